This is an optimization exercise on Yosys and OpenROAD, whose aim is small area, not a production implementation. The RTL was checked by simulation tests, not by an equivalence proof against the original design. Order is by start time. A run may have started before the one above it ended, and the first run may already hold edits. Not every run is shown, and edits may drop behaviour that the tests do not exercise.

File: flow/design.v
package gbn_pkg;
	localparam logic [1:0] CMD_DATA  = 2'd0;
	localparam logic [1:0] CMD_ACK   = 2'd1;
	localparam logic [1:0] CMD_ABORT = 2'd2;
	localparam logic [1:0] CMD_TICK  = 2'd3;
	localparam logic [2:0] KIND_DATA  = 3'd0;
	localparam logic [2:0] KIND_CONF  = 3'd1;
	localparam logic [2:0] KIND_ABORT = 3'd2;
	localparam logic [2:0] KIND_BREAK = 3'd3;
	localparam logic [2:0] KIND_DISC  = 3'd4;
	localparam logic [1:0] REG_CONNECT = 2'd0;
	localparam logic [1:0] REG_RETX    = 2'd1;
	localparam logic [1:0] REG_INACT   = 2'd2;
	localparam logic [15:0] CONNECT_RESET = 16'd5;
	localparam logic [15:0] RETX_RESET    = 16'd5;
	localparam logic [15:0] INACT_RESET   = 16'd10;
endpackage
module gbn_timers (
	input  logic        clk,
	input  logic        arst_n,
	input  logic        start_a,    
	input  logic        start_b,    
	input  logic        inc,        
	input  logic [15:0] lim,        
	output logic        ph,         
	output logic        idle,       
	output logic        fire        
);
	logic [15:0] t0_q, t1_q;
	logic        pa_q, pb_q, ph_q;
	logic        clr;
	logic [16:0] nxt;
	assign ph   = ph_q;
	assign idle = !pa_q && !pb_q;
	assign clr  = ph_q ? pb_q : pa_q;
	assign nxt  = {1'b0, t0_q} + 17'(inc);
	assign fire = nxt >= {1'b0, lim};
	always_ff @(posedge clk) begin
		t0_q <= t1_q;
		t1_q <= clr ? 16'd0 : nxt[15:0];
	end
	always_ff @(posedge clk or negedge arst_n) begin
		if (!arst_n) begin
			ph_q <= 1'b0;
			pa_q <= 1'b0;
			pb_q <= 1'b0;
		end else begin
			ph_q <= !ph_q;
			pa_q <= start_a || (pa_q && ph_q);
			pb_q <= start_b || (pb_q && !ph_q);
		end
	end
endmodule
import gbn_pkg::*;
module go_back_n_sender_top #(
	parameter int WINDOW = 5
) (
	input  logic        clk,
	input  logic        arst_n,
	input  logic        in_valid,
	output logic        in_stall,
	input  logic [1:0]  command,
	input  logic [15:0] seq_num,
	input  logic        end_of_message,
	input  logic [15:0] conn_id,
	input  logic [15:0] dest_address,
	input  logic [15:0] src_address,
	input  logic [9:0]  payload_len,
	input  logic [31:0] payload_word,
	output logic        out_valid,
	input  logic        out_stall,
	output logic [2:0]  kind,
	output logic [15:0] out_seq,
	output logic        out_eom,
	output logic [15:0] out_conn,
	output logic [15:0] out_dest,
	output logic [15:0] out_src,
	output logic [9:0]  out_len,
	output logic [31:0] out_payload,
	output logic        last_of_run,
	input  logic        psel,
	input  logic        penable,
	input  logic        pwrite,
	input  logic [3:0]  paddr,
	input  logic [31:0] pwdata,
	output logic [31:0] prdata,
	output logic        pready
);
	typedef enum logic [3:0] {
		S_IDLE, S_INS, S_TA, S_TB, S_SCAN, S_REL, S_DNEW, S_DCONF, S_RSND,
		S_EABT, S_EDISC, S_ECONF1
	} state_t;
	localparam logic [1:0] M_IDLE = 2'd0, M_AWAIT = 2'd1, M_CONN = 2'd2, M_BREAK = 2'd3;
	logic [106:0] d_q [5];
	logic [2:0]   rk_q [5];
	logic [106:0] in_f;
	logic [106:0] h;
	logic [15:0]  h_seq, h_conn;
	logic [2:0]   h_rk;
	logic         ins;
	logic [2:0]   rk_in;
	state_t      st_q;
	logic [1:0]  mode_q;
	logic [2:0]  cnt_q;
	logic [2:0]  k_q;
	logic [2:0]  sc_q;
	logic [2:0]  best_q;
	logic        fnd_q;
	logic        nm_q;
	logic        fa_q;
	logic        arm_q;
	logic [15:0] c_q;
	logic [15:0] f_q;
	logic [15:0] lim_q [3];
	logic        ov_q;
	logic [2:0]  kind_q;
	logic        last_q;
	logic [15:0] o_seq_q, o_conn_q;
	logic [74:0] o_rest_q;
	logic        acc;
	logic        out_free;
	logic        seq_hit;
	logic        at_k;
	logic        busy_conn;
	logic        t_ph, t_idle, t_fire, t_inc, t_sa, t_sb;
	logic [15:0] t_lim;
	gbn_timers u_timers (
		.clk(clk), .arst_n(arst_n), .start_a(t_sa), .start_b(t_sb), .inc(t_inc),
		.lim(t_lim), .ph(t_ph), .idle(t_idle), .fire(t_fire)
	);
	assign t_lim = t_ph ? lim_q[2] : (mode_q == M_AWAIT ? lim_q[0] : lim_q[1]);
	assign pready = 1'b1;
	always_comb begin
		unique case (paddr[3:2])
			REG_CONNECT: prdata = {16'd0, lim_q[0]};
			REG_RETX:    prdata = {16'd0, lim_q[1]};
			REG_INACT:   prdata = {16'd0, lim_q[2]};
			default:     prdata = '0;
		endcase
	end
	always_ff @(posedge clk or negedge arst_n) begin
		if (!arst_n) begin
			lim_q[0] <= CONNECT_RESET;
			lim_q[1] <= RETX_RESET;
			lim_q[2] <= INACT_RESET;
		end else if (psel && penable && pwrite) begin
			unique case (paddr[3:2])
				REG_CONNECT: lim_q[0] <= pwdata[15:0];
				REG_RETX:    lim_q[1] <= pwdata[15:0];
				REG_INACT:   lim_q[2] <= pwdata[15:0];
				default: ;
			endcase
		end
	end
	assign in_f   = {seq_num, conn_id, end_of_message, payload_len, src_address,
		dest_address, payload_word};
	assign h      = d_q[0];
	assign h_seq  = h[106:91];
	assign h_conn = h[90:75];
	assign h_rk   = rk_q[0];
	assign seq_hit = (h_seq == seq_num);
	assign at_k   = (h_rk == k_q);
	assign busy_conn = mode_q[1];
	always_comb begin
		ins   = 1'b0;
		rk_in = h_rk;
		if (st_q == S_INS && h_rk == cnt_q) ins = 1'b1;
		if (st_q == S_REL) begin
			if (h_rk == best_q) begin
				ins   = 1'b1;
				rk_in = 3'd4;
			end else if (h_rk > best_q) begin
				rk_in = h_rk - 3'd1;
			end
		end
	end
	always_ff @(posedge clk) begin
		for (int i = 0; i < 4; i++) d_q[i] <= d_q[i + 1];
		d_q[4] <= ins ? in_f : h;
	end
	always_ff @(posedge clk or negedge arst_n) begin
		if (!arst_n) begin
			for (int i = 0; i < 5; i++) rk_q[i] <= 3'(i);
		end else begin
			for (int i = 0; i < 4; i++) rk_q[i] <= rk_q[i + 1];
			rk_q[4] <= rk_in;
		end
	end
	always_comb begin
		acc = 1'b0;
		unique case (st_q)
			S_IDLE: acc = in_valid && (
				(command == CMD_TICK && (mode_q == M_IDLE || (mode_q == M_AWAIT && !arm_q))) ||
				(command != CMD_TICK && command != CMD_DATA && mode_q == M_IDLE) ||
				(command != CMD_ACK && command != CMD_TICK && mode_q == M_AWAIT) ||
				(command == CMD_ACK && mode_q == M_AWAIT) ||
				(command == CMD_ABORT && busy_conn) ||
				(command == CMD_DATA && mode_q == M_BREAK) ||
				(command == CMD_ACK && mode_q == M_CONN && seq_num == f_q));
			S_INS:  acc = (h_rk == cnt_q);
			S_TA:   acc = !t_ph && t_idle && mode_q == M_AWAIT;
			S_TB:   acc = 1'b1;
			S_SCAN: acc = (sc_q == 3'd4) && !(fnd_q || (seq_hit && h_rk < cnt_q));
			S_REL:  acc = (sc_q == 3'd4);
			default: acc = 1'b0;
		endcase
	end
	assign in_stall = !acc;
	assign out_free = !ov_q || !out_stall;
	always_comb begin
		t_sa  = 1'b0;
		t_sb  = 1'b0;
		t_inc = 1'b0;
		unique case (st_q)
			S_IDLE: begin
				if (acc && command == CMD_ACK && mode_q == M_AWAIT && seq_num == 16'd1) begin
					t_sa = 1'b1; t_sb = 1'b1;
				end
			end
			S_INS: begin
				if (acc) begin
					if (mode_q == M_IDLE) t_sa = 1'b1;
					else begin
						t_sb = 1'b1;
						if (cnt_q == 3'd4) t_sa = 1'b1;
					end
				end
			end
			S_TA: t_inc = !t_ph && t_idle;
			S_TB: begin
				t_inc = 1'b1;
				if (!t_fire && fa_q) t_sa = 1'b1;
			end
			S_SCAN, S_REL: begin
				if (acc) begin
					t_sa = 1'b1;
					t_sb = (mode_q == M_BREAK);
				end
			end
			default: ;
		endcase
	end
	always_ff @(posedge clk or negedge arst_n) begin
		if (!arst_n) begin
			st_q   <= S_IDLE;
			mode_q <= M_IDLE;
			cnt_q  <= '0;
			f_q    <= '0;
			ov_q   <= 1'b0;
			k_q    <= '0;
			sc_q   <= '0;
			best_q <= '0;
			fnd_q  <= 1'b0;
			nm_q   <= 1'b0;
			fa_q   <= 1'b0;
			arm_q  <= 1'b0;
		end else begin
			if (ov_q && !out_stall) ov_q <= 1'b0;
			sc_q <= sc_q + 3'd1;
			unique case (st_q)
				S_IDLE: begin
					sc_q  <= '0;
					fnd_q <= 1'b0;
					nm_q  <= 1'b0;
					if (in_valid) begin
						if (acc) begin
							if (command == CMD_ACK && mode_q == M_AWAIT) begin
								arm_q <= 1'b0;
								if (seq_num == 16'd1) begin
									mode_q <= M_CONN;
									st_q   <= S_ECONF1;
								end
							end else if (command == CMD_ABORT && busy_conn) begin
								mode_q <= M_IDLE; cnt_q <= '0; f_q <= '0;
								st_q   <= S_EABT;
							end else if (command == CMD_ACK && busy_conn) begin
								mode_q <= M_IDLE; cnt_q <= '0; f_q <= '0;
								st_q   <= S_EDISC;
							end
						end else if (command == CMD_TICK) begin
							st_q <= S_TA;
						end else if (command == CMD_DATA) begin
							st_q <= S_INS;
						end else begin
							st_q <= S_SCAN;
						end
					end
				end
				S_INS: begin
					if (acc) begin
						if (mode_q == M_IDLE) begin
							mode_q <= M_AWAIT;
							arm_q  <= 1'b1;
							k_q    <= '0;
						end else begin
							k_q   <= cnt_q;
							cnt_q <= cnt_q + 3'd1;
							if (end_of_message) f_q <= seq_num;
							if (cnt_q == 3'd4) mode_q <= M_BREAK;
						end
						st_q <= S_DNEW;
					end
				end
				S_TA: begin
					if (!t_ph && t_idle) begin
						fa_q <= t_fire;
						if (mode_q == M_AWAIT) begin
							if (t_fire) begin
								mode_q <= M_IDLE; cnt_q <= '0; f_q <= '0;
								st_q   <= S_EABT;
							end else begin
								st_q <= S_IDLE;
							end
						end else begin
							st_q <= S_TB;
						end
					end
				end
				S_TB: begin
					k_q <= '0;
					if (t_fire) begin
						mode_q <= M_IDLE; cnt_q <= '0; f_q <= '0;
						st_q   <= S_EABT;
					end else if (fa_q && cnt_q != '0) begin
						st_q <= S_RSND;
					end else begin
						st_q <= S_IDLE;
					end
				end
				S_SCAN: begin
					if (seq_hit && h_rk < cnt_q && (!fnd_q || h_rk < best_q)) begin
						fnd_q  <= 1'b1;
						best_q <= h_rk;
					end
					if (seq_hit && h_rk == cnt_q - 3'd1) nm_q <= 1'b1;
					if (sc_q == 3'd4) begin
						sc_q <= '0;
						st_q <= acc ? S_IDLE : S_REL;
					end
				end
				S_REL: begin
					if (sc_q == 3'd4) begin
						cnt_q <= cnt_q - 3'd1;
						if (mode_q == M_BREAK && nm_q) begin
							mode_q <= M_CONN;
							k_q    <= 3'd4;
							st_q   <= S_DCONF;
						end else begin
							st_q <= S_IDLE;
						end
					end
				end
				S_DNEW, S_DCONF, S_RSND: begin
					if (at_k && out_free) begin
						ov_q <= 1'b1;
						if (st_q == S_RSND) begin
							k_q <= k_q + 3'd1;
							if (k_q == cnt_q - 3'd1) st_q <= S_IDLE;
						end else if (st_q == S_DNEW && mode_q != M_AWAIT) begin
							st_q <= S_DCONF;
						end else begin
							st_q <= S_IDLE;
						end
					end
				end
				S_EABT, S_EDISC, S_ECONF1: begin
					if (out_free) begin
						ov_q <= 1'b1;
						st_q <= S_IDLE;
					end
				end
				default: st_q <= S_IDLE;
			endcase
		end
	end
	always_ff @(posedge clk) begin
		if (acc && (st_q == S_INS || (st_q == S_IDLE &&
			(command == CMD_ACK || (command == CMD_ABORT && busy_conn)))))
			c_q <= conn_id;
	end
	logic ld, ld_data, ld_ring, seq_one;
	assign ld      = ((st_q == S_DNEW || st_q == S_DCONF || st_q == S_RSND) && at_k ||
		st_q == S_EABT || st_q == S_EDISC || st_q == S_ECONF1) && out_free;
	assign ld_data = (st_q == S_DNEW || st_q == S_RSND);
	assign ld_ring = (st_q == S_DNEW || st_q == S_RSND ||
		(st_q == S_DCONF && mode_q != M_BREAK));
	assign seq_one = (st_q == S_ECONF1);
	always_ff @(posedge clk) begin
		if (ld) begin
			o_rest_q <= ld_data ? h[74:0] : 75'd0;
			o_seq_q  <= ld_ring ? h_seq : {15'd0, seq_one};
			o_conn_q <= (st_q == S_DNEW || st_q == S_DCONF || st_q == S_RSND) ? h_conn : c_q;
			unique case (st_q)
				S_DNEW, S_RSND: kind_q <= KIND_DATA;
				S_DCONF:        kind_q <= (mode_q == M_BREAK) ? KIND_BREAK : KIND_CONF;
				S_EABT:         kind_q <= KIND_ABORT;
				S_EDISC:        kind_q <= KIND_DISC;
				default:        kind_q <= KIND_CONF;
			endcase
			unique case (st_q)
				S_DNEW:  last_q <= (mode_q == M_AWAIT);
				S_RSND:  last_q <= (k_q == cnt_q - 3'd1);
				default: last_q <= 1'b1;
			endcase
		end
	end
	assign out_valid   = ov_q;
	assign kind        = kind_q;
	assign last_of_run = last_q;
	assign out_seq     = o_seq_q;
	assign out_conn    = o_conn_q;
	assign out_eom     = o_rest_q[74];
	assign out_len     = o_rest_q[73:64];
	assign out_src     = o_rest_q[63:48];
	assign out_dest    = o_rest_q[47:32];
	assign out_payload = o_rest_q[31:0];
endmodule
File: flow/run.sh
#!/bin/bash
# synth_recipe.tcl (not shown) runs the flow's synth.tcl, then flattens the netlist and writes it again
# the make line also repeats each setting of config.mk as NAME=value (left out here)
make -C /OpenROAD-flow-scripts/flow DESIGN_CONFIG=/design/flow/config.mk WORK_HOME=/design/flow/orfs CLKGATE_MAP_FILE= SYNTH_SCRIPT=/design/flow/synth_recipe.tcl finish
File: flow/config.mk
export PLATFORM = sky130hd
export DESIGN_NAME = go_back_n_sender_top
export DESIGN_NICKNAME = go_back_n_sender_top
export VERILOG_FILES = /design/flow/design.v
export SDC_FILE = /design/flow/constraint.sdc
export NUM_CORES = 4
export LEC_CHECK = 0
export CAP_MARGIN = 20
export CORE_MARGIN = 2
export CORE_UTILIZATION = 40
export SLEW_MARGIN = 20
File: flow/constraint.sdc
create_clock -name core_clock -period 5.0 [get_ports {clk}]
set_input_delay 1.0000 -clock core_clock [delete_from_list [all_inputs] [get_ports {clk}]]
set_output_delay 1.0000 -clock core_clock [all_outputs]
set_load 0.01 [all_outputs]
==> results of run 1 <==
## synthesized netlist by cell type, drive strengths merged, types with 3 or more instances
cell type,instances
a211oi,8
a21boi,3
a21o,4
a21oi,50
a31oi,3
and2,92
and3,6
and4,3
buf,35
clkbuf,37
dfrtp,94
dfstp,11
dfxtp,567
edfxtp,127
ha,36
inv,40
mux2,179
mux2i,38
nand2,114
nand2b,5
nand3,13
nand4,11
nor2,28
nor2b,22
nor3,20
nor3b,4
nor4,9
o211ai,3
o21ai,35
o22ai,4
o41ai,3
or2,3
xnor2,37
xor2,20
## sequential cells by signal (all words and copies together) (netlist names), 4 cells and up
signal and flops:
o_conn_q 16, d_q 535, u_timers.t0_q 16, c_q 16, lim_q 48, st_q 4, u_timers.t1_q 16, o_seq_q 16
f_q 16, rk_q 15, o_rest_q 75
## routing by layer
metal | routed length [um] | track usage [%] | vias up | part of all wire (%)
met1 | 23000 | 20.9 | 6561 | 45
met3 | 3750 | 5.40 | 89 | 7.4
met5 | 72 | 0 | - | 0.14
met4 | 1140 | 5.90 | 10 | 2.2
li1 | - | - | 6431 | -
met2 | 22900 | 25.1 | 303 | 45
## worst max-delay path by stage
stage               startpoint   endpoint  slack, ps
floorplan            out_stall  kind_q[0]         10
global placement    seq_num[0]   in_stall        340
detailed placement  seq_num[0]   in_stall        310
CTS                 seq_num[0]   in_stall        220
global route         mode_q[1]   in_stall        140
finish              seq_num[0]   in_stall        340
## stage by stage
step | instances | setup slack [ps] | area [um^2] | util [%]
after floorplan | 1716 | 11.7 | 24400 | -
after global placement | 2723 | 340 | 28000 | 46.5
after detailed placement | 2723 | 313 | 28000 | 46.5
after CTS | 2873 | 224 | 30700 | 50.9
after global routing | 2874 | 140 | 30700 | 50.9
final | 2875 | 341 | 30700 | 50.9
## cell families after synthesis
group | share of synthesized area (%)
fa+ha+maj | 1.85
simple gates | 7.12
xor+xnor | 2.15
flops | 73.1
other cells | 0.0308
buf+inv | 2.13
mux | 9.83
compound gates | 3.82
## worst max-delay path: cells and delay by family
kind | cells | cell delay (ps)
simple gates | 2 | 540
xor+xnor | 1 | 340
compound gates | 2 | 520
buf+inv | 3 | 1260
## cell type report
class	instances	area share [%]
antenna	2	0.0163
multi-input combinational	804	20.0
sequential	799	58.0
inverter	41	0.501
timing repair buffer	297	9.49
clock buffer	114	7.43
clock inverter	36	1.33
tap	782	3.19
==> results.txt, run 1 <==
- Status: no timing/DRC/antenna violations
- Commonest non-fill, non-tap cell in the layout: dfxtp_1
- RR Startpoint: u_timers.pb_q
- DRC viols: 0
- Crit end category: output pin
- Pin count of the biggest net entering global routing: 77
- Number of enable flip-flop cells after synthesis: 127
- Core Area: 60200 um^2
- Area of the multi-input gates: 6150 um^2
- RSZ-0062 raised after global routing: false
- CTS root buf: clkbuf_16
- Slew headroom: 34.3%
- Post-layout minimum cycle time: 4660 ps
- MaxCap Viol Count: 0
- Endpoints failing hold: 0
- Sequence of cells on the critical path: clkdlybuf4s50_1 > xnor2_1 > nand4_1 > nor4_1 > buf_4 > a41oi_1 > a211oi_4 > clkdlybuf4s50_1
- Hold buffers post-CTS: 0
- Fill cells: 5083
- Clk Latency, worst-skew pair: 620 ps
- Number of setup violations in the final report: 0
- Cell area after synthesis: 24400 um^2
- Clock Tree Buf Depth: 3
- Final net count: 2211
- Syn Inst Count: 1701
- Setup TNS: 0 ps
- Final antenna-violating net count: 0
- Largest fanout on the critical path: 2
- CTS tree: built
- Top post-synthesis cells by area: dfxtp_1 47%, edfxtp_1 16%, dfrtp_1 9.7%
- Initial Util: 40.4%
- Vias per cell: 4.66
- Leading area contributor after synthesis: dfxtp_1
- H-tree Lvls: 3
- Syn-to-layout area delta: 26.0%
- Cts repair resizes: 0
- WL per Instance: 17.7 um
- Hold endpoint: d_q[2][75]
- Reg clk slew, reported paths: 60 ps
- Hold Path Class: flop to flop
- Share of cells above drive strength 1: 17.6%
- RePlAce Congestion: 0.853
- Peak Freq: 215 MHz
- Final hold slack: 316 ps
- Top FF cell, synth: dfxtp_1
- Critical setup path kind: input pin to output pin
- R2R Path End: mode_q[1]
- Post-CTS setup repair buffer count: 0
- Distinct cells, synth: 68
- Startpoint Class: input pin
- DRT Pass-1 Iters: 5
- Initial antenna violation count: 6
- Detailed-route via count: 13394
- Die ar.: 62900 um^2
- Die Span Y: 251 um
- R2r worst-path depth: 16
- Most common cell on crit path: clkdlybuf4s50_1
- Top cell type's share of synthesized area: 46.6%
- Row count: 90
- Worst Path Arrival: 3660 ps
- Warning count from the yosys run: 5
- Detailed placer's ending HPWL: 32900 um
- First-pass GRT wire length: 78800 um
- I/O Pins: 298
- IO Port Bufs: 262
- Final wirelength: 50800 um
- CP max-delay cell: clkdlybuf4s50_1
- Final Skew: 33.6 ps
- Vias in the first global route: 13901
- Hold path startpoint: d_q[3][75]
- Tcrit/Tclk final: 93.2%
- Sequential element share of the synthesized area: 73.1%
- Worst R2R Setup Slack: 570 ps
- CTS Buf Count: 80
- Num Clock Sinks: 799
- Gr usage total: 16.1%
- Synth Register Bits: 799
- Worst-Margin Slew: 982 ps
- Avg Inst Size Synth: 14.3 um^2
- Chip Width: 251 um
- CP Data Required Time: 4000 ps
- Total grt overflow: 0
- Hold Path Depth: 0
- Async SR Flop Fraction: 13.1%
- Register area: 17800 um^2
- Commonest non-fill, non-tap cells in the layout: 567 x dfxtp_1, 261 x clkdlybuf4s50_1, 179 x mux2_2, 127 x edfxtp_1, 114 x nand2_1
- Worst path max stage delay: 610 ps
- Drt first-iter violations: 720
- Max Transition Viols Final: 0
Power of run 1 is not shown: the default activity estimate is doubtful for this run.
==> inputs of run 2 (changes only) <==
--- a/flow/design.v
+++ b/flow/design.v
@@ -240,156 +240,188 @@
 			default: ;
 		endcase
 	end
-	always_ff @(posedge clk or negedge arst_n) begin
-		if (!arst_n) begin
-			st_q   <= S_IDLE;
-			mode_q <= M_IDLE;
-			cnt_q  <= '0;
-			f_q    <= '0;
-			ov_q   <= 1'b0;
-			k_q    <= '0;
-			sc_q   <= '0;
-			best_q <= '0;
-			fnd_q  <= 1'b0;
-			nm_q   <= 1'b0;
-			fa_q   <= 1'b0;
-			arm_q  <= 1'b0;
-		end else begin
-			if (ov_q && !out_stall) ov_q <= 1'b0;
-			sc_q <= sc_q + 3'd1;
+	state_t      st_n;
+	logic [1:0]  mode_n;
+	logic [2:0]  cnt_n, k_n, sc_n, best_n;
+	logic        ov_n, fnd_n, nm_n, fa_n, arm_n;
+	logic [15:0] f_n;
+	always_comb begin
+		st_n = st_q;
+		mode_n = mode_q;
+		cnt_n = cnt_q;
+		ov_n = ov_q;
+		k_n = k_q;
+		sc_n = sc_q;
+		best_n = best_q;
+		fnd_n = fnd_q;
+		nm_n = nm_q;
+		fa_n = fa_q;
+		arm_n = arm_q;
+		f_n = f_q;
+			if (ov_q && !out_stall) ov_n = 1'b0;
+			sc_n = sc_q + 3'd1;
 			unique case (st_q)
 				S_IDLE: begin
-					sc_q  <= '0;
-					fnd_q <= 1'b0;
-					nm_q  <= 1'b0;
+					sc_n  = '0;
+					fnd_n = 1'b0;
+					nm_n  = 1'b0;
 					if (in_valid) begin
 						if (acc) begin
 							if (command == CMD_ACK && mode_q == M_AWAIT) begin
-								arm_q <= 1'b0;
+								arm_n = 1'b0;
 								if (seq_num == 16'd1) begin
-									mode_q <= M_CONN;
-									st_q   <= S_ECONF1;
+									mode_n = M_CONN;
+									st_n   = S_ECONF1;
 								end
 							end else if (command == CMD_ABORT && busy_conn) begin
-								mode_q <= M_IDLE; cnt_q <= '0; f_q <= '0;
-								st_q   <= S_EABT;
+								mode_n = M_IDLE; cnt_n = '0;
+								st_n   = S_EABT;
 							end else if (command == CMD_ACK && busy_conn) begin
-								mode_q <= M_IDLE; cnt_q <= '0; f_q <= '0;
-								st_q   <= S_EDISC;
+								mode_n = M_IDLE; cnt_n = '0;
+								st_n   = S_EDISC;
 							end
 						end else if (command == CMD_TICK) begin
-							st_q <= S_TA;
+							st_n = S_TA;
 						end else if (command == CMD_DATA) begin
-							st_q <= S_INS;
+							st_n = S_INS;
 						end else begin
-							st_q <= S_SCAN;
+							st_n = S_SCAN;
 						end
 					end
 				end
 				S_INS: begin
 					if (acc) begin
 						if (mode_q == M_IDLE) begin
-							mode_q <= M_AWAIT;
-							arm_q  <= 1'b1;
-							k_q    <= '0;
+							mode_n = M_AWAIT;
+							arm_n  = 1'b1;
+							f_n    = '0;
+							k_n    = '0;
 						end else begin
-							k_q   <= cnt_q;
-							cnt_q <= cnt_q + 3'd1;
-							if (end_of_message) f_q <= seq_num;
-							if (cnt_q == 3'd4) mode_q <= M_BREAK;
+							k_n   = cnt_q;
+							cnt_n = cnt_q + 3'd1;
+							if (end_of_message) f_n = seq_num;
+							if (cnt_q == 3'd4) mode_n = M_BREAK;
 						end
-						st_q <= S_DNEW;
+						st_n = S_DNEW;
 					end
 				end
 				S_TA: begin
 					if (!t_ph && t_idle) begin
-						fa_q <= t_fire;
+						fa_n = t_fire;
 						if (mode_q == M_AWAIT) begin
 							if (t_fire) begin
-								mode_q <= M_IDLE; cnt_q <= '0; f_q <= '0;
-								st_q   <= S_EABT;
+								mode_n = M_IDLE; cnt_n = '0;
+								st_n   = S_EABT;
 							end else begin
-								st_q <= S_IDLE;
+								st_n = S_IDLE;
 							end
 						end else begin
-							st_q <= S_TB;
+							st_n = S_TB;
 						end
 					end
 				end
 				S_TB: begin
-					k_q <= '0;
+					k_n = '0;
 					if (t_fire) begin
-						mode_q <= M_IDLE; cnt_q <= '0; f_q <= '0;
-						st_q   <= S_EABT;
+						mode_n = M_IDLE; cnt_n = '0;
+						st_n   = S_EABT;
 					end else if (fa_q && cnt_q != '0) begin
-						st_q <= S_RSND;
+						st_n = S_RSND;
 					end else begin
-						st_q <= S_IDLE;
+						st_n = S_IDLE;
 					end
 				end
 				S_SCAN: begin
 					if (seq_hit && h_rk < cnt_q && (!fnd_q || h_rk < best_q)) begin
-						fnd_q  <= 1'b1;
-						best_q <= h_rk;
+						fnd_n  = 1'b1;
+						best_n = h_rk;
 					end
-					if (seq_hit && h_rk == cnt_q - 3'd1) nm_q <= 1'b1;
+					if (seq_hit && h_rk == cnt_q - 3'd1) nm_n = 1'b1;
 					if (sc_q == 3'd4) begin
-						sc_q <= '0;
-						st_q <= acc ? S_IDLE : S_REL;
+						sc_n = '0;
+						st_n = acc ? S_IDLE : S_REL;
 					end
 				end
 				S_REL: begin
 					if (sc_q == 3'd4) begin
-						cnt_q <= cnt_q - 3'd1;
+						cnt_n = cnt_q - 3'd1;
 						if (mode_q == M_BREAK && nm_q) begin
-							mode_q <= M_CONN;
-							k_q    <= 3'd4;
-							st_q   <= S_DCONF;
+							mode_n = M_CONN;
+							k_n    = 3'd4;
+							st_n   = S_DCONF;
 						end else begin
-							st_q <= S_IDLE;
+							st_n = S_IDLE;
 						end
 					end
 				end
 				S_DNEW, S_DCONF, S_RSND: begin
 					if (at_k && out_free) begin
-						ov_q <= 1'b1;
+						ov_n = 1'b1;
 						if (st_q == S_RSND) begin
-							k_q <= k_q + 3'd1;
-							if (k_q == cnt_q - 3'd1) st_q <= S_IDLE;
+							k_n = k_q + 3'd1;
+							if (k_q == cnt_q - 3'd1) st_n = S_IDLE;
 						end else if (st_q == S_DNEW && mode_q != M_AWAIT) begin
-							st_q <= S_DCONF;
+							st_n = S_DCONF;
 						end else begin
-							st_q <= S_IDLE;
+							st_n = S_IDLE;
 						end
 					end
 				end
 				S_EABT, S_EDISC, S_ECONF1: begin
 					if (out_free) begin
-						ov_q <= 1'b1;
-						st_q <= S_IDLE;
+						ov_n = 1'b1;
+						st_n = S_IDLE;
 					end
 				end
-				default: st_q <= S_IDLE;
+				default: st_n = S_IDLE;
 			endcase
+	end
+	always_ff @(posedge clk or negedge arst_n) begin
+		if (!arst_n) begin
+			st_q   <= S_IDLE;
+			mode_q <= M_IDLE;
+			cnt_q  <= '0;
+			ov_q   <= 1'b0;
+		end else begin
+			st_q   <= st_n;
+			mode_q <= mode_n;
+			cnt_q  <= cnt_n;
+			ov_q   <= ov_n;
 		end
 	end
 	always_ff @(posedge clk) begin
+		k_q    <= k_n;
+		sc_q   <= sc_n;
+		best_q <= best_n;
+		fnd_q  <= fnd_n;
+		nm_q   <= nm_n;
+		fa_q   <= fa_n;
+		arm_q  <= arm_n;
+		f_q    <= f_n;
+	end
+	always_ff @(posedge clk) begin
 		if (acc && (st_q == S_INS || (st_q == S_IDLE &&
 			(command == CMD_ACK || (command == CMD_ABORT && busy_conn)))))
 			c_q <= conn_id;
 	end
-	logic ld, ld_data, ld_ring, seq_one;
+	logic ld, ld_data, ld_ring, ld_cring, seq_one;
 	assign ld      = ((st_q == S_DNEW || st_q == S_DCONF || st_q == S_RSND) && at_k ||
 		st_q == S_EABT || st_q == S_EDISC || st_q == S_ECONF1) && out_free;
 	assign ld_data = (st_q == S_DNEW || st_q == S_RSND);
 	assign ld_ring = (st_q == S_DNEW || st_q == S_RSND ||
 		(st_q == S_DCONF && mode_q != M_BREAK));
 	assign seq_one = (st_q == S_ECONF1);
+	assign ld_cring = (st_q == S_DNEW || st_q == S_DCONF || st_q == S_RSND);
+	logic [74:0] rest_ld, rest_hold;
+	assign rest_ld   = {75{ld && ld_data}};
+	assign rest_hold = {75{!ld}};
 	always_ff @(posedge clk) begin
+		o_rest_q <= (h[74:0] & rest_ld) | (o_rest_q & rest_hold);
+		o_seq_q  <= (h_seq & {16{ld && ld_ring}}) | (o_seq_q & {16{!ld}}) |
+			{15'd0, ld && seq_one};
+		o_conn_q <= (h_conn & {16{ld && ld_cring}}) | (c_q & {16{ld && !ld_cring}}) |
+			(o_conn_q & {16{!ld}});
 		if (ld) begin
-			o_rest_q <= ld_data ? h[74:0] : 75'd0;
-			o_seq_q  <= ld_ring ? h_seq : {15'd0, seq_one};
-			o_conn_q <= (st_q == S_DNEW || st_q == S_DCONF || st_q == S_RSND) ? h_conn : c_q;
 			unique case (st_q)
 				S_DNEW, S_RSND: kind_q <= KIND_DATA;
 				S_DCONF:        kind_q <= (mode_q == M_BREAK) ? KIND_BREAK : KIND_CONF;
==> run 2 against run 1 <==
Net effect: cell count grew 4.6%; critical path type unchanged; largest cell class unchanged; critical endpoint unchanged; clock skew is 1.7 ps higher; register-to-register slack got worse by 150 ps; highest routed layer unchanged; synthesized cell count grew 9.8%; first-iteration DRC count is 12% lower; hold slack lost 17 ps.
==> results.txt, run 2 <==
- Largest regs: d_q x535, o_rest_q x75, lim_q x48 (unchanged)
- Drt first-iter violations: 631 (was 720)
- CP Data Required Time: 4000 ps (about the same)
- Clock Tree Buf Depth: 3 (unchanged)
- Slew headroom: 31.3% (was 34.3%)
- Most common cell on crit path: clkdlybuf4s50_1 (unchanged)
- WL per Instance: 16.7 um (was 17.7 um)
- Detailed-route via count: 14019 (was 13394)
- Final Skew: 35.3 ps (was 33.6 ps)
- Post-layout minimum cycle time: 4660 ps (about the same)
- Final net count: 2354 (was 2211)
- Endpoints failing hold: 0 (unchanged)
- RSZ-0062 raised after global routing: false (unchanged)
- Top post-synthesis cells by area: dfxtp_1 57%, mux2_2 7.6%, dfrtp_1 6.8% (was dfxtp_1 47%, edfxtp_1 16%, dfrtp_1 9.7%)
- Max Transition Viols Final: 0 (unchanged)
- Crit end category: output pin (unchanged)
- MaxCap Viol Count: 0 (unchanged)
- Top cell type's share of synthesized area: 56.8% (was 46.6%)
- CP delay by family, top: buffers and inverters (unchanged)
- Peak Freq: 214 MHz (was 215 MHz)
- Avg Inst Size Synth: 12.8 um^2 (was 14.3 um^2)
- Syn Inst Count: 1867 (was 1701)
- Die Span Y: 248 um (was 251 um)
- CP max-delay cell: clkdlybuf4s50_1 (unchanged)
- Syn-to-layout area delta: 26.7% (was 26.0%)
- Clk Latency, worst-skew pair: 620 ps (about the same)
- Async SR Flop Fraction: 9.51% (was 13.1%)
- Max FFs per register: 535 (unchanged)
- Number of setup violations in the final report: 0 (unchanged)
- Total grt overflow: 0 (unchanged)
- Reg clk slew, reported paths: 60 ps (about the same)
- Core Area: 59000 um^2 (was 60200 um^2)
- Status: no timing/DRC/antenna violations (unchanged)
- Sequence of cells on the critical path: clkdlybuf4s50_1 > xor2_1 > nor4_1 > nand4_1 > o31ai_2 > o21ai_2 > inv_4 > clkdlybuf4s50_1 (was clkdlybuf4s50_1 > xnor2_1 > nand4_1 > nor4_1 > buf_4 > a41oi_1 > a211oi_4 > clkdlybuf4s50_1)
- Cell with the most instances after synthesis: dfxtp_1 (unchanged)
- Die ar.: 61600 um^2 (was 62900 um^2)
- Startpoint Class: input pin (unchanged)
- CTS Buf Count: 80 (unchanged)
- CTS tree: built (unchanged)
- Synth top cells by count: 677 x dfxtp_1, 263 x nand2_1, 160 x mux2_2 (was 567 x dfxtp_1, 179 x mux2_2, 127 x edfxtp_1)
- Synth Register Bits: 799 (unchanged)
- Largest fanout on the critical path: 9 (was 2)
- Post-CTS setup repair buffer count: 0 (unchanged)
- First-pass GRT wire length: 78400 um (was 78800 um)
- Detailed placer's ending HPWL: 32300 um (was 32900 um)
- Final antenna-violating net count: 0 (unchanged)
- Cell area after synthesis: 23800 um^2 (was 24400 um^2)
- Sequential element share of the synthesized area: 70.7% (was 73.1%)
- CTS root buf: clkbuf_16 (unchanged)
- Vias per cell: 4.66 (about the same)
- Warning count from the yosys run: 5 (unchanged)
- Pin count of the biggest net entering global routing: 92 (was 77)
- Initial Util: 40.4% (about the same)
- IO Port Bufs: 262 (unchanged)
- Biggest register: d_q (unchanged)
- Final wirelength: 50300 um (was 50800 um)
- Number of enable flip-flop cells after synthesis: 46 (was 127)
- Buffer and inverter count on the worst path: 3 (unchanged)
- Row count: 89 (was 90)
- H-tree Lvls: 3 (unchanged)
- Critical setup path kind: input pin to output pin (unchanged)
- Initial antenna violation count: 6 (unchanged)
- Setup TNS: 0 ps (unchanged)
- Worst-Margin Slew: 1030 ps (was 982 ps)
- Share of cells above drive strength 1: 16.5% (was 17.6%)
- Leading area contributor after synthesis: dfxtp_1 (unchanged)
- Num Clock Sinks: 799 (unchanged)
- Hold buffers post-CTS: 0 (unchanged)
- Hold Path Class: flop to flop (unchanged)
- I/O Pins: 298 (unchanged)
- Tcrit/Tclk final: 93.2% (about the same)
- Vias in the first global route: 14188 (was 13901)
- Worst Path Arrival: 3660 ps (about the same)
- Gr usage total: 16.3% (was 16.1%)
- Commonest non-fill, non-tap cell in the layout: dfxtp_1 (unchanged)
- Worst path max stage delay: 580 ps (was 610 ps)
- Top FF cell, synth: dfxtp_1 (unchanged)
- DRT Pass-1 Iters: 5 (unchanged)
- Distinct cells, synth: 73 (was 68)
- RePlAce Congestion: 0.858 (was 0.853)
- Chip Width: 248 um (was 251 um)
- Commonest non-fill, non-tap cells in the layout: 677 x dfxtp_1, 263 x nand2_1, 261 x clkdlybuf4s50_1, 160 x mux2_2, 87 x nand3_1 (was 567 x dfxtp_1, 261 x clkdlybuf4s50_1, 179 x mux2_2, 127 x edfxtp_1, 114 x nand2_1)
- DRC viols: 0 (unchanged)
[run 2: cell count changes after synthesis, moves of 18 or more]
cell and delta:
nand2_1 +149, dfxtp_1 +110, and2_1 -87, edfxtp_1 -81, nand3_1 +74, dfrtp_1 -29
xor2_1 +21, mux2i_1 -20, mux2_2 -19, xnor2_1 -19, inv_1 -18
[run 2: final timing paths]
kind / end / cells past startpoint / slack [ps] / startpoint
max: in_stall / 8 / 340 / seq_num[8]
min: d_q[0][96] / 0 / 300 / d_q[1][96]
max reg2reg: cnt_q[0] / 16 / 420 / u_timers.pb_q
min reg2reg: d_q[0][96] / 0 / 300 / d_q[1][96]
max in group asynchronous: lim_q[2][3] / 2 / 4030 / arst_n
min in group asynchronous: mode_q[0] / 1 / 330 / arst_n
[run 2: cells by family after synthesis]
family / count (synthesis) / share of synthesized area (%)
mux: 182 / 8.59
xor+xnor: 59 / 2.17
buf+inv: 118 / 2.27
fa+ha+maj: 36 / 1.89
flops: 799 / 70.7
other cells: 2 / 0.0315
simple gates: 510 / 9.85
compound gates: 161 / 4.54
[run 2: layer usage]
metal  up-vias  GRT usage [%]  wire, um
met1      6694           21.0     22600
li1       6878              -         -
met5         -              0        80
met3        81           5.57      3820
met2       356           25.7     22900
met4        10           5.15       924
[run 2: what timing repair did]
| action | 4_1_cts | 5_1_grt |
|---|---|---|
| endpoints found under the setup margin | 0 | 4 |
| gates resized for setup | 0 | 2 |
| hold endpoints to repair | 0 | 0 |
[run 2: stage by stage]
step	cell area (um^2)	worst slack [ps]	std cells	utilization [%]	hold WS (ps)
floorplan	23900	802	1882	-	310
global placement	27400	280	2856	46.4	310
detailed placement	27400	217	2856	46.4	312
CTS	30200	209	3003	51.1	291
global route	30200	61.5	3004	51.2	295
finish	30200	338	3006	51.2	299
[run 2: layout make-up]
type,instances,area (um^2)
well taps,773,967
clock inverters,37,454
clock buffers,110,2340
fillers,5129,28800
diodes,2,5.00
multi-input cells,965,6550
repair buffers,296,2950
flip-flops and latches,799,16800
inverters,24,92.6
Power of run 2 is not shown: the default activity estimate is doubtful for this run.
==> inputs of run 3 (changes only) <==
--- a/flow/config.mk
+++ b/flow/config.mk
@@ -7,5 +7,8 @@
 export LEC_CHECK = 0
 export CAP_MARGIN = 20
 export CORE_MARGIN = 2
-export CORE_UTILIZATION = 40
+export CORE_UTILIZATION = 70
+export CTS_BUF_LIST = sky130_fd_sc_hd__clkbuf_16
+export CTS_CLUSTER_DIAMETER = 100
+export CTS_CLUSTER_SIZE = 30
 export SLEW_MARGIN = 20
==> run 3 against run 2 <==
Net effect: synthesized area did not move; critical endpoint is now cnt_q[1]; first-iteration DRC count is 44% higher; die area fell by 42%; register-to-register slack worse by 210 ps; sequential share of layout area grew 4.9 points; critical path depth is 8 higher; via count grew 0.51%; critical path type is now flop to flop; fmax down 2.6%.
==> results.txt, run 3 <==
- CTS root buf: clkbuf_16 (unchanged)
- Die ar.: 35600 um^2 (was 61600 um^2)
- Worst setup path start: st_q[1] (was seq_num[8])
- Leading area contributor after synthesis: dfxtp_1 (unchanged)
- Die Span Y: 189 um (was 248 um)
- Syn Inst Count: 1867 (unchanged)
- Gr usage total: 28.1% (was 16.3%)
- Commonest non-fill, non-tap cell in the layout: dfxtp_1 (unchanged)
- Final Instance Area: 27800 um^2 (was 30200 um^2)
- Biggest register: d_q (unchanged)
- DRC viols: 0 (unchanged)
- Total grt overflow: 0 (unchanged)
- Cell area after synthesis: 23800 um^2 (unchanged)
- Startpoint Class: flop (was input pin)
- Num Clock Sinks: 799 (unchanged)
- WL per Instance: 19.6 um (was 16.7 um)
- Row count: 67 (was 89)
- Reg clk slew, reported paths: 120 ps (was 60 ps)
- Syn-to-layout area delta: 16.5% (was 26.7%)
- Detailed-route via count: 14090 (was 14019)
- I/O Pins: 298 (unchanged)
- RR Startpoint: st_q[1] (was u_timers.pb_q)
- Distinct cells, synth: 73 (unchanged)
- Detailed placer's ending HPWL: 32900 um (was 32300 um)
- Largest fanout on the critical path: 5 (was 9)
- Critical setup path kind: flop to flop (was input pin to output pin)
- Final antenna-violating net count: 0 (unchanged)
- Final Skew: 22.7 ps (was 35.3 ps)
- Initial antenna violation count: 3 (was 6)
- Chip Width: 189 um (was 248 um)
- Peak Freq: 209 MHz (was 214 MHz)
- Number of setup violations in the final report: 0 (unchanged)
- Clk Latency, worst-skew pair: 610 ps (was 620 ps)
- Synth top cells by count: 677 x dfxtp_1, 263 x nand2_1, 160 x mux2_2 (unchanged)
- Commonest non-fill, non-tap cells in the layout: 677 x dfxtp_1, 263 x nand2_1, 261 x clkdlybuf4s50_1, 160 x mux2_2, 87 x nand3_1 (unchanged)
- Setup TNS: 0 ps (unchanged)
- Status: no timing/DRC/antenna violations (unchanged)
- Async SR Flop Fraction: 9.51% (unchanged)
- Synth Register Bits: 799 (unchanged)
- Avg Inst Size Synth: 12.8 um^2 (unchanged)
- Worst-Margin Slew: 977 ps (was 1030 ps)
- Number of enable flip-flop cells after synthesis: 46 (unchanged)
- Post-DP Area: 26900 um^2 (was 27400 um^2)
- RePlAce Congestion: 0.911 (was 0.858)
- Final wirelength: 50500 um (was 50300 um)
- Top FF cell, synth: dfxtp_1 (unchanged)
- Tcrit/Tclk final: 95.7% (was 93.2%)
- Top cell type's share of synthesized area: 56.8% (unchanged)
- Vias per cell: 5.47 (was 4.66)
- CTS tree: built (unchanged)
- CTS Buf Count: 30 (was 80)
- Largest regs: d_q x535, o_rest_q x75, lim_q x48 (unchanged)
- First-pass GRT wire length: 79200 um (was 78400 um)
- Core Area: 33500 um^2 (was 59000 um^2)
- Cell with the most instances after synthesis: dfxtp_1 (unchanged)
- Pin count of the biggest net entering global routing: 85 (was 92)
- Max Transition Viols Final: 0 (unchanged)
- Hold Path Class: flop to flop (unchanged)
- Endpoints failing hold: 0 (unchanged)
- Slew headroom: 34.9% (was 31.3%)
- Vias in the first global route: 14595 (was 14188)
- Warning count from the yosys run: 5 (unchanged)
- Sequential element share of the synthesized area: 70.7% (unchanged)
- Max FFs per register: 535 (unchanged)
- Worst Path Arrival: 5290 ps (was 3660 ps)
- Final net count: 2299 (was 2354)
- MaxCap Viol Count: 0 (unchanged)
- CP Data Required Time: 5510 ps (was 4000 ps)
- Share of cells above drive strength 1: 12.3% (was 16.5%)
- IO Port Bufs: 262 (unchanged)
- Crit end category: flop (was output pin)
- Post-layout minimum cycle time: 4790 ps (was 4660 ps)
- Hold path startpoint: d_q[2][12] (was d_q[1][96])
- DRT Pass-1 Iters: 5 (unchanged)
- Drt first-iter violations: 910 (was 631)
- Top post-synthesis cells by area: dfxtp_1 57%, mux2_2 7.6%, dfrtp_1 6.8% (unchanged)
- H-tree Lvls: 1 (was 3)
- Initial Util: 71.1% (was 40.4%)
- Clock Tree Buf Depth: 3 (unchanged)
run 3: metal layers:
layer / vias to the layer above / routed length, um / share of wire [%] / GRT usage (%)
met1: 6885 / 21500 / 43 / 37.2
met5: - / 0 / 0 / 0
met3: 83 / 3010 / 6.0 / 5.51
met2: 411 / 24800 / 49 / 48.0
met4: 0 / 1200 / 2.4 / 6.85
li1: 6711 / - / - / -
run 3: cell families after synthesis:
| family | count (synthesis) | synth area share (%) |
|---|---|---|
| muxes | 182 | 8.59 |
| and+or+nand+nor | 510 | 9.85 |
| buffers and inverters | 118 | 2.27 |
| other | 2 | 0.0315 |
| DFF | 799 | 70.7 |
| AOI/OAI and AO/OA | 161 | 4.54 |
| adders and majority gates | 36 | 1.89 |
| xor gates and xnor gates | 59 | 2.17 |
run 3: path summary, 6_finish.rpt:
path                                endpoint  slack, ps  cells past startpoint
worst max-delay path                cnt_q[1]        210                     16
worst min-delay path              d_q[1][12]        320                      0
worst max register to register      cnt_q[1]        210                     16
worst min register to register    d_q[1][12]        320                      0
max in group asynchronous       lim_q[2][13]       3730                      2
min in group asynchronous            st_q[3]        610                      2
run 3: worst max-delay path, stage by stage, from the launching register on:
cell and delay (ps):
dfrtp_1 370, inv_1 60, nor3_1 420, a21boi_0 370, ha_1 260, nand4_1 140, or4_1 640, nand2b_1 210
xnor2_1 190, ha_1 280, nand3_1 150, nor3_1 80, a2111oi_1 510, o2111ai_2 340, a22oi_1 270, o21ai_2 120
mux2_2 280
run 3: cell type report:
| class | instances | area [um^2] |
|---|---|---|
| Antenna cell | 3 | 7.51 |
| Clock buffer | 31 | 776 |
| Clock inverter | 15 | 68.8 |
| Fill cell | 1811 | 5760 |
| Inverter | 24 | 92.6 |
| Multi-Input combinational cell | 965 | 6560 |
| Sequential cell | 799 | 16800 |
| Tap cell | 448 | 561 |
| Timing Repair Buffer | 291 | 2860 |
run 3: per-stage QoR:
stage,util [%],std cells,setup WS [ps],hold slack [ps]
after floorplan,-,1882,802,310
after global placement,80.3,2527,416,310
after detailed placement,80.3,2527,271,312
after CTS,82.8,2573,238,329
after global routing,82.8,2575,-67.1,331
final,82.8,2576,214,319
run 3: timing repair:
action | in CTS | in global routing
gates resized for setup | 0 | 2
hold buffers | 0 | 0
setup buffers | 0 | 0
endpoints found under the setup margin | 0 | 5
Power of run 3 is not shown: the default activity estimate is doubtful for this run.
==> inputs of run 4 (changes only) <==
==> flow/flow/run.sh (new file) <==
#!/bin/bash
set -euo pipefail
export BUFFER_PORTS_ARGS="-buffer_cell sky130_fd_sc_hd__buf_1"
bash standard.sh > standard.log 2>&1
==> flow/standard.sh (new file) <==
#!/bin/bash
# synth_recipe.tcl (not shown) runs the flow's synth.tcl, then flattens the netlist and writes it again
# the make line also repeats each setting of config.mk as NAME=value (left out here)
make -C /OpenROAD-flow-scripts/flow DESIGN_CONFIG=/design/flow/config.mk WORK_HOME=/design/flow/orfs CLKGATE_MAP_FILE= SYNTH_SCRIPT=/design/flow/synth_recipe.tcl "${@:-finish}"
--- a/flow/config.mk
+++ b/flow/config.mk
@@ -8,7 +8,7 @@
 export CAP_MARGIN = 20
 export CORE_MARGIN = 2
 export CORE_UTILIZATION = 70
-export CTS_BUF_LIST = sky130_fd_sc_hd__clkbuf_16
-export CTS_CLUSTER_DIAMETER = 100
-export CTS_CLUSTER_SIZE = 30
+export CTS_BUF_LIST = sky130_fd_sc_hd__clkbuf_8
+export CTS_CLUSTER_DIAMETER = 60
+export CTS_CLUSTER_SIZE = 16
 export SLEW_MARGIN = 20
removed: flow/run.sh
==> run 4 against run 3 <==
Net effect: routed wire length is 7.9% lower; synthesized area stayed put; clock skew is 6.9 ps higher; critical path type is now flop to output pin; critical endpoint is now in_stall; largest cell class unchanged.
==> results.txt, run 4 <==
- Status: no timing/DRC/antenna violations (unchanged)
- Top cell type's share of synthesized area: 56.8% (unchanged)
- Worst setup margin: 336 ps (was 214 ps)
- Biggest register: d_q (unchanged)
- Total grt overflow: 0 (unchanged)
- Warning count from the yosys run: 5 (unchanged)
- Core Area: 33500 um^2 (unchanged)
- First-pass GRT wire length: 74500 um (was 79200 um)
- Initial antenna violation count: 2 (was 3)
- Synthesized-area fraction occupied by adder cells: 1.89% (unchanged)
- Main combinational cell family by area after synthesis: simple AND/OR/NAND/NOR gates (unchanged)
- Row count: 67 (unchanged)
- R2r worst-path depth: 16 (unchanged)
- RR Startpoint: u_timers.pb_q (was st_q[1])
- Vias in the first global route: 14226 (was 14595)
- Die Span Y: 189 um (unchanged)
- Number of enable flip-flop cells after synthesis: 46 (unchanged)
- Area share of and/or/nand/nor cells after synthesis: 9.85% (unchanged)
- Reg clk slew, reported paths: 110 ps (was 120 ps)
- CP Data Required Time: 4000 ps (was 5510 ps)
- Synth Register Bits: 799 (unchanged)
- Max Transition Viols Final: 0 (unchanged)
- Top post-synthesis cells by area: dfxtp_1 57%, mux2_2 7.6%, dfrtp_1 6.8% (unchanged)
- R2R Path End: cnt_q[0] (was cnt_q[1])
- Critical setup path kind: flop to output pin (was flop to flop)
- Top FF cell, synth: dfxtp_1 (unchanged)
- Final antenna-violating net count: 0 (unchanged)
- Peak Freq: 214 MHz (was 209 MHz)
- Commonest non-fill, non-tap cells in the layout: 677 x dfxtp_1, 263 x nand2_1, 261 x buf_1, 160 x mux2_2, 87 x nand3_1 (was 677 x dfxtp_1, 263 x nand2_1, 261 x clkdlybuf4s50_1, 160 x mux2_2, 87 x nand3_1)
- Cell with the most instances after synthesis: dfxtp_1 (unchanged)
- Startpoint Class: flop (unchanged)
- Mux cell area share after synthesis: 8.59% (unchanged)
- Final Skew: 29.6 ps (was 22.7 ps)
- Sequence of cells on the critical path: nor2b_1 > buf_4 > a31oi_1 > a21oi_1 > o41a_1 > o21ai_2 > inv_4 > buf_1 (was inv_1 > nor3_1 > a21boi_0 > ha_1 > nand4_1 > or4_1 > nand2b_1 > xnor2_1 > ha_1 > nand3_1 > nor3_1 > a2111oi_1 > o2111ai_2 > a22oi_1 > o21ai_2 > mux2_2)
- Max FFs per register: 535 (unchanged)
- Setup TNS: 0 ps (unchanged)
- Detailed-route via count: 14041 (was 14090)
- Largest fanout on the critical path: 15 (was 5)
- Hold path startpoint: d_q[1][70] (was d_q[2][12])
- Sequential element share of the synthesized area: 70.7% (unchanged)
- Share of cells above drive strength 1: 13.5% (was 12.3%)
- I/O Pins: 298 (unchanged)
- Worst Path Arrival: 3660 ps (was 5290 ps)
- Post-layout minimum cycle time: 4660 ps (was 4790 ps)
- WL per Instance: 17.8 um (was 19.6 um)
- Final net count: 2327 (was 2299)
- Gr usage total: 26.5% (was 28.1%)
- Xor and xnor area share after synthesis: 2.17% (unchanged)
- Buffer and inverter count on the worst path: 3 (was 1)
- Crit end category: output pin (was flop)
- Slew headroom: 25.9% (was 34.9%)
- Clk Latency, worst-skew pair: 680 ps (was 610 ps)
- Distinct cells, synth: 73 (unchanged)
- Hold Path Class: flop to flop (unchanged)
- Worst R2R Setup Slack: 460 ps (was 210 ps)
- DRC viols: 0 (unchanged)
- Tcrit/Tclk final: 93.3% (was 95.7%)
- Pin count of the biggest net entering global routing: 77 (was 85)
- Initial Util: 71.1% (unchanged)
- CTS Buf Count: 57 (was 30)
- Complex-gate fraction of the synthesized area: 4.54% (unchanged)
- CTS root buf: clkbuf_8 (was clkbuf_16)
- Hold endpoint: d_q[0][70] (was d_q[1][12])
- Pre-CTS setup slack: 393 ps (was 271 ps)
- Detailed placer's ending HPWL: 30700 um (was 32900 um)
- Vias per cell: 5.37 (was 5.47)
- DRT Pass-1 Iters: 5 (unchanged)
- CTS tree: built (unchanged)
- Chip Width: 189 um (unchanged)
- RePlAce Congestion: 0.876 (was 0.911)
- H-tree Lvls: 2 (was 1)
- Leading area contributor after synthesis: dfxtp_1 (unchanged)
- Worst path max stage delay: 940 ps (was 640 ps)
- Async SR Flop Fraction: 9.51% (unchanged)
- Largest regs: d_q x535, o_rest_q x75, lim_q x48 (unchanged)
- Avg Inst Size Synth: 12.8 um^2 (unchanged)
- Syn Inst Count: 1867 (unchanged)
- Cell area after synthesis: 23800 um^2 (unchanged)
- Number of setup violations in the final report: 0 (unchanged)
- RSZ-0062 raised after global routing: false
- Num Clock Sinks: 799 (unchanged)
- Final wirelength: 46600 um (was 50500 um)
- Synth top cells by count: 677 x dfxtp_1, 263 x nand2_1, 160 x mux2_2 (unchanged)
- Endpoints failing hold: 0 (unchanged)
- IO Port Bufs: 262 (unchanged)
- Hold Path Depth: 0 (unchanged)
- Drt first-iter violations: 799 (was 910)
- CP delay by family, top: simple AND/OR/NAND/NOR gates (unchanged)
- Die ar.: 35600 um^2 (unchanged)
- CP max-delay cell: nor2b_1 (was or4_1)
- Worst-Margin Slew: 1110 ps (was 977 ps)
- Syn-to-layout area delta: 10.0% (was 16.5%)
- Clock Tree Buf Depth: 3 (unchanged)
- Commonest non-fill, non-tap cell in the layout: dfxtp_1 (unchanged)
- MaxCap Viol Count: 0 (unchanged)
-- run 4: cell counts after synthesis --
Identical to the previous run, type by type.
-- run 4: timing repair --
action	CTS	global route
hold buffers	0	0
hold endpoints to repair	0	0
resized for setup	0	0
setup buffers	0	1
endpoints found under the setup margin	0	2
-- run 4: through the flow --
step	hold slack [ps]	area (um^2)	utilization, %	instances
final	312	26200	78.3	2616
after global placement	310	25300	75.4	2527
after detailed placement	312	25300	75.4	2527
after CTS	318	26200	78.2	2613
after global routing	324	26200	78.2	2615
after floorplan	310	23900	-	1882
-- run 4: per-layer routing --
layer / wire, um / vias to the layer above / track usage, %
met3: 2930 / 109 / 6.17
li1: - / 6776 / -
met4: 1530 / 0 / 10.4
met2: 21800 / 412 / 42.4
met5: 0 / - / 0
met1: 20300 / 6744 / 35.3
-- run 4: area by class of cell --
type / instances / area, um^2
fillers: 2153 / 7290
repair buffers: 292 / 1240
diodes: 2 / 5.00
multi-input cells: 965 / 6550
clock buffers: 58 / 798
inverters: 24 / 92.6
flip-flops and latches: 799 / 16800
clock inverters: 28 / 146
well taps: 448 / 561
-- run 4: logic make-up (layout without fill, tap and decap cells) --
family	after synthesis	count (layout)
buffers and inverters	118	402
flip-flops	799	799
AO/OA/AOI/OAI	161	161
other	2	19
AND/OR/NAND/NOR	510	510
multiplexers	182	182
adder cells (fa/ha/maj)	36	36
XOR/XNOR	59	59
-- run 4: worst max path at each step --
stage	startpoint	to	depth (start not counted)
6_report	mode_q[0]	in_stall	8
5_1_grt	u_timers.pb_q	cnt_q[0]	16
4_1_cts	mode_q[0]	in_stall	8
3_5_place_dp	u_timers.pb_q	cnt_q[0]	15
3_3_place_gp	u_timers.pb_q	cnt_q[1]	15
2_1_floorplan	st_q[3]	cnt_q[0]	16
Power of run 4 is not shown: the default activity estimate is doubtful for this run.
==> inputs of run 5 (changes only) <==
==> flow/run.sh (new file) <==
#!/bin/bash
# synth_recipe.tcl (not shown) runs the flow's synth.tcl, then flattens the netlist and writes it again
# the make line also repeats each setting of config.mk as NAME=value (left out here)
make -C /OpenROAD-flow-scripts/flow DESIGN_CONFIG=/design/flow/config.mk WORK_HOME=/design/flow/orfs CLKGATE_MAP_FILE= SYNTH_SCRIPT=/design/flow/synth_recipe.tcl finish
removed: flow/flow/run.sh
removed: flow/standard.sh
==> run 5 against run 4 <==
Net effect: first-iteration DRC count decreased by 4.3%; setup slack got worse by 82 ps; cell area increased by 6.3%; routed wire length increased by 9.8%; critical endpoint is now cnt_q[0]; largest cell class unchanged.
==> results.txt, run 5 <==
- Final Instance Area: 27900 um^2 (was 26200 um^2)
- Worst R2R Setup Slack: 250 ps (was 460 ps)
- Worst Path Arrival: 5300 ps (was 3660 ps)
- Gr usage total: 29.0% (was 26.5%)
- Number of setup violations in the final report: 0 (unchanged)
- Share of cells above drive strength 1: 13.7% (was 13.5%)
- Syn-to-layout area delta: 17.0% (was 10.0%)
- Num Clock Sinks: 799 (unchanged)
- Area of the multi-input gates: 6560 um^2 (was 6550 um^2)
- Chip Width: 189 um (unchanged)
- Critical setup path kind: flop to flop (was flop to output pin)
- Max FFs per register: 535 (unchanged)
- CP delay by family, top: simple AND/OR/NAND/NOR gates (unchanged)
- Core Area: 33500 um^2 (unchanged)
- Number of enable flip-flop cells after synthesis: 46 (unchanged)
- Sequential element share of the synthesized area: 70.7% (unchanged)
- Top post-synthesis cells by area: dfxtp_1 57%, mux2_2 7.6%, dfrtp_1 6.8% (unchanged)
- Final net count: 2327 (unchanged)
- Detailed placer's ending HPWL: 32900 um (was 30700 um)
- Die ar.: 35600 um^2 (unchanged)
- WL per Instance: 19.5 um (was 17.8 um)
- First-pass GRT wire length: 80800 um (was 74500 um)
- Levels on crit path: 16 (was 8)
- CTS Buf Count: 58 (was 57)
- Crit end category: flop (was output pin)
- Slew headroom: 35.7% (was 25.9%)
- Synth top cells by count: 677 x dfxtp_1, 263 x nand2_1, 160 x mux2_2 (unchanged)
- Worst-Margin Slew: 965 ps (was 1110 ps)
- Syn Inst Count: 1867 (unchanged)
- Initial Util: 71.1% (unchanged)
- DRC viols: 0 (unchanged)
- Post-layout minimum cycle time: 4750 ps (was 4660 ps)
- Hold Path Depth: 0 (unchanged)
- R2R Path End: cnt_q[0] (unchanged)
- Final wirelength: 51100 um (was 46600 um)
- Status: no timing/DRC/antenna violations (unchanged)
- Worst setup path start: st_q[1] (was mode_q[0])
- Commonest non-fill, non-tap cells in the layout: 677 x dfxtp_1, 263 x nand2_1, 261 x clkdlybuf4s50_1, 160 x mux2_2, 87 x nand3_1 (was 677 x dfxtp_1, 263 x nand2_1, 261 x buf_1, 160 x mux2_2, 87 x nand3_1)
- Warning count from the yosys run: 5 (unchanged)
- Clock Tree Buf Depth: 3 (unchanged)
- Leading area contributor after synthesis: dfxtp_1 (unchanged)
- Register area: 16800 um^2 (unchanged)
- Fill cells: 1796 (was 2153)
- Final hold slack: 315 ps (was 312 ps)
- Final Skew: 34.6 ps (was 29.6 ps)
- Buffer and inverter count on the worst path: 1 (was 3)
- Startpoint Class: flop (unchanged)
- Drt first-iter violations: 765 (was 799)
- Hold buffers post-CTS: 0 (unchanged)
- Pin count of the biggest net entering global routing: 85 (was 77)
- Hold path startpoint: d_q[2][6] (was d_q[1][70])
- CTS tree: built (unchanged)
- Vias per cell: 5.47 (was 5.37)
- MaxCap Viol Count: 0 (unchanged)
- Synth Register Bits: 799 (unchanged)
- Post-DP Area: 26900 um^2 (was 25300 um^2)
- Distinct cells, synth: 73 (unchanged)
- CP Data Required Time: 5550 ps (was 4000 ps)
- Cell with the most instances after synthesis: dfxtp_1 (unchanged)
- Top FF cell, synth: dfxtp_1 (unchanged)
- Row count: 67 (unchanged)
- H-tree Lvls: 2 (unchanged)
- CTS root buf: clkbuf_8 (unchanged)
- DRT Pass-1 Iters: 5 (unchanged)
- Tcrit/Tclk final: 94.9% (was 93.3%)
- Commonest non-fill, non-tap cell in the layout: dfxtp_1 (unchanged)
- Cell area after synthesis: 23800 um^2 (unchanged)
- Biggest register: d_q (unchanged)
- Hold Path Class: flop to flop (unchanged)
- Top cell type's share of synthesized area: 56.8% (unchanged)
- Initial antenna violation count: 4 (was 2)
- I/O Pins: 298 (unchanged)
- Cts repair resizes: 0 (unchanged)
- Hold endpoint: d_q[1][6] (was d_q[0][70])
- Detailed-route via count: 14308 (was 14041)
- RePlAce Congestion: 0.911 (was 0.876)
- Largest fanout on the critical path: 5 (was 15)
- Sequence of cells on the critical path: inv_1 > nor3_1 > a21boi_1 > ha_1 > nand4_1 > or4_1 > nand2b_1 > xnor2_1 > ha_1 > nand3_1 > nor3_1 > a2111oi_1 > o2111ai_2 > a22oi_1 > o21ai_2 > mux2_2 (was nor2b_1 > buf_4 > a31oi_1 > a21oi_1 > o41a_1 > o21ai_2 > inv_4 > buf_1)
- Die Span Y: 189 um (unchanged)
- R2r worst-path depth: 16 (unchanged)
- Reg clk slew, reported paths: 90 ps (was 110 ps)
- Worst path max stage delay: 640 ps (was 940 ps)
- Clk Latency, worst-skew pair: 680 ps (about the same)
- Avg Inst Size Synth: 12.8 um^2 (unchanged)
- Max Transition Viols Final: 0 (unchanged)
- Largest regs: d_q x535, o_rest_q x75, lim_q x48 (unchanged)
- Vias in the first global route: 15087 (was 14226)
- Peak Freq: 211 MHz (was 214 MHz)
- CP max-delay cell: or4_1 (was nor2b_1)
- Async SR Flop Fraction: 9.51% (unchanged)
- Final antenna-violating net count: 0 (unchanged)
- IO Port Bufs: 262 (unchanged)
- Post-CTS setup repair buffer count: 0 (unchanged)
- Total grt overflow: 0 (unchanged)
- Endpoints failing hold: 0 (unchanged)
- RR Startpoint: st_q[1] (was u_timers.pb_q)
[run 5: cell counts after synthesis]
Identical to the previous run, type by type.
[run 5: worst max-delay path by stage]
stage | end | slack, ps
floorplan | cnt_q[0] | 800
global placement | cnt_q[1] | 420
detailed placement | cnt_q[0] | 270
CTS | cnt_q[0] | 210
global route | cnt_q[0] | -110
finish | cnt_q[0] | 250
[run 5: final cells by class]
type / count / area share [%]
clock buffer: 59 / 2.91
inverter: 24 / 0.332
multi-input combinational: 965 / 23.5
antenna: 4 / 0.0359
sequential: 799 / 60.4
clock inverter: 26 / 0.578
tap: 448 / 2.01
timing repair buffer: 291 / 10.3
[run 5: per-layer routing]
layer / part of all wire (%) / vias up / routed length, um / global-route usage (%)
met4: 2.9 / 0 / 1460 / 9.86
met2: 49 / 454 / 25300 / 49.2
li1: - / 6775 / - / -
met1: 42 / 6978 / 21300 / 37.1
met3: 6.0 / 101 / 3070 / 6.52
met5: 0 / - / 0 / 0
[run 5: cell families after synthesis]
kind of cell	share of synthesized area (%)
buffers and inverters	2.27
adder cells (fa/ha/maj)	1.89
multiplexers	8.59
other	0.0315
AO/OA/AOI/OAI	4.54
flip-flops	70.7
AND/OR/NAND/NOR	9.85
XOR/XNOR	2.17
[run 5: stage by stage]
| step | setup WS (ps) | TNS, ps | utilization [%] | cells |
|---|---|---|---|---|
| floorplan | 802 | 0 | - | 1882 |
| global placement | 416 | 0 | 80.3 | 2527 |
| detailed placement | 271 | 0 | 80.3 | 2527 |
| CTS | 205 | 0 | 83.2 | 2612 |
| global route | -106 | -224 | 83.2 | 2616 |
| finish | 254 | 0 | 83.2 | 2616 |
[run 5: worst register-to-register path: stages, from the launching register on]
cell and delay, ps:
dfrtp_1 370, inv_1 60, nor3_1 420, a21boi_1 310, ha_1 240, nand4_1 140, or4_1 640, nand2b_1 210
xnor2_1 200, ha_1 290, nand3_1 150, nor3_1 70, a2111oi_1 510, o2111ai_2 330, a22oi_1 280, o21ai_2 120
mux2_2 280
Power of run 5 is not shown: the default activity estimate is doubtful for this run.
==> inputs of run 6 (changes only) <==
--- a/flow/design.v
+++ b/flow/design.v
@@ -104,8 +104,6 @@
 	logic [2:0]  cnt_q;
 	logic [2:0]  k_q;
 	logic [2:0]  sc_q;
-	logic [2:0]  best_q;
-	logic        fnd_q;
 	logic        nm_q;
 	logic        fa_q;
 	logic        arm_q;
@@ -166,10 +164,10 @@
 		rk_in = h_rk;
 		if (st_q == S_INS && h_rk == cnt_q) ins = 1'b1;
 		if (st_q == S_REL) begin
-			if (h_rk == best_q) begin
+			if (h_rk == k_q) begin
 				ins   = 1'b1;
 				rk_in = 3'd4;
-			end else if (h_rk > best_q) begin
+			end else if (h_rk > k_q) begin
 				rk_in = h_rk - 3'd1;
 			end
 		end
@@ -200,7 +198,7 @@
 			S_INS:  acc = (h_rk == cnt_q);
 			S_TA:   acc = !t_ph && t_idle && mode_q == M_AWAIT;
 			S_TB:   acc = 1'b1;
-			S_SCAN: acc = (sc_q == 3'd4) && !(fnd_q || (seq_hit && h_rk < cnt_q));
+			S_SCAN: acc = (cnt_q == '0) || (at_k && !seq_hit && k_q == cnt_q - 3'd1);
 			S_REL:  acc = (sc_q == 3'd4);
 			default: acc = 1'b0;
 		endcase
@@ -242,8 +240,8 @@
 	end
 	state_t      st_n;
 	logic [1:0]  mode_n;
-	logic [2:0]  cnt_n, k_n, sc_n, best_n;
-	logic        ov_n, fnd_n, nm_n, fa_n, arm_n;
+	logic [2:0]  cnt_n, k_n, sc_n;
+	logic        ov_n, nm_n, fa_n, arm_n;
 	logic [15:0] f_n;
 	always_comb begin
 		st_n = st_q;
@@ -252,8 +250,6 @@
 		ov_n = ov_q;
 		k_n = k_q;
 		sc_n = sc_q;
-		best_n = best_q;
-		fnd_n = fnd_q;
 		nm_n = nm_q;
 		fa_n = fa_q;
 		arm_n = arm_q;
@@ -263,8 +259,8 @@
 			unique case (st_q)
 				S_IDLE: begin
 					sc_n  = '0;
-					fnd_n = 1'b0;
 					nm_n  = 1'b0;
+					k_n   = '0;
 					if (in_valid) begin
 						if (acc) begin
 							if (command == CMD_ACK && mode_q == M_AWAIT) begin
@@ -332,20 +328,19 @@
 					end
 				end
 				S_SCAN: begin
-					if (seq_hit && h_rk < cnt_q && (!fnd_q || h_rk < best_q)) begin
-						fnd_n  = 1'b1;
-						best_n = h_rk;
-					end
-					if (seq_hit && h_rk == cnt_q - 3'd1) nm_n = 1'b1;
-					if (sc_q == 3'd4) begin
-						sc_n = '0;
-						st_n = acc ? S_IDLE : S_REL;
+					sc_n = '0;
+					if (acc) begin
+						st_n = S_IDLE;
+					end else if (at_k) begin
+						if (seq_hit) st_n = S_REL;
+						else k_n = k_q + 3'd1;
 					end
 				end
 				S_REL: begin
+					if (seq_hit && h_rk == cnt_q - 3'd1) nm_n = 1'b1;
 					if (sc_q == 3'd4) begin
 						cnt_n = cnt_q - 3'd1;
-						if (mode_q == M_BREAK && nm_q) begin
+						if (mode_q == M_BREAK && (nm_q || (seq_hit && h_rk == cnt_q - 3'd1))) begin
 							mode_n = M_CONN;
 							k_n    = 3'd4;
 							st_n   = S_DCONF;
@@ -392,8 +387,6 @@
 	always_ff @(posedge clk) begin
 		k_q    <= k_n;
 		sc_q   <= sc_n;
-		best_q <= best_n;
-		fnd_q  <= fnd_n;
 		nm_q   <= nm_n;
 		fa_q   <= fa_n;
 		arm_q  <= arm_n;
==> flow/flow/run.sh (new file) <==
#!/bin/bash
set -euo pipefail
export BUFFER_PORTS_ARGS="-buffer_cell sky130_fd_sc_hd__buf_1"
bash standard.sh > standard.log 2>&1
==> flow/standard.sh (new file) <==
#!/bin/bash
# synth_recipe.tcl (not shown) runs the flow's synth.tcl, then flattens the netlist and writes it again
# the make line also repeats each setting of config.mk as NAME=value (left out here)
make -C /OpenROAD-flow-scripts/flow DESIGN_CONFIG=/design/flow/config.mk WORK_HOME=/design/flow/orfs CLKGATE_MAP_FILE= SYNTH_SCRIPT=/design/flow/synth_recipe.tcl "${@:-finish}"
removed: flow/run.sh
==> run 6 against run 5 <==
Net effect: synthesized cell count is 1.6% lower; largest cell class unchanged; critical endpoint is now st_q[0]; first-iteration DRC count decreased by 1.0%; still clean on timing, DRC and antenna; hold slack improved by 8.4 ps.
==> results.txt, run 6 <==
- Sequential element share of the synthesized area: 70.6% (was 70.7%)
- Startpoint Class: flop (unchanged)
- CTS tree: built (unchanged)
- Final Instance Area: 26000 um^2 (was 27900 um^2)
- Leading area contributor after synthesis: dfxtp_1 (unchanged)
- Largest regs: d_q x535, o_rest_q x75, lim_q x48 (unchanged)
- Core Area: 33400 um^2 (was 33500 um^2)
- Post-DP Area: 25100 um^2 (was 26900 um^2)
- Max Transition Viols Final: 0 (unchanged)
- First-pass GRT wire length: 71800 um (was 80800 um)
- WL per Instance: 17.3 um (was 19.5 um)
- Sequence of cells on the critical path: nor2_4 > nand2_1 > nor2_1 > ha_1 > nand4_1 > nor2_1 > nand2_1 > xnor2_1 > ha_1 > a21oi_1 > o21ai_0 > a2111oi_0 > a21oi_1 > o21ai_0 > o211ai_1 > a311o_1 > mux2_4 (was inv_1 > nor3_1 > a21boi_1 > ha_1 > nand4_1 > or4_1 > nand2b_1 > xnor2_1 > ha_1 > nand3_1 > nor3_1 > a2111oi_1 > o2111ai_2 > a22oi_1 > o21ai_2 > mux2_2)
- Max FFs per register: 535 (unchanged)
- Post-layout minimum cycle time: 4450 ps (was 4750 ps)
- Reg clk slew, reported paths: 100 ps (was 90 ps)
- Biggest register: d_q (unchanged)
- Fill cells: 2123 (was 1796)
- Vias in the first global route: 13876 (was 15087)
- Peak Freq: 225 MHz (was 211 MHz)
- Top cell type's share of synthesized area: 57.2% (was 56.8%)
- I/O Pins: 298 (unchanged)
- Die Span Y: 188 um (was 189 um)
- CTS Buf Count: 56 (was 58)
- Final antenna-violating net count: 0 (unchanged)
- Largest fanout on the critical path: 12 (was 5)
- CP Data Required Time: 5540 ps (was 5550 ps)
- Finished Core Util: 77.8% (was 83.2%)
- Distinct cells, synth: 72 (was 73)
- Detailed-route via count: 13735 (was 14308)
- Setup TNS: 0 ps (unchanged)
- IO Port Bufs: 262 (unchanged)
- Initial Util: 70.9% (was 71.1%)
- Hold Path Class: flop to flop (unchanged)
- Vias per cell: 5.33 (was 5.47)
- Avg Inst Size Synth: 12.9 um^2 (was 12.8 um^2)
- Number of enable flip-flop cells after synthesis: 42 (was 46)
- Final wirelength: 44700 um (was 51100 um)
- Detailed placer's ending HPWL: 29400 um (was 32900 um)
- RSZ-0062 raised after global routing: false
- DRT Pass-1 Iters: 5 (unchanged)
- Area of the multi-input gates: 6530 um^2 (was 6560 um^2)
- Final hold slack: 324 ps (was 315 ps)
- Synth top cells by count: 677 x dfxtp_1, 228 x nand2_1, 158 x mux2_2 (was 677 x dfxtp_1, 263 x nand2_1, 160 x mux2_2)
- Grt peak-use layer: met2 (unchanged)
- Cell area after synthesis: 23700 um^2 (was 23800 um^2)
- Share of cells above drive strength 1: 13.2% (was 13.7%)
- GR met2 Demand/Resource: 41.2% (was 49.2%)
- CTS root buf: clkbuf_8 (unchanged)
- Top FF cell, synth: dfxtp_1 (unchanged)
- GR Util met1: 34.7% (was 37.1%)
- Crit end category: flop (unchanged)
- Row count: 67 (unchanged)
- Worst Path Arrival: 4990 ps (was 5300 ps)
- Drt first-iter violations: 757 (was 765)
- RePlAce Congestion: 0.922 (was 0.911)
- Pin count of the biggest net entering global routing: 77 (was 85)
- Chip Width: 188 um (was 189 um)
- Syn Inst Count: 1838 (was 1867)
- Hold buffers post-CTS: 0 (unchanged)
- Worst-Margin Slew: 971 ps (was 965 ps)
- Commonest non-fill, non-tap cells in the layout: 677 x dfxtp_1, 261 x buf_1, 227 x nand2_1, 158 x mux2_2, 87 x nand3_1 (was 677 x dfxtp_1, 263 x nand2_1, 261 x clkdlybuf4s50_1, 160 x mux2_2, 87 x nand3_1)
- Clk Latency, worst-skew pair: 640 ps (was 680 ps)
- Gr usage total: 25.5% (was 29.0%)
- Top post-synthesis cells by area: dfxtp_1 57%, mux2_2 7.5%, dfrtp_1 6.9% (was dfxtp_1 57%, mux2_2 7.6%, dfrtp_1 6.8%)
- Synth Register Bits: 795 (was 799)
- Worst path max stage delay: 540 ps (was 640 ps)
- Die ar.: 35400 um^2 (was 35600 um^2)
- Syn-to-layout area delta: 9.83% (was 17.0%)
- Tcrit/Tclk final: 89.0% (was 94.9%)
- Register area: 16700 um^2 (was 16800 um^2)
- MaxCap Viol Count: 0 (unchanged)
- Initial antenna violation count: 4 (unchanged)
- Warning count from the yosys run: 5 (unchanged)
- Endpoints failing hold: 0 (unchanged)
- M3 GR Usage: 4.62% (was 6.52%)
- Final net count: 2289 (was 2327)
- Cts repair resizes: 0 (unchanged)
- Post-CTS setup repair buffer count: 0 (unchanged)
- Commonest non-fill, non-tap cell in the layout: dfxtp_1 (unchanged)
- Clock Tree Buf Depth: 3 (unchanged)
- H-tree Lvls: 2 (unchanged)
- Cell with the most instances after synthesis: dfxtp_1 (unchanged)
- Async SR Flop Fraction: 9.56% (was 9.51%)
- CP max-delay cell: dfrtp_1 (was or4_1)
- Total grt overflow: 0 (unchanged)
- Critical setup path kind: flop to flop (unchanged)
- Num Clock Sinks: 795 (was 799)
- Slew headroom: 35.3% (was 35.7%)
- Number of setup violations in the final report: 0 (unchanged)
- DRC viols: 0 (unchanged)
- Status: no timing/DRC/antenna violations (unchanged)
- Final Skew: 26.1 ps (was 34.6 ps)
run 6: cell types whose count changed after synthesis, moves of 8 or more:
cell / before / now
a22oi_1: 18 / 1
buf_1: 5 / 15
clkbuf_1: 53 / 36
mux2i_1: 18 / 51
nand2_1: 263 / 228
nor2_1: 34 / 53
o21ai_0: 30 / 48
xor2_1: 41 / 33
run 6: cell type report:
cell class	count	share of cell area [%]
clock buffers	58	3.07
multi-input cells	944	25.1
inverters	23	0.332
well taps	448	2.15
repair buffers	284	4.47
clock inverters	20	0.577
diodes	5	0.0481
flip-flops and latches	795	64.3
run 6: stage by stage:
stage,cells,setup slack (ps)
global placement,2494,642
floorplan,1853,1230
global route,2576,158
CTS,2572,570
detailed placement,2494,566
finish,2577,550
run 6: worst paths after layout:
kind / start / slack [ps] / endpoint / cells past startpoint
max: st_q[2] / 550 / st_q[0] / 17
min: d_q[1][79] / 320 / d_q[0][79] / 0
max reg2reg: st_q[2] / 550 / st_q[0] / 17
min reg2reg: d_q[1][79] / 320 / d_q[0][79] / 0
max in group asynchronous: arst_n / 3860 / lim_q[0][12] / 1
min in group asynchronous: arst_n / 520 / st_q[2] / 1
run 6: cell families (layout without fill, tap and decap cells):
family / Yosys count / count (layout) / share of synthesized area (%)
simple gates: 470 / 470 / 9.13
buf+inv: 114 / 385 / 2.27
xor+xnor: 59 / 59 / 2.24
mux: 211 / 211 / 9.79
compound gates: 154 / 154 / 4.22
other cells: 2 / 22 / 0.0317
flops: 795 / 795 / 70.6
fa+ha+maj: 33 / 33 / 1.74
run 6: worst max-delay path, delay by kind of cell, from the launching register on:
family                   cells  cell delay, ps
AND/OR/NAND/NOR              6            1120
multiplexers                 1             270
XOR/XNOR                     1             170
adder cells (fa/ha/maj)      2             520
flip-flops                   1             540
AO/OA/AOI/OAI                7            1720
run 6: per-layer routing:
metal / vias to the layer above / share of wire [%]
met5: - / 0
met4: 0 / 3.1
met3: 90 / 5.7
met2: 383 / 47
met1: 6591 / 44
li1: 6671 / -
Power of run 6 is not shown: the default activity estimate is doubtful for this run.
==> inputs of run 7 (changes only) <==
==> flow/flow/run.sh (replaced) <==
#!/bin/bash
set -euo pipefail
export BUFFER_PORTS_ARGS="-buffer_cell sky130_fd_sc_hd__buf_1"
export CTS_ARGS="-sink_clustering_enable -repair_clock_nets -sink_clustering_size 20 -sink_clustering_max_diameter 60 -buf_list sky130_fd_sc_hd__clkbuf_8 -dont_use_dummy_load"
bash standard.sh > standard.log 2>&1
==> run 7 against run 6 <==
Net effect: sequential share of layout area grew 0.76 points; fmax increased by 0.69%; global-route usage decreased by 0.56 points; count of clock-buffer cells in the layout down 11; sequential cell count stayed put; utilization fell by 0.91 points; highest routed layer is now met5; still clean on timing, DRC and antenna.
==> results.txt, run 7 <==
- Largest regs: d_q x535, o_rest_q x75, lim_q x48 (unchanged)
- Hold Path Class: flop to flop (unchanged)
- R2r worst-path depth: 17 (unchanged)
- Worst path max stage delay: 530 ps (was 540 ps)
- Chip Width: 188 um (unchanged)
- Peak Freq: 226 MHz (was 225 MHz)
- Warning count from the yosys run: 5 (unchanged)
- Die Span Y: 188 um (unchanged)
- H-tree Lvls: 2 (unchanged)
- Total grt overflow: 0 (unchanged)
- Worst Path Arrival: 4920 ps (was 4990 ps)
- Hold Path Depth: 0 (unchanged)
- Reg clk slew, reported paths: 110 ps (was 100 ps)
- Number of enable flip-flop cells after synthesis: 42 (unchanged)
- RR Startpoint: st_q[2] (unchanged)
- Setup TNS: 0 ps (unchanged)
- Mux cell area share after synthesis: 9.79% (unchanged)
- Share of cells above drive strength 1: 12.6% (was 13.2%)
- R2R Path End: st_q[0] (unchanged)
- Avg Inst Size Synth: 12.9 um^2 (unchanged)
- Tcrit/Tclk final: 88.4% (was 89.0%)
- Worst-Margin Slew: 977 ps (was 971 ps)
- Pin count of the biggest net entering global routing: 77 (unchanged)
- Distinct cells, synth: 72 (unchanged)
- DRT Pass-1 Iters: 5 (unchanged)
- Row count: 67 (unchanged)
- Synth Register Bits: 795 (unchanged)
- Syn Inst Count: 1838 (unchanged)
- Max Transition Viols Final: 0 (unchanged)
- Synth top cells by count: 677 x dfxtp_1, 228 x nand2_1, 158 x mux2_2 (unchanged)
- Hold buffers post-CTS: 0 (unchanged)
- Area share of and/or/nand/nor cells after synthesis: 9.13% (unchanged)
- Sequence of cells on the critical path: nor2_4 > nand2_1 > nor2_1 > ha_1 > nand4_1 > nor2_1 > nand2_1 > xnor2_1 > ha_1 > a21oi_1 > o21ai_0 > a2111oi_0 > a21oi_1 > o21ai_0 > o211ai_1 > a311o_1 > mux2_4 (unchanged)
- Slew headroom: 34.9% (was 35.3%)
- Initial Util: 70.9% (unchanged)
- Hold path startpoint: d_q[4][74] (was d_q[1][79])
- IO Port Bufs: 262 (unchanged)
- Crit end category: flop (unchanged)
- Number of setup violations in the final report: 0 (unchanged)
- Sequential element share of the synthesized area: 70.6% (unchanged)
- CP delay by family, top: compound AO/OA/AOI/OAI gates (unchanged)
- CP max-delay cell: dfrtp_1 (unchanged)
- Gr usage total: 24.9% (was 25.5%)
- Top FF cell, synth: dfxtp_1 (unchanged)
- Clock Tree Buf Depth: 3 (unchanged)
- CTS Buf Count: 47 (was 56)
- Detailed placer's ending HPWL: 29400 um (unchanged)
- Initial antenna violation count: 4 (unchanged)
- Post-layout minimum cycle time: 4420 ps (was 4450 ps)
- Xor and xnor area share after synthesis: 2.24% (unchanged)
- Cell area after synthesis: 23700 um^2 (unchanged)
- Final wirelength: 44000 um (was 44700 um)
- Startpoint Class: flop (unchanged)
- Largest fanout on the critical path: 12 (unchanged)
- Commonest non-fill, non-tap cell in the layout: dfxtp_1 (unchanged)
- CP Data Required Time: 5500 ps (was 5540 ps)
- Hold endpoint: d_q[3][74] (was d_q[0][79])
- First-pass GRT wire length: 70500 um (was 71800 um)
- Biggest register: d_q (unchanged)
- Final Skew: 65.9 ps (was 26.1 ps)
- CTS root buf: clkbuf_8 (unchanged)
- WL per Instance: 17.3 um (about the same)
- Async SR Flop Fraction: 9.56% (unchanged)
- Buffer and inverter count on the worst path: 0 (unchanged)
- Clk Latency, worst-skew pair: 620 ps (was 640 ps)
- Endpoints failing hold: 0 (unchanged)
- Critical setup path kind: flop to flop (unchanged)
- Synthesized-area fraction occupied by adder cells: 1.74% (unchanged)
- Worst R2R Setup Slack: 580 ps (was 550 ps)
- Top post-synthesis cells by area: dfxtp_1 57%, mux2_2 7.5%, dfrtp_1 6.9% (unchanged)
- Vias per cell: 5.32 (was 5.33)
- Syn-to-layout area delta: 8.55% (was 9.83%)
- Die ar.: 35400 um^2 (unchanged)
- RePlAce Congestion: 0.922 (unchanged)
- Final net count: 2280 (was 2289)
- Post-CTS setup repair buffer count: 0 (unchanged)
- Detailed-route via count: 13552 (was 13735)
- Num Clock Sinks: 795 (unchanged)
- Vias in the first global route: 13779 (was 13876)
- Complex-gate fraction of the synthesized area: 4.22% (unchanged)
- Final antenna-violating net count: 0 (unchanged)
- Leading area contributor after synthesis: dfxtp_1 (unchanged)
- MaxCap Viol Count: 0 (unchanged)
- Core Area: 33400 um^2 (unchanged)
- Cell with the most instances after synthesis: dfxtp_1 (unchanged)
- Cts repair resizes: 0 (unchanged)
- Main combinational cell family by area after synthesis: multiplexers (unchanged)
- Worst setup path start: st_q[2] (unchanged)
- Status: no timing/DRC/antenna violations (unchanged)
- CTS tree: built (unchanged)
- DRC viols: 0 (unchanged)
- I/O Pins: 298 (unchanged)
- RSZ-0062 raised after global routing: false (unchanged)
- Max FFs per register: 535 (unchanged)
- Drt first-iter violations: 658 (was 757)
- Commonest non-fill, non-tap cells in the layout: 677 x dfxtp_1, 261 x buf_1, 227 x nand2_1, 158 x mux2_2, 87 x nand3_1 (unchanged)
- Top cell type's share of synthesized area: 57.2% (unchanged)
==> run 7: final cells by class <==
class	instances	area, um^2
flip-flops and latches	795	16700
diodes	4	10.0
clock buffers	47	647
well taps	448	561
repair buffers	284	1160
inverters	23	86.3
fillers	2179	7720
multi-input cells	944	6530
==> run 7: worst max path at each step <==
stage / end / slack [ps] / cells past startpoint
2_1_floorplan: st_q[0] / 1230 / 17
3_3_place_gp: st_q[0] / 640 / 17
3_5_place_dp: st_q[0] / 570 / 18
4_1_cts: st_q[0] / 590 / 18
5_1_grt: mode_q[1] / 170 / 18
6_report: st_q[0] / 580 / 17
==> run 7: logic make-up (layout without fill, tap and decap cells) <==
kind of cell    after synthesis  in the layout
flops                       795            795
fa+ha+maj                    33             33
simple gates                470            470
compound gates              154            154
buf+inv                     114            354
xor+xnor                     59             59
other cells                   2             21
mux                         211            211
==> run 7: per-layer routing <==
metal	up-vias	global-route usage (%)	wire length [um]
li1	6625	-	-
met1	6468	33.6	19600
met2	380	40.8	20500
met3	77	5.20	2730
met4	2	8.06	1220
met5	-	0	13
==> run 7: per-stage QoR <==
step | utilization, % | instance area, um^2 | instances | worst slack, ps | hold slack [ps]
after floorplan | - | 23800 | 1853 | 1230 | 310
final | 76.9 | 25700 | 2545 | 580 | 296
after global placement | 75.0 | 25100 | 2494 | 642 | 310
after CTS | 76.9 | 25700 | 2541 | 590 | 296
after global routing | 76.9 | 25700 | 2544 | 175 | 294
after detailed placement | 75.0 | 25100 | 2494 | 566 | 312
Power of run 7 is not shown: the default activity estimate is doubtful for this run.
==> inputs of run 8 (changes only) <==
--- a/flow/design.v
+++ b/flow/design.v
@@ -87,8 +87,7 @@
 	output logic        pready
 );
 	typedef enum logic [3:0] {
-		S_IDLE, S_INS, S_TA, S_TB, S_SCAN, S_REL, S_DNEW, S_DCONF, S_RSND,
-		S_EABT, S_EDISC, S_ECONF1
+		S_IDLE, S_INS, S_TA, S_TB, S_SCAN, S_REL, S_DNEW, S_DCONF, S_RSND, S_ECR
 	} state_t;
 	localparam logic [1:0] M_IDLE = 2'd0, M_AWAIT = 2'd1, M_CONN = 2'd2, M_BREAK = 2'd3;
 	logic [106:0] d_q [5];
@@ -104,10 +103,10 @@
 	logic [2:0]  cnt_q;
 	logic [2:0]  k_q;
 	logic [2:0]  sc_q;
+	logic [2:0]  cr_q;
 	logic        nm_q;
 	logic        fa_q;
 	logic        arm_q;
-	logic [15:0] c_q;
 	logic [15:0] f_q;
 	logic [15:0] lim_q [3];
 	logic        ov_q;
@@ -120,6 +119,9 @@
 	logic        seq_hit;
 	logic        at_k;
 	logic        busy_conn;
+	logic        drop_cmd;
+	logic        nm_now;
+	logic        brk_conf;
 	logic        t_ph, t_idle, t_fire, t_inc, t_sa, t_sb;
 	logic [15:0] t_lim;
 	gbn_timers u_timers (
@@ -159,17 +161,12 @@
 	assign seq_hit = (h_seq == seq_num);
 	assign at_k   = (h_rk == k_q);
 	assign busy_conn = mode_q[1];
+	assign ins = (st_q == S_INS) && (h_rk == cnt_q);
 	always_comb begin
-		ins   = 1'b0;
 		rk_in = h_rk;
-		if (st_q == S_INS && h_rk == cnt_q) ins = 1'b1;
 		if (st_q == S_REL) begin
-			if (h_rk == k_q) begin
-				ins   = 1'b1;
-				rk_in = 3'd4;
-			end else if (h_rk > k_q) begin
-				rk_in = h_rk - 3'd1;
-			end
+			if (h_rk == k_q)     rk_in = 3'd4;
+			else if (h_rk > k_q) rk_in = h_rk - 3'd1;
 		end
 	end
 	always_ff @(posedge clk) begin
@@ -184,17 +181,19 @@
 			rk_q[4] <= rk_in;
 		end
 	end
+	assign drop_cmd = (command == CMD_ABORT && busy_conn) ||
+		(command == CMD_ACK && mode_q == M_CONN && seq_num == f_q);
+	assign nm_now   = nm_q || (seq_hit && h_rk == cnt_q - 3'd1);
+	assign brk_conf = (mode_q == M_BREAK) && nm_now;
 	always_comb begin
 		acc = 1'b0;
 		unique case (st_q)
-			S_IDLE: acc = in_valid && (
+			S_IDLE: acc = in_valid && !ov_q && (
 				(command == CMD_TICK && (mode_q == M_IDLE || (mode_q == M_AWAIT && !arm_q))) ||
 				(command != CMD_TICK && command != CMD_DATA && mode_q == M_IDLE) ||
 				(command != CMD_ACK && command != CMD_TICK && mode_q == M_AWAIT) ||
-				(command == CMD_ACK && mode_q == M_AWAIT) ||
-				(command == CMD_ABORT && busy_conn) ||
 				(command == CMD_DATA && mode_q == M_BREAK) ||
-				(command == CMD_ACK && mode_q == M_CONN && seq_num == f_q));
+				drop_cmd);
 			S_INS:  acc = (h_rk == cnt_q);
 			S_TA:   acc = !t_ph && t_idle && mode_q == M_AWAIT;
 			S_TB:   acc = 1'b1;
@@ -210,15 +209,14 @@
 		t_sb  = 1'b0;
 		t_inc = 1'b0;
 		unique case (st_q)
-			S_IDLE: begin
-				if (acc && command == CMD_ACK && mode_q == M_AWAIT && seq_num == 16'd1) begin
-					t_sa = 1'b1; t_sb = 1'b1;
-				end
-			end
 			S_INS: begin
 				if (acc) begin
-					if (mode_q == M_IDLE) t_sa = 1'b1;
-					else begin
+					if (mode_q == M_IDLE) begin
+						t_sa = 1'b1;
+					end else if (mode_q == M_AWAIT) begin
+						t_sa = (seq_num == 16'd1);
+						t_sb = (seq_num == 16'd1);
+					end else begin
 						t_sb = 1'b1;
 						if (cnt_q == 3'd4) t_sa = 1'b1;
 					end
@@ -240,136 +238,140 @@
 	end
 	state_t      st_n;
 	logic [1:0]  mode_n;
-	logic [2:0]  cnt_n, k_n, sc_n;
+	logic [2:0]  cnt_n, k_n, sc_n, cr_n;
 	logic        ov_n, nm_n, fa_n, arm_n;
 	logic [15:0] f_n;
+	logic        ld;
 	always_comb begin
-		st_n = st_q;
+		st_n   = st_q;
 		mode_n = mode_q;
-		cnt_n = cnt_q;
-		ov_n = ov_q;
-		k_n = k_q;
-		sc_n = sc_q;
-		nm_n = nm_q;
-		fa_n = fa_q;
-		arm_n = arm_q;
-		f_n = f_q;
-			if (ov_q && !out_stall) ov_n = 1'b0;
-			sc_n = sc_q + 3'd1;
-			unique case (st_q)
-				S_IDLE: begin
-					sc_n  = '0;
-					nm_n  = 1'b0;
-					k_n   = '0;
-					if (in_valid) begin
-						if (acc) begin
-							if (command == CMD_ACK && mode_q == M_AWAIT) begin
-								arm_n = 1'b0;
-								if (seq_num == 16'd1) begin
-									mode_n = M_CONN;
-									st_n   = S_ECONF1;
-								end
-							end else if (command == CMD_ABORT && busy_conn) begin
-								mode_n = M_IDLE; cnt_n = '0;
-								st_n   = S_EABT;
-							end else if (command == CMD_ACK && busy_conn) begin
-								mode_n = M_IDLE; cnt_n = '0;
-								st_n   = S_EDISC;
-							end
-						end else if (command == CMD_TICK) begin
-							st_n = S_TA;
-						end else if (command == CMD_DATA) begin
-							st_n = S_INS;
-						end else begin
-							st_n = S_SCAN;
+		cnt_n  = cnt_q;
+		ov_n   = ov_q;
+		k_n    = k_q;
+		sc_n   = sc_q + 3'd1;
+		cr_n   = cr_q;
+		nm_n   = nm_q;
+		fa_n   = fa_q;
+		arm_n  = arm_q;
+		f_n    = f_q;
+		ld     = 1'b0;
+		if (ov_q && !out_stall) ov_n = 1'b0;
+		unique case (st_q)
+			S_IDLE: begin
+				nm_n = 1'b0;
+				k_n  = '0;
+				if (in_valid && !ov_q) begin
+					if (acc) begin
+						if (drop_cmd) begin
+							mode_n = M_IDLE; cnt_n = '0;
+							ld = 1'b1;
 						end
+					end else if (command == CMD_TICK) begin
+						st_n = S_TA;
+					end else if (command == CMD_ACK && busy_conn) begin
+						st_n = S_SCAN;
+					end else begin
+						st_n = S_INS;
 					end
 				end
-				S_INS: begin
-					if (acc) begin
-						if (mode_q == M_IDLE) begin
+			end
+			S_INS: begin
+				if (acc) begin
+					st_n = S_IDLE;
+					unique case (mode_q)
+						M_IDLE: begin
 							mode_n = M_AWAIT;
 							arm_n  = 1'b1;
 							f_n    = '0;
+							cr_n   = '0;
 							k_n    = '0;
-						end else begin
+							st_n   = S_DNEW;
+						end
+						M_AWAIT: begin
+							arm_n = 1'b0;
+							cr_n  = '0;
+							k_n   = '0;
+							if (seq_num == 16'd1) begin
+								mode_n = M_CONN;
+								st_n   = S_DCONF;
+							end
+						end
+						default: begin
+							cr_n  = cnt_q;
 							k_n   = cnt_q;
 							cnt_n = cnt_q + 3'd1;
 							if (end_of_message) f_n = seq_num;
 							if (cnt_q == 3'd4) mode_n = M_BREAK;
+							st_n  = S_DNEW;
 						end
-						st_n = S_DNEW;
-					end
+					endcase
 				end
-				S_TA: begin
-					if (!t_ph && t_idle) begin
-						fa_n = t_fire;
-						if (mode_q == M_AWAIT) begin
-							if (t_fire) begin
-								mode_n = M_IDLE; cnt_n = '0;
-								st_n   = S_EABT;
-							end else begin
-								st_n = S_IDLE;
-							end
+			end
+			S_TA: begin
+				if (!t_ph && t_idle) begin
+					fa_n = t_fire;
+					k_n  = cr_q;
+					if (mode_q == M_AWAIT) begin
+						if (t_fire) begin
+							mode_n = M_IDLE; cnt_n = '0;
+							st_n   = S_ECR;
 						end else begin
-							st_n = S_TB;
+							st_n = S_IDLE;
 						end
-					end
-				end
-				S_TB: begin
-					k_n = '0;
-					if (t_fire) begin
-						mode_n = M_IDLE; cnt_n = '0;
-						st_n   = S_EABT;
-					end else if (fa_q && cnt_q != '0) begin
-						st_n = S_RSND;
 					end else begin
-						st_n = S_IDLE;
+						st_n = S_TB;
 					end
 				end
-				S_SCAN: begin
-					sc_n = '0;
-					if (acc) begin
-						st_n = S_IDLE;
-					end else if (at_k) begin
-						if (seq_hit) st_n = S_REL;
-						else k_n = k_q + 3'd1;
-					end
+			end
+			S_TB: begin
+				if (t_fire) begin
+					mode_n = M_IDLE; cnt_n = '0;
+					st_n   = S_ECR;
+				end else if (fa_q && cnt_q != '0) begin
+					k_n  = '0;
+					st_n = S_RSND;
+				end else begin
+					st_n = S_IDLE;
 				end
-				S_REL: begin
-					if (seq_hit && h_rk == cnt_q - 3'd1) nm_n = 1'b1;
-					if (sc_q == 3'd4) begin
-						cnt_n = cnt_q - 3'd1;
-						if (mode_q == M_BREAK && (nm_q || (seq_hit && h_rk == cnt_q - 3'd1))) begin
-							mode_n = M_CONN;
-							k_n    = 3'd4;
-							st_n   = S_DCONF;
-						end else begin
-							st_n = S_IDLE;
-						end
-					end
+			end
+			S_SCAN: begin
+				sc_n = '0;
+				if (acc) begin
+					st_n = S_IDLE;
+				end else if (at_k) begin
+					if (seq_hit) st_n = S_REL;
+					else k_n = k_q + 3'd1;
 				end
-				S_DNEW, S_DCONF, S_RSND: begin
-					if (at_k && out_free) begin
-						ov_n = 1'b1;
-						if (st_q == S_RSND) begin
-							k_n = k_q + 3'd1;
-							if (k_q == cnt_q - 3'd1) st_n = S_IDLE;
-						end else if (st_q == S_DNEW && mode_q != M_AWAIT) begin
-							st_n = S_DCONF;
-						end else begin
-							st_n = S_IDLE;
-						end
+			end
+			S_REL: begin
+				nm_n = nm_now;
+				if (sc_q == 3'd4) begin
+					cnt_n = cnt_q - 3'd1;
+					if (cr_q == k_q)     cr_n = 3'd4;
+					else if (cr_q > k_q) cr_n = cr_q - 3'd1;
+					if (brk_conf) begin
+						mode_n = M_CONN;
+						ld     = 1'b1;
 					end
+					st_n = S_IDLE;
 				end
-				S_EABT, S_EDISC, S_ECONF1: begin
-					if (out_free) begin
-						ov_n = 1'b1;
+			end
+			S_DNEW, S_DCONF, S_RSND, S_ECR: begin
+				if (at_k && out_free) begin
+					ld = 1'b1;
+					if (st_q == S_RSND) begin
+						k_n = k_q + 3'd1;
+						if (k_q == cnt_q - 3'd1) st_n = S_IDLE;
+					end else if (st_q == S_DNEW && mode_q != M_AWAIT) begin
+						st_n = S_DCONF;
+					end else begin
 						st_n = S_IDLE;
 					end
 				end
-				default: st_n = S_IDLE;
-			endcase
+			end
+			default: st_n = S_IDLE;
+		endcase
+		if (ld) ov_n = 1'b1;
 	end
 	always_ff @(posedge clk or negedge arst_n) begin
 		if (!arst_n) begin
@@ -385,42 +387,30 @@
 		end
 	end
 	always_ff @(posedge clk) begin
-		k_q    <= k_n;
-		sc_q   <= sc_n;
-		nm_q   <= nm_n;
-		fa_q   <= fa_n;
-		arm_q  <= arm_n;
-		f_q    <= f_n;
-	end
-	always_ff @(posedge clk) begin
-		if (acc && (st_q == S_INS || (st_q == S_IDLE &&
-			(command == CMD_ACK || (command == CMD_ABORT && busy_conn)))))
-			c_q <= conn_id;
+		k_q   <= k_n;
+		sc_q  <= sc_n;
+		cr_q  <= cr_n;
+		nm_q  <= nm_n;
+		fa_q  <= fa_n;
+		arm_q <= arm_n;
+		f_q   <= f_n;
 	end
-	logic ld, ld_data, ld_ring, ld_cring, seq_one;
-	assign ld      = ((st_q == S_DNEW || st_q == S_DCONF || st_q == S_RSND) && at_k ||
-		st_q == S_EABT || st_q == S_EDISC || st_q == S_ECONF1) && out_free;
+	logic ld_data, ld_seq, ld_port;
 	assign ld_data = (st_q == S_DNEW || st_q == S_RSND);
-	assign ld_ring = (st_q == S_DNEW || st_q == S_RSND ||
-		(st_q == S_DCONF && mode_q != M_BREAK));
-	assign seq_one = (st_q == S_ECONF1);
-	assign ld_cring = (st_q == S_DNEW || st_q == S_DCONF || st_q == S_RSND);
-	logic [74:0] rest_ld, rest_hold;
-	assign rest_ld   = {75{ld && ld_data}};
-	assign rest_hold = {75{!ld}};
+	assign ld_seq  = ld_data || st_q == S_REL || (st_q == S_DCONF && mode_q != M_BREAK);
+	assign ld_port = (st_q == S_IDLE || st_q == S_REL);
 	always_ff @(posedge clk) begin
-		o_rest_q <= (h[74:0] & rest_ld) | (o_rest_q & rest_hold);
-		o_seq_q  <= (h_seq & {16{ld && ld_ring}}) | (o_seq_q & {16{!ld}}) |
-			{15'd0, ld && seq_one};
-		o_conn_q <= (h_conn & {16{ld && ld_cring}}) | (c_q & {16{ld && !ld_cring}}) |
+		o_rest_q <= (h[74:0] & {75{ld && ld_data}}) | (o_rest_q & {75{!ld}});
+		o_seq_q  <= (h_seq & {16{ld && ld_seq}}) | (o_seq_q & {16{!ld}});
+		o_conn_q <= (h_conn & {16{ld && !ld_port}}) | (conn_id & {16{ld && ld_port}}) |
 			(o_conn_q & {16{!ld}});
 		if (ld) begin
 			unique case (st_q)
 				S_DNEW, S_RSND: kind_q <= KIND_DATA;
 				S_DCONF:        kind_q <= (mode_q == M_BREAK) ? KIND_BREAK : KIND_CONF;
-				S_EABT:         kind_q <= KIND_ABORT;
-				S_EDISC:        kind_q <= KIND_DISC;
-				default:        kind_q <= KIND_CONF;
+				S_ECR:          kind_q <= KIND_ABORT;
+				S_REL:          kind_q <= KIND_CONF;
+				default:        kind_q <= (command == CMD_ABORT) ? KIND_ABORT : KIND_DISC;
 			endcase
 			unique case (st_q)
 				S_DNEW:  last_q <= (mode_q == M_AWAIT);
==> run 8 against run 7 <==
Net effect: count of clock-buffer cells in the layout did not move; setup slack better by 120 ps; fmax grew 2.8%; cell count increased by 0.86%; highest routed layer is now met4; utilization is 0.83 points higher; routed wire length fell by 0.15%; via count grew 0.11%.
==> results.txt, run 8 <==
- Sequence of cells on the critical path: buf_4 > nor2_4 > nand3_1 > nand2_1 > ha_1 > and3_2 > nand4_1 > xnor2_1 > ha_1 > a21oi_1 > o21ai_0 > a221oi_1 > nor2_1 > nor3_2 > inv_1 > o21ai_0 > a21oi_1 > a211oi_1 > buf_4 (was nor2_4 > nand2_1 > nor2_1 > ha_1 > nand4_1 > nor2_1 > nand2_1 > xnor2_1 > ha_1 > a21oi_1 > o21ai_0 > a2111oi_0 > a21oi_1 > o21ai_0 > o211ai_1 > a311o_1 > mux2_4)
- Setup TNS: 0 ps (unchanged)
- CTS root buf: clkbuf_8 (unchanged)
- Synth Register Bits: 782 (was 795)
- Clock Tree Buf Depth: 3 (unchanged)
- I/O Pins: 298 (unchanged)
- Cell with the most instances after synthesis: dfxtp_1 (unchanged)
- Tcrit/Tclk final: 86.0% (was 88.4%)
- Top cell type's share of synthesized area: 58.1% (was 57.2%)
- Final antenna-violating net count: 0 (unchanged)
- Fill cells: 2089 (was 2179)
- Leading area contributor after synthesis: dfxtp_1 (unchanged)
- Initial Util: 71.3% (was 70.9%)
- Syn Inst Count: 1863 (was 1838)
- Detailed-route via count: 13567 (was 13552)
- Total grt overflow: 0 (unchanged)
- Initial antenna violation count: 3 (was 4)
- Largest fanout on the critical path: 12 (unchanged)
- DRC viols: 0 (unchanged)
- Endpoints failing hold: 0 (unchanged)
- Chip Width: 187 um (was 188 um)
- Synth top cells by count: 677 x dfxtp_1, 271 x nand2_1, 160 x mux2_2 (was 677 x dfxtp_1, 228 x nand2_1, 158 x mux2_2)
- Final Skew: 117 ps (was 65.9 ps)
- Number of setup violations in the final report: 0 (unchanged)
- Worst-Margin Slew: 1140 ps (was 977 ps)
- Share of cells above drive strength 1: 12.6% (about the same)
- Pin count of the biggest net entering global routing: 108 (was 77)
- Buffer and inverter count on the worst path: 3 (was 0)
- CTS tree: built (unchanged)
- Reg clk slew, reported paths: 110 ps (about the same)
- Distinct cells, synth: 66 (was 72)
- WL per Instance: 17.1 um (was 17.3 um)
- Top FF cell, synth: dfxtp_1 (unchanged)
- Startpoint Class: flop (unchanged)
- CTS Buf Count: 47 (unchanged)
- H-tree Lvls: 2 (unchanged)
- Die Span Y: 187 um (was 188 um)
- Drt first-iter violations: 702 (was 658)
- Biggest register: d_q (unchanged)
- Core Area: 32700 um^2 (was 33400 um^2)
- Num Clock Sinks: 782 (was 795)
- Slew headroom: 23.5% (was 34.9%)
- Gr usage total: 25.1% (was 24.9%)
- Max FFs per register: 535 (unchanged)
- Row count: 66 (was 67)
- Crit end category: flop (unchanged)
- Critical setup path kind: flop to flop (unchanged)
- Final net count: 2312 (was 2280)
- Number of enable flip-flop cells after synthesis: 29 (was 42)
- Async SR Flop Fraction: 9.72% (was 9.56%)
- Worst Path Arrival: 4550 ps (was 4920 ps)
- Sequential element share of the synthesized area: 70.1% (was 70.6%)
- Hold Path Class: flop to flop (unchanged)
- Die ar.: 34800 um^2 (was 35400 um^2)
- MaxCap Viol Count: 0 (unchanged)
- CP delay by family, top: simple AND/OR/NAND/NOR gates (was compound AO/OA/AOI/OAI gates)
- Worst path max stage delay: 420 ps (was 530 ps)
- DRT Pass-1 Iters: 5 (unchanged)
- Clk Latency, worst-skew pair: 650 ps (was 620 ps)
- RSZ-0062 raised after global routing: false (unchanged)
- First-pass GRT wire length: 70000 um (was 70500 um)
- Cell area after synthesis: 23300 um^2 (was 23700 um^2)
- Syn-to-layout area delta: 9.01% (was 8.55%)
- Peak Freq: 233 MHz (was 226 MHz)
- Avg Inst Size Synth: 12.5 um^2 (was 12.9 um^2)
- CP Data Required Time: 5250 ps (was 5500 ps)
- Vias in the first global route: 13674 (was 13779)
- Status: no timing/DRC/antenna violations (unchanged)
- CP max-delay cell: dfrtp_1 (unchanged)
- Top post-synthesis cells by area: dfxtp_1 58%, mux2_2 7.7%, dfrtp_1 7.0% (was dfxtp_1 57%, mux2_2 7.5%, dfrtp_1 6.9%)
- RePlAce Congestion: 0.862 (was 0.922)
- Vias per cell: 5.29 (was 5.32)
- Detailed placer's ending HPWL: 29900 um (was 29400 um)
- Commonest non-fill, non-tap cells in the layout: 677 x dfxtp_1, 271 x nand2_1, 261 x buf_1, 160 x mux2_2, 108 x o21ai_0 (was 677 x dfxtp_1, 261 x buf_1, 227 x nand2_1, 158 x mux2_2, 87 x nand3_1)
- Warning count from the yosys run: 5 (unchanged)
- Post-layout minimum cycle time: 4300 ps (was 4420 ps)
- IO Port Bufs: 262 (unchanged)
- Max Transition Viols Final: 0 (unchanged)
- Final wirelength: 43900 um (was 44000 um)
- Commonest non-fill, non-tap cell in the layout: dfxtp_1 (unchanged)
- Largest regs: d_q x535, o_rest_q x75, lim_q x48 (unchanged)
## run 8: what timing repair did
item | CTS | global route
endpoints found under the setup margin | 0 | 3
gates resized for setup | 0 | 3
hold buffers | 0 | 0
setup buffers | 0 | 0
## run 8: kinds of logic after synthesis
group                      share of synthesized area, %
buffers and inverters                              2.26
DFF                                                70.1
other                                            0.0322
and+or+nand+nor                                    8.72
xor gates and xnor gates                           2.29
muxes                                              9.19
AOI/OAI and AO/OA                                  5.53
adders and majority gates                          1.93
## run 8: layout make-up
cell class	instances	area (um^2)	area share [%]
timing repair buffer	291	1240	4.89
multi-input combinational	979	6550	25.8
antenna	3	7.51	0.0295
tap	442	553	2.17
clock buffer	47	647	2.54
sequential	782	16300	64.3
inverter	23	86.3	0.340
## run 8: final timing paths
check	start	end	slack [ps]	cells past startpoint
setup / recovery	st_q[2]	k_q[2]	700	19
hold / removal	d_q[2][10]	d_q[1][10]	280	0
setup reg to reg	st_q[2]	k_q[2]	700	19
hold reg to reg	d_q[2][10]	d_q[1][10]	280	0
max in group asynchronous	arst_n	st_q[0]	3750	1
min in group asynchronous	arst_n	lim_q[0][6]	530	1
## run 8: layer usage
layer  up-vias  global-route usage (%)  part of all wire [%]
met5         -                       0                     0
met4         0                    8.27                   2.8
met3        83                    5.94                   5.7
met2       328                    41.2                    47
met1      6497                    33.2                    45
li1       6659                       -                     -
## run 8: through the flow
step | util, % | worst slack [ps] | area, um^2 | std cells | hold WS (ps)
3_3_place_gp | 75.7 | 732 | 24800 | 2517 | 310
2_1_floorplan | - | 763 | 23400 | 1878 | 310
5_1_grt | 77.7 | 101 | 25400 | 2565 | 290
4_1_cts | 77.7 | 512 | 25400 | 2564 | 274
6_report | 77.8 | 699 | 25400 | 2567 | 275
3_5_place_dp | 75.7 | 563 | 24800 | 2517 | 312
Power of run 8 is not shown: the default activity estimate is doubtful for this run.
==> inputs of run 9 (changes only) <==
==> flow/flow/run.sh (replaced) <==
#!/bin/bash
set -euo pipefail
export BUFFER_PORTS_ARGS="-buffer_cell sky130_fd_sc_hd__buf_1"
export CTS_ARGS="-sink_clustering_enable -repair_clock_nets -sink_clustering_size 14 -sink_clustering_max_diameter 60 -buf_list sky130_fd_sc_hd__clkbuf_8 -dont_use_dummy_load"
bash standard.sh > standard.log 2>&1
--- a/flow/config.mk
+++ b/flow/config.mk
@@ -7,7 +7,7 @@
 export LEC_CHECK = 0
 export CAP_MARGIN = 20
 export CORE_MARGIN = 2
-export CORE_UTILIZATION = 70
+export CORE_UTILIZATION = 80
 export CTS_BUF_LIST = sky130_fd_sc_hd__clkbuf_8
 export CTS_CLUSTER_DIAMETER = 60
 export CTS_CLUSTER_SIZE = 16
==> run 9 against run 8 <==
Net effect: global-route usage is 13 points higher; critical path type unchanged; register-to-register slack worse by 110 ps; clock skew is 19 ps higher; synthesized area stayed put; setup slack worse by 110 ps; sequential cell count stayed put; sequential share of layout area is 0.36 points lower; synthesized cell count stayed put; highest routed layer unchanged; routed wire length is 31% higher; still clean on timing, DRC and antenna.
==> results.txt, run 9 <==
- Final antenna-violating net count: 0 (unchanged)
- Initial Util: 81.3% (was 71.3%)
- Share of cells above drive strength 1: 13.2% (was 12.6%)
- Endpoints failing hold: 0 (unchanged)
- Drt first-iter violations: 1258 (was 702)
- Critical setup path kind: flop to flop (unchanged)
- H-tree Lvls: 3 (was 2)
- Final Skew: 135 ps (was 117 ps)
- CP Data Required Time: 5190 ps (was 5250 ps)
- Syn-to-layout area delta: 9.62% (was 9.01%)
- IO Port Bufs: 262 (unchanged)
- Cts repair resizes: 0 (unchanged)
- Worst Path Arrival: 4600 ps (was 4550 ps)
- WL per Instance: 22.9 um (was 17.1 um)
- Setup TNS: 0 ps (unchanged)
- Warning count from the yosys run: 5 (unchanged)
- Clk Latency, worst-skew pair: 670 ps (was 650 ps)
- Biggest register: d_q (unchanged)
- Hold buffers post-CTS: 0 (unchanged)
- Fill cells: 1113 (was 2089)
- I/O Pins: 298 (unchanged)
- Pin count of the biggest net entering global routing: 198 (was 108)
- Max FFs per register: 535 (unchanged)
- Slew headroom: 31.5% (was 23.5%)
- Worst setup path start: u_timers.pb_q (was st_q[2])
- Syn Inst Count: 1863 (unchanged)
- Detailed placer's ending HPWL: 33100 um (was 29900 um)
- Cell area after synthesis: 23300 um^2 (unchanged)
- Sequential element share of the synthesized area: 70.1% (unchanged)
- Chip Width: 175 um (was 187 um)
- Peak Freq: 227 MHz (was 233 MHz)
- Post-CTS setup repair buffer count: 0 (unchanged)
- CTS tree: built (unchanged)
- Top post-synthesis cells by area: dfxtp_1 58%, mux2_2 7.7%, dfrtp_1 7.0% (unchanged)
- RePlAce Congestion: 0.871 (was 0.862)
- Detailed-route via count: 15091 (was 13567)
- Async SR Flop Fraction: 9.72% (unchanged)
- Number of setup violations in the final report: 0 (unchanged)
- MaxCap Viol Count: 0 (unchanged)
- Reg clk slew, reported paths: 80 ps (was 110 ps)
- Hold Path Class: flop to flop (unchanged)
- Worst R2R Setup Slack: 590 ps (was 700 ps)
- Clock Tree Buf Depth: 3 (unchanged)
- Cell with the most instances after synthesis: dfxtp_1 (unchanged)
- Total grt overflow: 0 (unchanged)
- Final net count: 2328 (was 2312)
- Avg Inst Size Synth: 12.5 um^2 (unchanged)
- Tcrit/Tclk final: 88.2% (was 86.0%)
- DRC viols: 0 (unchanged)
- Synth Register Bits: 782 (unchanged)
- CTS root buf: clkbuf_8 (unchanged)
- Register area: 16300 um^2 (unchanged)
- First-pass GRT wire length: 88600 um (was 70000 um)
- Final wirelength: 57800 um (was 43900 um)
- RR Startpoint: u_timers.pb_q (was st_q[2])
- Startpoint Class: flop (unchanged)
- Leading area contributor after synthesis: dfxtp_1 (unchanged)
- Synth top cells by count: 677 x dfxtp_1, 271 x nand2_1, 160 x mux2_2 (unchanged)
- Commonest non-fill, non-tap cells in the layout: 677 x dfxtp_1, 271 x nand2_1, 261 x buf_1, 160 x mux2_2, 108 x o21ai_0 (unchanged)
- Vias in the first global route: 15828 (was 13674)
- Initial antenna violation count: 4 (was 3)
- CTS Buf Count: 66 (was 47)
- Distinct cells, synth: 66 (unchanged)
- Post-layout minimum cycle time: 4410 ps (was 4300 ps)
- Die ar.: 30500 um^2 (was 34800 um^2)
- Number of enable flip-flop cells after synthesis: 29 (unchanged)
- Core Area: 28700 um^2 (was 32700 um^2)
- Commonest non-fill, non-tap cell in the layout: dfxtp_1 (unchanged)
- Die Span Y: 175 um (was 187 um)
- Largest regs: d_q x535, o_rest_q x75, lim_q x48 (unchanged)
- Largest fanout on the critical path: 6 (was 12)
- Area of the multi-input gates: 6550 um^2 (about the same)
- Max Transition Viols Final: 0 (unchanged)
- Hold path startpoint: d_q[4][8] (was d_q[2][10])
- Gr usage total: 37.7% (was 25.1%)
- Top FF cell, synth: dfxtp_1 (unchanged)
- Top cell type's share of synthesized area: 58.1% (unchanged)
- DRT Pass-1 Iters: 5 (unchanged)
- Crit end category: flop (unchanged)
- Vias per cell: 5.97 (was 5.29)
- Worst-Margin Slew: 1030 ps (was 1140 ps)
- Num Clock Sinks: 782 (unchanged)
- Status: no timing/DRC/antenna violations (unchanged)
- Row count: 62 (was 66)
- RSZ-0062 raised after global routing: false (unchanged)
run 9: cell counts after synthesis:
Identical to the previous run, type by type.
run 9: area by class of cell:
cell class	count	area share (%)
antenna	5	0.0489
clock buffer	66	3.55
inverter	23	0.338
multi-input combinational	979	25.6
sequential	782	63.9
tap	384	1.88
timing repair buffer	288	4.67
run 9: critical path: stages, from the launching register on:
cell and delay, ps:
dfrtp_1 400, nor3_1 390, nand2_1 160, nand2_1 120, ha_1 210, and3_1 320
and3_1 210, xor2_1 190, ha_1 280, and4_1 200, a221oi_1 250, nor2_1 60
nor3_1 310, inv_1 170, o21ai_0 190, a21oi_1 80, a211oi_1 500
run 9: logic make-up after synthesis:
kind of cell             count (synthesis)  synth area share [%]
adder cells (fa/ha/maj)                 36                  1.93
buffers and inverters                  117                  2.26
multiplexers                           194                  9.19
flip-flops                             782                  70.1
other                                    2                0.0322
AO/OA/AOI/OAI                          221                  5.53
XOR/XNOR                                61                  2.29
AND/OR/NAND/NOR                        450                  8.72
run 9: metrics by stage:
stage / std cells / utilization [%] / hold slack (ps) / setup slack [ps] / cell area [um^2]
global placement: 2456 / 85.9 / 310 / 673 / 24600
floorplan: 1878 / - / 310 / 763 / 23400
CTS: 2522 / 89.0 / 244 / 587 / 25600
finish: 2527 / 89.1 / 252 / 588 / 25600
detailed placement: 2456 / 85.9 / 312 / 646 / 24600
global route: 2525 / 89.1 / 267 / 260 / 25600
run 9: metal layers:
| metal | vias to the layer above | global-route usage (%) | share of wire (%) |
|---|---|---|---|
| met5 | - | 0 | 0 |
| li1 | 6696 | - | - |
| met2 | 817 | 65.1 | 50 |
| met4 | 0 | 19.1 | 5.3 |
| met1 | 7338 | 44.8 | 37 |
| met3 | 240 | 7.79 | 7.3 |
run 9: final timing paths:
check	to	cells after the start
min	d_q[3][8]	0
min reg2reg	d_q[3][8]	0
max in group asynchronous	mode_q[1]	2
min in group asynchronous	lim_q[0][13]	1
max	k_q[2]	16
max reg2reg	k_q[2]	16
Power of run 9 is not shown: the default activity estimate is doubtful for this run.
==> inputs of run 10 (changes only) <==
==> flow/flow/run.sh (replaced) <==
#!/bin/bash
# The standard layout (standard.sh) with three changes:
#  - synthesis maps the logic with an area-oriented abc script (my_synth.tcl,
#    area.script); the registers are unchanged;
#  - the port buffers are the smallest buffer cell (sky130_fd_sc_hd__buf_1);
#  - clock tree synthesis uses clkbuf_8 clusters and adds no dummy loads.
set -euo pipefail
here=$(pwd)
export MY_ABC_SCRIPT="$here/flow/area.script"
export BUFFER_PORTS_ARGS="-buffer_cell sky130_fd_sc_hd__buf_1"
export CTS_ARGS="-sink_clustering_enable -repair_clock_nets -sink_clustering_size 16 -sink_clustering_max_diameter 60 -buf_list sky130_fd_sc_hd__clkbuf_8 -dont_use_dummy_load"
sed "s#SYNTH_SCRIPT=[^ ]*#SYNTH_SCRIPT=$here/flow/my_synth.tcl#" standard.sh > my_standard.sh
grep -q "SYNTH_SCRIPT=$here/flow/my_synth.tcl" my_standard.sh
bash my_standard.sh > standard.log 2>&1
==> flow/flow/area.script (new file) <==
strash
dch
amap
==> flow/flow/my_synth.tcl (new file) <==
# The standard flow's synthesis script (synth_recipe.tcl), with the final abc mapping run
# on an area-oriented script (flow/area.script) in place of the ORFS one.
# Only the combinational mapping changes; the registers are those of the
# standard synthesis.
proc synth {args} { yosys synth -nofsm -noshare {*}$args }
proc abc {args} {
  set i [lsearch $args -script]
  if {$i >= 0} { lset args [expr {$i + 1}] $::env(MY_ABC_SCRIPT) }
  yosys abc {*}$args
}
source $::env(SCRIPTS_DIR)/synth.tcl
# left out here: clear keep_hierarchy, flatten, clean up, hide names made inside functions, write 1_2_yosys.v
--- a/flow/config.mk
+++ b/flow/config.mk
@@ -7,7 +7,7 @@
 export LEC_CHECK = 0
 export CAP_MARGIN = 20
 export CORE_MARGIN = 2
-export CORE_UTILIZATION = 80
+export CORE_UTILIZATION = 70
 export CTS_BUF_LIST = sky130_fd_sc_hd__clkbuf_8
 export CTS_CLUSTER_DIAMETER = 60
 export CTS_CLUSTER_SIZE = 16
==> run 10 against run 9 <==
Net effect: now fails the layout checks on negative setup slack; cell area unchanged; setup slack lost 740 ps; fmax decreased by 14%; register-to-register slack got worse by 740 ps; hold slack better by 50 ps; critical path type unchanged; highest routed layer is now met5.
==> results.txt, run 10 <==
- Hold endpoint: d_q[2][104] (was d_q[3][8])
- Core Area: 31500 um^2 (was 28700 um^2)
- CP max-delay cell: dfrtp_1 (was a211oi_1)
- Leading area contributor after synthesis: dfxtp_1 (unchanged)
- Chip Width: 183 um (was 175 um)
- Commonest non-fill, non-tap cells in the layout: 677 x dfxtp_1, 261 x buf_1, 247 x clkinv_1, 232 x nand2_1, 232 x o21ai_0 (was 677 x dfxtp_1, 271 x nand2_1, 261 x buf_1, 160 x mux2_2, 108 x o21ai_0)
- RePlAce Congestion: 0.879 (was 0.871)
- CP Data Required Time: 5250 ps (was 5190 ps)
- Initial antenna violation count: 2 (was 4)
- GR Util met1: 36.6% (was 44.8%)
- Cell area after synthesis: 22400 um^2 (was 23300 um^2)
- First-pass GRT wire length: 76200 um (was 88600 um)
- Most common cell on crit path: nor2_4
- M3 GR Usage: 6.24% (was 7.79%)
- MaxCap Viol Count: 0 (unchanged)
- Synth Register Bits: 782 (unchanged)
- Number of setup violations in the final report: 9 (was 0)
- Share of cells above drive strength 1: 8.51% (was 13.2%)
- Synth top cells by count: 677 x dfxtp_1, 258 x clkinv_1, 237 x o21ai_0 (was 677 x dfxtp_1, 271 x nand2_1, 160 x mux2_2)
- Vias per cell: 5.54 (was 5.97)
- Final wirelength: 48500 um (was 57800 um)
- Vias in the first global route: 15348 (was 15828)
- CTS tree: built (unchanged)
- Tcrit/Tclk final: 103% (was 88.2%)
- Final Skew: 67.7 ps (was 135 ps)
- Warning count from the yosys run: 5 (unchanged)
- Pin count of the biggest net entering global routing: 105 (was 198)
- Final net count: 2551 (was 2328)
- I/O Pins: 298 (unchanged)
- Avg Inst Size Synth: 11.4 um^2 (was 12.5 um^2)
- Commonest non-fill, non-tap cell in the layout: dfxtp_1 (unchanged)
- Top cell type's share of synthesized area: 60.6% (was 58.1%)
- Endpoints failing hold: 0 (unchanged)
- Top FF cell, synth: dfxtp_1 (unchanged)
- Largest fanout on the critical path: 4 (was 6)
- Final antenna-violating net count: 0 (unchanged)
- GR met2 Demand/Resource: 48.1% (was 65.1%)
- Initial Util: 71.1% (was 81.3%)
- Cell with the most instances after synthesis: dfxtp_1 (unchanged)
- Hold Path Class: flop to flop (unchanged)
- Largest regs: d_q x535, o_rest_q x75, lim_q x48 (unchanged)
- Gr usage total: 28.7% (was 37.7%)
- WL per Instance: 17.6 um (was 22.9 um)
- Worst R2R Setup Slack: -150 ps (was 590 ps)
- Clk Latency, worst-skew pair: 640 ps (was 670 ps)
- Top post-synthesis cells by area: dfxtp_1 61%, dfrtp_1 7.3%, o21ai_0 5.3% (was dfxtp_1 58%, mux2_2 7.7%, dfrtp_1 7.0%)
- R2R Path End: k_q[2] (unchanged)
- Hold path startpoint: d_q[3][104] (was d_q[4][8])
- Syn-to-layout area delta: 14.3% (was 9.62%)
- Fill cells: 1853 (was 1113)
- Status: complete, but fails checks (was no timing/DRC/antenna violations)
- Biggest register: d_q (unchanged)
- Worst setup margin: -148 ps (was 588 ps)
- RSZ-0062 raised after global routing: true (was false)
- Detailed-route via count: 15305 (was 15091)
- Finished Core Util: 81.2% (was 89.1%)
- H-tree Lvls: 2 (was 3)
- Max FFs per register: 535 (unchanged)
- Hold buffers post-CTS: 0 (unchanged)
- Post-layout minimum cycle time: 5150 ps (was 4410 ps)
- Row count: 65 (was 62)
- Critical setup path kind: flop to flop (unchanged)
- R2r worst-path depth: 29 (was 16)
- Drt first-iter violations: 949 (was 1258)
- CTS root buf: clkbuf_8 (unchanged)
- CTS Buf Count: 57 (was 66)
- Grt peak-use layer: met2 (unchanged)
- Peak Freq: 194 MHz (was 227 MHz)
- SO Viols: negative setup slack
- DRC viols: 0 (unchanged)
- DRT Pass-1 Iters: 7 (was 5)
- Startpoint Class: flop (unchanged)
- Clock Tree Buf Depth: 3 (unchanged)
- Async SR Flop Fraction: 9.72% (unchanged)
- Distinct cells, synth: 48 (was 66)
- Die ar.: 33400 um^2 (was 30500 um^2)
- Worst-Margin Slew: 1060 ps (was 1030 ps)
- RR Startpoint: st_q[2] (was u_timers.pb_q)
- Worst Path Arrival: 5400 ps (was 4600 ps)
- Reg clk slew, reported paths: 90 ps (was 80 ps)
- Slew headroom: 29.1% (was 31.5%)
- Worst path max stage delay: 420 ps (was 500 ps)
- Sequential element share of the synthesized area: 73.1% (was 70.1%)
- IO Port Bufs: 262 (unchanged)
- Syn Inst Count: 1968 (was 1863)
- Total grt overflow: 0 (unchanged)
- Max Transition Viols Final: 0 (unchanged)
- Num Clock Sinks: 782 (unchanged)
- Die Span Y: 183 um (was 175 um)
- Detailed placer's ending HPWL: 32000 um (was 33100 um)
- Number of enable flip-flop cells after synthesis: 29 (unchanged)
- Hold Path Depth: 0 (unchanged)
- Crit end category: flop (unchanged)
run 10: logic make-up (layout without fill, tap and decap cells):
kind of cell	after synthesis	in the layout	synth area share, %
AO/OA/AOI/OAI	450	450	12.3
other	2	18	0.0336
AND/OR/NAND/NOR	422	422	7.69
buffers and inverters	275	653	4.90
flip-flops	782	782	73.1
XOR/XNOR	1	1	0.0392
adder cells (fa/ha/maj)	36	36	2.01
run 10: timing repair:
item	4_1_cts	5_1_grt
resized for setup	20	44
endpoints found under the setup margin	12	12
pin swaps	2	26
setup buffers	3	11
run 10: worst max-delay path by stage:
stage	start	end	slack, ps	depth (start not counted)
finish	st_q[2]	k_q[2]	-150	29
global route	st_q[2]	k_q[2]	-400	29
CTS	st_q[2]	k_q[2]	10	30
detailed placement	st_q[3]	k_q[1]	-460	32
floorplan	st_q[2]	st_q[0]	-3140	14
global placement	st_q[3]	st_q[0]	-300	31
run 10: metrics by stage:
step                      setup TNS, ps  hold slack, ps  cells  cell area [um^2]  worst slack [ps]
after global routing              -3380             298   2764             25600              -399
after floorplan                 -172430             310   1983             22500             -3140
after global placement            -1970             310   2691             24400              -303
final                              -925             302   2764             25600              -148
after CTS                             0             294   2751             25300              10.5
after detailed placement          -3650             312   2691             24400              -464
run 10: final cells by class:
| type | instances | area (um^2) | share of cell area [%] |
|---|---|---|---|
| clock buffer | 57 | 785 | 3.07 |
| inverter | 258 | 980 | 3.83 |
| timing repair buffer | 338 | 1610 | 6.29 |
| sequential | 782 | 16300 | 63.9 |
| tap | 402 | 503 | 1.97 |
| antenna | 1 | 2.50 | 0.00979 |
| multi-input combinational | 926 | 5350 | 20.9 |
run 10: critical path: cells and delay by family, from the launching register on:
family / cells / cell delay, ps
AO/OA/AOI/OAI: 7 / 1570
buffers and inverters: 6 / 650
AND/OR/NAND/NOR: 14 / 1710
flip-flops: 1 / 420
adder cells (fa/ha/maj): 2 / 470
run 10: metal layers:
layer,share of wire [%],vias to the layer above
met1,41,7236
met4,3.6,2
li1,-,7322
met2,48,594
met3,7.2,151
met5,0.027,-
Power of run 10 is not shown: the default activity estimate is doubtful for this run.
==> inputs of run 11 (changes only) <==
==> flow/flow/area.script (replaced) <==
strash
&get -n
&st
&dch
&nf -R 1000
&put
==> run 11 against run 10 <==
Net effect: the run now finishes clean; setup slack better by 620 ps; die area about the same; count of clock-buffer cells in the layout fell by 1; sequential cell count unchanged; non-clock buffer count decreased by 50; critical path type is now flop to output pin.
==> results.txt, run 11 <==
- CP Data Required Time: 4000 ps (was 5250 ps)
- WL per Instance: 18.2 um (was 17.6 um)
- Share of cells above drive strength 1: 5.52% (was 8.51%)
- Final antenna-violating net count: 0 (unchanged)
- Hold Path Depth: 0 (unchanged)
- Top cell type's share of synthesized area: 60.6% (about the same)
- Worst Path Arrival: 3530 ps (was 5400 ps)
- Total grt overflow: 0 (unchanged)
- Detailed-route via count: 12800 (was 15305)
- Die Span Y: 183 um (about the same)
- Async SR Flop Fraction: 9.72% (unchanged)
- Reg clk slew, reported paths: 100 ps (was 90 ps)
- Gr usage total: 25.8% (was 28.7%)
- Clock Tree Buf Depth: 3 (unchanged)
- Hold Path Class: flop to flop (unchanged)
- R2r worst-path depth: 24 (was 29)
- CTS root buf: clkbuf_8 (unchanged)
- Core Area: 31500 um^2 (unchanged)
- Syn Inst Count: 1613 (was 1968)
- MaxCap Viol Count: 0 (unchanged)
- RSZ-0062 raised after global routing: false (was true)
- H-tree Lvls: 2 (unchanged)
- Vias per cell: 5.43 (was 5.54)
- Commonest non-fill, non-tap cells in the layout: 677 x dfxtp_1, 261 x buf_1, 159 x mux2_1, 140 x nand2_1, 91 x a22o_1 (was 677 x dfxtp_1, 261 x buf_1, 247 x clkinv_1, 232 x nand2_1, 232 x o21ai_0)
- Vias in the first global route: 13260 (was 15348)
- Largest fanout on the critical path: 17 (was 4)
- Syn-to-layout area delta: 11.2% (was 14.3%)
- Status: no timing/DRC/antenna violations (was complete, but fails checks)
- Peak Freq: 221 MHz (was 194 MHz)
- Number of enable flip-flop cells after synthesis: 29 (unchanged)
- Cell with the most instances after synthesis: dfxtp_1 (unchanged)
- Final wirelength: 42900 um (was 48500 um)
- IO Port Bufs: 262 (unchanged)
- Detailed placer's ending HPWL: 28800 um (was 32000 um)
- Distinct cells, synth: 45 (was 48)
- Leading area contributor after synthesis: dfxtp_1 (unchanged)
- Tcrit/Tclk final: 90.6% (was 103%)
- Drt first-iter violations: 723 (was 949)
- Sequential element share of the synthesized area: 73.0% (was 73.1%)
- Number of setup violations in the final report: 0 (was 9)
- Max Transition Viols Final: 0 (unchanged)
- Slew headroom: 29.4% (was 29.1%)
- Initial antenna violation count: 3 (was 2)
- CTS Buf Count: 56 (was 57)
- Hold buffers post-CTS: 0 (unchanged)
- Pin count of the biggest net entering global routing: 76 (was 105)
- Chip Width: 183 um (about the same)
- Num Clock Sinks: 782 (unchanged)
- Synth Register Bits: 782 (unchanged)
- Setup TNS: 0 ps (was -925 ps)
- Startpoint Class: flop (unchanged)
- Commonest non-fill, non-tap cell in the layout: dfxtp_1 (unchanged)
- Warning count from the yosys run: 5 (unchanged)
- Cell area after synthesis: 22400 um^2 (about the same)
- First-pass GRT wire length: 68300 um (was 76200 um)
- DRT Pass-1 Iters: 6 (was 7)
- Row count: 65 (unchanged)
- Initial Util: 71.1% (about the same)
- Finished Core Util: 79.0% (was 81.2%)
- Worst-Margin Slew: 1060 ps (about the same)
- Clk Latency, worst-skew pair: 640 ps (about the same)
- Biggest register: d_q (unchanged)
- Post-DP Area: 24100 um^2 (was 24400 um^2)
- Largest regs: d_q x535, o_rest_q x75, lim_q x48 (unchanged)
- Crit end category: output pin (was flop)
- DRC viols: 0 (unchanged)
- Synth top cells by count: 677 x dfxtp_1, 159 x mux2_1, 140 x nand2_1 (was 677 x dfxtp_1, 258 x clkinv_1, 237 x o21ai_0)
- Final Instance Area: 24900 um^2 (was 25600 um^2)
- Max FFs per register: 535 (unchanged)
- I/O Pins: 298 (unchanged)
- Avg Inst Size Synth: 13.9 um^2 (was 11.4 um^2)
- Post-layout minimum cycle time: 4530 ps (was 5150 ps)
- Final Skew: 99.4 ps (was 67.7 ps)
- CTS tree: built (unchanged)
- Critical setup path kind: flop to output pin (was flop to flop)
- Worst R2R Setup Slack: 490 ps (was -150 ps)
- Die ar.: 33400 um^2 (about the same)
- Top post-synthesis cells by area: dfxtp_1 61%, mux2_1 8.0%, dfrtp_1 7.3% (was dfxtp_1 61%, dfrtp_1 7.3%, o21ai_0 5.3%)
- RePlAce Congestion: 0.855 (was 0.879)
- Final net count: 2145 (was 2551)
- Endpoints failing hold: 0 (unchanged)
- Top FF cell, synth: dfxtp_1 (unchanged)
## run 11: routing by layer
| metal | GRT usage (%) | wire length [um] | up-vias | part of all wire, % |
|---|---|---|---|---|
| met1 | 33.3 | 18300 | 6127 | 43 |
| li1 | - | - | 6210 | - |
| met5 | 0 | 27 | - | 0.063 |
| met2 | 42.9 | 20400 | 370 | 47 |
| met3 | 6.63 | 3070 | 89 | 7.2 |
| met4 | 8.32 | 1160 | 4 | 2.7 |
## run 11: worst paths after layout
check / startpoint / end
max in group asynchronous: arst_n / lim_q[2][3]
setup / recovery: mode_q[1] / in_stall
min in group asynchronous: arst_n / ov_q
hold / removal: d_q[4][3] / d_q[3][3]
hold reg to reg: d_q[4][3] / d_q[3][3]
setup reg to reg: st_q[2] / k_q[1]
## run 11: what timing repair did
action | CTS | global route
setup buffers | 0 | 2
setup endpoints to repair | 0 | 5
resized for setup | 0 | 4
## run 11: through the flow
| stage | hold WS [ps] | instances | worst slack [ps] |
|---|---|---|---|
| after floorplan | 310 | 1628 | -562 |
| after global placement | 310 | 2299 | 343 |
| after detailed placement | 312 | 2299 | 312 |
| after CTS | 260 | 2355 | 193 |
| after global routing | 265 | 2357 | 79.0 |
| final | 261 | 2358 | 469 |
## run 11: logic make-up after synthesis
family | synth area share, %
fa+ha+maj | 2.01
buf+inv | 1.02
other cells | 0.0336
xor+xnor | 2.35
compound gates | 7.38
simple gates | 6.10
flops | 73.0
mux | 8.05
## run 11: cell type report
class                   instances  area (um^2)
diodes                          1         2.50
flip-flops and latches        782        16300
multi-input cells             802         5960
clock buffers                  56          771
repair buffers                288         1190
inverters                      27          101
fillers                      1947         6600
well taps                     402          503
## run 11: critical path, cell delays in order, from the launching register on
cell and delay (ps):
dfrtp_1 600, nor2b_2 210, clkinv_1 570, buf_4 390
nor3_1 130, a221oi_1 70, nand2_1 90, o21ai_0 140
nand4b_1 300, clkinv_1 230, buf_1 190
Power of run 11 is not shown: the default activity estimate is doubtful for this run.
==> inputs of run 12 (changes only) <==
--- a/flow/flow/run.sh
+++ b/flow/flow/run.sh
@@ -8,7 +8,7 @@
 here=$(pwd)
 export MY_ABC_SCRIPT="$here/flow/area.script"
 export BUFFER_PORTS_ARGS="-buffer_cell sky130_fd_sc_hd__buf_1"
-export CTS_ARGS="-sink_clustering_enable -repair_clock_nets -sink_clustering_size 16 -sink_clustering_max_diameter 60 -buf_list sky130_fd_sc_hd__clkbuf_8 -dont_use_dummy_load"
+export CTS_ARGS="-sink_clustering_enable -repair_clock_nets -sink_clustering_size 24 -sink_clustering_max_diameter 60 -buf_list sky130_fd_sc_hd__clkbuf_16 -dont_use_dummy_load"
 sed "s#SYNTH_SCRIPT=[^ ]*#SYNTH_SCRIPT=$here/flow/my_synth.tcl#" standard.sh > my_standard.sh
 grep -q "SYNTH_SCRIPT=$here/flow/my_synth.tcl" my_standard.sh
 bash my_standard.sh > standard.log 2>&1
==> run 12 against run 11 <==
Net effect: still clean on timing, DRC and antenna; hold slack improved by 40 ps; count of clock-buffer cells in the layout is 15 lower; cell count fell by 0.64%; register-to-register slack hardly changed; global-route usage grew 0.89 points; non-clock buffer count stayed put; setup slack better by 11 ps; critical path type is now flop to flop; critical endpoint is now k_q[0]; highest routed layer unchanged.
==> results.txt, run 12 <==
- Status: no timing/DRC/antenna violations (unchanged)
- R2r worst-path depth: 24 (unchanged)
- Commonest non-fill, non-tap cell in the layout: dfxtp_1 (unchanged)
- Gr usage total: 26.7% (was 25.8%)
- Main combinational cell family by area after synthesis: multiplexers (unchanged)
- Register area: 16300 um^2 (about the same)
- Synth Register Bits: 782 (unchanged)
- Mux cell area share after synthesis: 8.05% (unchanged)
- Biggest register: d_q (unchanged)
- Clock Tree Buf Depth: 3 (unchanged)
- DRT Pass-1 Iters: 5 (was 6)
- Die ar.: 33400 um^2 (unchanged)
- Sequential element share of the synthesized area: 73.0% (unchanged)
- Chip Width: 183 um (unchanged)
- Hold path startpoint: d_q[4][75] (was d_q[4][3])
- RSZ-0062 raised after global routing: false (unchanged)
- Warning count from the yosys run: 5 (unchanged)
- Hold Path Depth: 0 (unchanged)
- Num Clock Sinks: 782 (unchanged)
- Async SR Flop Fraction: 9.72% (unchanged)
- Core Area: 31500 um^2 (unchanged)
- Top FF cell, synth: dfxtp_1 (unchanged)
- Detailed-route via count: 12928 (was 12800)
- Fill cells: 1869 (was 1947)
- Peak Freq: 221 MHz (about the same)
- Post-layout minimum cycle time: 4520 ps (was 4530 ps)
- Cell with the most instances after synthesis: dfxtp_1 (unchanged)
- Synthesized-area fraction occupied by adder cells: 2.01% (unchanged)
- Syn-to-layout area delta: 12.3% (was 11.2%)
- RR Startpoint: st_q[2] (unchanged)
- Final Skew: 72.2 ps (was 99.4 ps)
- Placed Cells: 2299 (unchanged)
- Clk Latency, worst-skew pair: 560 ps (was 640 ps)
- CTS root buf: clkbuf_16 (was clkbuf_8)
- Hold endpoint: d_q[3][75] (was d_q[3][3])
- Drt first-iter violations: 730 (was 723)
- Hold Path Class: flop to flop (unchanged)
- First-pass GRT wire length: 70100 um (was 68300 um)
- DRC viols: 0 (unchanged)
- Top cell type's share of synthesized area: 60.6% (unchanged)
- Top post-synthesis cells by area: dfxtp_1 61%, mux2_1 8.0%, dfrtp_1 7.3% (unchanged)
- R2R Path End: k_q[0] (was k_q[1])
- Area share of and/or/nand/nor cells after synthesis: 6.10% (unchanged)
- Share of cells above drive strength 1: 4.74% (was 5.52%)
- Vias per cell: 5.52 (was 5.43)
- I/O Pins: 298 (unchanged)
- Number of enable flip-flop cells after synthesis: 29 (unchanged)
- Critical setup path kind: flop to flop (was flop to output pin)
- WL per Instance: 19.0 um (was 18.2 um)
- Largest fanout on the critical path: 6 (was 17)
- Xor and xnor area share after synthesis: 2.35% (unchanged)
- H-tree Lvls: 2 (unchanged)
- Initial Util: 71.1% (unchanged)
- Cell area after synthesis: 22400 um^2 (unchanged)
- Area of the multi-input gates: 5960 um^2 (unchanged)
- Tcrit/Tclk final: 90.4% (was 90.6%)
- Max FFs per register: 535 (unchanged)
- Worst Path Arrival: 4730 ps (was 3530 ps)
- Final hold slack: 301 ps (was 261 ps)
- Reg clk slew, reported paths: 90 ps (was 100 ps)
- Finished Core Util: 79.8% (was 79.0%)
- Max Transition Viols Final: 0 (unchanged)
- Total grt overflow: 0 (unchanged)
- RePlAce Congestion: 0.855 (unchanged)
- Initial antenna violation count: 3 (unchanged)
- Startpoint Class: flop (unchanged)
- Hold buffers post-CTS: 0 (unchanged)
- CTS tree: built (unchanged)
- Endpoints failing hold: 0 (unchanged)
- Final antenna-violating net count: 0 (unchanged)
- Distinct cells, synth: 45 (unchanged)
- Vias in the first global route: 13410 (was 13260)
- Number of setup violations in the final report: 0 (unchanged)
- CTS Buf Count: 41 (was 56)
- Finished Layout Cells: 2343 (was 2358)
- Worst R2R Setup Slack: 480 ps (was 490 ps)
- Die Span Y: 183 um (unchanged)
- Commonest non-fill, non-tap cells in the layout: 677 x dfxtp_1, 261 x buf_1, 159 x mux2_1, 140 x nand2_1, 91 x a22o_1 (unchanged)
- Largest regs: d_q x535, o_rest_q x75, lim_q x48 (unchanged)
- Final net count: 2130 (was 2145)
- Crit end category: flop (was output pin)
- Row count: 65 (unchanged)
- CP Data Required Time: 5210 ps (was 4000 ps)
- Synth top cells by count: 677 x dfxtp_1, 159 x mux2_1, 140 x nand2_1 (unchanged)
- Leading area contributor after synthesis: dfxtp_1 (unchanged)
- Syn Inst Count: 1613 (unchanged)
- Setup TNS: 0 ps (unchanged)
- Pin count of the biggest net entering global routing: 76 (unchanged)
- Final wirelength: 44500 um (was 42900 um)
- Slew headroom: 27.6% (was 29.4%)
- IO Port Bufs: 262 (unchanged)
- MaxCap Viol Count: 0 (unchanged)
- Detailed placer's ending HPWL: 28800 um (unchanged)
- Worst-Margin Slew: 1090 ps (was 1060 ps)
- Avg Inst Size Synth: 13.9 um^2 (unchanged)
- Complex-gate fraction of the synthesized area: 7.38% (unchanged)
[run 12: cell counts after synthesis]
Identical to the previous run, type by type.
[run 12: worst max path at each step]
| stage | from | to | slack (ps) | cells after the start |
|---|---|---|---|---|
| after global routing | st_q[2] | k_q[0] | 70 | 24 |
| after global placement | st_q[2] | k_q[0] | 340 | 24 |
| after floorplan | seq_num[4] | o_rest_q[10] | -560 | 11 |
| after detailed placement | st_q[2] | k_q[1] | 310 | 24 |
| after CTS | st_q[2] | k_q[2] | 200 | 24 |
| final | st_q[2] | k_q[0] | 480 | 24 |
[run 12: cell type report]
cell class,count,share of cell area (%)
multi-input combinational,802,23.7
antenna,1,0.00996
sequential,782,65.0
clock buffer,41,4.08
tap,402,2.00
inverter,27,0.403
timing repair buffer,288,4.76
[run 12: critical path, cell delays in order (launching register included)]
cell	delay (ps)
dfrtp_1	440
nor2_1	170
nand2_1	130
nor2_1	140
nand2_1	90
nand2_1	120
ha_1	180
nand2_1	100
nor2_2	140
and3_1	200
and3_1	190
and3_1	230
xor2_1	190
ha_1	290
nand2_1	90
nor2_1	50
a211oi_1	170
o21ai_0	130
nand3_1	100
a21boi_0	100
a2111oi_2	260
buf_4	210
nor2_1	50
nor4_2	260
buf_4	170
[run 12: stage by stage]
| step | cell area, um^2 | setup WS, ps |
|---|---|---|
| CTS | 25100 | 201 |
| global placement | 24100 | 343 |
| finish | 25100 | 480 |
| global route | 25100 | 67.5 |
| floorplan | 22500 | -562 |
| detailed placement | 24100 | 312 |
[run 12: metal layers]
layer / global-route usage [%] / up-vias / part of all wire (%) / wire length, um
met4: 8.55 / 4 / 2.8 / 1260
met2: 45.7 / 358 / 49 / 21700
met1: 33.9 / 6271 / 42 / 18700
met3: 6.10 / 95 / 6.5 / 2890
li1: - / 6200 / - / -
met5: 0 / - / 0.054 / 24
[run 12: logic make-up after synthesis]
| logic type | after synthesis |
|---|---|
| and+or+nand+nor | 298 |
| other | 2 |
| adders and majority gates | 36 |
| xor gates and xnor gates | 60 |
| buffers and inverters | 44 |
| DFF | 782 |
| muxes | 160 |
| AOI/OAI and AO/OA | 231 |
[run 12: timing repair]
| item | 4_1_cts | 5_1_grt |
|---|---|---|
| setup endpoints to repair | 0 | 5 |
| setup buffers | 0 | 2 |
| gates resized for setup | 0 | 3 |
Power of run 12 is not shown: the default activity estimate is doubtful for this run.
==> inputs of run 13 (changes only) <==
--- a/flow/design.v
+++ b/flow/design.v
@@ -96,7 +96,7 @@
 	logic [106:0] h;
 	logic [15:0]  h_seq, h_conn;
 	logic [2:0]   h_rk;
-	logic         ins;
+	logic         ins, keep;
 	logic [2:0]   rk_in;
 	state_t      st_q;
 	logic [1:0]  mode_q;
@@ -161,7 +161,6 @@
 	assign seq_hit = (h_seq == seq_num);
 	assign at_k   = (h_rk == k_q);
 	assign busy_conn = mode_q[1];
-	assign ins = (st_q == S_INS) && (h_rk == cnt_q);
 	always_comb begin
 		rk_in = h_rk;
 		if (st_q == S_REL) begin
@@ -171,7 +170,7 @@
 	end
 	always_ff @(posedge clk) begin
 		for (int i = 0; i < 4; i++) d_q[i] <= d_q[i + 1];
-		d_q[4] <= ins ? in_f : h;
+		d_q[4] <= (in_f & {107{ins}}) | (h & {107{keep}});
 	end
 	always_ff @(posedge clk or negedge arst_n) begin
 		if (!arst_n) begin
@@ -373,6 +372,17 @@
 		endcase
 		if (ld) ov_n = 1'b1;
 	end
+	logic ins_n;
+	assign ins_n = (st_n == S_INS) && (rk_q[1] == cnt_q);
+	always_ff @(posedge clk or negedge arst_n) begin
+		if (!arst_n) begin
+			ins  <= 1'b0;
+			keep <= 1'b1;
+		end else begin
+			ins  <= ins_n;
+			keep <= !ins_n;
+		end
+	end
 	always_ff @(posedge clk or negedge arst_n) begin
 		if (!arst_n) begin
 			st_q   <= S_IDLE;
--- a/flow/flow/run.sh
+++ b/flow/flow/run.sh
@@ -8,7 +8,7 @@
 here=$(pwd)
 export MY_ABC_SCRIPT="$here/flow/area.script"
 export BUFFER_PORTS_ARGS="-buffer_cell sky130_fd_sc_hd__buf_1"
-export CTS_ARGS="-sink_clustering_enable -repair_clock_nets -sink_clustering_size 24 -sink_clustering_max_diameter 60 -buf_list sky130_fd_sc_hd__clkbuf_16 -dont_use_dummy_load"
+export CTS_ARGS="-sink_clustering_enable -repair_clock_nets -sink_clustering_size 16 -sink_clustering_max_diameter 60 -buf_list sky130_fd_sc_hd__clkbuf_8 -dont_use_dummy_load"
 sed "s#SYNTH_SCRIPT=[^ ]*#SYNTH_SCRIPT=$here/flow/my_synth.tcl#" standard.sh > my_standard.sh
 grep -q "SYNTH_SCRIPT=$here/flow/my_synth.tcl" my_standard.sh
 bash my_standard.sh > standard.log 2>&1
==> run 13 against run 12 <==
Net effect: count of clock-buffer cells in the layout grew 14; non-clock buffer count grew 2; largest cell class unchanged; cell count grew 1.4%; utilization shrank 1.0 points; highest routed layer unchanged.
==> results.txt, run 13 <==
- Hold buffers post-CTS: 0 (unchanged)
- GR met2 Demand/Resource: 42.6% (was 45.7%)
- Number of setup violations in the final report: 0 (unchanged)
- Async SR Flop Fraction: 9.95% (was 9.72%)
- Cts repair resizes: 0 (unchanged)
- Final antenna-violating net count: 0 (unchanged)
- Biggest register: d_q (unchanged)
- CTS tree: built (unchanged)
- Endpoints failing hold: 0 (unchanged)
- Initial Util: 70.9% (was 71.1%)
- Gr usage total: 26.8% (was 26.7%)
- Xor and xnor area share after synthesis: 2.40% (was 2.35%)
- Synthesized-area fraction occupied by adder cells: 2.02% (was 2.01%)
- CTS Buf Count: 55 (was 41)
- Max FFs per register: 535 (unchanged)
- H-tree Lvls: 2 (unchanged)
- Syn Inst Count: 1625 (was 1613)
- Drt first-iter violations: 782 (was 730)
- Worst Path Arrival: 3480 ps (was 4730 ps)
- Status: no timing/DRC/antenna violations (unchanged)
- Crit end category: output pin (was flop)
- First-pass GRT wire length: 70700 um (was 70100 um)
- Max Transition Viols Final: 0 (unchanged)
- Slew headroom: 26.6% (was 27.6%)
- Pin count of the biggest net entering global routing: 76 (unchanged)
- I/O Pins: 298 (unchanged)
- Worst-Margin Slew: 1100 ps (was 1090 ps)
- GR Util met1: 37.6% (was 33.9%)
- Hold Path Class: flop to flop (unchanged)
- Largest regs: d_q x535, o_rest_q x75, lim_q x48 (unchanged)
- Setup TNS: 0 ps (unchanged)
- Final Skew: 96.8 ps (was 72.2 ps)
- WL per Instance: 18.8 um (was 19.0 um)
- Grt peak-use layer: met2 (unchanged)
- Area share of and/or/nand/nor cells after synthesis: 6.07% (was 6.10%)
- Vias in the first global route: 13392 (was 13410)
- Die Span Y: 182 um (was 183 um)
- Initial antenna violation count: 6 (was 3)
- IO Port Bufs: 262 (unchanged)
- DRT Pass-1 Iters: 6 (was 5)
- Peak Freq: 223 MHz (was 221 MHz)
- Startpoint Class: flop (unchanged)
- Post-layout minimum cycle time: 4480 ps (was 4520 ps)
- Leading area contributor after synthesis: dfxtp_1 (unchanged)
- Top FF cell, synth: dfxtp_1 (unchanged)
- Row count: 65 (unchanged)
- Number of enable flip-flop cells after synthesis: 29 (unchanged)
- Num Clock Sinks: 784 (was 782)
- Syn-to-layout area delta: 11.2% (was 12.3%)
- Tcrit/Tclk final: 89.7% (was 90.4%)
- Die ar.: 33200 um^2 (was 33400 um^2)
- CP Data Required Time: 4000 ps (was 5210 ps)
- Reg clk slew, reported paths: 100 ps (was 90 ps)
- Distinct cells, synth: 47 (was 45)
- Cell area after synthesis: 22200 um^2 (was 22400 um^2)
- Top post-synthesis cells by area: dfxtp_1 61%, a22o_1 7.8%, dfrtp_1 7.4% (was dfxtp_1 61%, mux2_1 8.0%, dfrtp_1 7.3%)
- Detailed placer's ending HPWL: 29300 um (was 28800 um)
- Fill cells: 1920 (was 1869)
- DRC viols: 0 (unchanged)
- Commonest non-fill, non-tap cell in the layout: dfxtp_1 (unchanged)
- MaxCap Viol Count: 0 (unchanged)
- Complex-gate fraction of the synthesized area: 12.1% (was 7.38%)
- Warning count from the yosys run: 5 (unchanged)
- Critical setup path kind: flop to output pin (was flop to flop)
- RePlAce Congestion: 0.870 (was 0.855)
- Avg Inst Size Synth: 13.7 um^2 (was 13.9 um^2)
- Total grt overflow: 0 (unchanged)
- Main combinational cell family by area after synthesis: compound AO/OA/AOI/OAI gates (was multiplexers)
- Clock Tree Buf Depth: 3 (unchanged)
- Final wirelength: 44800 um (was 44500 um)
- Share of cells above drive strength 1: 5.64% (was 4.74%)
- Final net count: 2158 (was 2130)
- Detailed-route via count: 13430 (was 12928)
- Top cell type's share of synthesized area: 60.9% (was 60.6%)
- Cell with the most instances after synthesis: dfxtp_1 (unchanged)
- Mux cell area share after synthesis: 2.53% (was 8.05%)
- M3 GR Usage: 5.39% (was 6.10%)
- CTS root buf: clkbuf_8 (was clkbuf_16)
- Post-CTS setup repair buffer count: 0 (unchanged)
- Vias per cell: 5.65 (was 5.52)
- Synth Register Bits: 784 (was 782)
- Largest fanout on the critical path: 24 (was 6)
- Clk Latency, worst-skew pair: 630 ps (was 560 ps)
- Core Area: 31400 um^2 (was 31500 um^2)
- Commonest non-fill, non-tap cells in the layout: 677 x dfxtp_1, 261 x buf_1, 199 x a22o_1, 118 x nand2_1, 65 x dfrtp_1 (was 677 x dfxtp_1, 261 x buf_1, 159 x mux2_1, 140 x nand2_1, 91 x a22o_1)
- Chip Width: 182 um (was 183 um)
- Synth top cells by count: 677 x dfxtp_1, 199 x a22o_1, 118 x nand2_1 (was 677 x dfxtp_1, 159 x mux2_1, 140 x nand2_1)
- Sequential element share of the synthesized area: 73.7% (was 73.0%)
- RSZ-0062 raised after global routing: false (unchanged)
## run 13: final timing paths
| kind | startpoint | to | slack (ps) | cells after the start |
|---|---|---|---|---|
| min in group asynchronous | arst_n | u_timers.pa_q | 340 | 1 |
| min | d_q[2][29] | d_q[1][29] | 260 | 0 |
| max reg2reg | st_q[2] | ins | 570 | 22 |
| max | mode_q[1] | in_stall | 520 | 9 |
| max in group asynchronous | arst_n | lim_q[0][13] | 3610 | 2 |
| min reg2reg | d_q[2][29] | d_q[1][29] | 260 | 0 |
## run 13: metrics by stage
stage | cells | hold WS (ps) | utilization, % | area (um^2) | worst slack [ps]
floorplan | 1640 | 310 | - | 22300 | 307
global placement | 2315 | 310 | 76.3 | 23900 | 600
detailed placement | 2315 | 312 | 76.3 | 23900 | 553
CTS | 2370 | 254 | 78.7 | 24700 | 518
global route | 2374 | 271 | 78.8 | 24700 | 23.1
finish | 2375 | 262 | 78.8 | 24700 | 516
## run 13: final cells by class
type	count	area (um^2)	share of cell area [%]
diodes	5	12.5	0.0506
clock buffers	55	757	3.06
inverters	36	136	0.551
multi-input cells	803	5710	23.1
flip-flops and latches	784	16400	66.3
well taps	402	503	2.03
repair buffers	290	1210	4.89
## run 13: logic make-up after synthesis
group,after synthesis
compound gates,350
buf+inv,53
xor+xnor,61
simple gates,289
fa+ha+maj,36
mux,50
other cells,2
flops,784
## run 13: metal layers
metal  part of all wire [%]  up-vias
li1                       -     6392
met4                    2.6        2
met3                    6.5       78
met5                  0.029        -
met2                     46      417
met1                     45     6541
## run 13: critical path: stages (launching register included)
cell and delay, ps:
dfrtp_1 710, nor2b_2 190, clkinv_2 370, nor3_1 80, a221o_1 280, a311o_1 300, a31oi_1 180, nor4b_2 420
buf_4 230, buf_1 190
Power of run 13 is not shown: the default activity estimate is doubtful for this run.
==> inputs of run 14 (changes only) <==
--- a/flow/design.v
+++ b/flow/design.v
@@ -105,7 +105,6 @@
 	logic [2:0]  sc_q;
 	logic [2:0]  cr_q;
 	logic        nm_q;
-	logic        fa_q;
 	logic        arm_q;
 	logic [15:0] f_q;
 	logic [15:0] lim_q [3];
@@ -128,6 +127,8 @@
 		.clk(clk), .arst_n(arst_n), .start_a(t_sa), .start_b(t_sb), .inc(t_inc),
 		.lim(t_lim), .ph(t_ph), .idle(t_idle), .fire(t_fire)
 	);
+	logic t_rdy;
+	assign t_rdy = t_idle && (t_ph == busy_conn);
 	assign t_lim = t_ph ? lim_q[2] : (mode_q == M_AWAIT ? lim_q[0] : lim_q[1]);
 	assign pready = 1'b1;
 	always_comb begin
@@ -194,8 +195,7 @@
 				(command == CMD_DATA && mode_q == M_BREAK) ||
 				drop_cmd);
 			S_INS:  acc = (h_rk == cnt_q);
-			S_TA:   acc = !t_ph && t_idle && mode_q == M_AWAIT;
-			S_TB:   acc = 1'b1;
+			S_TA:   acc = t_rdy;
 			S_SCAN: acc = (cnt_q == '0) || (at_k && !seq_hit && k_q == cnt_q - 3'd1);
 			S_REL:  acc = (sc_q == 3'd4);
 			default: acc = 1'b0;
@@ -221,10 +221,10 @@
 					end
 				end
 			end
-			S_TA: t_inc = !t_ph && t_idle;
+			S_TA: t_inc = t_rdy;
 			S_TB: begin
 				t_inc = 1'b1;
-				if (!t_fire && fa_q) t_sa = 1'b1;
+				if (t_fire) t_sa = 1'b1;
 			end
 			S_SCAN, S_REL: begin
 				if (acc) begin
@@ -238,7 +238,7 @@
 	state_t      st_n;
 	logic [1:0]  mode_n;
 	logic [2:0]  cnt_n, k_n, sc_n, cr_n;
-	logic        ov_n, nm_n, fa_n, arm_n;
+	logic        ov_n, nm_n, arm_n;
 	logic [15:0] f_n;
 	logic        ld;
 	always_comb begin
@@ -250,7 +250,6 @@
 		sc_n   = sc_q + 3'd1;
 		cr_n   = cr_q;
 		nm_n   = nm_q;
-		fa_n   = fa_q;
 		arm_n  = arm_q;
 		f_n    = f_q;
 		ld     = 1'b0;
@@ -307,26 +306,20 @@
 				end
 			end
 			S_TA: begin
-				if (!t_ph && t_idle) begin
-					fa_n = t_fire;
-					k_n  = cr_q;
-					if (mode_q == M_AWAIT) begin
-						if (t_fire) begin
-							mode_n = M_IDLE; cnt_n = '0;
-							st_n   = S_ECR;
-						end else begin
-							st_n = S_IDLE;
-						end
+				if (t_rdy) begin
+					k_n = cr_q;
+					if (t_fire) begin
+						mode_n = M_IDLE; cnt_n = '0;
+						st_n   = S_ECR;
+					end else if (mode_q == M_AWAIT) begin
+						st_n = S_IDLE;
 					end else begin
 						st_n = S_TB;
 					end
 				end
 			end
 			S_TB: begin
-				if (t_fire) begin
-					mode_n = M_IDLE; cnt_n = '0;
-					st_n   = S_ECR;
-				end else if (fa_q && cnt_q != '0) begin
+				if (t_fire && cnt_q != '0) begin
 					k_n  = '0;
 					st_n = S_RSND;
 				end else begin
@@ -401,7 +394,6 @@
 		sc_q  <= sc_n;
 		cr_q  <= cr_n;
 		nm_q  <= nm_n;
-		fa_q  <= fa_n;
 		arm_q <= arm_n;
 		f_q   <= f_n;
 	end
--- a/flow/flow/run.sh
+++ b/flow/flow/run.sh
@@ -8,7 +8,7 @@
 here=$(pwd)
 export MY_ABC_SCRIPT="$here/flow/area.script"
 export BUFFER_PORTS_ARGS="-buffer_cell sky130_fd_sc_hd__buf_1"
-export CTS_ARGS="-sink_clustering_enable -repair_clock_nets -sink_clustering_size 16 -sink_clustering_max_diameter 60 -buf_list sky130_fd_sc_hd__clkbuf_8 -dont_use_dummy_load"
+export CTS_ARGS="-sink_clustering_enable -repair_clock_nets -sink_clustering_size 10 -sink_clustering_max_diameter 60 -buf_list sky130_fd_sc_hd__clkbuf_4 -dont_use_dummy_load"
 sed "s#SYNTH_SCRIPT=[^ ]*#SYNTH_SCRIPT=$here/flow/my_synth.tcl#" standard.sh > my_standard.sh
 grep -q "SYNTH_SCRIPT=$here/flow/my_synth.tcl" my_standard.sh
 bash my_standard.sh > standard.log 2>&1
==> run 14 against run 13 <==
Net effect: fmax shrank 4.0%; routed wire length grew 0.33%; count of clock-buffer cells in the layout grew 33; global-route usage grew 0.30 points; utilization shrank 0.16 points; cell area shrank 0.20%; non-clock buffer count grew 1; setup slack lost 190 ps.
==> results.txt, run 14 <==
- Status: no timing/DRC/antenna violations (unchanged)
- Commonest non-fill, non-tap cells in the layout: 677 x dfxtp_1, 261 x buf_1, 198 x a22o_1, 104 x nand2_1, 89 x clkbuf_4 (was 677 x dfxtp_1, 261 x buf_1, 199 x a22o_1, 118 x nand2_1, 65 x dfrtp_1)
- Synth top cells by count: 677 x dfxtp_1, 198 x a22o_1, 105 x nand2_1 (was 677 x dfxtp_1, 199 x a22o_1, 118 x nand2_1)
- Final Instance Area: 24700 um^2 (about the same)
- Distinct cells, synth: 51 (was 47)
- Final wirelength: 44900 um (was 44800 um)
- Synth Register Bits: 783 (was 784)
- IO Port Bufs: 262 (unchanged)
- Critical setup path kind: flop to flop (was flop to output pin)
- Setup TNS: 0 ps (unchanged)
- Commonest non-fill, non-tap cell in the layout: dfxtp_1 (unchanged)
- Top FF cell, synth: dfxtp_1 (unchanged)
- Clock Tree Buf Depth: 3 (unchanged)
- Core Area: 31400 um^2 (unchanged)
- Sequential element share of the synthesized area: 73.6% (was 73.7%)
- CTS root buf: clkbuf_4 (was clkbuf_8)
- WL per Instance: 18.6 um (was 18.8 um)
- Top post-synthesis cells by area: dfxtp_1 61%, a22o_1 7.8%, dfrtp_1 7.4% (unchanged)
- Total grt overflow: 0 (unchanged)
- H-tree Lvls: 3 (was 2)
- Worst-Margin Slew: 1080 ps (was 1100 ps)
- Hold buffers post-CTS: 0 (unchanged)
- Number of setup violations in the final report: 0 (unchanged)
- Final Skew: 58.7 ps (was 96.8 ps)
- Avg Inst Size Synth: 13.7 um^2 (about the same)
- Initial Util: 70.8% (was 70.9%)
- Reg clk slew, reported paths: 110 ps (was 100 ps)
- Warning count from the yosys run: 5 (unchanged)
- Pin count of the biggest net entering global routing: 85 (was 76)
- Crit end category: flop (was output pin)
- Chip Width: 182 um (about the same)
- Slew headroom: 27.9% (was 26.6%)
- Post-DP Area: 23900 um^2 (about the same)
- CTS tree: built (unchanged)
- Die Span Y: 182 um (about the same)
- MaxCap Viol Count: 0 (unchanged)
- DRC viols: 0 (unchanged)
- Die ar.: 33200 um^2 (about the same)
- Max Transition Viols Final: 0 (unchanged)
- DRT Pass-1 Iters: 5 (was 6)
- Biggest register: d_q (unchanged)
- CP Data Required Time: 5650 ps (was 4000 ps)
- Drt first-iter violations: 706 (was 782)
- First-pass GRT wire length: 70900 um (was 70700 um)
- Syn-to-layout area delta: 11.1% (was 11.2%)
- Vias per cell: 5.59 (was 5.65)
- Initial antenna violation count: 5 (was 6)
- Worst Path Arrival: 5320 ps (was 3480 ps)
- RePlAce Congestion: 0.921 (was 0.870)
- Cell with the most instances after synthesis: dfxtp_1 (unchanged)
- Final antenna-violating net count: 0 (unchanged)
- Async SR Flop Fraction: 9.96% (was 9.95%)
- Gr usage total: 27.1% (was 26.8%)
- Startpoint Class: flop (unchanged)
- Num Clock Sinks: 783 (was 784)
- Finished Core Util: 78.6% (was 78.8%)
- Final hold slack: 236 ps (was 262 ps)
- Share of cells above drive strength 1: 7.63% (was 5.64%)
- Max FFs per register: 535 (unchanged)
- Cell area after synthesis: 22200 um^2 (about the same)
- Row count: 65 (unchanged)
- Largest fanout on the critical path: 7 (was 24)
- Post-layout minimum cycle time: 4670 ps (was 4480 ps)
- Number of enable flip-flop cells after synthesis: 28 (was 29)
- Clk Latency, worst-skew pair: 750 ps (was 630 ps)
- CTS Buf Count: 88 (was 55)
- Detailed placer's ending HPWL: 29400 um (was 29300 um)
- Syn Inst Count: 1627 (was 1625)
- Vias in the first global route: 13521 (was 13392)
- Tcrit/Tclk final: 93.4% (was 89.7%)
- Detailed-route via count: 13499 (was 13430)
- Final net count: 2194 (was 2158)
- I/O Pins: 298 (unchanged)
- Endpoints failing hold: 0 (unchanged)
- Leading area contributor after synthesis: dfxtp_1 (unchanged)
- Top cell type's share of synthesized area: 61.0% (was 60.9%)
- RSZ-0062 raised after global routing: true (was false)
- Peak Freq: 214 MHz (was 223 MHz)
- Hold Path Class: input pin to asynchronous set/reset pin (was flop to flop)
- Largest regs: d_q x535, o_rest_q x75, lim_q x48 (unchanged)
==> run 14: cell types whose count changed after synthesis, sizes merged, moves of 9 or more <==
cell / delta
a21oi: -21
nand2: -13
o21ai: +10
xor2: -9
nor2: +28
xnor2: +12
==> run 14: final cells by class <==
class | count | area (um^2)
clock buffers | 88 | 661
well taps | 402 | 503
multi-input cells | 804 | 5750
fillers | 1961 | 6710
flip-flops and latches | 783 | 16400
diodes | 9 | 22.5
repair buffers | 291 | 1230
inverters | 38 | 143
==> run 14: final timing paths <==
check | to | slack [ps] | depth (start not counted) | from
setup / recovery | ins | 330 | 23 | st_q[3]
hold / removal | u_timers.pa_q | 240 | 1 | arst_n
setup reg to reg | ins | 330 | 23 | st_q[3]
hold reg to reg | d_q[0][50] | 300 | 0 | d_q[1][50]
max in group asynchronous | lim_q[2][4] | 3790 | 2 | arst_n
min in group core_clock | d_q[0][50] | 300 | 0 | d_q[1][50]
==> run 14: per-stage QoR <==
| stage | setup slack, ps | std cells |
|---|---|---|
| after floorplan | 281 | 1642 |
| after global placement | 96.6 | 2317 |
| after detailed placement | 70.1 | 2317 |
| after CTS | 24.4 | 2405 |
| after global routing | 9.61 | 2409 |
| final | 328 | 2415 |
==> run 14: metal layers <==
layer	vias up	track usage (%)	wire [um]
met4	0	9.74	1050
li1	6486	-	-
met5	-	0	0
met2	417	42.9	20900
met3	70	6.51	2820
met1	6526	37.0	20100
==> run 14: cells by family (layout without fill, tap and decap cells) <==
kind of cell,count (synthesis),after routing,synth area share (%)
buffers and inverters,55,417,1.22
muxes,51,51,2.58
xor gates and xnor gates,64,64,2.52
AOI/OAI and AO/OA,338,338,11.8
and+or+nand+nor,298,298,6.16
other,2,26,0.0338
adders and majority gates,36,36,2.03
DFF,783,783,73.6
==> run 14: timing repair <==
action	4_1_cts	5_1_grt
resized for setup	0	21
setup buffers	0	1
setup endpoints to repair	0	11
==> run 14: worst max-delay path: stages (launching register included) <==
cell      delay (ps)
dfrtp_2          460
or2_4            290
nor2_4           100
nand2_1           90
nand2_2           90
ha_1             170
nand4_1          220
nor3_4           310
xnor2_2          150
clkinv_1          90
ha_1             300
and3_1           210
a221o_1          300
a31oi_1          160
o21ai_1           90
nand3_1           90
nand2_1           60
a2111o_1         400
nor2b_1          170
nor2_1            90
o21ai_0          120
or3_1            360
or2_1            260
clkinv_1          50
Power of run 14 is not shown: the default activity estimate is doubtful for this run.
==> inputs of run 15 (changes only) <==
--- a/flow/config.mk
+++ b/flow/config.mk
@@ -5,10 +5,10 @@
 export SDC_FILE = /design/flow/constraint.sdc
 export NUM_CORES = 4
 export LEC_CHECK = 0
-export CAP_MARGIN = 20
+export CAP_MARGIN = 0
 export CORE_MARGIN = 2
 export CORE_UTILIZATION = 70
 export CTS_BUF_LIST = sky130_fd_sc_hd__clkbuf_8
 export CTS_CLUSTER_DIAMETER = 60
 export CTS_CLUSTER_SIZE = 16
-export SLEW_MARGIN = 20
+export SLEW_MARGIN = 0
==> run 15 against run 14 <==
Net effect: still clean on timing, DRC and antenna; via count decreased by 0.28%; register-to-register slack got worse by 30 ps; fmax decreased by 0.66%; clock skew increased by 90 ps; critical path type unchanged; critical endpoint unchanged.
==> results.txt, run 15 <==
- RePlAce Congestion: 0.921 (unchanged)
- Final net count: 2195 (was 2194)
- Worst Path Arrival: 5340 ps (was 5320 ps)
- Final Skew: 149 ps (was 58.7 ps)
- Vias in the first global route: 13755 (was 13521)
- Num Clock Sinks: 783 (unchanged)
- Total grt overflow: 0 (unchanged)
- Buffer and inverter count on the worst path: 2 (unchanged)
- RSZ-0062 raised after global routing: false (was true)
- CP Data Required Time: 5630 ps (was 5650 ps)
- Register area: 16400 um^2 (about the same)
- Number of enable flip-flop cells after synthesis: 28 (unchanged)
- Initial antenna violation count: 5 (unchanged)
- Final wirelength: 44900 um (about the same)
- Initial Util: 70.8% (unchanged)
- Area of the multi-input gates: 5750 um^2 (about the same)
- Detailed placer's ending HPWL: 29400 um (about the same)
- Clk Latency, worst-skew pair: 760 ps (was 750 ps)
- Pin count of the biggest net entering global routing: 85 (unchanged)
- Distinct cells, synth: 51 (unchanged)
- Share of cells above drive strength 1: 7.68% (was 7.63%)
- Worst-Margin Slew: 1270 ps (was 1080 ps)
- Endpoints failing hold: 0 (unchanged)
- Core Area: 31400 um^2 (unchanged)
- Critical setup path kind: flop to flop (unchanged)
- MaxCap Viol Count: 0 (unchanged)
- Commonest non-fill, non-tap cells in the layout: 677 x dfxtp_1, 261 x buf_1, 198 x a22o_1, 104 x nand2_1, 90 x clkbuf_4 (was 677 x dfxtp_1, 261 x buf_1, 198 x a22o_1, 104 x nand2_1, 89 x clkbuf_4)
- Top cell type's share of synthesized area: 61.0% (unchanged)
- Worst path max stage delay: 460 ps (about the same)
- Post-layout minimum cycle time: 4700 ps (was 4670 ps)
- Pre-CTS setup slack: 81.3 ps (was 70.1 ps)
- Die ar.: 33200 um^2 (unchanged)
- Startpoint Class: flop (unchanged)
- CP delay by family, top: simple AND/OR/NAND/NOR gates (unchanged)
- Top FF cell, synth: dfxtp_1 (unchanged)
- Vias per cell: 5.58 (was 5.59)
- Number of setup violations in the final report: 0 (unchanged)
- Sequential element share of the synthesized area: 73.6% (unchanged)
- Synth top cells by count: 677 x dfxtp_1, 198 x a22o_1, 105 x nand2_1 (unchanged)
- Gr usage total: 27.1% (about the same)
- CTS Buf Count: 89 (was 88)
- Syn-to-layout area delta: 11.1% (about the same)
- Setup TNS: 0 ps (unchanged)
- Crit end category: flop (unchanged)
- Max Transition Viols Final: 0 (unchanged)
- Status: no timing/DRC/antenna violations (unchanged)
- Hold Path Class: input pin to asynchronous set/reset pin (unchanged)
- Tcrit/Tclk final: 94.1% (was 93.4%)
- DRT Pass-1 Iters: 7 (was 5)
- WL per Instance: 18.6 um (about the same)
- I/O Pins: 298 (unchanged)
- Chip Width: 182 um (unchanged)
- IO Port Bufs: 262 (unchanged)
- Fill cells: 1938 (was 1961)
- Top post-synthesis cells by area: dfxtp_1 61%, a22o_1 7.8%, dfrtp_1 7.4% (unchanged)
- Warning count from the yosys run: 5 (unchanged)
- CTS tree: built (unchanged)
- H-tree Lvls: 3 (unchanged)
- Clock Tree Buf Depth: 3 (unchanged)
- Syn Inst Count: 1627 (unchanged)
- DRC viols: 0 (unchanged)
- Cell area after synthesis: 22200 um^2 (unchanged)
- Die Span Y: 182 um (unchanged)
- Row count: 65 (unchanged)
- Leading area contributor after synthesis: dfxtp_1 (unchanged)
- Cell with the most instances after synthesis: dfxtp_1 (unchanged)
- Reg clk slew, reported paths: 100 ps (was 110 ps)
- First-pass GRT wire length: 71000 um (was 70900 um)
- Max FFs per register: 535 (unchanged)
- Drt first-iter violations: 729 (was 706)
- Final Instance Area: 24700 um^2 (about the same)
- Async SR Flop Fraction: 9.96% (unchanged)
- Largest regs: d_q x535, o_rest_q x75, lim_q x48 (unchanged)
- Synth Register Bits: 783 (unchanged)
- CTS root buf: clkbuf_4 (unchanged)
- Biggest register: d_q (unchanged)
- Avg Inst Size Synth: 13.7 um^2 (unchanged)
- Post-DP Area: 23900 um^2 (about the same)
- Sequence of cells on the critical path: or2_4 > nor2_4 > nand2_1 > nand2_2 > ha_2 > nand4_1 > nor3_4 > xnor2_2 > clkinv_1 > ha_1 > and3_1 > a221o_1 > a31oi_1 > o21ai_1 > nand3_1 > nand2_1 > a2111o_1 > nor2b_1 > nor2_1 > o21ai_0 > or3_1 > or2_1 > clkinv_1 (was or2_4 > nor2_4 > nand2_1 > nand2_2 > ha_1 > nand4_1 > nor3_4 > xnor2_2 > clkinv_1 > ha_1 > and3_1 > a221o_1 > a31oi_1 > o21ai_1 > nand3_1 > nand2_1 > a2111o_1 > nor2b_1 > nor2_1 > o21ai_0 > or3_1 > or2_1 > clkinv_1)
- Commonest non-fill, non-tap cell in the layout: dfxtp_1 (unchanged)
- Slew headroom: 14.7% (was 27.9%)
- CP max-delay cell: dfrtp_2 (unchanged)
- Peak Freq: 213 MHz (was 214 MHz)
- Worst setup margin: 297 ps (was 328 ps)
- Final antenna-violating net count: 0 (unchanged)
- Largest fanout on the critical path: 7 (unchanged)
- Detailed-route via count: 13461 (was 13499)
[run 15: cell counts after synthesis]
No cell type changed its count.
[run 15: area by class of cell]
type	count	share of cell area [%]
clock buffers	89	2.71
repair buffers	291	4.98
inverters	38	0.578
diodes	5	0.0507
flip-flops and latches	783	66.3
multi-input cells	804	23.3
well taps	402	2.04
[run 15: final timing paths]
kind	start	to	slack, ps	cells past startpoint
setup / recovery	st_q[2]	ins	300	23
hold / removal	arst_n	u_timers.pb_q	260	1
setup reg to reg	st_q[2]	ins	300	23
hold reg to reg	d_q[4][16]	d_q[3][16]	280	0
max in group asynchronous	arst_n	lim_q[1][4]	3720	2
min in group core_clock	d_q[4][16]	d_q[3][16]	280	0
[run 15: repair_timing]
item / CTS / global route
endpoints found under the setup margin: 0 / 11
hold buffers: 0 / 0
resized for setup: 0 / 22
setup buffers: 0 / 1
[run 15: kinds of logic (layout without fill, tap and decap cells)]
kind of cell / Yosys count / after routing / synth area share (%)
simple gates: 298 / 298 / 6.16
xor+xnor: 64 / 64 / 2.52
mux: 51 / 51 / 2.58
flops: 783 / 783 / 73.6
fa+ha+maj: 36 / 36 / 2.03
other cells: 2 / 22 / 0.0338
compound gates: 338 / 338 / 11.8
buf+inv: 55 / 418 / 1.22
[run 15: metal layers]
metal	global-route usage, %	vias up	share of wire (%)	wire length (um)
met4	10.3	4	2.6	1160
met1	36.2	6498	44	19800
li1	-	6478	-	-
met5	0	-	0.051	23
met2	43.5	392	47	21200
met3	6.41	89	6.1	2730
[run 15: per-stage QoR]
step / hold slack [ps] / instances / util, %
6_report: 260 / 2412 / 78.6
5_1_grt: 231 / 2410 / 78.6
4_1_cts: 233 / 2406 / 78.3
3_5_place_dp: 312 / 2317 / 76.2
3_3_place_gp: 310 / 2317 / 76.2
2_1_floorplan: 310 / 1642 / -
Power of run 15 is not shown: the default activity estimate is doubtful for this run.
==> inputs of run 16 (changes only) <==
--- a/flow/flow/run.sh
+++ b/flow/flow/run.sh
@@ -3,7 +3,7 @@
 #  - synthesis maps the logic with an area-oriented abc script (my_synth.tcl,
 #    area.script); the registers are unchanged;
 #  - the port buffers are the smallest buffer cell (sky130_fd_sc_hd__buf_1);
-#  - clock tree synthesis uses clkbuf_8 clusters and adds no dummy loads.
+#  - clock tree synthesis uses clkbuf_4 clusters of 10 sinks and adds no dummy loads.
 set -euo pipefail
 here=$(pwd)
 export MY_ABC_SCRIPT="$here/flow/area.script"
--- a/flow/config.mk
+++ b/flow/config.mk
@@ -5,10 +5,10 @@
 export SDC_FILE = /design/flow/constraint.sdc
 export NUM_CORES = 4
 export LEC_CHECK = 0
-export CAP_MARGIN = 0
+export CAP_MARGIN = 20
 export CORE_MARGIN = 2
 export CORE_UTILIZATION = 70
 export CTS_BUF_LIST = sky130_fd_sc_hd__clkbuf_8
 export CTS_CLUSTER_DIAMETER = 60
 export CTS_CLUSTER_SIZE = 16
-export SLEW_MARGIN = 0
+export SLEW_MARGIN = 20
==> run 16 against run 15 <==
Net effect: setup slack better by 31 ps; critical path type unchanged; critical path depth unchanged; clock skew down 90 ps; cell area about the same; first-iteration DRC count down 3.2%; utilization about the same; still clean; hold slack worse by 24 ps; sequential cell count unchanged; critical endpoint unchanged; cell count up 0.12%.
==> results.txt, run 16 <==
- Status: no timing/DRC/antenna violations (unchanged)
- Tcrit/Tclk final: 93.4% (was 94.1%)
- Slew headroom: 27.9% (was 14.7%)
- Final net count: 2194 (was 2195)
- Vias per cell: 5.59 (was 5.58)
- Async SR Flop Fraction: 9.96% (unchanged)
- Synth top cells by count: 677 x dfxtp_1, 198 x a22o_1, 105 x nand2_1 (unchanged)
- CTS root buf: clkbuf_4 (unchanged)
- Startpoint Class: flop (unchanged)
- Synth Register Bits: 783 (unchanged)
- Worst R2R Setup Slack: 330 ps (was 300 ps)
- Gr usage total: 27.1% (about the same)
- Top FF cell, synth: dfxtp_1 (unchanged)
- Leading area contributor after synthesis: dfxtp_1 (unchanged)
- Initial Util: 70.8% (unchanged)
- Worst setup path start: st_q[3] (was st_q[2])
- Biggest register: d_q (unchanged)
- Number of enable flip-flop cells after synthesis: 28 (unchanged)
- RSZ-0062 raised after global routing: true (was false)
- Detailed-route via count: 13499 (was 13461)
- IO Port Bufs: 262 (unchanged)
- Levels on crit path: 23 (unchanged)
- Cell with the most instances after synthesis: dfxtp_1 (unchanged)
- Detailed placer's ending HPWL: 29400 um (about the same)
- Commonest non-fill, non-tap cell in the layout: dfxtp_1 (unchanged)
- R2r worst-path depth: 23 (unchanged)
- Num Clock Sinks: 783 (unchanged)
- CTS Buf Count: 88 (was 89)
- Critical setup path kind: flop to flop (unchanged)
- Max FFs per register: 535 (unchanged)
- Final Skew: 58.7 ps (was 149 ps)
- Worst Setup EP: ins (unchanged)
- Cell area after synthesis: 22200 um^2 (unchanged)
- I/O Pins: 298 (unchanged)
- Warning count from the yosys run: 5 (unchanged)
- First-pass GRT wire length: 70900 um (was 71000 um)
- Worst path max stage delay: 460 ps (about the same)
- WL per Instance: 18.6 um (about the same)
- Final Instance Area: 24700 um^2 (about the same)
- Sequence of cells on the critical path: or2_4 > nor2_4 > nand2_1 > nand2_2 > ha_1 > nand4_1 > nor3_4 > xnor2_2 > clkinv_1 > ha_1 > and3_1 > a221o_1 > a31oi_1 > o21ai_1 > nand3_1 > nand2_1 > a2111o_1 > nor2b_1 > nor2_1 > o21ai_0 > or3_1 > or2_1 > clkinv_1 (was or2_4 > nor2_4 > nand2_1 > nand2_2 > ha_2 > nand4_1 > nor3_4 > xnor2_2 > clkinv_1 > ha_1 > and3_1 > a221o_1 > a31oi_1 > o21ai_1 > nand3_1 > nand2_1 > a2111o_1 > nor2b_1 > nor2_1 > o21ai_0 > or3_1 > or2_1 > clkinv_1)
- Largest fanout on the critical path: 7 (unchanged)
- Endpoints failing hold: 0 (unchanged)
- Commonest non-fill, non-tap cells in the layout: 677 x dfxtp_1, 261 x buf_1, 198 x a22o_1, 104 x nand2_1, 89 x clkbuf_4 (was 677 x dfxtp_1, 261 x buf_1, 198 x a22o_1, 104 x nand2_1, 90 x clkbuf_4)
- Syn-to-layout area delta: 11.1% (about the same)
- Vias in the first global route: 13521 (was 13755)
- CTS tree: built (unchanged)
- Buffer and inverter count on the worst path: 2 (unchanged)
- R2R Path End: ins (unchanged)
- Post-DP Area: 23900 um^2 (about the same)
- Pin count of the biggest net entering global routing: 85 (unchanged)
- Initial antenna violation count: 5 (unchanged)
- Top cell type's share of synthesized area: 61.0% (unchanged)
- Max Transition Viols Final: 0 (unchanged)
- Clock Tree Buf Depth: 3 (unchanged)
- Final antenna-violating net count: 0 (unchanged)
- Drt first-iter violations: 706 (was 729)
- Crit end category: flop (unchanged)
- Sequential element share of the synthesized area: 73.6% (unchanged)
- Die ar.: 33200 um^2 (unchanged)
- Syn Inst Count: 1627 (unchanged)
- CP Data Required Time: 5650 ps (was 5630 ps)
- Clk Latency, worst-skew pair: 750 ps (was 760 ps)
- Avg Inst Size Synth: 13.7 um^2 (unchanged)
- Reg clk slew, reported paths: 110 ps (was 100 ps)
- Setup TNS: 0 ps (unchanged)
- RR Startpoint: st_q[3] (was st_q[2])
- RePlAce Congestion: 0.921 (unchanged)
- Final wirelength: 44900 um (about the same)
- Hold Path Class: input pin to asynchronous set/reset pin (unchanged)
- Row count: 65 (unchanged)
- Total grt overflow: 0 (unchanged)
- H-tree Lvls: 3 (unchanged)
- Largest regs: d_q x535, o_rest_q x75, lim_q x48 (unchanged)
- Hold buffers post-CTS: 0 (unchanged)
- CP max-delay cell: dfrtp_2 (unchanged)
- Core Area: 31400 um^2 (unchanged)
- DRT Pass-1 Iters: 5 (was 7)
- Top post-synthesis cells by area: dfxtp_1 61%, a22o_1 7.8%, dfrtp_1 7.4% (unchanged)
- Distinct cells, synth: 51 (unchanged)
- MaxCap Viol Count: 0 (unchanged)
- Worst-Margin Slew: 1080 ps (was 1270 ps)
- Number of setup violations in the final report: 0 (unchanged)
- Chip Width: 182 um (unchanged)
- Die Span Y: 182 um (unchanged)
- Share of cells above drive strength 1: 7.63% (was 7.68%)
- CP delay by family, top: simple AND/OR/NAND/NOR gates (unchanged)
- Post-layout minimum cycle time: 4670 ps (was 4700 ps)
- Worst Path Arrival: 5320 ps (was 5340 ps)
- Peak Freq: 214 MHz (was 213 MHz)
- DRC viols: 0 (unchanged)
## run 16: worst min path at each step
| stage | endpoint | slack, ps |
|---|---|---|
| after floorplan | d_q[0][0] | 310 |
| after global placement | d_q[1][64] | 310 |
| after detailed placement | d_q[3][13] | 310 |
| after CTS | u_timers.ph_q | 210 |
| after global routing | u_timers.ph_q | 240 |
| final | u_timers.pa_q | 240 |
## run 16: per-layer routing
metal / vias to the layer above / wire length (um) / track usage (%)
li1: 6486 / - / -
met1: 6526 / 20100 / 37.0
met3: 70 / 2820 / 6.51
met4: 0 / 1050 / 9.74
met2: 417 / 20900 / 42.9
met5: - / 0 / 0
## run 16: through the flow
| step | utilization (%) | hold WS [ps] | std cells | setup slack (ps) |
|---|---|---|---|---|
| floorplan | - | 310 | 1642 | 281 |
| global placement | 76.2 | 310 | 2317 | 96.6 |
| detailed placement | 76.2 | 312 | 2317 | 70.1 |
| CTS | 78.3 | 212 | 2405 | 24.4 |
| global route | 78.6 | 237 | 2409 | 9.61 |
| finish | 78.6 | 236 | 2415 | 328 |
## run 16: worst reg2reg max path: stages (launching register included)
cell	delay, ps
dfrtp_2	460
or2_4	290
nor2_4	100
nand2_1	90
nand2_2	90
ha_1	170
nand4_1	220
nor3_4	310
xnor2_2	150
clkinv_1	90
ha_1	300
and3_1	210
a221o_1	300
a31oi_1	160
o21ai_1	90
nand3_1	90
nand2_1	60
a2111o_1	400
nor2b_1	170
nor2_1	90
o21ai_0	120
or3_1	360
or2_1	260
clkinv_1	50
## run 16: area by class of cell
type,instances,area (um^2)
Antenna cell,9,22.5
Clock buffer,88,661
Fill cell,1961,6710
Inverter,38,143
Multi-Input combinational cell,804,5750
Sequential cell,783,16400
Tap cell,402,503
Timing Repair Buffer,291,1230
## run 16: logic make-up (layout without fill, tap and decap cells)
kind of cell | count (synthesis) | in the layout | synth area share, %
and+or+nand+nor | 298 | 298 | 6.16
xor gates and xnor gates | 64 | 64 | 2.52
DFF | 783 | 783 | 73.6
buffers and inverters | 55 | 417 | 1.22
AOI/OAI and AO/OA | 338 | 338 | 11.8
other | 2 | 26 | 0.0338
muxes | 51 | 51 | 2.58
adders and majority gates | 36 | 36 | 2.03
## run 16: timing repair
item / CTS / global route
resized for setup: 0 / 21
setup endpoints to repair: 0 / 11
setup buffers: 0 / 1
Power of run 16 is not shown: the default activity estimate is doubtful for this run.

## re-timing with driven ports
The results above use ideal ports. As a check the final layouts listed here were re-extracted and re-timed, cells and wires unchanged.
Step 1 assumes that a clkbuf_16 drives the clock port and a buf_2 every other input.
Step 2 times the ports against the registers' clock, not the clock port: input delays grow and output delays shrink by t, the midpoint of the rising clock arrivals with the driver on.
Three values: ideal ports, drivers, drivers and shift; two values: the first two.
run | t (ns) | setup slack, ns | hold slack, ns | slew at the worst register clock pin (ns) | worst data-port slew with drivers (ns)
run 1 | 0.660 | 0.341 / 0.310 / 0.310 | 0.316 / 0.316 / 0.316 | 0.07 / 0.07 | 0.09
run 2 | 0.661 | 0.338 / 0.313 / 0.313 | 0.299 / 0.299 / 0.299 | 0.07 / 0.07 | 0.09
run 3 | 0.651 | 0.214 / 0.214 / 0.214 | 0.319 / 0.319 / 0.319 | 0.12 / 0.12 | 0.09
run 4 | 0.714 | 0.336 / 0.284 / 0.465 | 0.312 / 0.312 / 0.312 | 0.11 / 0.11 | 0.08
run 5 | 0.719 | 0.254 / 0.254 / 0.254 | 0.315 / 0.315 / 0.315 | 0.11 / 0.11 | 0.09
run 6 | 0.681 | 0.550 / 0.550 / 0.550 | 0.324 / 0.324 / 0.324 | 0.10 / 0.10 | 0.09
run 7 | 0.642 | 0.580 / 0.580 / 0.580 | 0.296 / 0.296 / 0.296 | 0.11 / 0.11 | 0.09
run 8 | 0.637 | 0.699 / 0.699 / 0.699 | 0.275 / 0.275 / 0.275 | 0.12 / 0.12 | 0.09
run 9 | 0.649 | 0.588 / 0.588 / 0.588 | 0.252 / 0.252 / 0.252 | 0.12 / 0.12 | 0.11
run 10 | 0.651 | -0.148 / -0.148 / -0.148 | 0.302 / 0.302 / 0.302 | 0.10 / 0.10 | 0.08
run 11 | 0.632 | 0.469 / 0.422 / 0.486 | 0.261 / 0.261 / 0.261 | 0.10 / 0.10 | 0.08
run 12 | 0.583 | 0.480 / 0.446 / 0.480 | 0.301 / 0.301 / 0.301 | 0.09 / 0.09 | 0.08
run 13 | 0.631 | 0.516 / 0.466 / 0.568 | 0.262 / 0.262 / 0.262 | 0.10 / 0.10 | 0.08
run 14 | 0.774 | 0.328 / 0.280 / 0.328 | 0.236 / 0.213 / 0.297 | 0.11 / 0.11 | 0.08
run 15 | 0.733 | 0.297 / 0.297 / 0.297 | 0.260 / 0.240 / 0.279 | 0.11 / 0.11 | 0.08
run 16 | 0.774 | 0.328 / 0.280 / 0.328 | 0.236 / 0.213 / 0.297 | 0.11 / 0.11 | 0.08
The setup slack of run 1, which loses most, moves by -0.031 ns with the drivers and by -0.031 ns with both steps.
